What follows belongs to an exercise in optimizing a design on an open flow for small area; a production flow would make more cautious choices. Function was checked by simulation only, so behaviour that the tests miss may differ from the original. The runs stand in the order in which they began. Some may have run side by side, so a run need not build on the results above it, and the first need not be the original design. Some runs may be left out. An edit can pass the tests and still lose a function that they never use. The flow treats the clock pin as an ideal source, which a real chip does not have. Power and IR drop assume default switching activity.

--- design/flow/design.v ---
package udp_pkg;
  localparam int WIDE_W         = 512;
  localparam int NARROW_W       = 256;
  localparam int WIDE_KEEP_W    = WIDE_W / 8;
  localparam int NARROW_KEEP_W  = NARROW_W / 8;
  localparam int BURST_W        = 8;
  localparam int ERR_W          = 16;
  localparam int PKT_SEQ_W      = 24;
  typedef struct packed {
    logic [NARROW_W-1:0]      data;
    logic [NARROW_KEEP_W-1:0] keep;
    logic                     last;
  } narrow_beat_t;
  localparam int NARROW_BEAT_W = NARROW_W + NARROW_KEEP_W + 1;
endpackage
`timescale 1ns/100ps
module udp_loop_top (
  input  logic                        clk,
  input  logic                        rst_n,
  input  logic                        burst_start,
  input  logic [udp_pkg::BURST_W-1:0] burst_len,
  output logic                        busy,
  output logic                        tx_valid,
  output udp_pkg::narrow_beat_t       tx_beat,
  input  logic                        tx_credit,
  input  logic                        rx_valid,
  input  udp_pkg::narrow_beat_t       rx_beat,
  output logic                        rx_credit,
  output logic [udp_pkg::BURST_W-1:0] pkt_count,
  output logic [udp_pkg::ERR_W-1:0]   err_count,
  output logic                        err_flag
);
  logic       gen_valid, gen_credit;
  logic [2:0] g_cred;
  logic [7:0] pkts_left;
  logic [1:0] g_beat;
  logic       g_send;
  assign g_send = busy && (g_cred != 3'd0);
  always_ff @(posedge clk or negedge rst_n) begin
    if (!rst_n) begin
      busy      <= 1'b0;
      gen_valid <= 1'b0;
      g_cred    <= 3'd4;
      pkts_left <= 8'd0;
      g_beat    <= 2'd0;
    end else begin
      gen_valid <= g_send;
      g_cred    <= g_cred - g_send + gen_credit;
      if (!busy && burst_start && (burst_len != 8'd0)) begin
        busy      <= 1'b1;
        pkts_left <= burst_len;
      end
      if (g_send) begin
        if (g_beat == 2'd2) begin
          g_beat    <= 2'd0;
          pkts_left <= pkts_left - 1'b1;
          if (pkts_left == 8'd1) busy <= 1'b0;
        end else begin
          g_beat <= g_beat + 1'b1;
        end
      end
    end
  end
  logic [2:0] f1;
  logic       c1;
  logic       dn_valid, dn_credit;
  logic       p1;
  assign p1 = (f1 != 3'd0) && c1;
  always_ff @(posedge clk or negedge rst_n) begin
    if (!rst_n) begin
      f1         <= 3'd0;
      c1         <= 1'b1;
      dn_valid   <= 1'b0;
      gen_credit <= 1'b0;
    end else begin
      dn_valid   <= p1;
      gen_credit <= p1;
      c1         <= (c1 && !p1) || dn_credit;
      f1         <= f1 + gen_valid - p1;
    end
  end
  logic       full;
  logic [2:0] n5;
  logic [2:0] cd;
  logic       nar_valid, nar_credit;
  logic       sd, fin;
  assign sd  = full && (cd != 3'd0);
  assign fin = (n5 == 3'd1) || (n5 == 3'd3) || (n5 == 3'd4);
  always_ff @(posedge clk or negedge rst_n) begin
    if (!rst_n) begin
      full      <= 1'b0;
      n5        <= 3'd0;
      cd        <= 3'd4;
      nar_valid <= 1'b0;
      dn_credit <= 1'b0;
    end else begin
      nar_valid <= sd;
      dn_credit <= sd && fin;
      cd        <= cd - sd + nar_credit;
      if (sd) begin
        n5 <= (n5 == 3'd4) ? 3'd0 : n5 + 1'b1;
        if (fin) full <= 1'b0;
      end
      if (dn_valid) full <= 1'b1;
    end
  end
  logic [2:0]  f2, c2;
  logic        p2;
  logic [23:0] t_seq;
  logic [2:0]  t_idx;
  assign p2 = (f2 != 3'd0) && (c2 != 3'd0);
  always_ff @(posedge clk or negedge rst_n) begin
    if (!rst_n) begin
      f2         <= 3'd0;
      c2         <= 3'd4;
      tx_valid   <= 1'b0;
      nar_credit <= 1'b0;
      t_seq      <= 24'hffffff;
      t_idx      <= 3'd4;
    end else begin
      tx_valid   <= p2;
      nar_credit <= p2;
      c2         <= c2 - p2 + tx_credit;
      f2         <= f2 + nar_valid - p2;
      if (p2) begin
        if (t_idx == 3'd4) begin
          t_idx <= 3'd0;
          t_seq <= t_seq + 1'b1;
        end else begin
          t_idx <= t_idx + 1'b1;
        end
      end
    end
  end
  always_comb begin
    for (int j = 0; j < 8; j++) begin
      tx_beat.data[32*j +: 32] = {t_seq, 2'b00, t_idx, j[2:0]};
    end
    tx_beat.keep = '1;
    tx_beat.last = t_idx[2];
  end
  logic [23:0]  a_seq;
  logic [1:0]   a_beat;
  logic         a_hl;                                   
  logic         a_lomm;                                 
  logic         z;
  logic [255:0] exp_data;
  logic         dk_mm, a_mm, rl;
  assign z  = a_hl && (a_beat == 2'd2);
  assign rl = rx_beat.last;
  always_comb begin
    for (int j = 0; j < 8; j++) begin
      exp_data[32*j +: 32] = z ? 32'd0 : {a_seq, 2'b00, a_beat, a_hl, j[2:0]};
    end
  end
  assign dk_mm = (rx_beat.data != exp_data) || (rx_beat.keep != {32{!z}});
  assign a_mm  = a_hl ? (a_lomm || dk_mm || (rl != (a_beat == 2'd2)))
                      : (dk_mm || (a_beat != 2'd2));
  always_ff @(posedge clk or negedge rst_n) begin
    if (!rst_n) begin
      a_seq  <= 24'd0;
      a_beat <= 2'd0;
      a_hl   <= 1'b0;
    end else if (rx_valid) begin
      if (!a_hl && !rl) begin
        a_hl <= 1'b1;
      end else begin
        a_hl <= 1'b0;
        if (a_beat == 2'd2) begin
          a_beat <= 2'd0;
          a_seq  <= a_seq + 1'b1;
        end else begin
          a_beat <= a_beat + 1'b1;
        end
      end
    end
  end
  always_ff @(posedge clk) begin
    if (rx_valid && !a_hl) a_lomm <= dk_mm;
  end
  logic [2:0] fr;
  logic       cr;
  logic [1:0] wp, rp;
  logic [1:0] mem [4];
  logic [1:0] ub;
  logic       up_valid, up_credit, pr;
  assign pr = (fr != 3'd0) && cr;
  always_ff @(posedge clk or negedge rst_n) begin
    if (!rst_n) begin
      fr        <= 3'd0;
      cr        <= 1'b1;
      wp        <= 2'd0;
      rp        <= 2'd0;
      up_valid  <= 1'b0;
      rx_credit <= 1'b0;
    end else begin
      up_valid  <= pr;
      rx_credit <= pr;
      cr        <= (cr && !pr) || up_credit;
      fr        <= fr + rx_valid - pr;
      if (rx_valid) wp <= wp + 1'b1;
      if (pr) rp <= rp + 1'b1;
    end
  end
  always_ff @(posedge clk) begin
    if (rx_valid) mem[wp] <= {rl, a_mm};
    if (pr) ub <= mem[rp];
  end
  logic       hl, pend, cu;
  logic [1:0] wq;                                       
  logic       chk_valid, chk_credit, su;
  assign su = pend && cu;
  always_ff @(posedge clk or negedge rst_n) begin
    if (!rst_n) begin
      hl        <= 1'b0;
      pend      <= 1'b0;
      cu        <= 1'b1;
      chk_valid <= 1'b0;
      up_credit <= 1'b0;
    end else begin
      chk_valid <= su;
      cu        <= (cu && !su) || chk_credit;
      up_credit <= su || (up_valid && !hl && !ub[1]);
      if (su) pend <= 1'b0;
      if (up_valid) begin
        if (hl) begin
          hl   <= 1'b0;
          pend <= 1'b1;
        end else if (ub[1]) begin
          pend <= 1'b1;
        end else begin
          hl <= 1'b1;
        end
      end
    end
  end
  always_ff @(posedge clk) begin
    if (up_valid && (hl || ub[1])) wq <= ub;
  end
  always_ff @(posedge clk or negedge rst_n) begin
    if (!rst_n) begin
      chk_credit <= 1'b0;
      pkt_count  <= '0;
      err_count  <= '0;
      err_flag   <= 1'b0;
    end else begin
      chk_credit <= chk_valid;
      if (chk_valid) begin
        if (wq[0]) begin
          err_count <= err_count + 1'b1;
          err_flag  <= 1'b1;
        end
        if (wq[1]) pkt_count <= pkt_count + 1'b1;
      end
    end
  end
endmodule
--- design/flow/constraint.sdc ---
create_clock -name core_clock -period 10.0 [get_ports {clk}]
set_input_delay 2.0000 -clock core_clock [delete_from_list [all_inputs] [get_ports {clk}]]
set_output_delay 2.0000 -clock core_clock [all_outputs]
set_load 0.01 [all_outputs]
--- design/flow/run.sh ---
#!/bin/bash
# synth_recipe.tcl (not shown) runs the flow's synth.tcl, then flattens the netlist and writes it again
# the make line also repeats each setting of config.mk as NAME=value (left out here)
make -C /OpenROAD-flow-scripts/flow DESIGN_CONFIG=/design/flow/config.mk WORK_HOME=/design/flow/orfs CLKGATE_MAP_FILE= SYNTH_SCRIPT=/design/flow/synth_recipe.tcl finish
--- design/flow/config.mk ---
export PLATFORM = sky130hd
export DESIGN_NAME = udp_loop_top
export DESIGN_NICKNAME = udp_loop_top
export VERILOG_FILES = /design/flow/design.v
export SDC_FILE = /design/flow/constraint.sdc
export NUM_CORES = 4
export LEC_CHECK = 0
export CAP_MARGIN = 20
export CORE_MARGIN = 2
export CORE_UTILIZATION = 40
export SLEW_MARGIN = 20
==> results of run 1 <==
[where the power goes]
group | total (W) | leakage (nW) | switching [W] | internal [W]
Sequential | 0.000730 | 1.74 | 0.0000968 | 0.000633
Combinational | 0.000529 | 4.43 | 0.000275 | 0.000254
Clock | 0.000642 | 0.296 | 0.000274 | 0.000368
Total | 0.00190 | 6.46 | 0.000645 | 0.00126
[layer usage]
layer	up-vias	routed length [um]
li1	5527	-
met1	5838	19290
met5	-	32
met3	104	3796
met4	4	1865
met2	573	26640
[stage by stage]
stage	area (sq um)	utilization
finish	16940	0.5568
global route	16940	0.5565
CTS	16930	0.5564
detailed placement	16340	0.5369
global placement	16340	0.5369
floorplan	12550	-
[final timing paths]
| check | to | slack [ns] | cells after the start |
|---|---|---|---|
| worst min-delay path | wq[0] | 0.44 | 0 |
| worst max register to register | mem[0][0] | 5.73 | 8 |
| worst max-delay path | mem[0][0] | 5.34 | 8 |
| min in group asynchronous | a_seq[20] | 1.65 | 1 |
| worst min register to register | wq[0] | 0.44 | 0 |
| max in group asynchronous | wp[0] | 6.87 | 2 |
[registers in the layout (all words and copies together), names as in the netlist, 3 cells and up]
name,count
fr,3
c2,3
cd,3
n5,3
f1,3
pkt_count,8
pkts_left,8
a_seq,24
mem,8
g_cred,3
f2,3
t_seq,24
err_count,16
t_idx,3
[final cells by class]
type,count,area [sq um]
sequential,143,3682
multi-input combinational,996,6390
fill,2799,13490
antenna,5,12.51
timing repair buffer,553,5515
clock inverter,13,137.6
inverter,66,255.2
clock buffer,19,454.2
tap,396,495.5
[cells by family (layout without fill, tap and decap cells)]
| family | count (synthesis) | count (layout) |
|---|---|---|
| AO/OA/AOI/OAI | 265 | 265 |
| XOR/XNOR | 119 | 119 |
| adder cells (fa/ha/maj) | 34 | 34 |
| buffers and inverters | 385 | 651 |
| flip-flops | 143 | 143 |
| multiplexers | 10 | 10 |
| other | 2 | 77 |
| AND/OR/NAND/NOR | 496 | 496 |
[cells in the mapped netlist, drive strengths merged (4+ instances only)]
cell,number,share of area
or2,6,0.0031
nor4bb,15,0.012
and2,10,0.0051
or3,15,0.0076
and4,6,0.0043
a2111oi,6,0.0048
nor2b,10,0.0051
nor4b,8,0.0057
dfrtp,99,0.20
nand2b,24,0.012
a22oi,14,0.0086
a211oi,7,0.0043
buf,291,0.17
nor2,101,0.031
fa,6,0.0098
nor3,44,0.018
nand3,38,0.015
xor2,27,0.019
and3b,4,0.0029
edfxtp,13,0.032
ha,28,0.029
or4,9,0.0055
o22ai,22,0.011
nand3b,5,0.0034
o21ai,48,0.020
a31oi,25,0.013
o221a,6,0.0055
inv,64,0.020
xnor2,92,0.066
nor3b,4,0.0024
nor4,34,0.018
and3,16,0.0081
o32ai,25,0.018
clkbuf,28,0.0086
o221ai,4,0.0029
a21o,5,0.0031
o2111ai,11,0.0078
dfstp,31,0.066
o21a,8,0.0049
mux2,5,0.0046
nand4,48,0.024
a21oi,51,0.021
nand2,96,0.029
[cell usage in the layout (no fill, tap or decap), drive strengths merged, types with 28 or more instances in the layout]
cell / n
nor2: 101
o21ai: 48
nand4: 48
a21oi: 51
conb: 72
xnor2: 92
nor4: 34
nand3: 38
dfstp: 31
nand2: 96
dfrtp: 99
ha: 28
clkdlybuf4s50: 545
nor3: 44
inv: 75
==> impl_metrics.env, run 1 <==
export IMPL_portBuffers=546
export IMPL_endpoint_kind="register"
export IMPL_grt_pass1_wl_um=72970
export IMPL_rsz0062_at_grt="no"
export IMPL_finalMaxSlewViolations=0
export IMPL_ys_ff_latch=143
export IMPL_grt_max_degree=72
export IMPL_grt_pass1_vias=11251
export IMPL_grt_busiest_layer="met2"
export IMPL_synth_simple_gate_area_frac=0.2164
export IMPL_max_clock_freq_ghz=0.2144
export IMPL_overflow=0
export IMPL_crit_required_ns=10.08
export IMPL_routed_via_count=12046
export IMPL_async_flop_share=0.9091
export IMPL_syn_area_per_cell_sq_um=8.450
export IMPL_dpl_worst_slack_ns=4.962
export IMPL_synth_compound_area_frac=0.1478
export IMPL_path_buf_inv=1
export IMPL_yosysWarnings=1
export IMPL_tightestPinTransition_ns=0.9770
export IMPL_cpPeakStageDelay_ns=0.54
export IMPL_initial_core_util=0.4038
export IMPL_critical_path_class="input port to register"
export IMPL_gp_congestion=0.9978
export IMPL_htreeDepth=4
export IMPL_wl_per_cell_um=23.56
export IMPL_finalSetupViolations=0
export IMPL_hold_violations=0
export IMPL_hold_buffers=0
export IMPL_grt_antenna_before_repair=5
export IMPL_synth_adder_area_share=0.03829
export IMPL_ios=619
export IMPL_dominantRegCellSynth="dfrtp_1"
export IMPL_post_cts_resized=0
export IMPL_critPathMaxFanout=4
export IMPL_clk_path_buf_depth=2
export IMPL_cts_root_buf="clkbuf_16"
export IMPL_vdd_drop_max_v=0.0001021
export IMPL_dieHeight_um=179.3
export IMPL_use_met3=0.06701
export IMPL_drv_cap=0
export IMPL_vias_per_cell=5.498
export IMPL_post_dp_hpwl_um=42120
export IMPL_die_area_sq_um=32130
export IMPL_post_cts_repair_setup_buffers=0
export IMPL_power_leakage_nw=6.464
export IMPL_grt_usage=0.3114
export IMPL_dp_cells=2154
export IMPL_worst_slew_margin_rel=0.3486
export IMPL_crit_family="simple AND/OR/NAND/NOR gates"
export IMPL_numCtsBuffers=17
export IMPL_hold_slack_ns=0.4374
export IMPL_fin_cells=2191
export IMPL_dr_pass1_iters=6
export IMPL_finalWirelength_um=51630
export IMPL_drtIter0Drc=854
export IMPL_startpoint_type="input port"
export IMPL_num_rows=64
export IMPL_drc=0
export IMPL_timing_rr_start="a_beat[1]"
export IMPL_area_delta_synth_final_pct=37.89
export IMPL_path_cells="clkdlybuf4s50_1 -> nor3_1 -> a21oi_1 -> a2111oi_0 -> o2111ai_1 -> or4_1 -> nor4_1 -> nand4_1"
export IMPL_cts_tree="built"
export IMPL_synth_cell_area_sq_um=12290
export IMPL_ys_types=79
export IMPL_clkSlewWorstSetupHoldPaths_ns=0.06
export IMPL_cts_sinks=143
export IMPL_period_minus_slack_ns=4.664
export IMPL_setup_tns_ns=0
export IMPL_synth_seq_area_share=0.2997
export IMPL_drive_above_1_share=0.05642
export IMPL_synth_edff_count=13
export IMPL_fin_ws_ns=5.336
export IMPL_synth_xor_area_share=0.08483
export IMPL_crit_start="rx_beat[171]"
export IMPL_core_area_sq_um=30430
export IMPL_ant_nets=0
export IMPL_synth_comb_area_leader="simple AND/OR/NAND/NOR gates"
export IMPL_outcome="finished clean"
export IMPL_use_met1=0.3580
export IMPL_die_w_um=179.3
export IMPL_worstHoldStart="ub[0]"
export IMPL_finClkSkew_ns=0.009020
export IMPL_powerDensity_nw_per_um2=112.2
export IMPL_nets=2113
export IMPL_min_path_type="register to register"
export IMPL_use_met2=0.5686
export IMPL_min_period_over_period=0.4664
export IMPL_synthCells=1454
export IMPL_muxShareOfSynthArea=0.01069
export IMPL_critPathSlowestCell="or4_1"
export IMPL_clock_latency_ns=0.42
export IMPL_crit_arrival_ns=4.75
export IMPL_p_total_w=0.001901
==> run 2, diff against run 1 <==
--- a/design/flow/design.v
+++ b/design/flow/design.v
@@ -32,8 +32,11 @@
 );
-  logic       gen_valid, gen_credit;
-  logic [2:0] g_cred;
+  logic       gen_valid;
   logic [7:0] pkts_left;
   logic [1:0] g_beat;
-  logic       g_send;
-  assign g_send = busy && (g_cred != 3'd0);
+  logic       g_send, g_ok;
+  logic [2:0] f1;
+  logic       dn_valid, dn_credit;
+  logic       p1;
+  assign g_ok   = !f1[2] && !(f1[1] && (f1[0] ? (gen_valid || dn_valid) : (gen_valid && dn_valid)));
+  assign g_send = busy && g_ok;
   always_ff @(posedge clk or negedge rst_n) begin
@@ -42,3 +45,2 @@
       gen_valid <= 1'b0;
-      g_cred    <= 3'd4;
       pkts_left <= 8'd0;
@@ -47,3 +49,2 @@
       gen_valid <= g_send;
-      g_cred    <= g_cred - g_send + gen_credit;
       if (!busy && burst_start && (burst_len != 8'd0)) begin
@@ -63,27 +64,20 @@
   end
-  logic [2:0] f1;
-  logic       c1;
-  logic       dn_valid, dn_credit;
-  logic       p1;
-  assign p1 = (f1 != 3'd0) && c1;
-  always_ff @(posedge clk or negedge rst_n) begin
-    if (!rst_n) begin
-      f1         <= 3'd0;
-      c1         <= 1'b1;
-      dn_valid   <= 1'b0;
-      gen_credit <= 1'b0;
-    end else begin
-      dn_valid   <= p1;
-      gen_credit <= p1;
-      c1         <= (c1 && !p1) || dn_credit;
-      f1         <= f1 + gen_valid - p1;
-    end
-  end
-  logic       full;
+  logic full;
+  assign p1 = (f1 != 3'd0) && !(dn_valid || full || dn_credit);
+  always_ff @(posedge clk or negedge rst_n) begin
+    if (!rst_n) begin
+      f1       <= 3'd0;
+      dn_valid <= 1'b0;
+    end else begin
+      dn_valid <= p1;
+      f1       <= f1 + gen_valid - p1;
+    end
+  end
   logic [2:0] n5;
-  logic [2:0] cd;
-  logic       nar_valid, nar_credit;
-  logic       sd, fin;
-  assign sd  = full && (cd != 3'd0);
-  assign fin = (n5 == 3'd1) || (n5 == 3'd3) || (n5 == 3'd4);
+  logic       nar_valid;
+  logic       sd, fin, d_ok;
+  logic [2:0] f2, c2;
+  assign d_ok = !f2[2] && !(f2[1] && (f2[0] ? (nar_valid || tx_valid) : (nar_valid && tx_valid)));
+  assign sd   = full && d_ok;
+  assign fin  = n5[2] || n5[0];
   always_ff @(posedge clk or negedge rst_n) begin
@@ -92,3 +86,2 @@
       n5        <= 3'd0;
-      cd        <= 3'd4;
       nar_valid <= 1'b0;
@@ -98,5 +91,4 @@
       dn_credit <= sd && fin;
-      cd        <= cd - sd + nar_credit;
       if (sd) begin
-        n5 <= (n5 == 3'd4) ? 3'd0 : n5 + 1'b1;
+        n5 <= n5[2] ? 3'd0 : n5 + 1'b1;
         if (fin) full <= 1'b0;
@@ -106,3 +98,2 @@
   end
-  logic [2:0]  f2, c2;
   logic        p2;
@@ -113,15 +104,13 @@
     if (!rst_n) begin
-      f2         <= 3'd0;
-      c2         <= 3'd4;
-      tx_valid   <= 1'b0;
-      nar_credit <= 1'b0;
-      t_seq      <= 24'hffffff;
-      t_idx      <= 3'd4;
-    end else begin
-      tx_valid   <= p2;
-      nar_credit <= p2;
-      c2         <= c2 - p2 + tx_credit;
-      f2         <= f2 + nar_valid - p2;
+      f2       <= 3'd0;
+      c2       <= 3'd4;
+      tx_valid <= 1'b0;
+      t_seq    <= 24'hffffff;
+      t_idx    <= 3'd4;
+    end else begin
+      tx_valid <= p2;
+      c2       <= c2 - p2 + tx_credit;
+      f2       <= f2 + nar_valid - p2;
       if (p2) begin
-        if (t_idx == 3'd4) begin
+        if (t_idx[2]) begin
           t_idx <= 3'd0;
@@ -141,19 +130,36 @@
   end
-  logic [23:0]  a_seq;
-  logic [1:0]   a_beat;
-  logic         a_hl;                                   
-  logic         a_lomm;                                 
-  logic         z;
-  logic [255:0] exp_data;
-  logic         dk_mm, a_mm, rl;
-  assign z  = a_hl && (a_beat == 2'd2);
+  logic [23:0] a_seq;
+  logic [1:0]  a_beat;
+  logic        a_hl;                                    
+  logic        a_lomm;                                  
+  logic        z, b2;
+  logic [28:0] e;                                       
+  logic [31:0] col_mm;
+  logic        keep_mm, dk_mm, a_mm, rl;
+  assign b2 = (a_beat == 2'd2);
+  assign z  = a_hl && b2;                               
   assign rl = rx_beat.last;
+  assign e  = z ? 29'd0 : {a_seq, 2'b00, a_beat, a_hl};
   always_comb begin
-    for (int j = 0; j < 8; j++) begin
-      exp_data[32*j +: 32] = z ? 32'd0 : {a_seq, 2'b00, a_beat, a_hl, j[2:0]};
-    end
-  end
-  assign dk_mm = (rx_beat.data != exp_data) || (rx_beat.keep != {32{!z}});
-  assign a_mm  = a_hl ? (a_lomm || dk_mm || (rl != (a_beat == 2'd2)))
-                      : (dk_mm || (a_beat != 2'd2));
+    logic [7:0] col;
+    for (int k = 0; k < 32; k++) begin
+      for (int j = 0; j < 8; j++) col[j] = rx_beat.data[32*j + k];
+      if (k >= 3) begin
+        col_mm[k] = e[k-3] ? !(&col) : (|col);
+      end else begin
+        logic [3:0] c1, c0;
+        int n1, n0;
+        n1 = 0; n0 = 0;
+        c1 = '0; c0 = '0;
+        for (int j = 0; j < 8; j++) begin
+          if (j[k]) begin c1[n1] = col[j]; n1++; end
+          else      begin c0[n0] = col[j]; n0++; end
+        end
+        col_mm[k] = (|c0) || (z ? (|c1) : !(&c1));
+      end
+    end
+  end
+  assign keep_mm = z ? (|rx_beat.keep) : !(&rx_beat.keep);
+  assign dk_mm   = (|col_mm) || keep_mm;
+  assign a_mm    = a_hl ? (a_lomm || dk_mm || (rl != b2)) : (dk_mm || !b2);
   always_ff @(posedge clk or negedge rst_n) begin
@@ -168,3 +174,3 @@
         a_hl <= 1'b0;
-        if (a_beat == 2'd2) begin
+        if (b2) begin
           a_beat <= 2'd0;
@@ -180,5 +186,3 @@
   end
-  logic [2:0] fr;
-  logic       cr;
-  logic [1:0] wp, rp;
+  logic [2:0] wp, rp;
   logic [1:0] mem [4];
@@ -186,28 +190,23 @@
   logic       up_valid, up_credit, pr;
-  assign pr = (fr != 3'd0) && cr;
-  always_ff @(posedge clk or negedge rst_n) begin
-    if (!rst_n) begin
-      fr        <= 3'd0;
-      cr        <= 1'b1;
-      wp        <= 2'd0;
-      rp        <= 2'd0;
-      up_valid  <= 1'b0;
-      rx_credit <= 1'b0;
-    end else begin
-      up_valid  <= pr;
-      rx_credit <= pr;
-      cr        <= (cr && !pr) || up_credit;
-      fr        <= fr + rx_valid - pr;
-      if (rx_valid) wp <= wp + 1'b1;
-      if (pr) rp <= rp + 1'b1;
-    end
-  end
-  always_ff @(posedge clk) begin
-    if (rx_valid) mem[wp] <= {rl, a_mm};
-    if (pr) ub <= mem[rp];
-  end
-  logic       hl, pend, cu;
+  logic       hl, pend;
   logic [1:0] wq;                                       
   logic       chk_valid, chk_credit, su;
-  assign su = pend && cu;
+  assign pr = (wp != rp) && !(up_valid || up_credit || pend);
+  assign ub = mem[rp[1:0]];
+  assign rx_credit = up_valid;
+  always_ff @(posedge clk or negedge rst_n) begin
+    if (!rst_n) begin
+      wp       <= 3'd0;
+      rp       <= 3'd0;
+      up_valid <= 1'b0;
+    end else begin
+      up_valid <= pr;
+      if (rx_valid) wp <= wp + 1'b1;
+      if (up_valid) rp <= rp + 1'b1;
+    end
+  end
+  always_ff @(posedge clk) begin
+    if (rx_valid) mem[wp[1:0]] <= {rl, a_mm};
+  end
+  assign su = pend && !(chk_valid || chk_credit);
   always_ff @(posedge clk or negedge rst_n) begin
@@ -216,3 +215,2 @@
       pend      <= 1'b0;
-      cu        <= 1'b1;
       chk_valid <= 1'b0;
@@ -221,3 +219,2 @@
       chk_valid <= su;
-      cu        <= (cu && !su) || chk_credit;
       up_credit <= su || (up_valid && !hl && !ub[1]);
==> run 2 against run 1 <==
The flow now stops in 3_2_place_iop. Synthesized cell count is 30% lower. Synthesized area is 24% lower.
==> impl_metrics.env, run 2 <==
export IMPL_async_flop_share=0.9160
export IMPL_synth_compound_area_frac=0.06185
export IMPL_ys_top_cells_by_count="262 x buf_4, 95 x nand4_1, 94 x dfrtp_1"
export IMPL_synth_most_common_cell="buf_4"
export IMPL_synth_adder_area_share=0.03400
export IMPL_synth_cell_area_sq_um=9346
export IMPL_ys_ff_latch=131
export IMPL_synthTopCellsByArea="dfrtp_1 25%, buf_4 21%, dfstp_2 7.3%"
export IMPL_synth_edff_count=11
export IMPL_yosysWarnings=1
export IMPL_muxShareOfSynthArea=0.01312
export IMPL_syn_area_per_cell_sq_um=9.245
export IMPL_dominantRegCellSynth="dfrtp_1"
export IMPL_synth_seq_area_share=0.3601
export IMPL_synth_xor_area_share=0.07590
export IMPL_synth_top_cell_by_area="dfrtp_1"
export IMPL_die_w_um=156.9
export IMPL_synth_simple_gate_area_frac=0.2281
export IMPL_lastStage="3_2_place_iop"
export IMPL_dieHeight_um=156.9
export IMPL_synth_top_area_frac=0.2517
export IMPL_outcome="stopped before the end"
export IMPL_error="[ERROR PPL-0024] Number of IO pins (619) exceeds maximum number of available positions (560). Increase the die perimeter from 627.44um to 841.84um."
export IMPL_initial_core_util=0.4103
export IMPL_num_rows=55
export IMPL_synth_comb_area_leader="simple AND/OR/NAND/NOR gates"
export IMPL_synthCells=1011
export IMPL_ys_types=58
## run 2: changes by cell type after synthesis, sizes merged, moves of 36 or more
cell / before / now
nor4: 34 / 77
inv: 64 / 28
nor2: 101 / 40
nand4: 48 / 95
nand2: 96 / 59
## run 2: cells by family after synthesis
group | count (synthesis)
compound gates | 89
fa+ha+maj | 24
buf+inv | 297
mux | 9
other cells | 2
xor+xnor | 81
flops | 131
simple gates | 378
==> run 3, diff against run 2 <==
==> design/flow/flow/run.sh (new file) <==
#!/bin/bash
# The standard layout (standard.sh), with the port buffers that
# global placement inserts made of the smallest buffer cell.
set -o pipefail
export BUFFER_PORTS_ARGS="-buffer_cell sky130_fd_sc_hd__buf_1"
bash standard.sh > standard.log 2>&1
==> design/flow/standard.sh (new file) <==
#!/bin/bash
# synth_recipe.tcl (not shown) runs the flow's synth.tcl, then flattens the netlist and writes it again
# the make line also repeats each setting of config.mk as NAME=value (left out here)
make -C /OpenROAD-flow-scripts/flow DESIGN_CONFIG=/design/flow/config.mk WORK_HOME=/design/flow/orfs CLKGATE_MAP_FILE= SYNTH_SCRIPT=/design/flow/synth_recipe.tcl "${@:-finish}"
removed: design/flow/run.sh
==> run 3 against run 2 <==
The run again fails in 3_2_place_iop. Synthesized cell count stayed put. Synthesized area unchanged.
==> impl_metrics.env, run 3 <==
export IMPL_ys_types=58
export IMPL_synthCells=1011
export IMPL_async_flop_share=0.9160
export IMPL_ys_top_cells_by_count="262 x buf_4, 95 x nand4_1, 94 x dfrtp_1"
export IMPL_synth_seq_area_share=0.3601
export IMPL_synthTopCellsByArea="dfrtp_1 25%, buf_4 21%, dfstp_2 7.3%"
export IMPL_initial_core_util=0.4103
export IMPL_synth_top_cell_by_area="dfrtp_1"
export IMPL_synth_most_common_cell="buf_4"
export IMPL_synth_top_area_frac=0.2517
export IMPL_die_w_um=156.9
export IMPL_synth_edff_count=11
export IMPL_dieHeight_um=156.9
export IMPL_yosysWarnings=1
export IMPL_lastStage="3_2_place_iop"
export IMPL_ys_ff_latch=131
export IMPL_synth_cell_area_sq_um=9346
export IMPL_error="[ERROR PPL-0024] Number of IO pins (619) exceeds maximum number of available positions (560). Increase the die perimeter from 627.44um to 841.84um."
export IMPL_num_rows=55
export IMPL_dominantRegCellSynth="dfrtp_1"
export IMPL_syn_area_per_cell_sq_um=9.245
export IMPL_outcome="stopped before the end"
-- run 3: kinds of logic after synthesis --
logic type | share of synthesized area
compound gates | 0.06185
simple gates | 0.2281
buf+inv | 0.2261
xor+xnor | 0.07590
other cells | 0.0008035
flops | 0.3601
mux | 0.01312
fa+ha+maj | 0.03400
==> run 4, diff against run 3 <==
--- a/design/flow/config.mk
+++ b/design/flow/config.mk
@@ -8,4 +8,4 @@
 export CAP_MARGIN = 20
-export CORE_MARGIN = 2
-export CORE_UTILIZATION = 40
+export CORE_AREA = 10 10 230 230
+export DIE_AREA = 0 0 240 240
 export SLEW_MARGIN = 20
==> run 4 against run 3 <==
Now clean on timing, DRC and antenna. Synthesized cell count did not move. Synthesized area did not move.
==> impl_metrics.env, run 4 <==
export IMPL_gp_congestion=0.9469
export IMPL_path_cells="buf_1 -> or4_1 -> a211oi_1 -> o22ai_1 -> or4_1 -> nor4_2 -> nand4_1"
export IMPL_drc=0
export IMPL_cts_tree="built"
export IMPL_clock_latency_ns=0.47
export IMPL_crit_family="simple AND/OR/NAND/NOR gates"
export IMPL_initial_core_util=0.1953
export IMPL_synth_edff_count=11
export IMPL_p_int_w=0.001321
export IMPL_register_area_sq_um=3366
export IMPL_power_frac_seq=0.399
export IMPL_crit_required_ns=10.15
export IMPL_hold_violations=0
export IMPL_grt_antenna_before_repair=11
export IMPL_startpoint_type="input port"
export IMPL_powerDensity_nw_per_um2=194.6
export IMPL_core_area_sq_um=47850
export IMPL_numCtsBuffers=17
export IMPL_area_delta_synth_final_pct=18.43
export IMPL_setup_tns_ns=0
export IMPL_vdd_drop_max_v=0.0001292
export IMPL_path_buf_inv=1
export IMPL_critical_path_class="input port to register"
export IMPL_nets=1706
export IMPL_rsz0062_at_grt="no"
export IMPL_finalMaxSlewViolations=0
export IMPL_post_dp_hpwl_um=39460
export IMPL_post_cts_repair_setup_buffers=0
export IMPL_dr_pass1_iters=5
export IMPL_power_leakage_nw=3.858
export IMPL_clockPowerShare=0.287
export IMPL_hold_slack_ns=0.4004
export IMPL_drtIter0Drc=297
export IMPL_finalSetupViolations=0
export IMPL_final_common_cell="buf_1"
export IMPL_cts_root_buf="clkbuf_16"
export IMPL_post_cts_resized=0
export IMPL_synth_top_cell_by_area="dfrtp_1"
export IMPL_grt_usage=0.1465
export IMPL_fill_cells=5325
export IMPL_vias_per_cell=4.431
export IMPL_grt_max_degree=63
export IMPL_drive_above_1_share=0.05663
export IMPL_die_area_sq_um=57600
export IMPL_ys_top_cells_by_count="262 x buf_4, 95 x nand4_1, 94 x dfrtp_1"
export IMPL_dieHeight_um=240
export IMPL_finalWirelength_um=44540
export IMPL_grt_pass1_wl_um=61470
export IMPL_crit_arrival_ns=4.22
export IMPL_drv_cap=0
export IMPL_final_cell_mix="545 x buf_1, 95 x nand4_1, 94 x dfrtp_1, 73 x nor4_1, 72 x conb_1"
export IMPL_ios=619
export IMPL_synth_seq_area_share=0.3601
export IMPL_synthTopCellsByArea="dfrtp_1 25%, buf_4 21%, dfstp_2 7.3%"
export IMPL_clk_path_buf_depth=2
export IMPL_period_minus_slack_ns=4.071
export IMPL_multi_input_comb_area_sq_um=4143
export IMPL_syn_area_per_cell_sq_um=9.245
export IMPL_die_w_um=240
export IMPL_grt_pass1_vias=9126
export IMPL_wl_per_cell_um=22.09
export IMPL_reg_top3="a_seq: 24 flops, t_seq: 24 flops, err_count: 16 flops"
export IMPL_combPwrFrac=0.314
export IMPL_dominantRegCellSynth="dfrtp_1"
export IMPL_max_clock_freq_ghz=0.2456
export IMPL_clkSlewWorstSetupHoldPaths_ns=0.06
export IMPL_power_switching_w=0.0008332
export IMPL_portBuffers=546
export IMPL_cpPeakStageDelay_ns=0.63
export IMPL_synth_most_common_cell="buf_4"
export IMPL_ys_ff_latch=131
export IMPL_synthCells=1011
export IMPL_async_flop_share=0.9160
export IMPL_critPathMaxFanout=4
export IMPL_ys_types=58
export IMPL_synth_top_area_frac=0.2517
export IMPL_worst_slew_margin_rel=0.3048
export IMPL_min_path_type="register to register"
export IMPL_htreeDepth=4
export IMPL_cts_sinks=131
export IMPL_endpoint_kind="register"
export IMPL_overflow=0
export IMPL_critPathSlowestCell="or4_1"
export IMPL_cpMostUsedCell="or4_1"
export IMPL_ant_nets=0
export IMPL_swShare=0.3868
export IMPL_outcome="finished clean"
export IMPL_min_period_over_period=0.4071
export IMPL_routed_via_count=8933
export IMPL_finClkSkew_ns=0.01037
export IMPL_num_rows=80
export IMPL_yosysWarnings=1
export IMPL_synth_cell_area_sq_um=9346
export IMPL_hold_buffers=0
export IMPL_tightestPinTransition_ns=1.033
run 4: cell counts after synthesis:
No cell type changed its count.
run 4: path summary, 6_finish.rpt:
path / from / endpoint / slack [ns] / cells after the start
max in group asynchronous: rst_n / a_seq[19] / 6.99 / 2
max: rx_beat[212] / mem[2][0] / 5.93 / 7
min: up_credit / up_valid / 0.40 / 1
min reg2reg: up_credit / up_valid / 0.40 / 1
max reg2reg: a_hl / mem[2][0] / 7.01 / 6
min in group asynchronous: rst_n / err_count[9] / 1.66 / 1
run 4: per-layer routing:
layer | share of wire | vias up | track usage | wire length [um]
met4 | 0.035 | 2 | 0.06614 | 1554
met2 | 0.54 | 484 | 0.2871 | 24160
met5 | 0.00029 | - | 0 | 13
met1 | 0.33 | 4277 | 0.1315 | 14610
met3 | 0.094 | 62 | 0.05129 | 4198
li1 | - | 4108 | - | -
run 4: worst register-to-register path: stages (launching register included):
cell and delay [ns]:
dfrtp_1 0.48, and3b_1 0.43, nor4b_1 0.40, o22ai_1 0.18, or4_1 0.63, nor4_2 0.34
nand4_1 0.22
run 4: area by class of cell:
type                            count  share of cell area
Multi-Input combinational cell    653              0.3742
Sequential cell                   131              0.3041
Timing Repair Buffer              551              0.1889
Tap cell                          615             0.06951
Clock buffer                       20             0.04420
Inverter                           28            0.009495
Clock inverter                     12            0.008251
Antenna cell                        6            0.001356
run 4: cell families (layout without fill, tap and decap cells):
group,count (synthesis),after routing,share of synthesized area
AOI/OAI and AO/OA,89,89,0.06185
xor gates and xnor gates,81,81,0.07590
adders and majority gates,24,24,0.03400
buffers and inverters,297,611,0.2261
DFF,131,131,0.3601
muxes,9,9,0.01312
other,2,78,0.0008035
and+or+nand+nor,378,378,0.2281
run 4: through the flow:
step | worst slack, ns | power (W) | instance area (sq um) | utilization | cells
after floorplan | 5.912 | 0.001375 | 9609 | - | 1081
after global placement | 5.254 | 0.001527 | 10460 | 0.2186 | 1978
after detailed placement | 5.482 | 0.001559 | 10470 | 0.2189 | 1978
after CTS | 6.001 | 0.002199 | 11050 | 0.2310 | 2010
after global routing | 5.829 | 0.002313 | 11060 | 0.2313 | 2014
final | 5.929 | 0.002154 | 11070 | 0.2314 | 2016
run 4: power by group through the flow:
stage,Combinational [W],Sequential [W],Clock (W)
6_report,0.000677,0.000858,0.000618
5_1_grt,0.000764,0.000886,0.000663
4_1_cts,0.000695,0.000861,0.000643
3_5_place_dp,0.000691,0.000867,0
3_3_place_gp,0.000668,0.000860,0
2_1_floorplan,0.000548,0.000827,0
==> run 5, diff against run 4 <==
--- a/design/flow/design.v
+++ b/design/flow/design.v
@@ -41,2 +41,7 @@
   assign g_send = busy && g_ok;
+  logic [8:0] pl_borrow;                                
+  always_comb begin
+    pl_borrow[0] = 1'b1;
+    for (int i = 0; i < 8; i++) pl_borrow[i+1] = pl_borrow[i] && !pkts_left[i];
+  end
   always_ff @(posedge clk or negedge rst_n) begin
@@ -56,3 +61,3 @@
           g_beat    <= 2'd0;
-          pkts_left <= pkts_left - 1'b1;
+          pkts_left <= pkts_left ^ pl_borrow[7:0];
           if (pkts_left == 8'd1) busy <= 1'b0;
@@ -102,2 +107,7 @@
   assign p2 = (f2 != 3'd0) && (c2 != 3'd0);
+  logic [24:0] t_carry;
+  always_comb begin
+    t_carry[0] = p2 && t_idx[2] && !t_idx[0];
+    for (int i = 0; i < 24; i++) t_carry[i+1] = t_carry[i] && t_seq[i];
+  end
   always_ff @(posedge clk or negedge rst_n) begin
@@ -107,4 +117,4 @@
       tx_valid <= 1'b0;
-      t_seq    <= 24'hffffff;
-      t_idx    <= 3'd4;
+      t_seq    <= 24'd0;
+      t_idx    <= 3'd7;
     end else begin
@@ -113,10 +123,4 @@
       f2       <= f2 + nar_valid - p2;
-      if (p2) begin
-        if (t_idx[2]) begin
-          t_idx <= 3'd0;
-          t_seq <= t_seq + 1'b1;
-        end else begin
-          t_idx <= t_idx + 1'b1;
-        end
-      end
+      t_seq    <= t_seq ^ t_carry[23:0];
+      if (p2) t_idx <= (t_idx == 3'd4) ? 3'd0 : t_idx + 1'b1;
     end
@@ -164,5 +168,13 @@
   assign a_mm    = a_hl ? (a_lomm || dk_mm || (rl != b2)) : (dk_mm || !b2);
-  always_ff @(posedge clk or negedge rst_n) begin
-    if (!rst_n) begin
-      a_seq  <= 24'd0;
+  logic [24:0] a_carry;
+  always_comb begin
+    a_carry[0] = rx_valid && (a_hl || rl) && b2;
+    for (int i = 0; i < 24; i++) a_carry[i+1] = a_carry[i] && a_seq[i];
+  end
+  always_ff @(posedge clk or negedge rst_n) begin
+    if (!rst_n) a_seq <= 24'd0;
+    else        a_seq <= a_seq ^ a_carry[23:0];
+  end
+  always_ff @(posedge clk or negedge rst_n) begin
+    if (!rst_n) begin
       a_beat <= 2'd0;
@@ -176,3 +188,2 @@
           a_beat <= 2'd0;
-          a_seq  <= a_seq + 1'b1;
         end else begin
@@ -236,2 +247,10 @@
   end
+  logic [16:0] e_carry;
+  logic [8:0]  p_carry;
+  always_comb begin
+    e_carry[0] = chk_valid && wq[0];
+    for (int i = 0; i < 16; i++) e_carry[i+1] = e_carry[i] && err_count[i];
+    p_carry[0] = chk_valid && wq[1];
+    for (int i = 0; i < 8; i++) p_carry[i+1] = p_carry[i] && pkt_count[i];
+  end
   always_ff @(posedge clk or negedge rst_n) begin
@@ -244,9 +263,5 @@
       chk_credit <= chk_valid;
-      if (chk_valid) begin
-        if (wq[0]) begin
-          err_count <= err_count + 1'b1;
-          err_flag  <= 1'b1;
-        end
-        if (wq[1]) pkt_count <= pkt_count + 1'b1;
-      end
+      err_count  <= err_count ^ e_carry[15:0];
+      pkt_count  <= pkt_count ^ p_carry[7:0];
+      if (chk_valid && wq[0]) err_flag <= 1'b1;
     end
==> design/flow/flow/run.sh (replaced) <==
#!/bin/bash
# The standard layout (standard.sh) with two changes:
#  - the port buffers that global placement inserts are the smallest buffer;
#  - clock tree synthesis uses small clock buffers and no dummy loads.
set -o pipefail
export BUFFER_PORTS_ARGS="-buffer_cell sky130_fd_sc_hd__buf_1"
export CTS_ARGS="-sink_clustering_enable -repair_clock_nets -dont_use_dummy_load -buf_list {sky130_fd_sc_hd__clkbuf_4 sky130_fd_sc_hd__clkbuf_8} -sink_clustering_size 20"
bash standard.sh > standard.log 2>&1
==> run 5 against run 4 <==
Via count is 12% lower. Non-clock buffer count is 2 lower. Cell area is 6.5% lower. Global-route usage is 3.2 points lower. Count of clock-buffer cells in the layout is 3 lower. First-iteration DRC count is 28% higher. Critical path depth is 20 higher. Critical path type unchanged. Critical endpoint is now a_seq[23]. Largest cell class unchanged. Largest power group unchanged. Highest routed layer is now met4.
==> impl_metrics.env, run 5 <==
export IMPL_outcome="finished clean"
export IMPL_drtIter0Drc=379
export IMPL_numCtsBuffers=17
export IMPL_hold_slack_ns=0.4034
export IMPL_grt_pass1_wl_um=48660
export IMPL_clkSlewWorstSetupHoldPaths_ns=0.07
export IMPL_critPathMaxFanout=8
export IMPL_hold_end="up_valid"
export IMPL_cts_sinks=131
export IMPL_dr_pass1_iters=5
export IMPL_post_dp_hpwl_um=30770
export IMPL_muxShareOfSynthArea=0.02004
export IMPL_finClkSkew_ns=0.01907
export IMPL_hold_violations=0
export IMPL_timing_rr_start="f2[1]"
export IMPL_synth_compound_area_frac=0.05706
export IMPL_grt_antenna_before_repair=3
export IMPL_synth_adder_area_share=0.1328
export IMPL_regToRegEndpoint="t_seq[23]"
export IMPL_portBuffers=546
export IMPL_drc=0
export IMPL_overflow=0
export IMPL_dieHeight_um=240
export IMPL_ys_ff_latch=131
export IMPL_synth_xor_area_share=0.01656
export IMPL_worstHoldStart="up_credit"
export IMPL_grt_max_degree=79
export IMPL_synth_cell_area_sq_um=8990
export IMPL_reg_top3="a_seq: 24 flops, t_seq: 24 flops, err_count: 16 flops"
export IMPL_power_leakage_nw=4.285
export IMPL_nets=1650
export IMPL_rr_worst_depth=28
export IMPL_period_minus_slack_ns=6.609
export IMPL_die_w_um=240
export IMPL_syn_area_per_cell_sq_um=10.14
export IMPL_reg2reg_slack_ns=4.18
export IMPL_synth_comb_area_leader="buffers and inverters"
export IMPL_finalSetupViolations=0
export IMPL_drv_cap=0
export IMPL_powerDensity_nw_per_um2=175.0
export IMPL_vias_per_cell=4.190
export IMPL_finalWirelength_um=34700
export IMPL_synth_top_area_frac=0.3229
export IMPL_startpoint_type="input port"
export IMPL_die_area_sq_um=57600
export IMPL_worst_slew_margin_rel=0.4154
export IMPL_htreeDepth=4
export IMPL_area_delta_synth_final_pct=15.10
export IMPL_initial_core_util=0.1879
export IMPL_max_clock_freq_ghz=0.1513
export IMPL_ant_nets=0
export IMPL_async_flop_share=0.9160
export IMPL_vdd_drop_max_v=0.00007939
export IMPL_clock_latency_ns=0.50
export IMPL_ys_top_cells_by_count="262 x buf_4, 116 x dfrtp_1, 89 x ha_1"
export IMPL_ys_types=58
export IMPL_hold_buffers=0
export IMPL_cts_tree="built"
export IMPL_rsz0062_at_grt="no"
export IMPL_post_cts_resized=0
export IMPL_ios=619
export IMPL_wl_per_cell_um=18.53
export IMPL_synthCells=887
export IMPL_min_path_type="register to register"
export IMPL_cts_root_buf="clkbuf_8"
export IMPL_tightestPinTransition_ns=0.8689
export IMPL_final_cell_mix="545 x buf_1, 116 x dfrtp_1, 89 x ha_1, 82 x nor4_1, 74 x nand4_1"
export IMPL_finalMaxSlewViolations=0
export IMPL_hold_path_depth=1
export IMPL_yosysWarnings=1
export IMPL_synth_most_common_cell="buf_4"
export IMPL_core_area_sq_um=47850
export IMPL_post_cts_repair_setup_buffers=0
export IMPL_gp_congestion=0.9275
export IMPL_min_period_over_period=0.6609
export IMPL_endpoint_kind="register"
export IMPL_dominantRegCellSynth="dfrtp_1"
export IMPL_crit_required_ns=10.36
export IMPL_synth_top_cell_by_area="dfrtp_1"
export IMPL_drive_above_1_share=0.02871
export IMPL_synth_seq_area_share=0.3713
export IMPL_setup_tns_ns=0
export IMPL_critical_path_class="input port to register"
export IMPL_crit_arrival_ns=6.97
export IMPL_final_common_cell="buf_1"
export IMPL_grt_pass1_vias=7988
export IMPL_grt_usage=0.1142
export IMPL_synth_edff_count=11
export IMPL_clk_path_buf_depth=2
export IMPL_routed_via_count=7848
export IMPL_synth_simple_gate_area_frac=0.1653
export IMPL_synthTopCellsByArea="dfrtp_1 32%, buf_4 22%, ha_1 12%"
export IMPL_num_rows=80
## run 5: worst max-delay path by stage
stage | start | cells after the start | to | slack [ns]
final | rx_beat[0] | 27 | a_seq[23] | 3.39
after global routing | rx_beat[0] | 27 | a_seq[23] | 3.10
after CTS | rx_beat[0] | 27 | a_seq[23] | 3.42
after detailed placement | rx_beat[0] | 27 | a_seq[23] | 2.82
after global placement | rx_beat[0] | 27 | a_seq[23] | 2.99
after floorplan | rx_valid | 27 | a_seq[23] | 3.41
## run 5: logic make-up after synthesis
group / count (synthesis)
adders and majority gates: 94
and+or+nand+nor: 247
muxes: 15
other: 2
DFF: 131
xor gates and xnor gates: 17
buffers and inverters: 301
AOI/OAI and AO/OA: 80
## run 5: final cells by class
cell class	count	area (sq um)
Fill cell	5270	37500
Timing Repair Buffer	549	2079
Sequential cell	131	3338
Inverter	32	120.1
Antenna cell	4	10.01
Clock buffer	17	234.0
Multi-Input combinational cell	525	3796
Tap cell	615	769.5
## run 5: worst max-delay path, cell delays in order
cell,delay (ns)
buf_1,0.16
o21ai_0,0.42
nor2_1,0.10
ha_1,0.20
ha_1,0.18
ha_1,0.19
ha_1,0.18
ha_1,0.17
ha_1,0.18
ha_1,0.18
ha_1,0.18
ha_1,0.18
ha_1,0.18
ha_1,0.18
ha_1,0.18
ha_1,0.18
ha_1,0.18
ha_1,0.18
ha_1,0.17
ha_1,0.17
ha_1,0.18
ha_1,0.18
ha_1,0.18
ha_1,0.18
ha_1,0.18
ha_1,0.19
xor2_1,0.14
## run 5: stage by stage
stage | util | setup slack, ns | instances | cell area, sq um | power [W]
after floorplan | - | 3.408 | 957 | 9253 | 0.001355
after global placement | 0.2110 | 2.995 | 1852 | 10100 | 0.001474
after detailed placement | 0.2110 | 2.822 | 1852 | 10100 | 0.001508
after CTS | 0.2159 | 3.415 | 1869 | 10330 | 0.001868
after global routing | 0.2162 | 3.098 | 1871 | 10340 | 0.001984
final | 0.2163 | 3.391 | 1873 | 10350 | 0.001811
## run 5: power by group
part	internal [W]	switching (W)	total (W)	leakage, nW
combinational	0.000274	0.000392	0.000667	2.52
clock	0.000149	0.000186	0.000334	0.122
sequential	0.000682	0.000128	0.000810	1.64
## run 5: routing by layer
| metal | wire length (um) | global-route usage |
|---|---|---|
| met5 | 0 | 0 |
| met4 | 731 | 0.04812 |
| met3 | 3303 | 0.03847 |
| met2 | 18250 | 0.2112 |
| met1 | 12410 | 0.1146 |
==> run 6, diff against run 5 <==
==> design/flow/flow/run.sh (replaced) <==
#!/bin/bash
set -o pipefail
export BUFFER_PORTS_ARGS="-buffer_cell sky130_fd_sc_hd__buf_1"
export CTS_ARGS="-sink_clustering_enable -repair_clock_nets -dont_use_dummy_load -buf_list {sky130_fd_sc_hd__clkbuf_4 sky130_fd_sc_hd__clkbuf_8} -sink_clustering_size 30"
export SKIP_REPAIR_TIE_FANOUT=1
bash standard.sh > standard.log 2>&1
--- a/design/flow/config.mk
+++ b/design/flow/config.mk
@@ -8,3 +8,3 @@
 export CAP_MARGIN = 20
-export CORE_AREA = 10 10 230 230
+export CORE_AREA = 60 60 180 180
 export DIE_AREA = 0 0 240 240
==> run 6 against run 5 <==
Sequential power shrank 0.6%. Clock skew grew 0.014 ns. Maximum frequency is 0.17% higher.
==> impl_metrics.env, run 6 <==
export IMPL_drv_cap=0
export IMPL_combPwrFrac=0.392
export IMPL_fin_ws_ns=3.403
export IMPL_syn_area_per_cell_sq_um=10.14
export IMPL_worst_slew_margin_rel=0.4730
export IMPL_num_rows=43
export IMPL_vdd_drop_max_v=0.0001205
export IMPL_period_minus_slack_ns=6.597
export IMPL_synth_seq_area_share=0.3713
export IMPL_hold_path_depth=1
export IMPL_drc=0
export IMPL_synth_top_cell_by_area="dfrtp_1"
export IMPL_dominantRegCellSynth="dfrtp_1"
export IMPL_grt_antenna_before_repair=113
export IMPL_synthCells=887
export IMPL_crit_arrival_ns=6.91
export IMPL_cpMostUsedCell="ha_1"
export IMPL_synth_cell_area_sq_um=8990
export IMPL_post_cts_resized=0
export IMPL_use_met1=0.1578
export IMPL_cts_tree="built"
export IMPL_power_switching_w=0.0007391
export IMPL_dpl_worst_slack_ns=2.949
export IMPL_grt_busiest_layer="met2"
export IMPL_hold_buffers=0
export IMPL_clk_path_buf_depth=2
export IMPL_grt_pass1_vias=7661
export IMPL_synth_edff_count=11
export IMPL_nets=1579
export IMPL_synthTopCellsByArea="dfrtp_1 32%, buf_4 22%, ha_1 12%"
export IMPL_htreeDepth=4
export IMPL_critical_path_class="input port to register"
export IMPL_async_flop_share=0.9160
export IMPL_cts_sinks=131
export IMPL_die_area_sq_um=57600
export IMPL_rr_worst_depth=28
export IMPL_use_met3=0.1756
export IMPL_finalSetupViolations=0
export IMPL_p_int_w=0.001103
export IMPL_finalMaxSlewViolations=0
export IMPL_post_cts_repair_setup_buffers=0
export IMPL_initial_core_util=0.6427
export IMPL_ant_nets=0
export IMPL_crit_required_ns=10.31
export IMPL_max_clock_freq_ghz=0.1516
export IMPL_clkSlewWorstSetupHoldPaths_ns=0.07
export IMPL_fin_util=0.6898
export IMPL_ys_top_cells_by_count="262 x buf_4, 116 x dfrtp_1, 89 x ha_1"
export IMPL_hold_violations=0
export IMPL_drive_above_1_share=0.02959
export IMPL_routed_via_count=8279
export IMPL_synth_most_common_cell="buf_4"
export IMPL_clockPowerShare=0.171
export IMPL_die_w_um=240
export IMPL_ys_ff_latch=131
export IMPL_powerDensity_nw_per_um2=190.9
export IMPL_cpPeakStageDelay_ns=0.38
export IMPL_grt_usage=0.1856
export IMPL_design_area_sq_um=9649
export IMPL_yosysWarnings=1
export IMPL_tightestPinTransition_ns=0.7906
export IMPL_drtIter0Drc=578
export IMPL_overflow=0
export IMPL_grt_max_degree=62
export IMPL_critPathSlowestCell="o21ai_0"
export IMPL_min_path_type="register to register"
export IMPL_vias_per_cell=5.851
export IMPL_post_dp_hpwl_um=58840
export IMPL_fill_cells=1174
export IMPL_dieHeight_um=240
export IMPL_startpoint_type="input port"
export IMPL_ys_types=58
export IMPL_placed_cell_area_sq_um=9281
export IMPL_path_depth=27
export IMPL_setup_tns_ns=0
export IMPL_use_met2=0.3123
export IMPL_path_buf_inv=1
export IMPL_numCtsBuffers=17
export IMPL_crit_family="adder cells"
export IMPL_finClkSkew_ns=0.03341
export IMPL_core_area_sq_um=13990
export IMPL_final_common_cell="buf_1"
export IMPL_power_leakage_nw=4.052
export IMPL_swShare=0.4012
export IMPL_finalWirelength_um=62440
export IMPL_gp_congestion=0.9038
export IMPL_endpoint_kind="register"
export IMPL_power_frac_seq=0.437
export IMPL_area_delta_synth_final_pct=7.335
export IMPL_clock_latency_ns=0.43
export IMPL_outcome="finished clean"
export IMPL_grt_pass1_wl_um=78400
export IMPL_rsz0062_at_grt="no"
export IMPL_critPathMaxFanout=8
export IMPL_synth_top_area_frac=0.3229
export IMPL_portBuffers=546
export IMPL_wl_per_cell_um=44.13
export IMPL_ios=619
export IMPL_cts_root_buf="clkbuf_8"
export IMPL_final_cell_mix="545 x buf_1, 116 x dfrtp_1, 89 x ha_1, 82 x nor4_1, 74 x nand4_1"
export IMPL_dr_pass1_iters=5
export IMPL_reg_top3="a_seq: 24 flops, t_seq: 24 flops, err_count: 16 flops"
export IMPL_min_period_over_period=0.6597
[run 6: changes by cell type in the layout (fill, tap and decap cells not counted)]
cell	before	now
conb_1	72	2
diode_2	4	52
buf_4	3	2
buf_6	1	0
clkbuf_4	0	1
[run 6: through the flow]
step	hold slack, ns	instances	total power [W]
after floorplan	0.3853	887	0.001355
after global placement	0.3915	1346	0.001547
after detailed placement	0.4030	1346	0.001567
after CTS	0.3872	1363	0.001889
after global routing	0.3949	1408	0.001995
final	0.3794	1415	0.001842
[run 6: final cells by class]
class                      count  area [sq um]  share of cell area
inverter                      32         120.1             0.01245
antenna                       52         130.1             0.01349
tap                          180         225.2             0.02334
timing repair buffer         548          2068              0.2143
sequential                   131          3338              0.3460
multi-input combinational    455          3533              0.3662
clock buffer                  17         234.0             0.02425
[run 6: kinds of logic after synthesis]
| group | after synthesis | synth area share |
|---|---|---|
| buffers and inverters | 301 | 0.2360 |
| AND/OR/NAND/NOR | 247 | 0.1653 |
| flip-flops | 131 | 0.3713 |
| adder cells (fa/ha/maj) | 94 | 0.1328 |
| AO/OA/AOI/OAI | 80 | 0.05707 |
| XOR/XNOR | 17 | 0.01656 |
| multiplexers | 15 | 0.02004 |
| other | 2 | 0.0008354 |
[run 6: routing by layer]
layer	share of wire	up-vias	routed length (um)
met5	0.012	-	770
met4	0.019	128	1165
met3	0.18	191	11320
met1	0.31	3786	19320
met2	0.48	520	29870
li1	-	3654	-
[run 6: final timing paths]
check,startpoint,endpoint,slack [ns]
setup reg to reg,f2[1],t_seq[23],4.24
setup / recovery,rx_beat[0],a_seq[23],3.40
min in group asynchronous,rst_n,err_count[2],1.67
hold / removal,up_credit,up_valid,0.38
hold reg to reg,up_credit,up_valid,0.38
max in group asynchronous,rst_n,pkts_left[1],7.04
[run 6: power by group through the flow]
stage               Sequential, W  Clock, W  Combinational (W)
CTS                      0.000807  0.000325           0.000758
detailed placement       0.000815         0           0.000751
floorplan                0.000805         0           0.000550
global route             0.000828  0.000349           0.000818
finish                   0.000805  0.000315           0.000722
global placement         0.000810         0           0.000738
==> run 7, diff against run 6 <==
--- a/design/flow/design.v
+++ b/design/flow/design.v
@@ -41,2 +41,6 @@
   assign g_send = busy && g_ok;
+  always_ff @(posedge clk) begin
+    if (!busy) pkts_left <= burst_len;
+    else if (g_send && (g_beat == 2'd2)) pkts_left <= pkts_left ^ pl_borrow[7:0];
+  end
   logic [8:0] pl_borrow;                                
@@ -50,3 +54,2 @@
       gen_valid <= 1'b0;
-      pkts_left <= 8'd0;
       g_beat    <= 2'd0;
@@ -56,3 +59,2 @@
         busy      <= 1'b1;
-        pkts_left <= burst_len;
       end
@@ -61,3 +63,2 @@
           g_beat    <= 2'd0;
-          pkts_left <= pkts_left ^ pl_borrow[7:0];
           if (pkts_left == 8'd1) busy <= 1'b0;
@@ -140,4 +141,4 @@
   logic [28:0] e;                                       
-  logic [31:0] col_mm;
-  logic        keep_mm, dk_mm, a_mm, rl;
+  logic [31:0] col_any, col_mm;
+  logic        keep_any, mm_nz, mm_z, dk_mm, a_mm, rl;
   assign b2 = (a_beat == 2'd2);
@@ -145,3 +146,3 @@
   assign rl = rx_beat.last;
-  assign e  = z ? 29'd0 : {a_seq, 2'b00, a_beat, a_hl};
+  assign e  = {a_seq, 2'b00, a_beat, a_hl};
   always_comb begin
@@ -150,4 +151,5 @@
       for (int j = 0; j < 8; j++) col[j] = rx_beat.data[32*j + k];
+      col_any[k] = |col;
       if (k >= 3) begin
-        col_mm[k] = e[k-3] ? !(&col) : (|col);
+        col_mm[k] = e[k-3] ? !(&col) : col_any[k];
       end else begin
@@ -161,8 +163,10 @@
         end
-        col_mm[k] = (|c0) || (z ? (|c1) : !(&c1));
-      end
-    end
-  end
-  assign keep_mm = z ? (|rx_beat.keep) : !(&rx_beat.keep);
-  assign dk_mm   = (|col_mm) || keep_mm;
+        col_mm[k] = (|c0) || !(&c1);
+      end
+    end
+  end
+  assign keep_any = |rx_beat.keep;
+  assign mm_nz    = (|col_mm) || !(&rx_beat.keep);
+  assign mm_z     = (|col_any) || keep_any;
+  assign dk_mm    = z ? mm_z : mm_nz;
   assign a_mm    = a_hl ? (a_lomm || dk_mm || (rl != b2)) : (dk_mm || !b2);
==> run 7 against run 6 <==
Still clean on timing, DRC and antenna. Cell area shrank 0.62%. Clock skew down 0.015 ns. Maximum frequency decreased by 1.7%. Sequential cell count unchanged. Combinational power down 6.0%. Clock power shrank 1%. Non-clock buffer count shrank 1. Global-route usage up 0.23 points. Critical path depth is the same. Critical endpoint unchanged.
==> impl_metrics.env, run 7 <==
export IMPL_die_w_um=240
export IMPL_ys_types=46
export IMPL_drive_above_1_share=0.03069
export IMPL_critPathSlowestCell="o21ai_0"
export IMPL_reg2reg_slack_ns=4.20
export IMPL_timing_rr_start="f2[1]"
export IMPL_nets=1569
export IMPL_endpoint_kind="register"
export IMPL_finalMaxSlewViolations=0
export IMPL_power_leakage_nw=3.959
export IMPL_ios=619
export IMPL_portBuffers=546
export IMPL_critical_path_class="input port to register"
export IMPL_ys_ff_latch=131
export IMPL_initial_core_util=0.6380
export IMPL_finalSetupViolations=0
export IMPL_final_common_cell="buf_1"
export IMPL_rsz0062_at_grt="no"
export IMPL_numCtsBuffers=17
export IMPL_hold_buffers=0
export IMPL_rr_worst_depth=28
export IMPL_grt_pass1_vias=7882
export IMPL_outcome="finished clean"
export IMPL_combPwrFrac=0.378
export IMPL_ant_nets=0
export IMPL_synth_edff_count=19
export IMPL_period_minus_slack_ns=6.712
export IMPL_crit_arrival_ns=7.00
export IMPL_register_area_sq_um=3378
export IMPL_cpPeakStageDelay_ns=0.43
export IMPL_drv_cap=0
export IMPL_dieHeight_um=240
export IMPL_synth_most_common_cell="buf_4"
export IMPL_synth_seq_area_share=0.3785
export IMPL_dominantRegCellSynth="dfrtp_1"
export IMPL_tightestPinTransition_ns=0.7319
export IMPL_vdd_drop_max_v=0.0001289
export IMPL_reg_top3="a_seq: 24 flops, t_seq: 24 flops, err_count: 16 flops"
export IMPL_critPathMaxFanout=8
export IMPL_area_delta_synth_final_pct=7.444
export IMPL_min_path_type="register to register"
export IMPL_swShare=0.3968
export IMPL_post_dp_hpwl_um=59620
export IMPL_grt_usage=0.1879
export IMPL_cts_sinks=131
export IMPL_drtIter0Drc=597
export IMPL_cts_tree="built"
export IMPL_use_met1=0.1555
export IMPL_clk_path_buf_depth=2
export IMPL_grt_busiest_layer="met2"
export IMPL_ys_top_cells_by_count="262 x buf_4, 108 x dfrtp_1, 89 x ha_1"
export IMPL_synthTopCellsByArea="dfrtp_1 30%, buf_4 22%, ha_1 12%"
export IMPL_grt_pass1_wl_um=79720
export IMPL_setup_tns_ns=0
export IMPL_yosysWarnings=1
export IMPL_clockPowerShare=0.174
export IMPL_hold_violations=0
export IMPL_dr_pass1_iters=5
export IMPL_synth_top_area_frac=0.3028
export IMPL_grt_max_degree=61
export IMPL_power_switching_w=0.0007116
export IMPL_multi_input_comb_area_sq_um=3448
export IMPL_path_buf_inv=1
export IMPL_use_met3=0.1880
export IMPL_final_cell_mix="545 x buf_1, 108 x dfrtp_1, 89 x ha_1, 84 x nor4_1, 82 x nand4_1"
export IMPL_startpoint_type="input port"
export IMPL_post_cts_resized=0
export IMPL_syn_area_per_cell_sq_um=10.19
export IMPL_num_rows=43
export IMPL_worst_slew_margin_rel=0.5121
export IMPL_drc=0
export IMPL_routed_via_count=8344
export IMPL_powerDensity_nw_per_um2=187.0
export IMPL_die_area_sq_um=57600
export IMPL_power_frac_seq=0.448
export IMPL_dpl_worst_slack_ns=2.866
export IMPL_synthCells=876
export IMPL_synth_cell_area_sq_um=8925
export IMPL_regToRegEndpoint="t_seq[23]"
export IMPL_crit_family="adder cells"
export IMPL_fin_ws_ns=3.288
export IMPL_fill_cells=1174
export IMPL_gp_congestion=0.9112
export IMPL_async_flop_share=0.8550
export IMPL_vias_per_cell=5.939
export IMPL_crit_required_ns=10.29
export IMPL_fin_util=0.6855
export IMPL_synth_top_cell_by_area="dfrtp_1"
export IMPL_overflow=0
export IMPL_worstHoldStart="dn_credit"
export IMPL_core_area_sq_um=13990
export IMPL_finalWirelength_um=63430
export IMPL_htreeDepth=4
export IMPL_hold_end="dn_valid"
export IMPL_cts_root_buf="clkbuf_8"
export IMPL_grt_antenna_before_repair=120
export IMPL_max_clock_freq_ghz=0.1490
export IMPL_wl_per_cell_um=45.14
export IMPL_hold_path_depth=1
export IMPL_use_met2=0.3181
export IMPL_p_int_w=0.001082
export IMPL_clkSlewWorstSetupHoldPaths_ns=0.06
export IMPL_post_cts_repair_setup_buffers=0
export IMPL_finClkSkew_ns=0.01826
export IMPL_clock_latency_ns=0.42
export IMPL_cpMostUsedCell="ha_1"
export IMPL_min_period_over_period=0.6712
-- run 7: cell types whose count changed after synthesis, moves of 4 or more --
cell	change
a21oi_1	+10
a22oi_1	-6
dfrtp_1	-8
edfxtp_1	+8
mux2i_1	-6
nand2_1	-7
nand4_1	+8
nor4_2	+5
o211a_1	-7
o211ai_1	-4
o21a_1	+9
-- run 7: routing by layer --
metal	routed length (um)	part of all wire
met1	19120	0.30
met2	30130	0.47
met3	12310	0.19
met4	1036	0.016
met5	836	0.013
-- run 7: cells by family after synthesis --
group | share of synthesized area
flops | 0.3785
buf+inv | 0.2351
xor+xnor | 0.01766
other cells | 0.0008415
compound gates | 0.05005
simple gates | 0.1706
mux | 0.01346
fa+ha+maj | 0.1337
-- run 7: final cells by class --
| type | count | share of cell area |
|---|---|---|
| Multi-Input combinational cell | 448 | 0.3596 |
| Sequential cell | 131 | 0.3523 |
| Timing Repair Buffer | 547 | 0.2149 |
| Clock buffer | 17 | 0.02440 |
| Tap cell | 180 | 0.02349 |
| Antenna cell | 52 | 0.01357 |
| Inverter | 30 | 0.01174 |
-- run 7: per-stage QoR --
step / instances / total power, W / hold slack [ns] / area (sq um)
floorplan: 876 / 0.001309 / 0.3853 / 8925
global placement: 1336 / 0.001495 / 0.3916 / 9225
detailed placement: 1336 / 0.001524 / 0.4013 / 9225
CTS: 1353 / 0.001842 / 0.4271 / 9459
global route: 1400 / 0.001938 / 0.4397 / 9577
finish: 1405 / 0.001793 / 0.4236 / 9589
-- run 7: power by group through the flow --
stage | logic (W) | clock network, W | registers [W]
after global routing | 0.000767 | 0.000346 | 0.000825
after detailed placement | 0.000709 | 0 | 0.000814
after floorplan | 0.000510 | 0 | 0.000799
final | 0.000679 | 0.000311 | 0.000803
after CTS | 0.000713 | 0.000323 | 0.000806
after global placement | 0.000687 | 0 | 0.000808
-- run 7: worst max-delay path by stage --
| stage | start | end | cells past startpoint |
|---|---|---|---|
| final | rx_beat[0] | a_seq[23] | 27 |
| after global routing | rx_beat[0] | a_seq[23] | 27 |
| after CTS | rx_beat[0] | a_seq[23] | 27 |
| after detailed placement | rx_beat[0] | a_seq[23] | 27 |
| after global placement | rx_beat[0] | a_seq[23] | 27 |
| after floorplan | rx_valid | a_seq[23] | 27 |
==> run 8, diff against run 7 <==
--- a/design/flow/flow/run.sh
+++ b/design/flow/flow/run.sh
@@ -1,3 +1,14 @@
 #!/bin/bash
+# The standard layout (standard.sh) with these changes:
+#  - synthesis maps the logic with the ABC script flow/abc_area.script
+#    (flow/synth.tcl is synth_recipe.tcl with only that change);
+#  - the port buffers that global placement inserts are the smallest buffer;
+#  - clock tree synthesis uses small clock buffers and no dummy loads;
+#  - constant outputs share one tie cell per value.
 set -o pipefail
+here=$(pwd)
+# The standard flow's synthesis script must be the one we replace
+head -1 synth_recipe.tcl | grep -q "proc synth" || exit 1
+sed "s#SYNTH_SCRIPT=[^ ]*#SYNTH_SCRIPT=$here/flow/synth.tcl#" standard.sh > my_standard.sh
+export MY_ABC_SCRIPT=$here/flow/abc_area.script
 export BUFFER_PORTS_ARGS="-buffer_cell sky130_fd_sc_hd__buf_1"
@@ -5,2 +16,2 @@
 export SKIP_REPAIR_TIE_FANOUT=1
-bash standard.sh > standard.log 2>&1
+bash my_standard.sh > standard.log 2>&1
==> design/flow/flow/abc_area.script (new file) <==
&get -n
&st
&deepsyn -T 30
&dch
&nf
&put
==> design/flow/flow/synth.tcl (new file) <==
# The standard flow's synth_recipe.tcl, with ABC mapping the logic with the script in
# flow/abc_area.script (registers are mapped before ABC and are unchanged)
proc synth {args} { yosys synth -nofsm -noshare {*}$args }
proc abc {args} {
  set i [lsearch -exact $args -script]
  if { $i >= 0 } {
    set args [lreplace $args [expr {$i + 1}] [expr {$i + 1}] $::env(MY_ABC_SCRIPT)]
  }
  yosys abc {*}$args
}
source $::env(SCRIPTS_DIR)/synth.tcl
# left out here: clear keep_hierarchy, flatten, clean up, hide names made inside functions, write 1_2_yosys.v
==> run 8 against run 7 <==
Largest cell class unchanged. Register-to-register slack better by 0.39 ns. First-iteration DRC count fell by 18%. Sequential power grew 2%. Via count is 0.47% lower. Total power rose by 1.9%. Wire length shrank 1.6%. Largest power group unchanged. Die area did not move. Critical path depth grew 1.
==> impl_metrics.env, run 8 <==
export IMPL_tightestPinTransition_ns=0.9360
export IMPL_grt_pass1_vias=7598
export IMPL_cpPeakStageDelay_ns=0.19
export IMPL_post_dp_hpwl_um=58810
export IMPL_hold_buffers=0
export IMPL_endpoint_kind="register"
export IMPL_synth_cell_area_sq_um=8836
export IMPL_die_area_sq_um=57600
export IMPL_post_cts_resized=0
export IMPL_synthTopCellsByArea="dfrtp_1 31%, buf_4 22%, ha_1 13%"
export IMPL_critPathSlowestCell="buf_1"
export IMPL_p_total_w=0.001828
export IMPL_grt_usage=0.1840
export IMPL_ant_nets=0
export IMPL_dr_pass1_iters=5
export IMPL_register_area_sq_um=3378
export IMPL_ys_ff_latch=131
export IMPL_wl_per_cell_um=44.18
export IMPL_cts_sinks=131
export IMPL_multi_input_comb_area_sq_um=3393
export IMPL_htreeDepth=4
export IMPL_dieHeight_um=240
export IMPL_placed_cell_area_sq_um=9155
export IMPL_fill_cells=1180
export IMPL_final_cell_mix="545 x buf_1, 108 x dfrtp_1, 89 x ha_1, 84 x nor4_1, 82 x nand4_1"
export IMPL_cpMostUsedCell="ha_1"
export IMPL_clkSlewWorstSetupHoldPaths_ns=0.06
export IMPL_synth_top_cell_by_area="dfrtp_1"
export IMPL_cts_tree="built"
export IMPL_routed_via_count=8305
export IMPL_min_period_over_period=0.6533
export IMPL_overflow=0
export IMPL_grt_antenna_before_repair=117
export IMPL_period_minus_slack_ns=6.533
export IMPL_vias_per_cell=5.878
export IMPL_initial_core_util=0.6317
export IMPL_final_common_cell="buf_1"
export IMPL_core_area_sq_um=13990
export IMPL_rsz0062_at_grt="no"
export IMPL_rr_worst_depth=28
export IMPL_synthCells=879
export IMPL_dpl_worst_slack_ns=3.004
export IMPL_drtIter0Drc=491
export IMPL_max_clock_freq_ghz=0.1531
export IMPL_setup_tns_ns=0
export IMPL_reg_top3="a_seq: 24 flops, t_seq: 24 flops, err_count: 16 flops"
export IMPL_critPathMaxFanout=10
export IMPL_nets=1577
export IMPL_hold_slack_ns=0.4022
export IMPL_use_met3=0.1808
export IMPL_finalSetupViolations=0
export IMPL_synth_top_area_frac=0.3059
export IMPL_cts_root_buf="clkbuf_8"
export IMPL_finalWirelength_um=62420
export IMPL_vdd_drop_max_v=0.0001031
export IMPL_design_area_sq_um=9519
export IMPL_finalMaxSlewViolations=0
export IMPL_fin_ws_ns=3.467
export IMPL_powerDensity_nw_per_um2=192.0
export IMPL_crit_arrival_ns=6.83
export IMPL_post_cts_repair_setup_buffers=0
export IMPL_use_met1=0.1551
export IMPL_ios=619
export IMPL_critical_path_class="input port to register"
export IMPL_area_delta_synth_final_pct=7.732
export IMPL_grt_busiest_layer="met2"
export IMPL_outcome="finished clean"
export IMPL_drv_cap=0
export IMPL_crit_required_ns=10.30
export IMPL_hold_path_depth=1
export IMPL_clock_latency_ns=0.42
export IMPL_ys_types=40
export IMPL_drc=0
export IMPL_synth_seq_area_share=0.3823
export IMPL_min_path_type="register to register"
export IMPL_drive_above_1_share=0.02117
export IMPL_clk_path_buf_depth=2
export IMPL_ys_top_cells_by_count="262 x buf_4, 108 x dfrtp_1, 89 x ha_1"
export IMPL_gp_congestion=0.8939
export IMPL_use_met2=0.3075
export IMPL_portBuffers=546
export IMPL_hold_violations=0
export IMPL_power_leakage_nw=3.849
export IMPL_finClkSkew_ns=0.02016
export IMPL_syn_area_per_cell_sq_um=10.05
export IMPL_dominantRegCellSynth="dfrtp_1"
export IMPL_die_w_um=240
export IMPL_yosysWarnings=1
export IMPL_reg2reg_slack_ns=4.59
export IMPL_synth_edff_count=19
export IMPL_synth_most_common_cell="buf_4"
export IMPL_worst_slew_margin_rel=0.3760
export IMPL_startpoint_type="input port"
export IMPL_grt_max_degree=79
export IMPL_async_flop_share=0.8550
export IMPL_num_rows=43
export IMPL_numCtsBuffers=17
export IMPL_grt_pass1_wl_um=77700
[run 8: where the power goes]
| part | leakage (nW) | internal (W) | switching (W) |
|---|---|---|---|
| sequential | 1.61 | 0.000689 | 0.000130 |
| clock | 0.123 | 0.000149 | 0.000164 |
| combinational | 2.11 | 0.000252 | 0.000443 |
| total | 3.85 | 0.00109 | 0.000737 |
[run 8: per-layer routing]
metal | routed length [um] | vias up
met4 | 980 | 140
met5 | 874 | -
li1 | - | 3642
met3 | 11920 | 203
met1 | 19090 | 3755
met2 | 29560 | 565
[run 8: critical path: cells and delay by family]
kind | cells | cell delay (ns)
XOR/XNOR | 1 | 0.13
AO/OA/AOI/OAI | 1 | 0.19
AND/OR/NAND/NOR | 2 | 0.14
buffers and inverters | 1 | 0.19
adder cells (fa/ha/maj) | 23 | 4.20
[run 8: cell families (layout without fill, tap and decap cells)]
group | after synthesis | in the layout | share of synthesized area
compound gates | 86 | 86 | 0.05381
xor+xnor | 19 | 19 | 0.01883
fa+ha+maj | 92 | 92 | 0.1328
buf+inv | 288 | 590 | 0.2336
flops | 131 | 131 | 0.3823
mux | 3 | 3 | 0.006372
other cells | 2 | 54 | 0.0008499
simple gates | 258 | 258 | 0.1713
[run 8: layout make-up]
type,instances,area share
Antenna cell,52,0.01367
Clock buffer,17,0.02458
Inverter,26,0.01025
Multi-Input combinational cell,460,0.3565
Sequential cell,131,0.3549
Tap cell,180,0.02366
Timing Repair Buffer,547,0.2165
[run 8: worst paths after layout]
path / start / end
min in group asynchronous: rst_n / err_count[4]
max reg2reg: f2[1] / t_seq[23]
max in group asynchronous: rst_n / a_seq[21]
max: rx_valid / a_seq[23]
min: up_credit / up_valid
min reg2reg: up_credit / up_valid
[run 8: per-stage QoR]
| step | instances | utilization |
|---|---|---|
| 4_1_cts | 1361 | 0.6712 |
| 3_3_place_gp | 1344 | 0.6545 |
| 6_report | 1413 | 0.6805 |
| 3_5_place_dp | 1344 | 0.6545 |
| 2_1_floorplan | 879 | - |
| 5_1_grt | 1406 | 0.6792 |
==> run 9, diff against run 8 <==
--- a/design/flow/design.v
+++ b/design/flow/design.v
@@ -207,3 +207,3 @@
   logic [1:0] wq;                                       
-  logic       chk_valid, chk_credit, su;
+  logic       chk_valid;
   assign pr = (wp != rp) && !(up_valid || up_credit || pend);
@@ -225,3 +225,2 @@
   end
-  assign su = pend && !(chk_valid || chk_credit);
   always_ff @(posedge clk or negedge rst_n) begin
@@ -233,15 +232,6 @@
     end else begin
-      chk_valid <= su;
-      up_credit <= su || (up_valid && !hl && !ub[1]);
-      if (su) pend <= 1'b0;
-      if (up_valid) begin
-        if (hl) begin
-          hl   <= 1'b0;
-          pend <= 1'b1;
-        end else if (ub[1]) begin
-          pend <= 1'b1;
-        end else begin
-          hl <= 1'b1;
-        end
-      end
+      chk_valid <= pend;
+      up_credit <= pend || (up_valid && !hl && !ub[1]);
+      pend      <= up_valid && (hl || ub[1]);
+      if (up_valid) hl <= !hl && !ub[1];
     end
@@ -261,3 +251,2 @@
     if (!rst_n) begin
-      chk_credit <= 1'b0;
       pkt_count  <= '0;
@@ -266,3 +255,2 @@
     end else begin
-      chk_credit <= chk_valid;
       err_count  <= err_count ^ e_carry[15:0];
--- a/design/flow/flow/run.sh
+++ b/design/flow/flow/run.sh
@@ -5,3 +5,5 @@
 #  - the port buffers that global placement inserts are the smallest buffer;
-#  - clock tree synthesis uses small clock buffers and no dummy loads;
+#  - the clock tree is built by flow/manual_cts.tcl before ORFS's CTS step:
+#    the flip-flops are split by location into 12 groups, each driven by a
+#    clock buffer at its centre, all driven by one root buffer;
 #  - constant outputs share one tie cell per value.
@@ -14,3 +16,4 @@
 export BUFFER_PORTS_ARGS="-buffer_cell sky130_fd_sc_hd__buf_1"
-export CTS_ARGS="-sink_clustering_enable -repair_clock_nets -dont_use_dummy_load -buf_list {sky130_fd_sc_hd__clkbuf_4 sky130_fd_sc_hd__clkbuf_8} -sink_clustering_size 30"
+export PRE_CTS_TCL=$here/flow/manual_cts.tcl
+export CTS_ARGS="-sink_clustering_enable -repair_clock_nets -dont_use_dummy_load -buf_list {sky130_fd_sc_hd__clkbuf_4 sky130_fd_sc_hd__clkbuf_8}"
 export SKIP_REPAIR_TIE_FANOUT=1
==> design/flow/flow/manual_cts.tcl (new file) <==
# Manual clock tree: split the clock sinks into N clusters by location
# (k-means) and drive each cluster from one clock buffer placed at its
# centre; the clock port drives only those N buffers.
proc manual_cts { ncl bufcell } {
  set block [ord::get_db_block]
  set dbu [$block getDbUnitsPerMicron]
  set pins {}
  set xs {}
  set ys {}
  foreach pin [get_pins -of_objects [get_nets clk]] {
    if { [get_property $pin direction] != "input" } { continue }
    set it [sta::sta_to_db_pin $pin]
    set inst [$it getInst]
    lassign [$inst getLocation] x y
    lappend pins $pin
    lappend xs [expr { double($x) / $dbu }]
    lappend ys [expr { double($y) / $dbu }]
  }
  set n [llength $pins]
  # initial centres: spread along the sorted x order
  set order [lsort -real -indices $xs]
  set cx {}
  set cy {}
  for { set c 0 } { $c < $ncl } { incr c } {
    set i [lindex $order [expr { int(($c + 0.5) * $n / $ncl) }]]
    lappend cx [lindex $xs $i]
    lappend cy [lindex $ys $i]
  }
  for { set iter 0 } { $iter < 50 } { incr iter } {
    set asg {}
    for { set i 0 } { $i < $n } { incr i } {
      set best 0
      set bd 1e30
      for { set c 0 } { $c < $ncl } { incr c } {
        set d [expr { abs([lindex $xs $i] - [lindex $cx $c]) + abs([lindex $ys $i] - [lindex $cy $c]) }]
        if { $d < $bd } { set bd $d; set best $c }
      }
      lappend asg $best
    }
    set ncx {}
    set ncy {}
    for { set c 0 } { $c < $ncl } { incr c } {
      set sx 0.0; set sy 0.0; set k 0
      for { set i 0 } { $i < $n } { incr i } {
        if { [lindex $asg $i] == $c } {
          set sx [expr { $sx + [lindex $xs $i] }]
          set sy [expr { $sy + [lindex $ys $i] }]
          incr k
        }
      }
      if { $k > 0 } {
        lappend ncx [expr { $sx / $k }]
        lappend ncy [expr { $sy / $k }]
      } else {
        lappend ncx [lindex $cx $c]
        lappend ncy [lindex $cy $c]
      }
    }
    set cx $ncx
    set cy $ncy
  }
  for { set c 0 } { $c < $ncl } { incr c } {
    set group {}
    for { set i 0 } { $i < $n } { incr i } {
      if { [lindex $asg $i] == $c } { lappend group [lindex $pins $i] }
    }
    if { [llength $group] == 0 } { continue }
    puts "manual_cts: buffer $c drives [llength $group] sinks at ([lindex $cx $c], [lindex $cy $c])"
    insert_buffer -buffer_cell $bufcell -net clk -load_pins $group \
      -location [list [lindex $cx $c] [lindex $cy $c]] \
      -buffer_name clkbuf_manual_$c -net_name clknet_manual_$c
  }
}

# a root buffer between the clock port and the leaf buffers
proc manual_root { bufcell } {
  set loads {}
  set sx 0.0; set sy 0.0
  foreach pin [get_pins -of_objects [get_nets clk]] {
    if { [get_property $pin direction] != "input" } { continue }
    lappend loads $pin
  }
  set block [ord::get_db_block]
  set dbu [$block getDbUnitsPerMicron]
  foreach pin $loads {
    lassign [[[sta::sta_to_db_pin $pin] getInst] getLocation] x y
    set sx [expr { $sx + double($x) / $dbu }]
    set sy [expr { $sy + double($y) / $dbu }]
  }
  set k [llength $loads]
  insert_buffer -buffer_cell $bufcell -net clk -load_pins $loads \
    -location [list [expr { $sx / $k }] [expr { $sy / $k }]] \
    -buffer_name clkbuf_manual_root -net_name clknet_manual_root
}

# Run as PRE_CTS_TCL inside ORFS's cts.tcl: 12 leaf buffers under one root.
# clock_tree_synthesis then finds the clock already buffered and adds none.
manual_cts 12 sky130_fd_sc_hd__clkbuf_8
manual_root sky130_fd_sc_hd__clkbuf_16
==> run 9 against run 8 <==
Sequential power down 0.6%. Combinational power up 1%. First-iteration DRC count up 13%. Sequential cell count down 1. Global-route usage up 0.092 points. Cell area down 1.1%.
==> impl_metrics.env, run 9 <==
export IMPL_clock_latency_ns=0.35
export IMPL_critPathMaxFanout=10
export IMPL_power_leakage_nw=3.802
export IMPL_dr_pass1_iters=5
export IMPL_hold_buffers=0
export IMPL_hold_violations=0
export IMPL_min_period_over_period=0.6646
export IMPL_rsz0062_at_grt="no"
export IMPL_dieHeight_um=240
export IMPL_powerDensity_nw_per_um2=190.4
export IMPL_synth_most_common_cell="buf_4"
export IMPL_finalMaxSlewViolations=0
export IMPL_drc=0
export IMPL_hold_end="up_valid"
export IMPL_endpoint_kind="register"
export IMPL_drtIter0Drc=553
export IMPL_ant_nets=0
export IMPL_post_dp_hpwl_um=59640
export IMPL_yosysWarnings=1
export IMPL_grt_usage=0.1850
export IMPL_clkSlewWorstSetupHoldPaths_ns=0.07
export IMPL_critPathSlowestCell="o21a_1"
export IMPL_p_total_w=0.001794
export IMPL_synthCells=871
export IMPL_synth_edff_count=19
export IMPL_ys_ff_latch=130
export IMPL_overflow=0
export IMPL_nets=1565
export IMPL_grt_pass1_wl_um=79050
export IMPL_gp_congestion=0.9154
export IMPL_rr_worst_depth=27
export IMPL_finClkSkew_ns=0.03240
export IMPL_register_area_sq_um=3353
export IMPL_synth_top_cell_by_area="dfrtp_1"
export IMPL_reg2reg_slack_ns=4.50
export IMPL_cpMostUsedCell="ha_1"
export IMPL_regToRegEndpoint="t_seq[23]"
export IMPL_ys_types=41
export IMPL_synth_top_area_frac=0.3046
export IMPL_grt_antenna_before_repair=104
export IMPL_outcome="finished clean"
export IMPL_routed_via_count=8099
export IMPL_initial_core_util=0.6284
export IMPL_max_clock_freq_ghz=0.1505
export IMPL_finalSetupViolations=0
export IMPL_core_area_sq_um=13990
export IMPL_finalWirelength_um=63100
export IMPL_vdd_drop_max_v=0.0001156
export IMPL_num_rows=43
export IMPL_path_buf_inv=1
export IMPL_area_delta_synth_final_pct=7.160
export IMPL_syn_area_per_cell_sq_um=10.09
export IMPL_crit_family="adder cells"
export IMPL_drv_cap=0
export IMPL_synth_cell_area_sq_um=8790
export IMPL_startpoint_type="input port"
export IMPL_critical_path_class="input port to register"
export IMPL_ys_top_cells_by_count="262 x buf_4, 107 x dfrtp_1, 89 x ha_1"
export IMPL_synth_seq_area_share=0.3815
export IMPL_wl_per_cell_um=45.17
export IMPL_post_cts_repair_setup_buffers=0
export IMPL_ios=619
export IMPL_worstHoldStart="up_credit"
export IMPL_synthTopCellsByArea="dfrtp_1 30%, buf_4 22%, ha_1 13%"
export IMPL_dominantRegCellSynth="dfrtp_1"
export IMPL_async_flop_share=0.8538
export IMPL_final_cell_mix="545 x buf_1, 107 x dfrtp_1, 89 x ha_1, 87 x nor4_1, 85 x nand4_1"
export IMPL_hold_path_depth=1
export IMPL_multi_input_comb_area_sq_um=3376
export IMPL_reg_top3="a_seq: 24 flops, t_seq: 24 flops, err_count: 16 flops"
export IMPL_die_area_sq_um=57600
export IMPL_cpPeakStageDelay_ns=0.20
export IMPL_grt_pass1_vias=7809
export IMPL_vias_per_cell=5.797
export IMPL_fin_util=0.6733
export IMPL_worst_slew_margin_rel=0.5206
export IMPL_fill_cells=1231
export IMPL_post_cts_resized=0
export IMPL_grt_max_degree=59
export IMPL_min_path_type="register to register"
export IMPL_drive_above_1_share=0.01796
export IMPL_period_minus_slack_ns=6.646
export IMPL_setup_tns_ns=0
export IMPL_tightestPinTransition_ns=0.7126
export IMPL_die_w_um=240
export IMPL_final_common_cell="buf_1"
export IMPL_crit_arrival_ns=6.86
export IMPL_crit_required_ns=10.22
export IMPL_portBuffers=546
export IMPL_crit_start="rx_valid"
export IMPL_timing_rr_start="f2[1]"
[run 9: layout make-up, without the clock buffers]
cell class,instances,share of cell area
inverter,25,0.009963
sequential,130,0.3560
timing repair buffer,547,0.2188
tap,180,0.02391
multi-input combinational,454,0.3584
antenna,48,0.01275
[run 9: cell families after synthesis]
family                     count (synthesis)  synth area share
DFF                                      130            0.3815
AOI/OAI and AO/OA                         89           0.05466
buffers and inverters                    287            0.2344
and+or+nand+nor                          250            0.1707
adders and majority gates                 92            0.1335
xor gates and xnor gates                  18           0.01794
muxes                                      3          0.006405
other                                      2         0.0008544
[run 9: worst reg2reg max path: cells and delay by family, from the launching register on]
kind | cells | cell delay, ns
adders and majority gates | 23 | 4.14
and+or+nand+nor | 3 | 0.61
DFF | 1 | 0.44
xor gates and xnor gates | 1 | 0.16
[run 9: routing by layer]
layer  wire length (um)  vias to the layer above  track usage
met5                798                        -      0.01197
met4               1331                      118      0.03242
li1                   -                     3605            -
met1              18950                     3717       0.1579
met3              11470                      193       0.1637
met2              30560                      466       0.3210
[run 9: per-stage QoR]
| stage | cell area, sq um | std cells | hold slack [ns] | worst slack [ns] |
|---|---|---|---|---|
| 2_1_floorplan | 8790 | 871 | 0.3772 | 3.459 |
| 3_3_place_gp | 9109 | 1336 | 0.3908 | 3.129 |
| 3_5_place_dp | 9109 | 1336 | 0.3977 | 3.000 |
| 4_1_cts | 9299 | 1349 | 0.3977 | 2.990 |
| 5_1_grt | 9402 | 1390 | 0.4213 | 3.147 |
| 6_report | 9419 | 1397 | 0.4053 | 3.354 |
[run 9: worst max path at each step]
stage | depth (start not counted) | to | slack [ns]
after CTS | 27 | a_seq[23] | 2.99
after global placement | 27 | a_seq[23] | 3.13
after detailed placement | 27 | a_seq[23] | 3.00
after floorplan | 26 | a_seq[23] | 3.46
final | 27 | a_seq[23] | 3.35
after global routing | 27 | a_seq[23] | 3.15
[run 9: power breakdown]
part	switching (W)	internal, W	leakage [nW]	total, W
Combinational	0.000451	0.000252	2.11	0.000703
Clock	0.000151	0.000125	0.0989	0.000276
Sequential	0.000130	0.000683	1.60	0.000814
==> run 10, diff against run 9 <==
--- a/design/flow/design.v
+++ b/design/flow/design.v
@@ -37,3 +37,3 @@
   logic [2:0] f1;
-  logic       dn_valid, dn_credit;
+  logic       dn_valid;
   logic       p1;
@@ -41,4 +41,6 @@
   assign g_send = busy && g_ok;
-  always_ff @(posedge clk) begin
-    if (!busy) pkts_left <= burst_len;
+  assign busy = (pkts_left != 8'd0);
+  always_ff @(posedge clk or negedge rst_n) begin
+    if (!rst_n) pkts_left <= 8'd0;
+    else if (!busy && burst_start) pkts_left <= burst_len;
     else if (g_send && (g_beat == 2'd2)) pkts_left <= pkts_left ^ pl_borrow[7:0];
@@ -52,3 +54,2 @@
     if (!rst_n) begin
-      busy      <= 1'b0;
       gen_valid <= 1'b0;
@@ -57,5 +58,2 @@
       gen_valid <= g_send;
-      if (!busy && burst_start && (burst_len != 8'd0)) begin
-        busy      <= 1'b1;
-      end
       if (g_send) begin
@@ -63,3 +61,2 @@
           g_beat    <= 2'd0;
-          if (pkts_left == 8'd1) busy <= 1'b0;
         end else begin
@@ -71,3 +68,3 @@
   logic full;
-  assign p1 = (f1 != 3'd0) && !(dn_valid || full || dn_credit);
+  assign p1 = (f1 != 3'd0) && !(dn_valid || full || nar_valid);
   always_ff @(posedge clk or negedge rst_n) begin
@@ -93,6 +90,4 @@
       nar_valid <= 1'b0;
-      dn_credit <= 1'b0;
     end else begin
       nar_valid <= sd;
-      dn_credit <= sd && fin;
       if (sd) begin
@@ -201,4 +196,5 @@
   end
-  logic [2:0] wp, rp;
-  logic [1:0] mem [4];
+  logic [1:0] q [4];
+  logic [2:0] n;                                        
+  logic [2:0] wpos;
   logic [1:0] ub;
@@ -208,4 +204,5 @@
   logic       chk_valid;
-  assign pr = (wp != rp) && !(up_valid || up_credit || pend);
-  assign ub = mem[rp[1:0]];
+  assign pr   = (n != 3'd0) && !(up_valid || up_credit || pend);
+  assign ub   = q[0];
+  assign wpos = n - up_valid;
   assign rx_credit = up_valid;
@@ -213,4 +210,3 @@
     if (!rst_n) begin
-      wp       <= 3'd0;
-      rp       <= 3'd0;
+      n        <= 3'd0;
       up_valid <= 1'b0;
@@ -218,4 +214,3 @@
       up_valid <= pr;
-      if (rx_valid) wp <= wp + 1'b1;
-      if (up_valid) rp <= rp + 1'b1;
+      n        <= n + rx_valid - up_valid;
     end
@@ -223,4 +218,8 @@
   always_ff @(posedge clk) begin
-    if (rx_valid) mem[wp[1:0]] <= {rl, a_mm};
-  end
+    for (int i = 0; i < 4; i++) begin
+      if (rx_valid && (wpos == i)) q[i] <= {rl, a_mm};
+      else if (up_valid) q[i] <= (i < 3) ? q[i+1] : q[i];
+    end
+  end
+  assign chk_valid = up_credit && !hl;
   always_ff @(posedge clk or negedge rst_n) begin
@@ -229,6 +228,4 @@
       pend      <= 1'b0;
-      chk_valid <= 1'b0;
       up_credit <= 1'b0;
     end else begin
-      chk_valid <= pend;
       up_credit <= pend || (up_valid && !hl && !ub[1]);
==> run 10 against run 9 <==
Still clean. Maximum frequency increased by 0.34%. Total power increased by 1.4%. First-iteration DRC count decreased by 12%. Hold slack improved by 0.035 ns. Sequential cell count decreased by 6. Setup slack improved by 0.022 ns. Synthesized area decreased by 1.3%. Sequential power decreased by 3.2%. Via count increased by 0.33%. Critical path type unchanged. Largest power group unchanged.
==> impl_metrics.env, run 10 <==
export IMPL_outcome="finished clean"
export IMPL_power_leakage_nw=3.774
export IMPL_hold_slack_ns=0.4407
export IMPL_hold_violations=0
export IMPL_drv_cap=0
export IMPL_grt_pass1_vias=7578
export IMPL_nets=1565
export IMPL_hold_buffers=0
export IMPL_crit_start="rx_beat[0]"
export IMPL_p_total_w=0.001818
export IMPL_synth_cell_area_sq_um=8672
export IMPL_die_area_sq_um=57600
export IMPL_syn_area_per_cell_sq_um=9.945
export IMPL_period_minus_slack_ns=6.624
export IMPL_critPathMaxFanout=6
export IMPL_dpl_worst_slack_ns=3.010
export IMPL_ios=619
export IMPL_dr_pass1_iters=4
export IMPL_portBuffers=546
export IMPL_synthTopCellsByArea="dfrtp_1 31%, buf_4 23%, ha_1 13%"
export IMPL_synth_top_cell_by_area="dfrtp_1"
export IMPL_min_path_type="register to register"
export IMPL_setup_tns_ns=0
export IMPL_post_cts_resized=0
export IMPL_vias_per_cell=5.850
export IMPL_reg2reg_slack_ns=4.55
export IMPL_core_area_sq_um=13990
export IMPL_routed_via_count=8126
export IMPL_finalMaxSlewViolations=0
export IMPL_area_delta_synth_final_pct=6.998
export IMPL_grt_max_degree=68
export IMPL_dieHeight_um=240
export IMPL_synth_top_area_frac=0.3145
export IMPL_initial_core_util=0.6199
export IMPL_drive_above_1_share=0.01624
export IMPL_crit_arrival_ns=6.88
export IMPL_ys_top_cells_by_count="262 x buf_4, 109 x dfrtp_1, 87 x ha_1"
export IMPL_grt_antenna_before_repair=88
export IMPL_grt_usage=0.1879
export IMPL_clock_latency_ns=0.36
export IMPL_drc=0
export IMPL_synth_seq_area_share=0.3647
export IMPL_regToRegEndpoint="t_seq[23]"
export IMPL_rr_worst_depth=27
export IMPL_powerDensity_nw_per_um2=195.9
export IMPL_timing_rr_start="f2[1]"
export IMPL_clkSlewWorstSetupHoldPaths_ns=0.09
export IMPL_min_period_over_period=0.6624
export IMPL_dominantRegCellSynth="dfrtp_1"
export IMPL_yosysWarnings=2
export IMPL_endpoint_kind="register"
export IMPL_synth_most_common_cell="buf_4"
export IMPL_critical_path_class="input port to register"
export IMPL_wl_per_cell_um=46.31
export IMPL_num_rows=43
export IMPL_max_clock_freq_ghz=0.1510
export IMPL_grt_pass1_wl_um=80250
export IMPL_ys_ff_latch=124
export IMPL_die_w_um=240
export IMPL_fill_cells=1253
export IMPL_synth_edff_count=11
export IMPL_startpoint_type="input port"
export IMPL_tightestPinTransition_ns=0.8872
export IMPL_timing_critical_path_to="a_seq[23]"
export IMPL_rsz0062_at_grt="no"
export IMPL_post_dp_hpwl_um=60510
export IMPL_post_cts_repair_setup_buffers=0
export IMPL_reg_top3="a_seq: 24 flops, t_seq: 24 flops, err_count: 16 flops"
export IMPL_finalWirelength_um=64320
export IMPL_crit_required_ns=10.26
export IMPL_ant_nets=0
export IMPL_async_flop_share=0.9113
export IMPL_overflow=0
export IMPL_gp_congestion=0.8525
export IMPL_worst_slew_margin_rel=0.4085
export IMPL_finClkSkew_ns=0.03316
export IMPL_fin_ws_ns=3.376
export IMPL_ys_types=44
export IMPL_drtIter0Drc=485
export IMPL_vdd_drop_max_v=0.0001534
export IMPL_final_cell_mix="545 x buf_1, 109 x dfrtp_1, 87 x ha_1, 77 x nand4_1, 74 x nor4_1"
export IMPL_final_common_cell="buf_1"
export IMPL_finalSetupViolations=0
export IMPL_synthCells=872
run 10: where the power goes:
part	total [W]	leakage [nW]	switching, W	internal [W]
logic	0.000753	2.12	0.000482	0.000271
clock network	0.000277	0.0988	0.000152	0.000125
registers	0.000788	1.56	0.000128	0.000660
run 10: stage by stage:
stage	instances	instance area (sq um)	util
5_1_grt	1386	9271	0.6628
3_3_place_gp	1337	8991	0.6428
4_1_cts	1350	9181	0.6564
3_5_place_dp	1337	8991	0.6428
6_report	1389	9279	0.6633
2_1_floorplan	872	8672	-
run 10: worst min path at each step:
stage               endpoint     from  slack, ns  cells after the start
finish                 wq[0]  q[0][0]       0.44                      0
global route           wq[0]  q[0][0]       0.47                      0
CTS                    wq[0]  q[0][0]       0.43                      0
detailed placement     wq[0]  q[0][0]       0.43                      0
global placement    up_valid     pend       0.42                      1
floorplan              wq[0]  q[0][0]       0.40                      0
run 10: kinds of logic after synthesis:
group / after synthesis / share of synthesized area
buf+inv: 293 / 0.2402
simple gates: 259 / 0.1792
flops: 124 / 0.3647
fa+ha+maj: 91 / 0.1348
compound gates: 84 / 0.05901
xor+xnor: 12 / 0.01212
mux: 7 / 0.009090
other cells: 2 / 0.0008660
run 10: final cells by class, without the clock buffers:
| type | instances | area, sq um | area share |
|---|---|---|---|
| Sequential cell | 124 | 3163 | 0.3409 |
| Timing Repair Buffer | 547 | 2061 | 0.2221 |
| Antenna cell | 39 | 97.59 | 0.01052 |
| Multi-Input combinational cell | 455 | 3426 | 0.3692 |
| Inverter | 31 | 116.4 | 0.01254 |
| Tap cell | 180 | 225.2 | 0.02427 |
run 10: per-layer routing:
layer,track usage,up-vias,routed length (um)
met1,0.1601,3783,19270
met4,0.03758,94,1372
li1,-,3594,-
met2,0.3331,487,32090
met3,0.1550,168,11040
met5,0,-,555
run 10: worst max-delay path, cell delays in order:
cell	delay [ns]
buf_1	0.14
o21a_1	0.27
nand2_1	0.11
nor2_1	0.05
ha_1	0.20
ha_1	0.18
ha_1	0.18
ha_1	0.18
ha_1	0.18
ha_1	0.17
ha_1	0.17
ha_1	0.17
ha_1	0.17
ha_1	0.19
ha_1	0.19
ha_1	0.19
ha_1	0.18
ha_1	0.18
ha_1	0.19
ha_1	0.18
ha_1	0.18
ha_1	0.18
ha_1	0.18
ha_1	0.18
ha_1	0.18
ha_1	0.18
ha_1	0.18
xor2_1	0.14
==> run 11, diff against run 10 <==
--- a/design/flow/design.v
+++ b/design/flow/design.v
@@ -32,4 +32,9 @@
 );
+  function automatic logic [2:0] jc_step(input logic [2:0] q, input logic up, input logic dn);
+    if (up && !dn)      jc_step = {q[1:0], !q[2]};
+    else if (dn && !up) jc_step = {!q[0], q[2:1]};
+    else                jc_step = q;
+  endfunction
   logic       gen_valid;
-  logic [7:0] pkts_left;
+  logic [7:0] pkts_nleft;
   logic [1:0] g_beat;
@@ -39,14 +44,15 @@
   logic       p1;
-  assign g_ok   = !f1[2] && !(f1[1] && (f1[0] ? (gen_valid || dn_valid) : (gen_valid && dn_valid)));
+  assign g_ok   = !((f1[2] && !f1[0]) || (f1[2] && f1[1] && (gen_valid || dn_valid)) ||
+                    (f1[1] && gen_valid && dn_valid));
   assign g_send = busy && g_ok;
-  assign busy = (pkts_left != 8'd0);
-  always_ff @(posedge clk or negedge rst_n) begin
-    if (!rst_n) pkts_left <= 8'd0;
-    else if (!busy && burst_start) pkts_left <= burst_len;
-    else if (g_send && (g_beat == 2'd2)) pkts_left <= pkts_left ^ pl_borrow[7:0];
-  end
-  logic [8:0] pl_borrow;                                
-  always_comb begin
-    pl_borrow[0] = 1'b1;
-    for (int i = 0; i < 8; i++) pl_borrow[i+1] = pl_borrow[i] && !pkts_left[i];
+  assign busy = (pkts_nleft != 8'hff);
+  logic [8:0] pl_carry;                                 
+  always_comb begin
+    pl_carry[0] = g_send && (g_beat == 2'd2);
+    for (int i = 0; i < 8; i++) pl_carry[i+1] = pl_carry[i] && pkts_nleft[i];
+  end
+  always_ff @(posedge clk or negedge rst_n) begin
+    if (!rst_n) pkts_nleft <= 8'hff;
+    else if (!busy && burst_start) pkts_nleft <= ~burst_len;
+    else pkts_nleft <= pkts_nleft ^ pl_carry[7:0];
   end
@@ -68,3 +74,3 @@
   logic full;
-  assign p1 = (f1 != 3'd0) && !(dn_valid || full || nar_valid);
+  assign p1 = (f1[0] || f1[2]) && !(dn_valid || full || nar_valid);
   always_ff @(posedge clk or negedge rst_n) begin
@@ -75,3 +81,3 @@
       dn_valid <= p1;
-      f1       <= f1 + gen_valid - p1;
+      f1       <= jc_step(f1, gen_valid, p1);
     end
@@ -82,5 +88,6 @@
   logic [2:0] f2, c2;
-  assign d_ok = !f2[2] && !(f2[1] && (f2[0] ? (nar_valid || tx_valid) : (nar_valid && tx_valid)));
+  assign d_ok = !((f2[2] && !f2[0]) || (f2[2] && f2[1] && (nar_valid || tx_valid)) ||
+                  (f2[1] && nar_valid && tx_valid));
   assign sd   = full && d_ok;
-  assign fin  = n5[2] || n5[0];
+  assign fin  = n5[2] || (n5[0] && !n5[1]);
   always_ff @(posedge clk or negedge rst_n) begin
@@ -93,3 +100,3 @@
       if (sd) begin
-        n5 <= n5[2] ? 3'd0 : n5 + 1'b1;
+        n5 <= {n5[1] && n5[0], n5[0], !n5[2]};
         if (fin) full <= 1'b0;
@@ -102,3 +109,3 @@
   logic [2:0]  t_idx;
-  assign p2 = (f2 != 3'd0) && (c2 != 3'd0);
+  assign p2 = (f2[0] || f2[2]) && (c2[0] || c2[2]);
   logic [24:0] t_carry;
@@ -111,3 +118,3 @@
       f2       <= 3'd0;
-      c2       <= 3'd4;
+      c2       <= 3'b110;
       tx_valid <= 1'b0;
@@ -117,4 +124,4 @@
       tx_valid <= p2;
-      c2       <= c2 - p2 + tx_credit;
-      f2       <= f2 + nar_valid - p2;
+      c2       <= jc_step(c2, tx_credit, p2);
+      f2       <= jc_step(f2, nar_valid, p2);
       t_seq    <= t_seq ^ t_carry[23:0];
@@ -198,3 +205,3 @@
   logic [2:0] n;                                        
-  logic [2:0] wpos;
+  logic [4:0] at;                                       
   logic [1:0] ub;
@@ -204,5 +211,5 @@
   logic       chk_valid;
-  assign pr   = (n != 3'd0) && !(up_valid || up_credit || pend);
+  assign pr   = (n[0] || n[2]) && !(up_valid || up_credit || pend);
   assign ub   = q[0];
-  assign wpos = n - up_valid;
+  assign at   = {n[2] && !n[0], n[2] && n[0], n[1] && !n[2], n[0] && !n[1], !n[0] && !n[2]};
   assign rx_credit = up_valid;
@@ -214,3 +221,3 @@
       up_valid <= pr;
-      n        <= n + rx_valid - up_valid;
+      n        <= jc_step(n, rx_valid, up_valid);
     end
@@ -219,3 +226,3 @@
     for (int i = 0; i < 4; i++) begin
-      if (rx_valid && (wpos == i)) q[i] <= {rl, a_mm};
+      if (rx_valid && (up_valid ? at[i+1] : at[i])) q[i] <= {rl, a_mm};
       else if (up_valid) q[i] <= (i < 3) ? q[i+1] : q[i];
==> run 11 against run 10 <==
Register-to-register slack got worse by 0.33 ns. Critical path type unchanged. Sequential share of layout area increased by 0.53 points. Die area did not move. Utilization is 0.79 points lower. Cell area down 1.2%. Critical path depth fell by 1. Sequential power shrank 1%. Via count up 1.7%. Wire length fell by 2.2%. First-iteration DRC count increased by 35%.
==> impl_metrics.env, run 11 <==
export IMPL_outcome="finished clean"
export IMPL_clockPowerShare=0.159
export IMPL_synth_edff_count=11
export IMPL_tightestPinTransition_ns=0.7750
export IMPL_dr_pass1_iters=6
export IMPL_power_switching_w=0.0007303
export IMPL_finClkSkew_ns=0.03472
export IMPL_finalSetupViolations=0
export IMPL_dpl_worst_slack_ns=3.003
export IMPL_period_minus_slack_ns=6.600
export IMPL_timing_rr_start="f2[2]"
export IMPL_nets=1545
export IMPL_synth_top_cell_by_area="dfrtp_1"
export IMPL_portBuffers=546
export IMPL_grt_usage=0.1828
export IMPL_async_flop_share=0.9113
export IMPL_syn_area_per_cell_sq_um=9.899
export IMPL_fin_ws_ns=3.400
export IMPL_critPathMaxFanout=6
export IMPL_ys_types=43
export IMPL_synthCells=862
export IMPL_synth_top_area_frac=0.2933
export IMPL_cpMostUsedCell="ha_1"
export IMPL_endpoint_kind="register"
export IMPL_drc=0
export IMPL_routed_via_count=8264
export IMPL_post_dp_hpwl_um=59450
export IMPL_rsz0062_at_grt="no"
export IMPL_power_leakage_nw=3.753
export IMPL_startpoint_type="input port"
export IMPL_crit_arrival_ns=6.83
export IMPL_drv_cap=0
export IMPL_clock_latency_ns=0.37
export IMPL_post_cts_resized=0
export IMPL_synth_most_common_cell="buf_4"
export IMPL_synthTopCellsByArea="dfrtp_1 29%, buf_4 23%, ha_1 12%"
export IMPL_reg_top3="a_seq: 24 flops, t_seq: 24 flops, err_count: 16 flops"
export IMPL_min_period_over_period=0.6600
export IMPL_power_frac_seq=0.443
export IMPL_final_cell_mix="545 x buf_1, 100 x dfrtp_1, 87 x nand4_1, 81 x ha_1, 80 x nor4_1"
export IMPL_final_common_cell="buf_1"
export IMPL_worst_slew_margin_rel=0.4786
export IMPL_initial_core_util=0.6100
export IMPL_dieHeight_um=240
export IMPL_swShare=0.4152
export IMPL_drtIter0Drc=657
export IMPL_yosysWarnings=2
export IMPL_ant_nets=0
export IMPL_p_int_w=0.001029
export IMPL_die_w_um=240
export IMPL_dominantRegCellSynth="dfrtp_1"
export IMPL_vias_per_cell=5.950
export IMPL_crit_family="adder cells"
export IMPL_drive_above_1_share=0.02414
export IMPL_powerDensity_nw_per_um2=191.8
export IMPL_ys_ff_latch=124
export IMPL_min_path_type="register to register"
export IMPL_grt_pass1_vias=7426
export IMPL_hold_violations=0
export IMPL_p_total_w=0.001759
export IMPL_combPwrFrac=0.399
export IMPL_clkSlewWorstSetupHoldPaths_ns=0.07
export IMPL_path_buf_inv=1
export IMPL_grt_pass1_wl_um=78670
export IMPL_core_area_sq_um=13990
export IMPL_ys_top_cells_by_count="262 x buf_4, 100 x dfrtp_1, 87 x nand4_1"
export IMPL_setup_tns_ns=0
export IMPL_hold_buffers=0
export IMPL_post_cts_repair_setup_buffers=0
export IMPL_crit_required_ns=10.23
export IMPL_critical_path_class="input port to register"
export IMPL_synth_cell_area_sq_um=8533
export IMPL_cpPeakStageDelay_ns=0.25
export IMPL_synth_seq_area_share=0.3720
export IMPL_vdd_drop_max_v=0.0001010
export IMPL_fin_util=0.6555
export IMPL_grt_max_degree=87
export IMPL_wl_per_cell_um=45.27
export IMPL_worstHoldStart="q[0][0]"
export IMPL_finalMaxSlewViolations=0
export IMPL_max_clock_freq_ghz=0.1515
export IMPL_critPathSlowestCell="o21a_1"
export IMPL_finalWirelength_um=62880
export IMPL_gp_congestion=0.8545
export IMPL_num_rows=43
export IMPL_grt_antenna_before_repair=109
export IMPL_crit_start="rx_beat[0]"
export IMPL_overflow=0
export IMPL_area_delta_synth_final_pct=7.449
export IMPL_ios=619
export IMPL_hold_slack_ns=0.4342
export IMPL_die_area_sq_um=57600
## run 11: changes by cell type in the layout (fill, tap and decap cells not counted), moves of 6 or more
| cell | delta |
|---|---|
| a21oi_1 | +15 |
| clkinv_1 | -14 |
| diode_2 | +10 |
| nand4_1 | +10 |
| dfrtp_1 | -9 |
| dfstp_2 | +9 |
| nor2_1 | +9 |
| xnor2_1 | -7 |
| ha_1 | -6 |
| nor4_1 | +6 |
## run 11: layout make-up, without the clock buffers
| class | instances | area, sq um |
|---|---|---|
| Fill cell | 1251 | 4820 |
| Multi-Input combinational cell | 459 | 3328 |
| Sequential cell | 124 | 3174 |
| Timing Repair Buffer | 547 | 2064 |
| Tap cell | 180 | 225.2 |
| Antenna cell | 49 | 122.6 |
| Inverter | 17 | 63.81 |
## run 11: worst register-to-register path: cells and delay by family (launching register included)
kind            cells  cell delay (ns)
flops               1             0.44
compound gates      1             0.44
buf+inv             1             0.24
xor+xnor            1             0.15
simple gates        1             0.23
fa+ha+maj          23             4.12
## run 11: cells by family (layout without fill, tap and decap cells)
| group | Yosys count | count (layout) | synth area share |
|---|---|---|---|
| other cells | 2 | 51 | 0.0008801 |
| flops | 124 | 124 | 0.3720 |
| mux | 7 | 7 | 0.009090 |
| buf+inv | 279 | 577 | 0.2380 |
| compound gates | 105 | 105 | 0.07537 |
| fa+ha+maj | 81 | 81 | 0.1188 |
| simple gates | 258 | 258 | 0.1798 |
| xor+xnor | 6 | 6 | 0.006158 |
## run 11: routing by layer
| layer | vias to the layer above | GRT usage | routed length [um] |
|---|---|---|---|
| li1 | 3637 | - | - |
| met5 | - | 0 | 732 |
| met3 | 182 | 0.1752 | 12120 |
| met4 | 118 | 0.02968 | 1300 |
| met2 | 510 | 0.3147 | 29890 |
| met1 | 3817 | 0.1526 | 18840 |
## run 11: power groups by stage
| stage | combinational (W) | sequential, W | clock [W] |
|---|---|---|---|
| final | 0.000702 | 0.000779 | 0.000279 |
| after CTS | 0.000736 | 0.000790 | 0.000216 |
| after global placement | 0.000726 | 0.000786 | 0 |
| after global routing | 0.000788 | 0.000801 | 0.000306 |
| after detailed placement | 0.000734 | 0.000790 | 0 |
| after floorplan | 0.000532 | 0.000777 | 0 |
## run 11: worst paths after layout
kind / to / cells past startpoint / slack [ns]
worst max-delay path: a_seq[23] / 27 / 3.40
worst min-delay path: wq[0] / 0 / 0.43
worst max register to register: t_seq[23] / 27 / 4.22
worst min register to register: wq[0] / 0 / 0.43
max in group asynchronous: a_seq[18] / 2 / 7.32
min in group asynchronous: n[0] / 1 / 1.59
## run 11: metrics by stage
step	cell area, sq um	std cells
after floorplan	8533	862
after global placement	8852	1327
after detailed placement	8852	1327
after CTS	9042	1340
after global routing	9154	1383
final	9169	1389
==> run 12, diff against run 11 <==
==> design/flow/flow/abc_area.script (replaced) <==
&get -n
&st
&deepsyn -J 100 -T 300
&dch
&nf
&put
--- a/design/flow/config.mk
+++ b/design/flow/config.mk
@@ -8,3 +8,3 @@
 export CAP_MARGIN = 20
-export CORE_AREA = 60 60 180 180
+export CORE_AREA = 65 65 175 175
 export DIE_AREA = 0 0 240 240
==> run 12 against run 11 <==
Still clean on timing, DRC and antenna. Hold slack worse by 0.0019 ns. Utilization up 11 points. Register-to-register slack worse by 0.03 ns. Critical path type unchanged. Largest power group unchanged. Highest routed layer unchanged.
==> impl_metrics.env, run 12 <==
export IMPL_power_leakage_nw=3.752
export IMPL_grt_usage=0.1978
export IMPL_yosysWarnings=2
export IMPL_synth_cell_area_sq_um=8533
export IMPL_synth_top_area_frac=0.2933
export IMPL_gp_congestion=0.8937
export IMPL_p_total_w=0.001781
export IMPL_setup_tns_ns=0
export IMPL_ys_ff_latch=124
export IMPL_final_cell_mix="545 x buf_1, 100 x dfrtp_1, 87 x nand4_1, 81 x ha_1, 80 x nor4_1"
export IMPL_max_clock_freq_ghz=0.1485
export IMPL_die_area_sq_um=57600
export IMPL_finalSetupViolations=0
export IMPL_vdd_drop_max_v=0.0001354
export IMPL_drv_cap=0
export IMPL_area_delta_synth_final_pct=6.657
export IMPL_dominantRegCellSynth="dfrtp_1"
export IMPL_rr_worst_depth=27
export IMPL_drc=0
export IMPL_num_rows=40
export IMPL_crit_arrival_ns=6.95
export IMPL_synthTopCellsByArea="dfrtp_1 29%, buf_4 23%, ha_1 12%"
export IMPL_min_path_type="register to register"
export IMPL_synth_top_cell_by_area="dfrtp_1"
export IMPL_die_w_um=240
export IMPL_reg_top3="a_seq: 24 flops, t_seq: 24 flops, err_count: 16 flops"
export IMPL_synth_most_common_cell="buf_4"
export IMPL_vias_per_cell=6.284
export IMPL_async_flop_share=0.9113
export IMPL_initial_core_util=0.7164
export IMPL_synth_edff_count=11
export IMPL_endpoint_kind="register"
export IMPL_routed_via_count=8464
export IMPL_tightestPinTransition_ns=0.7162
export IMPL_ant_nets=0
export IMPL_overflow=0
export IMPL_finalMaxSlewViolations=0
export IMPL_hold_violations=0
export IMPL_ys_top_cells_by_count="262 x buf_4, 100 x dfrtp_1, 87 x nand4_1"
export IMPL_synth_seq_area_share=0.3720
export IMPL_synthCells=862
export IMPL_worst_slew_margin_rel=0.5225
export IMPL_core_area_sq_um=11910
export IMPL_post_cts_repair_setup_buffers=0
export IMPL_clock_latency_ns=0.35
export IMPL_period_minus_slack_ns=6.733
export IMPL_ios=619
export IMPL_crit_required_ns=10.22
export IMPL_ys_types=43
export IMPL_finClkSkew_ns=0.02706
export IMPL_critical_path_class="input port to register"
export IMPL_outcome="finished clean"
export IMPL_finalWirelength_um=67590
export IMPL_min_period_over_period=0.6733
export IMPL_final_common_cell="buf_1"
export IMPL_wl_per_cell_um=50.18
export IMPL_portBuffers=546
export IMPL_grt_pass1_wl_um=84360
export IMPL_powerDensity_nw_per_um2=195.7
export IMPL_grt_max_degree=63
export IMPL_dieHeight_um=240
export IMPL_critPathMaxFanout=6
export IMPL_post_dp_hpwl_um=63690
export IMPL_clkSlewWorstSetupHoldPaths_ns=0.07
export IMPL_grt_pass1_vias=8024
export IMPL_startpoint_type="input port"
export IMPL_rsz0062_at_grt="no"
export IMPL_nets=1545
export IMPL_syn_area_per_cell_sq_um=9.899
export IMPL_drive_above_1_share=0.02414
export IMPL_grt_antenna_before_repair=100
export IMPL_hold_buffers=0
export IMPL_dr_pass1_iters=5
export IMPL_drtIter0Drc=648
export IMPL_post_cts_resized=0
export IMPL_hold_path_depth=0
-- run 12: layout make-up, without the clock buffers --
type                    instances  area [sq um]
multi-input cells             459          3328
flip-flops and latches        124          3174
fillers                       930          2810
repair buffers                547          2061
well taps                     147         183.9
diodes                         40         100.1
inverters                      17         63.81
-- run 12: report_power, final --
part           leakage [nW]  switching, W  total [W]  internal (W)
logic                  2.10      0.000480   0.000729      0.000249
registers              1.55      0.000124   0.000781      0.000657
clock network        0.0989      0.000145   0.000270      0.000125
-- run 12: per-stage QoR --
step	std cells	area, sq um	hold WS (ns)	setup WS [ns]	util
finish	1347	9101	0.4323	3.267	0.7641
global route	1341	9086	0.4565	3.068	0.7628
CTS	1307	9001	0.4197	2.899	0.7557
detailed placement	1294	8811	0.4155	2.883	0.7397
global placement	1294	8811	0.4022	3.142	0.7397
floorplan	862	8533	0.4003	3.436	-
-- run 12: path summary, 6_finish.rpt --
path	start	endpoint	slack, ns
setup / recovery	rx_beat[0]	a_seq[23]	3.27
hold / removal	q[0][0]	wq[0]	0.43
setup reg to reg	f2[2]	t_seq[23]	4.19
hold reg to reg	q[0][0]	wq[0]	0.43
max in group asynchronous	rst_n	g_beat[0]	7.10
min in group asynchronous	rst_n	err_count[14]	1.72
-- run 12: kinds of logic (layout without fill, tap and decap cells) --
kind of cell,Yosys count,in the layout,synth area share
other cells,2,42,0.0008801
mux,7,7,0.009090
simple gates,258,258,0.1798
xor+xnor,6,6,0.006158
fa+ha+maj,81,81,0.1188
compound gates,105,105,0.07537
flops,124,124,0.3720
buf+inv,279,577,0.2380
-- run 12: routing by layer --
layer  part of all wire  wire length [um]  global-route usage  vias to the layer above
met3               0.18             12180              0.1725                      222
met1               0.28             19110              0.1594                     3890
met4              0.024              1611             0.03397                      122
met2               0.50             33910              0.3574                      621
li1                   -                 -                   -                     3609
met5              0.011               777                   0                        -
-- run 12: worst max-delay path, cell delays in order --
cell    delay (ns)
buf_1         0.16
o21a_1        0.27
and2_0        0.18
ha_1          0.18
ha_1          0.18
ha_1          0.18
ha_1          0.18
ha_1          0.18
ha_1          0.18
ha_1          0.18
ha_1          0.19
ha_1          0.19
ha_1          0.18
ha_1          0.18
ha_1          0.18
ha_1          0.19
ha_1          0.19
ha_1          0.18
ha_1          0.18
ha_1          0.18
ha_1          0.18
ha_1          0.19
ha_1          0.19
ha_1          0.18
ha_1          0.18
ha_1          0.18
xor2_1        0.14
==> run 13, diff against run 12 <==
--- a/design/flow/flow/run.sh
+++ b/design/flow/flow/run.sh
@@ -6,3 +6,3 @@
 #  - the clock tree is built by flow/manual_cts.tcl before ORFS's CTS step:
-#    the flip-flops are split by location into 12 groups, each driven by a
+#    the flip-flops are split by location into 10 groups, each driven by a
 #    clock buffer at its centre, all driven by one root buffer;
--- a/design/flow/flow/manual_cts.tcl
+++ b/design/flow/flow/manual_cts.tcl
@@ -95,5 +95,5 @@
 
-# Run as PRE_CTS_TCL inside ORFS's cts.tcl: 12 leaf buffers under one root.
+# Run as PRE_CTS_TCL inside ORFS's cts.tcl: 10 leaf buffers under one root.
 # clock_tree_synthesis then finds the clock already buffered and adds none.
-manual_cts 12 sky130_fd_sc_hd__clkbuf_8
+manual_cts 10 sky130_fd_sc_hd__clkbuf_8
 manual_root sky130_fd_sc_hd__clkbuf_16
==> run 13 against run 12 <==
Synthesized cell count stayed put. Cell area is 0.33% lower. Clock power is 6% lower. Clock skew is 0.012 ns lower. Sequential share of layout area is 0.12 points higher. Via count hardly changed. Setup slack better by 0.014 ns. Global-route usage is 0.073 points lower. Critical endpoint unchanged. Largest cell class unchanged.
==> impl_metrics.env, run 13 <==
export IMPL_reg_top3="a_seq: 24 flops, t_seq: 24 flops, err_count: 16 flops"
export IMPL_clockPowerShare=0.144
export IMPL_final_cell_mix="545 x buf_1, 100 x dfrtp_1, 87 x nand4_1, 81 x ha_1, 80 x nor4_1"
export IMPL_ys_ff_latch=124
export IMPL_initial_core_util=0.7164
export IMPL_nets=1543
export IMPL_hold_violations=0
export IMPL_drive_above_1_share=0.02245
export IMPL_area_delta_synth_final_pct=6.305
export IMPL_drc=0
export IMPL_portBuffers=546
export IMPL_combPwrFrac=0.413
export IMPL_multi_input_comb_area_sq_um=3328
export IMPL_period_minus_slack_ns=6.719
export IMPL_rr_worst_depth=27
export IMPL_ant_nets=0
export IMPL_synthTopCellsByArea="dfrtp_1 29%, buf_4 23%, ha_1 12%"
export IMPL_regToRegEndpoint="t_seq[23]"
export IMPL_synth_top_area_frac=0.2933
export IMPL_use_met1=0.1626
export IMPL_design_area_sq_um=9071
export IMPL_power_frac_seq=0.443
export IMPL_use_met2=0.3564
export IMPL_post_dp_hpwl_um=63690
export IMPL_critical_path_class="input port to register"
export IMPL_vdd_drop_max_v=0.0001371
export IMPL_rsz0062_at_grt="no"
export IMPL_core_area_sq_um=11910
export IMPL_grt_pass1_wl_um=84060
export IMPL_dominantRegCellSynth="dfrtp_1"
export IMPL_wl_per_cell_um=50.09
export IMPL_powerDensity_nw_per_um2=194.0
export IMPL_ys_top_cells_by_count="262 x buf_4, 100 x dfrtp_1, 87 x nand4_1"
export IMPL_worstHoldStart="q[0][0]"
export IMPL_worst_slew_margin_rel=0.5154
export IMPL_crit_required_ns=10.23
export IMPL_ys_types=43
export IMPL_startpoint_type="input port"
export IMPL_use_met3=0.1656
export IMPL_crit_arrival_ns=6.95
export IMPL_gp_congestion=0.8937
export IMPL_finalMaxSlewViolations=0
export IMPL_clkSlewWorstSetupHoldPaths_ns=0.08
export IMPL_hold_buffers=0
export IMPL_synth_seq_area_share=0.3720
export IMPL_min_path_type="register to register"
export IMPL_critPathMaxFanout=6
export IMPL_grt_usage=0.1971
export IMPL_hold_end="wq[0]"
export IMPL_dpl_worst_slack_ns=2.883
export IMPL_outcome="finished clean"
export IMPL_synth_cell_area_sq_um=8533
export IMPL_synth_most_common_cell="buf_4"
export IMPL_num_rows=40
export IMPL_async_flop_share=0.9113
export IMPL_hold_path_depth=0
export IMPL_final_common_cell="buf_1"
export IMPL_tightestPinTransition_ns=0.7269
export IMPL_setup_tns_ns=0
export IMPL_ios=619
export IMPL_power_switching_w=0.0007463
export IMPL_drv_cap=0
export IMPL_finalWirelength_um=67320
export IMPL_routed_via_count=8459
export IMPL_syn_area_per_cell_sq_um=9.899
export IMPL_clock_latency_ns=0.34
export IMPL_fin_ws_ns=3.281
export IMPL_finalSetupViolations=0
export IMPL_placed_cell_area_sq_um=8811
export IMPL_swShare=0.4241
export IMPL_post_cts_resized=0
export IMPL_fin_util=0.7616
export IMPL_vias_per_cell=6.294
export IMPL_post_cts_repair_setup_buffers=0
export IMPL_overflow=0
export IMPL_synthCells=862
export IMPL_hold_slack_ns=0.4365
export IMPL_grt_max_degree=63
export IMPL_drtIter0Drc=760
export IMPL_dr_pass1_iters=7
export IMPL_synth_top_cell_by_area="dfrtp_1"
export IMPL_grt_antenna_before_repair=94
export IMPL_finClkSkew_ns=0.01489
export IMPL_grt_busiest_layer="met2"
export IMPL_dieHeight_um=240
export IMPL_endpoint_kind="register"
export IMPL_reg2reg_slack_ns=4.18
export IMPL_die_area_sq_um=57600
export IMPL_min_period_over_period=0.6719
export IMPL_timing_rr_start="f2[2]"
export IMPL_register_area_sq_um=3174
export IMPL_max_clock_freq_ghz=0.1488
export IMPL_grt_pass1_vias=7908
export IMPL_die_w_um=240
export IMPL_yosysWarnings=2
export IMPL_p_int_w=0.001014
export IMPL_synth_edff_count=11
export IMPL_fill_cells=950
export IMPL_power_leakage_nw=3.738
[run 13: kinds of logic (layout without fill, tap and decap cells)]
group / after synthesis / in the layout / share of synthesized area
flops: 124 / 124 / 0.3720
simple gates: 258 / 258 / 0.1798
buf+inv: 279 / 575 / 0.2380
xor+xnor: 6 / 6 / 0.006158
mux: 7 / 7 / 0.009090
compound gates: 105 / 105 / 0.07537
fa+ha+maj: 81 / 81 / 0.1188
other cells: 2 / 41 / 0.0008801
[run 13: area by class of cell, without the clock buffers]
type                       instances  area share
antenna                           39     0.01076
inverter                          17    0.007034
multi-input combinational        459      0.3669
tap                              147     0.02028
timing repair buffer             547      0.2272
sequential                       124      0.3499
[run 13: worst max-delay path by stage]
| stage | from | endpoint | slack (ns) | cells after the start |
|---|---|---|---|---|
| 2_1_floorplan | rx_beat[0] | a_seq[23] | 3.44 | 26 |
| 3_3_place_gp | rx_beat[0] | a_seq[23] | 3.14 | 27 |
| 3_5_place_dp | rx_valid | a_seq[23] | 2.88 | 27 |
| 4_1_cts | rx_valid | a_seq[23] | 2.90 | 27 |
| 5_1_grt | rx_beat[0] | a_seq[23] | 3.08 | 27 |
| 6_report | rx_beat[0] | a_seq[23] | 3.28 | 27 |
[run 13: power by group through the flow]
stage,logic (W),registers [W],clock network [W]
6_report,0.000727,0.000779,0.000254
3_5_place_dp,0.000759,0.000788,0
4_1_cts,0.000760,0.000790,0.000197
5_1_grt,0.000817,0.000806,0.000279
2_1_floorplan,0.000532,0.000777,0
3_3_place_gp,0.000735,0.000781,0
[run 13: worst max-delay path, cell delays in order]
cell    delay, ns
buf_1        0.16
o21a_1       0.27
and2_0       0.18
ha_1         0.18
ha_1         0.18
ha_1         0.18
ha_1         0.18
ha_1         0.18
ha_1         0.18
ha_1         0.18
ha_1         0.18
ha_1         0.19
ha_1         0.18
ha_1         0.18
ha_1         0.18
ha_1         0.19
ha_1         0.19
ha_1         0.18
ha_1         0.18
ha_1         0.18
ha_1         0.18
ha_1         0.19
ha_1         0.19
ha_1         0.18
ha_1         0.18
ha_1         0.18
xor2_1       0.14
[run 13: layer usage]
metal / share of wire / vias up
met2: 0.50 / 601
met5: 0.011 / -
li1: - / 3601
met3: 0.18 / 208
met4: 0.021 / 114
met1: 0.29 / 3935
[run 13: through the flow]
| stage | power, W | instances |
|---|---|---|
| after detailed placement | 0.001546 | 1294 |
| after global placement | 0.001516 | 1294 |
| after global routing | 0.001903 | 1339 |
| after CTS | 0.001746 | 1305 |
| final | 0.001760 | 1344 |
| after floorplan | 0.001308 | 862 |
==> run 14, diff against run 13 <==
--- a/design/flow/flow/run.sh
+++ b/design/flow/flow/run.sh
@@ -6,3 +6,3 @@
 #  - the clock tree is built by flow/manual_cts.tcl before ORFS's CTS step:
-#    the flip-flops are split by location into 10 groups, each driven by a
+#    the flip-flops are split by location into 8 groups, each driven by a
 #    clock buffer at its centre, all driven by one root buffer;
--- a/design/flow/flow/manual_cts.tcl
+++ b/design/flow/flow/manual_cts.tcl
@@ -95,5 +95,5 @@
 
-# Run as PRE_CTS_TCL inside ORFS's cts.tcl: 10 leaf buffers under one root.
+# Run as PRE_CTS_TCL inside ORFS's cts.tcl: 8 leaf buffers under one root.
 # clock_tree_synthesis then finds the clock already buffered and adds none.
-manual_cts 10 sky130_fd_sc_hd__clkbuf_8
+manual_cts 8 sky130_fd_sc_hd__clkbuf_8
 manual_root sky130_fd_sc_hd__clkbuf_16
==> run 14 against run 13 <==
Still clean. Synthesized area unchanged. Via count decreased by 0.25%. Total power decreased by 0.79%. Maximum frequency is 0.44% lower. Global-route usage grew 0.060 points. Hold slack gained 0.011 ns. First-iteration DRC count down 16%. Cell count down 0.15%. Register-to-register slack got worse by 0.02 ns. Utilization is 0.23 points lower. Highest routed layer unchanged.
==> impl_metrics.env, run 14 <==
export IMPL_core_area_sq_um=11910
export IMPL_vdd_drop_max_v=0.0001377
export IMPL_rsz0062_at_grt="no"
export IMPL_async_flop_share=0.9113
export IMPL_synth_top_area_frac=0.2933
export IMPL_powerDensity_nw_per_um2=193.1
export IMPL_fin_ws_ns=3.251
export IMPL_ys_ff_latch=124
export IMPL_synth_seq_area_share=0.3720
export IMPL_post_cts_resized=0
export IMPL_crit_required_ns=10.23
export IMPL_period_minus_slack_ns=6.749
export IMPL_post_cts_repair_setup_buffers=0
export IMPL_grt_pass1_vias=7958
export IMPL_final_cell_mix="545 x buf_1, 100 x dfrtp_1, 87 x nand4_1, 81 x ha_1, 80 x nor4_1"
export IMPL_ios=619
export IMPL_nets=1541
export IMPL_final_common_cell="buf_1"
export IMPL_drtIter0Drc=638
export IMPL_num_rows=40
export IMPL_overflow=0
export IMPL_area_delta_synth_final_pct=5.982
export IMPL_dp_cells=1294
export IMPL_synth_top_cell_by_area="dfrtp_1"
export IMPL_syn_area_per_cell_sq_um=9.899
export IMPL_fin_cells=1342
export IMPL_fill_cells=951
export IMPL_drc=0
export IMPL_clkSlewWorstSetupHoldPaths_ns=0.11
export IMPL_synthCells=862
export IMPL_outcome="finished clean"
export IMPL_portBuffers=546
export IMPL_crit_arrival_ns=6.98
export IMPL_synth_edff_count=11
export IMPL_dr_pass1_iters=5
export IMPL_routed_via_count=8438
export IMPL_grt_pass1_wl_um=84350
export IMPL_rr_worst_depth=27
export IMPL_tightestPinTransition_ns=0.7297
export IMPL_drive_above_1_share=0.02076
export IMPL_power_leakage_nw=3.723
export IMPL_finClkSkew_ns=0.03118
export IMPL_finalWirelength_um=67560
export IMPL_synthTopCellsByArea="dfrtp_1 29%, buf_4 23%, ha_1 12%"
export IMPL_hold_buffers=0
export IMPL_post_dp_hpwl_um=63690
export IMPL_die_area_sq_um=57600
export IMPL_worst_slew_margin_rel=0.5135
export IMPL_initial_core_util=0.7164
export IMPL_grt_usage=0.1977
export IMPL_ys_top_cells_by_count="262 x buf_4, 100 x dfrtp_1, 87 x nand4_1"
export IMPL_fin_util=0.7592
export IMPL_clock_latency_ns=0.34
export IMPL_dominantRegCellSynth="dfrtp_1"
export IMPL_grt_max_degree=63
export IMPL_hold_path_depth=0
export IMPL_die_w_um=240
export IMPL_endpoint_kind="register"
export IMPL_hold_violations=0
export IMPL_hold_slack_ns=0.4471
export IMPL_max_clock_freq_ghz=0.1482
export IMPL_grt_antenna_before_repair=93
export IMPL_setup_tns_ns=0
export IMPL_synth_most_common_cell="buf_4"
export IMPL_critPathMaxFanout=6
export IMPL_gp_congestion=0.8937
export IMPL_min_period_over_period=0.6749
export IMPL_synth_cell_area_sq_um=8533
export IMPL_startpoint_type="input port"
export IMPL_finalSetupViolations=0
export IMPL_yosysWarnings=2
export IMPL_dieHeight_um=240
export IMPL_dpl_worst_slack_ns=2.883
export IMPL_wl_per_cell_um=50.35
export IMPL_vias_per_cell=6.288
export IMPL_finalMaxSlewViolations=0
export IMPL_reg_top3="a_seq: 24 flops, t_seq: 24 flops, err_count: 16 flops"
export IMPL_ant_nets=0
export IMPL_min_path_type="register to register"
export IMPL_critical_path_class="input port to register"
export IMPL_drv_cap=0
export IMPL_ys_types=43
==> run 14: final cells by class, without the clock buffers <==
class	instances	area (sq um)	area share
Multi-Input combinational cell	459	3328	0.3680
Sequential cell	124	3174	0.3510
Timing Repair Buffer	547	2061	0.2279
Tap cell	147	183.9	0.02034
Antenna cell	39	97.59	0.01079
Inverter	17	63.81	0.007056
==> run 14: cell families after synthesis <==
family,synth area share
multiplexers,0.009090
AND/OR/NAND/NOR,0.1798
buffers and inverters,0.2380
XOR/XNOR,0.006158
flip-flops,0.3720
adder cells (fa/ha/maj),0.1188
AO/OA/AOI/OAI,0.07537
other,0.0008801
==> run 14: critical path, cell delays in order <==
cell and delay [ns]:
buf_1 0.16, o21a_1 0.27, and2_0 0.18, ha_1 0.18
ha_1 0.18, ha_1 0.18, ha_1 0.18, ha_1 0.18
ha_1 0.18, ha_1 0.18, ha_1 0.18, ha_1 0.19
ha_1 0.18, ha_1 0.18, ha_1 0.18, ha_1 0.19
ha_1 0.19, ha_1 0.19, ha_1 0.19, ha_1 0.19
ha_1 0.18, ha_1 0.19, ha_1 0.19, ha_1 0.18
ha_1 0.18, ha_1 0.18, xor2_1 0.14
==> run 14: per-layer routing <==
metal | vias to the layer above | part of all wire | GRT usage
li1 | 3602 | - | -
met1 | 3908 | 0.28 | 0.1637
met2 | 613 | 0.51 | 0.3590
met3 | 205 | 0.18 | 0.1641
met4 | 110 | 0.019 | 0.03001
met5 | - | 0.010 | 0
==> run 14: worst paths after layout <==
| check | from | end | slack [ns] |
|---|---|---|---|
| min | q[0][0] | wq[0] | 0.45 |
| min in group asynchronous | rst_n | err_count[14] | 1.70 |
| min reg2reg | q[0][0] | wq[0] | 0.45 |
| max | rx_beat[0] | a_seq[23] | 3.25 |
| max in group asynchronous | rst_n | t_seq[0] | 7.08 |
| max reg2reg | f2[2] | t_seq[23] | 4.16 |
==> run 14: metrics by stage <==
step | area, sq um | total power (W)
floorplan | 8533 | 0.001308
global placement | 8811 | 0.001516
detailed placement | 8811 | 0.001546
CTS | 8946 | 0.001732
global route | 9031 | 0.001883
finish | 9044 | 0.001746
==> run 14: power by group <==
part / internal [W] / switching [W]
combinational: 0.000249 / 0.000486
clock: 0.0000907 / 0.000139
sequential: 0.000656 / 0.000124
==> run 15, diff against run 14 <==
--- a/design/flow/design.v
+++ b/design/flow/design.v
@@ -148,3 +148,3 @@
   assign rl = rx_beat.last;
-  assign e  = {a_seq, 2'b00, a_beat, a_hl};
+  assign e  = z ? 29'd0 : {a_seq, 2'b00, a_beat, a_hl};
   always_comb begin
@@ -165,3 +165,3 @@
         end
-        col_mm[k] = (|c0) || !(&c1);
+        col_mm[k] = (|c0) || (z ? (|c1) : !(&c1));
       end
@@ -170,5 +170,3 @@
   assign keep_any = |rx_beat.keep;
-  assign mm_nz    = (|col_mm) || !(&rx_beat.keep);
-  assign mm_z     = (|col_any) || keep_any;
-  assign dk_mm    = z ? mm_z : mm_nz;
+  assign dk_mm    = (|col_mm) || (z ? keep_any : !(&rx_beat.keep));
   assign a_mm    = a_hl ? (a_lomm || dk_mm || (rl != b2)) : (dk_mm || !b2);
--- a/design/flow/flow/run.sh
+++ b/design/flow/flow/run.sh
@@ -6,3 +6,3 @@
 #  - the clock tree is built by flow/manual_cts.tcl before ORFS's CTS step:
-#    the flip-flops are split by location into 8 groups, each driven by a
+#    the flip-flops are split by location into 10 groups, each driven by a
 #    clock buffer at its centre, all driven by one root buffer;
--- a/design/flow/flow/manual_cts.tcl
+++ b/design/flow/flow/manual_cts.tcl
@@ -95,5 +95,5 @@
 
-# Run as PRE_CTS_TCL inside ORFS's cts.tcl: 8 leaf buffers under one root.
+# Run as PRE_CTS_TCL inside ORFS's cts.tcl: 10 leaf buffers under one root.
 # clock_tree_synthesis then finds the clock already buffered and adds none.
-manual_cts 8 sky130_fd_sc_hd__clkbuf_8
+manual_cts 10 sky130_fd_sc_hd__clkbuf_8
 manual_root sky130_fd_sc_hd__clkbuf_16
==> run 15 against run 14 <==
Cell count decreased by 1.3%. Die area is the same. Setup slack better by 0.031 ns. Total power grew 0.88%. Cell area shrank 0.12%. Via count shrank 2.7%. Maximum frequency grew 0.46%. Synthesized cell count fell by 1.7%. Sequential cell count did not move. Hold slack worse by 0.010 ns. First-iteration DRC count is 27% lower. Clock power grew about 10%.
==> impl_metrics.env, run 15 <==
export IMPL_power_switching_w=0.0007510
export IMPL_ys_ff_latch=124
export IMPL_critPathMaxFanout=7
export IMPL_finalMaxSlewViolations=0
export IMPL_synth_cell_area_sq_um=8502
export IMPL_synth_top_cell_by_area="dfrtp_1"
export IMPL_synthTopCellsByArea="dfrtp_1 29%, buf_4 23%, ha_1 12%"
export IMPL_crit_required_ns=10.23
export IMPL_portBuffers=546
export IMPL_gp_congestion=0.8758
export IMPL_cpPeakStageDelay_ns=0.26
export IMPL_finalSetupViolations=0
export IMPL_dr_pass1_iters=5
export IMPL_drtIter0Drc=467
export IMPL_min_period_over_period=0.6718
export IMPL_outcome="finished clean"
export IMPL_hold_violations=0
export IMPL_clkSlewWorstSetupHoldPaths_ns=0.09
export IMPL_post_cts_resized=0
export IMPL_grt_max_degree=80
export IMPL_ys_top_cells_by_count="262 x buf_4, 100 x dfrtp_1, 83 x nand4_1"
export IMPL_dominantRegCellSynth="dfrtp_1"
export IMPL_critPathSlowestCell="o21a_1"
export IMPL_core_area_sq_um=11910
export IMPL_endpoint_kind="register"
export IMPL_dieHeight_um=240
export IMPL_nets=1529
export IMPL_fin_ws_ns=3.282
export IMPL_overflow=0
export IMPL_rr_worst_depth=28
export IMPL_combPwrFrac=0.412
export IMPL_grt_pass1_vias=7653
export IMPL_wl_per_cell_um=49.82
export IMPL_min_path_type="register to register"
export IMPL_vias_per_cell=6.204
export IMPL_crit_arrival_ns=6.95
export IMPL_grt_usage=0.1926
export IMPL_synth_edff_count=11
export IMPL_grt_antenna_before_repair=77
export IMPL_hold_path_depth=0
export IMPL_vdd_drop_max_v=0.0001229
export IMPL_die_area_sq_um=57600
export IMPL_yosysWarnings=2
export IMPL_critical_path_class="input port to register"
export IMPL_hold_buffers=0
export IMPL_tightestPinTransition_ns=0.9477
export IMPL_grt_pass1_wl_um=81540
export IMPL_initial_core_util=0.7138
export IMPL_die_w_um=240
export IMPL_worst_slew_margin_rel=0.3682
export IMPL_powerDensity_nw_per_um2=195.0
export IMPL_power_frac_seq=0.444
export IMPL_final_common_cell="buf_1"
export IMPL_reg_top3="a_seq: 24 flops, t_seq: 24 flops, err_count: 16 flops"
export IMPL_p_int_w=0.001010
export IMPL_num_rows=40
export IMPL_post_cts_repair_setup_buffers=0
export IMPL_routed_via_count=8214
export IMPL_synth_most_common_cell="buf_4"
export IMPL_rsz0062_at_grt="no"
export IMPL_synth_top_area_frac=0.2943
export IMPL_finalWirelength_um=65970
export IMPL_drv_cap=0
export IMPL_synthCells=847
export IMPL_async_flop_share=0.9113
export IMPL_ios=619
export IMPL_setup_tns_ns=0
export IMPL_syn_area_per_cell_sq_um=10.04
export IMPL_finClkSkew_ns=0.03157
export IMPL_startpoint_type="input port"
export IMPL_swShare=0.4264
export IMPL_period_minus_slack_ns=6.718
export IMPL_post_dp_hpwl_um=61950
export IMPL_synth_seq_area_share=0.3734
export IMPL_area_delta_synth_final_pct=6.240
export IMPL_dpl_worst_slack_ns=2.936
export IMPL_power_leakage_nw=3.724
export IMPL_final_cell_mix="545 x buf_1, 100 x dfrtp_1, 83 x nand4_1, 81 x ha_1, 76 x nor4_1"
export IMPL_clockPowerShare=0.144
export IMPL_drive_above_1_share=0.02360
export IMPL_max_clock_freq_ghz=0.1489
export IMPL_ys_types=47
export IMPL_drc=0
export IMPL_ant_nets=0
export IMPL_cpMostUsedCell="ha_1"
export IMPL_clock_latency_ns=0.35
[run 15: changes by cell type after synthesis, sizes merged, moves of 6 or more]
cell	delta
o211ai	+23
o21ai	-23
a21o	-8
nand2	+10
a22oi	+6
a22o	+20
a21oi	-16
[run 15: worst paths after layout]
path                            start            to  slack [ns]
max                        rx_beat[0]     a_seq[23]        3.28
min                           q[0][0]         wq[0]        0.44
max reg2reg                     f2[0]     t_seq[23]        4.31
min reg2reg                   q[0][0]         wq[0]        0.44
max in group asynchronous       rst_n  pkt_count[1]        7.02
min in group asynchronous       rst_n     t_seq[22]        1.63
[run 15: kinds of logic (layout without fill, tap and decap cells)]
logic type | Yosys count | after routing | share of synthesized area
multiplexers | 3 | 3 | 0.003973
flip-flops | 124 | 124 | 0.3734
XOR/XNOR | 6 | 6 | 0.006181
AND/OR/NAND/NOR | 249 | 249 | 0.1694
AO/OA/AOI/OAI | 104 | 104 | 0.08860
adder cells (fa/ha/maj) | 81 | 81 | 0.1192
other | 2 | 35 | 0.0008833
buffers and inverters | 278 | 575 | 0.2384
[run 15: critical path, delay by kind of cell]
family | cells | cell delay [ns]
buffers and inverters | 1 | 0.15
xor gates and xnor gates | 1 | 0.14
adders and majority gates | 23 | 4.21
AOI/OAI and AO/OA | 1 | 0.26
and+or+nand+nor | 1 | 0.18
[run 15: area by class of cell, without the clock buffers]
type	count	area [sq um]
inverters	16	60.06
diodes	33	82.58
well taps	147	183.9
fillers	949	2879
repair buffers	548	2068
flip-flops and latches	124	3174
multi-input cells	445	3301
[run 15: power groups by stage]
stage          Combinational, W  Sequential [W]  Clock (W)
4_1_cts                0.000750        0.000791   0.000196
2_1_floorplan          0.000528        0.000774          0
3_3_place_gp           0.000730        0.000781          0
5_1_grt                0.000811        0.000806   0.000278
3_5_place_dp           0.000746        0.000789          0
6_report               0.000726        0.000782   0.000253
[run 15: routing by layer]
| metal | vias to the layer above | global-route usage | share of wire |
|---|---|---|---|
| met5 | - | 0 | 0.0082 |
| met4 | 84 | 0.03249 | 0.022 |
| met3 | 164 | 0.1508 | 0.16 |
| met2 | 519 | 0.3629 | 0.53 |
| met1 | 3871 | 0.1528 | 0.29 |
| li1 | 3576 | - | - |
[run 15: per-stage QoR]
stage | util | std cells | instance area, sq um | hold WS (ns) | power (W)
finish | 0.7583 | 1324 | 9032 | 0.4369 | 0.001761
global placement | 0.7377 | 1280 | 8787 | 0.4203 | 0.001511
detailed placement | 0.7377 | 1280 | 8787 | 0.4162 | 0.001535
global route | 0.7575 | 1320 | 9022 | 0.4513 | 0.001895
CTS | 0.7514 | 1291 | 8950 | 0.4092 | 0.001737
floorplan | - | 847 | 8502 | 0.4003 | 0.001302
==> run 16, diff against run 15 <==
--- a/design/flow/flow/manual_cts.tcl
+++ b/design/flow/flow/manual_cts.tcl
@@ -98,2 +98,2 @@
 manual_cts 10 sky130_fd_sc_hd__clkbuf_8
-manual_root sky130_fd_sc_hd__clkbuf_16
+manual_root sky130_fd_sc_hd__clkbuf_8
==> run 16 against run 15 <==
Setup slack better by 0.052 ns. Highest routed layer unchanged. Clock skew down 0.00075 ns. Sequential cell count unchanged. Largest cell class unchanged. Still clean. Critical endpoint unchanged.
==> impl_metrics.env, run 16 <==
export IMPL_min_period_over_period=0.6666
export IMPL_dr_pass1_iters=5
export IMPL_initial_core_util=0.7138
export IMPL_critPathMaxFanout=7
export IMPL_vdd_drop_max_v=0.0001288
export IMPL_final_cell_mix="545 x buf_1, 100 x dfrtp_1, 83 x nand4_1, 81 x ha_1, 76 x nor4_1"
export IMPL_core_area_sq_um=11910
export IMPL_crit_required_ns=10.28
export IMPL_powerDensity_nw_per_um2=194.4
export IMPL_synthTopCellsByArea="dfrtp_1 29%, buf_4 23%, ha_1 12%"
export IMPL_vias_per_cell=6.240
export IMPL_dp_cells=1280
export IMPL_drtIter0Drc=556
export IMPL_overflow=0
export IMPL_fin_cells=1323
export IMPL_critical_path_class="input port to register"
export IMPL_synthCells=847
export IMPL_post_dp_hpwl_um=61950
export IMPL_max_clock_freq_ghz=0.1500
export IMPL_grt_pass1_wl_um=81420
export IMPL_ys_types=47
export IMPL_synth_seq_area_share=0.3734
export IMPL_finalSetupViolations=0
export IMPL_nets=1529
export IMPL_hold_violations=0
export IMPL_post_cts_repair_setup_buffers=0
export IMPL_use_met1=0.1525
export IMPL_syn_area_per_cell_sq_um=10.04
export IMPL_post_cts_resized=0
export IMPL_fin_util=0.7571
export IMPL_outcome="finished clean"
export IMPL_use_met3=0.1505
export IMPL_drive_above_1_share=0.02360
export IMPL_dominantRegCellSynth="dfrtp_1"
export IMPL_finClkSkew_ns=0.03082
export IMPL_min_path_type="register to register"
export IMPL_grt_max_degree=80
export IMPL_synth_cell_area_sq_um=8502
export IMPL_startpoint_type="input port"
export IMPL_worst_slew_margin_rel=0.3730
export IMPL_ys_ff_latch=124
export IMPL_area_delta_synth_final_pct=6.078
export IMPL_dieHeight_um=240
export IMPL_grt_busiest_layer="met2"
export IMPL_synth_top_cell_by_area="dfrtp_1"
export IMPL_hold_buffers=0
export IMPL_final_common_cell="buf_1"
export IMPL_async_flop_share=0.9113
export IMPL_ios=619
export IMPL_drv_cap=0
export IMPL_synth_edff_count=11
export IMPL_grt_pass1_vias=7647
export IMPL_endpoint_kind="register"
export IMPL_ys_top_cells_by_count="262 x buf_4, 100 x dfrtp_1, 83 x nand4_1"
export IMPL_finalMaxSlewViolations=0
export IMPL_crit_arrival_ns=6.95
export IMPL_fill_cells=950
export IMPL_tightestPinTransition_ns=0.9405
export IMPL_synth_top_area_frac=0.2943
export IMPL_ant_nets=0
export IMPL_power_leakage_nw=3.719
export IMPL_gp_congestion=0.8758
export IMPL_die_w_um=240
export IMPL_use_met2=0.3628
export IMPL_setup_tns_ns=0
export IMPL_portBuffers=546
export IMPL_die_area_sq_um=57600
export IMPL_routed_via_count=8256
export IMPL_wl_per_cell_um=49.78
export IMPL_synth_most_common_cell="buf_4"
export IMPL_hold_slack_ns=0.4355
export IMPL_grt_usage=0.1924
export IMPL_finalWirelength_um=65860
export IMPL_yosysWarnings=2
export IMPL_rsz0062_at_grt="no"
export IMPL_period_minus_slack_ns=6.666
export IMPL_reg_top3="a_seq: 24 flops, t_seq: 24 flops, err_count: 16 flops"
export IMPL_num_rows=40
export IMPL_clock_latency_ns=0.41
export IMPL_clkSlewWorstSetupHoldPaths_ns=0.09
export IMPL_grt_antenna_before_repair=78
export IMPL_drc=0
-- run 16: cell counts after synthesis --
Identical to the previous run, type by type.
-- run 16: critical path, cell delays in order --
cell    delay (ns)
buf_1         0.15
o21a_1        0.26
and2_0        0.18
ha_1          0.18
ha_1          0.18
ha_1          0.18
ha_1          0.18
ha_1          0.18
ha_1          0.18
ha_1          0.19
ha_1          0.18
ha_1          0.18
ha_1          0.18
ha_1          0.18
ha_1          0.18
ha_1          0.18
ha_1          0.18
ha_1          0.18
ha_1          0.19
ha_1          0.18
ha_1          0.19
ha_1          0.19
ha_1          0.18
ha_1          0.18
ha_1          0.18
ha_1          0.19
xor2_1        0.14
-- run 16: layout make-up, without the clock buffers --
type	instances	area, sq um	area share
Inverter	16	60.06	0.006659
Timing Repair Buffer	548	2068	0.2293
Sequential cell	124	3174	0.3520
Multi-Input combinational cell	445	3301	0.3660
Tap cell	147	183.9	0.02039
Antenna cell	32	80.08	0.008879
-- run 16: power by group --
group / total, W / switching, W / internal (W) / leakage, nW
combinational: 0.000727 / 0.000481 / 0.000246 / 2.08
sequential: 0.000782 / 0.000125 / 0.000656 / 1.56
clock: 0.000245 / 0.000146 / 0.0000984 / 0.0793
total: 0.00175 / 0.000753 / 0.00100 / 3.72
-- run 16: worst paths after layout --
check                      cells after the start  slack (ns)            to        from
max                                           27        3.33     a_seq[23]  rx_beat[0]
max in group asynchronous                      2        7.08  pkt_count[1]       rst_n
min in group asynchronous                      1        1.57     t_seq[21]       rst_n
min reg2reg                                    0        0.44         wq[0]     q[0][0]
min                                            0        0.44         wq[0]     q[0][0]
max reg2reg                                   28        4.29     t_seq[23]       f2[0]
-- run 16: stage by stage --
step           setup slack, ns  total power [W]  area (sq um)
3_3_place_gp             3.135         0.001511          8787
5_1_grt                  3.122         0.001885          9011
6_report                 3.334         0.001753          9019
3_5_place_dp             2.936         0.001535          8787
4_1_cts                  2.913         0.001728          8939
2_1_floorplan            3.436         0.001302          8502
-- run 16: kinds of logic after synthesis --
kind of cell | count (synthesis) | synth area share
adder cells (fa/ha/maj) | 81 | 0.1192
AND/OR/NAND/NOR | 249 | 0.1694
flip-flops | 124 | 0.3734
other | 2 | 0.0008833
buffers and inverters | 278 | 0.2384
multiplexers | 3 | 0.003973
AO/OA/AOI/OAI | 104 | 0.08860
XOR/XNOR | 6 | 0.006181
-- run 16: layer usage --
layer | vias to the layer above | wire length, um
li1 | 3577 | -
met1 | 3869 | 18590
met2 | 547 | 34680
met3 | 177 | 10550
met4 | 86 | 1507
met5 | - | 534
==> run 17, diff against run 16 <==
--- a/design/flow/design.v
+++ b/design/flow/design.v
@@ -210,3 +210,3 @@
   assign pr   = (n[0] || n[2]) && !(up_valid || up_credit || pend);
-  assign ub   = q[0];
+  assign ub   = ({2{at[1]}} & q[0]) | ({2{at[2]}} & q[1]) | ({2{at[3]}} & q[2]) | ({2{at[4]}} & q[3]);
   assign at   = {n[2] && !n[0], n[2] && n[0], n[1] && !n[2], n[0] && !n[1], !n[0] && !n[2]};
@@ -223,5 +223,5 @@
   always_ff @(posedge clk) begin
-    for (int i = 0; i < 4; i++) begin
-      if (rx_valid && (up_valid ? at[i+1] : at[i])) q[i] <= {rl, a_mm};
-      else if (up_valid) q[i] <= (i < 3) ? q[i+1] : q[i];
+    if (rx_valid) begin
+      q[0] <= {rl, a_mm};
+      for (int i = 1; i < 4; i++) q[i] <= q[i-1];
     end
==> run 17 against run 16 <==
Maximum frequency is 1.1% higher. Highest routed layer unchanged. Total power shrank 3.3%. First-iteration DRC count is 6.7% higher. Via count about the same. Largest cell class unchanged. Cell area is 0.15% lower. Clock skew increased by 0.0023 ns. Register-to-register slack improved by 0.03 ns. Die area unchanged. Synthesized area shrank 0.96%. Synthesized cell count is 0.47% lower. Cell count rose by 1.7%. Setup slack better by 0.073 ns.
==> impl_metrics.env, run 17 <==
export IMPL_drive_above_1_share=0.02368
export IMPL_min_path_type="register to register"
export IMPL_finalMaxSlewViolations=0
export IMPL_grt_max_degree=69
export IMPL_final_common_cell="buf_1"
export IMPL_swShare=0.4313
export IMPL_synth_top_cell_by_area="dfrtp_1"
export IMPL_cpPeakStageDelay_ns=0.27
export IMPL_initial_core_util=0.7069
export IMPL_grt_pass1_wl_um=81120
export IMPL_finClkSkew_ns=0.03312
export IMPL_reg2reg_slack_ns=4.32
export IMPL_die_w_um=240
export IMPL_hold_end="up_valid"
export IMPL_hold_path_depth=1
export IMPL_rr_worst_depth=27
export IMPL_regToRegEndpoint="t_seq[23]"
export IMPL_synthTopCellsByArea="dfrtp_1 30%, buf_4 23%, ha_1 12%"
export IMPL_critical_path_class="input port to register"
export IMPL_yosysWarnings=2
export IMPL_grt_pass1_vias=7572
export IMPL_routed_via_count=8261
export IMPL_overflow=0
export IMPL_critPathMaxFanout=13
export IMPL_portBuffers=546
export IMPL_drv_cap=0
export IMPL_reg_top3="a_seq: 24 flops, t_seq: 24 flops, err_count: 16 flops"
export IMPL_power_leakage_nw=3.641
export IMPL_combPwrFrac=0.415
export IMPL_num_rows=40
export IMPL_synthCells=843
export IMPL_period_minus_slack_ns=6.592
export IMPL_grt_usage=0.1925
export IMPL_synth_most_common_cell="buf_4"
export IMPL_post_cts_resized=0
export IMPL_worstHoldStart="up_credit"
export IMPL_rsz0062_at_grt="no"
export IMPL_tightestPinTransition_ns=0.8075
export IMPL_finalWirelength_um=66230
export IMPL_synth_seq_area_share=0.3770
export IMPL_post_dp_hpwl_um=62280
export IMPL_worst_slew_margin_rel=0.4617
export IMPL_finalSetupViolations=0
export IMPL_ant_nets=0
export IMPL_powerDensity_nw_per_um2=188.3
export IMPL_area_delta_synth_final_pct=6.939
export IMPL_hold_violations=0
export IMPL_ios=619
export IMPL_startpoint_type="input port"
export IMPL_p_int_w=0.0009643
export IMPL_endpoint_kind="register"
export IMPL_async_flop_share=0.9113
export IMPL_max_clock_freq_ghz=0.1517
export IMPL_core_area_sq_um=11910
export IMPL_dieHeight_um=240
export IMPL_die_area_sq_um=57600
export IMPL_synth_cell_area_sq_um=8421
export IMPL_critPathSlowestCell="buf_1"
export IMPL_hold_buffers=0
export IMPL_crit_required_ns=10.28
export IMPL_syn_area_per_cell_sq_um=9.989
export IMPL_dominantRegCellSynth="dfrtp_1"
export IMPL_ys_ff_latch=124
export IMPL_min_period_over_period=0.6592
export IMPL_wl_per_cell_um=49.20
export IMPL_nets=1525
export IMPL_synth_top_area_frac=0.2972
export IMPL_drtIter0Drc=593
export IMPL_clock_latency_ns=0.40
export IMPL_gp_congestion=0.8475
export IMPL_final_cell_mix="545 x buf_1, 100 x dfrtp_1, 82 x nand4_1, 81 x ha_1, 76 x nor4_1"
export IMPL_ys_top_cells_by_count="262 x buf_4, 100 x dfrtp_1, 82 x nand4_1"
export IMPL_ys_types=45
export IMPL_clkSlewWorstSetupHoldPaths_ns=0.09
export IMPL_setup_tns_ns=0
export IMPL_power_frac_seq=0.443
export IMPL_post_cts_repair_setup_buffers=0
export IMPL_grt_antenna_before_repair=130
export IMPL_timing_rr_start="c2[0]"
export IMPL_clockPowerShare=0.142
export IMPL_drc=0
export IMPL_vias_per_cell=6.137
export IMPL_crit_arrival_ns=6.88
export IMPL_p_total_w=0.001696
export IMPL_outcome="finished clean"
export IMPL_dr_pass1_iters=5
export IMPL_synth_edff_count=11
export IMPL_cpMostUsedCell="ha_1"
export IMPL_power_switching_w=0.0007313
export IMPL_vdd_drop_max_v=0.0003201
==> run 17: final cells by class, without the clock buffers <==
cell class | count | area (sq um)
Antenna cell | 59 | 147.6
Fill cell | 929 | 2907
Inverter | 24 | 90.09
Multi-Input combinational cell | 433 | 3189
Sequential cell | 124 | 3174
Tap cell | 147 | 183.9
Timing Repair Buffer | 548 | 2068
==> run 17: per-layer routing <==
layer | up-vias | track usage | wire [um]
li1 | 3584 | - | -
met1 | 3760 | 0.1610 | 19660
met2 | 570 | 0.3178 | 30950
met3 | 207 | 0.1966 | 13460
met4 | 140 | 0.03859 | 1276
met5 | - | 0 | 888
==> run 17: cell families after synthesis <==
group	synth area share
xor+xnor	0.006241
mux	0.002378
fa+ha+maj	0.1204
simple gates	0.1572
other cells	0.0008919
flops	0.3770
buf+inv	0.2443
compound gates	0.09168
==> run 17: through the flow <==
step	cell area (sq um)	utilization	setup slack, ns	hold WS, ns	std cells
after floorplan	8421	-	3.536	0.4111	843
after global placement	8706	0.7309	3.139	0.4225	1276
after detailed placement	8706	0.7309	2.944	0.4432	1276
after CTS	8857	0.7436	2.943	0.4432	1287
after global routing	8975	0.7535	3.107	0.4672	1334
final	9005	0.7560	3.408	0.4560	1346
==> run 17: worst max path at each step <==
stage | start | to
finish | rx_valid | a_seq[23]
global route | rx_valid | a_seq[23]
CTS | rx_valid | a_seq[23]
detailed placement | rx_valid | a_seq[23]
global placement | rx_valid | a_seq[23]
floorplan | rx_beat[0] | a_seq[23]
==> run 17: critical path: cells and delay by family <==
family          cells  cell delay, ns
fa+ha+maj          23            4.19
buf+inv             1            0.27
compound gates      1            0.21
xor+xnor            1            0.14
simple gates        1            0.08
==> run 17: power by group through the flow <==
stage                     Sequential [W]  Combinational [W]  Clock, W
final                           0.000751           0.000703  0.000242
after global routing            0.000775           0.000793  0.000267
after CTS                       0.000760           0.000736  0.000188
after detailed placement        0.000759           0.000733         0
after global placement          0.000753           0.000720         0
after floorplan                 0.000751           0.000513         0
==> run 18, diff against run 17 <==
--- a/design/flow/flow/run.sh
+++ b/design/flow/flow/run.sh
@@ -6,3 +6,3 @@
 #  - the clock tree is built by flow/manual_cts.tcl before ORFS's CTS step:
-#    the flip-flops are split by location into 10 groups, each driven by a
+#    the flip-flops are split by location into 8 groups, each driven by a
 #    clock buffer at its centre, all driven by one root buffer;
--- a/design/flow/flow/manual_cts.tcl
+++ b/design/flow/flow/manual_cts.tcl
@@ -95,5 +95,5 @@
 
-# Run as PRE_CTS_TCL inside ORFS's cts.tcl: 10 leaf buffers under one root.
+# Run as PRE_CTS_TCL inside ORFS's cts.tcl: 8 leaf buffers under one root.
 # clock_tree_synthesis then finds the clock already buffered and adds none.
-manual_cts 10 sky130_fd_sc_hd__clkbuf_8
+manual_cts 8 sky130_fd_sc_hd__clkbuf_8
 manual_root sky130_fd_sc_hd__clkbuf_8
==> run 18 against run 17 <==
Largest cell class unchanged. Critical endpoint unchanged. First-iteration DRC count shrank 5.7%. Cell count is the same. Global-route usage shrank 0.072 points. Still clean.
==> impl_metrics.env, run 18 <==
export IMPL_synth_compound_area_frac=0.09168
export IMPL_power_leakage_nw=3.627
export IMPL_routed_via_count=8206
export IMPL_min_path_type="register to register"
export IMPL_synth_comb_area_leader="buffers and inverters"
export IMPL_initial_core_util=0.7069
export IMPL_dr_pass1_iters=5
export IMPL_p_int_w=0.0009469
export IMPL_vdd_drop_max_v=0.0003173
export IMPL_die_area_sq_um=57600
export IMPL_finClkSkew_ns=0.02483
export IMPL_drv_cap=0
export IMPL_nets=1523
export IMPL_synth_simple_gate_area_frac=0.1572
export IMPL_synth_cell_area_sq_um=8421
export IMPL_hold_slack_ns=0.4588
export IMPL_grt_antenna_before_repair=132
export IMPL_async_flop_share=0.9113
export IMPL_ys_top_cells_by_count="262 x buf_4, 100 x dfrtp_1, 82 x nand4_1"
export IMPL_post_cts_repair_setup_buffers=0
export IMPL_gp_congestion=0.8475
export IMPL_dominantRegCellSynth="dfrtp_1"
export IMPL_ys_ff_latch=124
export IMPL_swShare=0.4333
export IMPL_powerDensity_nw_per_um2=186.0
export IMPL_synth_top_cell_by_area="dfrtp_1"
export IMPL_syn_area_per_cell_sq_um=9.989
export IMPL_grt_usage=0.1917
export IMPL_num_rows=40
export IMPL_placed_cell_area_sq_um=8706
export IMPL_grt_max_degree=69
export IMPL_ios=619
export IMPL_hold_violations=0
export IMPL_finalSetupViolations=0
export IMPL_synth_top_area_frac=0.2972
export IMPL_critical_path_class="input port to register"
export IMPL_setup_tns_ns=0
export IMPL_grt_pass1_vias=7515
export IMPL_synth_most_common_cell="buf_4"
export IMPL_reg_top3="a_seq: 24 flops, t_seq: 24 flops, err_count: 16 flops"
export IMPL_max_clock_freq_ghz=0.1510
export IMPL_drtIter0Drc=559
export IMPL_power_switching_w=0.0007239
export IMPL_synthTopCellsByArea="dfrtp_1 30%, buf_4 23%, ha_1 12%"
export IMPL_synth_edff_count=11
export IMPL_portBuffers=546
export IMPL_grt_pass1_wl_um=80820
export IMPL_combPwrFrac=0.420
export IMPL_core_area_sq_um=11910
export IMPL_ant_nets=0
export IMPL_synthCells=843
export IMPL_die_w_um=240
export IMPL_min_period_over_period=0.6621
export IMPL_period_minus_slack_ns=6.621
export IMPL_synth_adder_area_share=0.1204
export IMPL_worst_slew_margin_rel=0.4543
export IMPL_final_common_cell="buf_1"
export IMPL_endpoint_kind="register"
export IMPL_clockPowerShare=0.131
export IMPL_area_delta_synth_final_pct=6.672
export IMPL_post_dp_hpwl_um=62280
export IMPL_dieHeight_um=240
export IMPL_clkSlewWorstSetupHoldPaths_ns=0.09
export IMPL_drive_above_1_share=0.02197
export IMPL_rsz0062_at_grt="no"
export IMPL_hold_buffers=0
export IMPL_design_area_sq_um=8982
export IMPL_synth_xor_area_share=0.006241
export IMPL_startpoint_type="input port"
export IMPL_outcome="finished clean"
export IMPL_finalMaxSlewViolations=0
export IMPL_crit_arrival_ns=6.88
export IMPL_clock_latency_ns=0.38
export IMPL_overflow=0
export IMPL_critPathMaxFanout=13
export IMPL_p_total_w=0.001671
export IMPL_muxShareOfSynthArea=0.002377
export IMPL_tightestPinTransition_ns=0.8186
export IMPL_finalWirelength_um=65920
export IMPL_drc=0
export IMPL_power_frac_seq=0.449
export IMPL_synth_seq_area_share=0.3770
export IMPL_wl_per_cell_um=48.97
export IMPL_ys_types=45
export IMPL_final_cell_mix="545 x buf_1, 100 x dfrtp_1, 82 x nand4_1, 81 x ha_1, 76 x nor4_1"
export IMPL_vias_per_cell=6.097
export IMPL_post_cts_resized=0
export IMPL_crit_required_ns=10.26
export IMPL_yosysWarnings=2
run 18: cell count changes in the layout (fill, tap and decap cells not counted), sizes merged:
cell,delta
diode,+2
clkbuf,-2
run 18: kinds of logic after synthesis:
kind of cell | count (synthesis)
AOI/OAI and AO/OA | 111
xor gates and xnor gates | 6
DFF | 124
adders and majority gates | 81
other | 2
and+or+nand+nor | 231
buffers and inverters | 286
muxes | 2
run 18: power by group through the flow:
stage	registers [W]	clock network (W)	logic [W]
2_1_floorplan	0.000751	0	0.000513
3_3_place_gp	0.000753	0	0.000720
3_5_place_dp	0.000759	0	0.000733
4_1_cts	0.000760	0.000168	0.000736
5_1_grt	0.000774	0.000242	0.000792
6_report	0.000750	0.000219	0.000702
run 18: layer usage:
layer | up-vias | track usage | wire length, um
met5 | - | 0 | 891
met4 | 140 | 0.04040 | 1438
met3 | 211 | 0.1972 | 13420
met2 | 528 | 0.3153 | 30570
met1 | 3745 | 0.1599 | 19590
li1 | 3582 | - | -
run 18: metrics by stage:
step,worst slack [ns],cells,util
2_1_floorplan,3.536,843,-
3_3_place_gp,3.139,1276,0.7309
3_5_place_dp,2.944,1276,0.7309
4_1_cts,2.951,1285,0.7413
5_1_grt,3.093,1334,0.7516
6_report,3.379,1346,0.7541
run 18: worst paths after layout:
path                            from      endpoint  slack, ns  depth (start not counted)
max                         rx_valid     a_seq[23]       3.38                         27
min                        up_credit      up_valid       0.46                          1
min reg2reg                up_credit      up_valid       0.46                          1
max in group asynchronous      rst_n      t_seq[2]       7.08                          2
max reg2reg                    c2[0]     t_seq[23]       4.31                         27
min in group asynchronous      rst_n  err_count[8]       1.65                          1
run 18: critical path, cell delays in order:
cell and delay [ns]:
buf_1 0.27, o21ai_0 0.22, nor2_1 0.08, ha_1 0.19
ha_1 0.19, ha_1 0.18, ha_1 0.18, ha_1 0.18
ha_1 0.18, ha_1 0.18, ha_1 0.18, ha_1 0.18
ha_1 0.19, ha_1 0.19, ha_1 0.18, ha_1 0.18
ha_1 0.18, ha_1 0.18, ha_1 0.18, ha_1 0.18
ha_1 0.18, ha_1 0.19, ha_1 0.18, ha_1 0.18
ha_1 0.18, ha_1 0.18, xor2_1 0.13
run 18: cell type report, without the clock buffers:
| cell class | count | area (sq um) |
|---|---|---|
| Sequential cell | 124 | 3174 |
| Tap cell | 147 | 183.9 |
| Inverter | 24 | 90.09 |
| Multi-Input combinational cell | 433 | 3189 |
| Antenna cell | 61 | 152.6 |
| Timing Repair Buffer | 548 | 2068 |
| Fill cell | 933 | 2929 |

## port drivers added, routing unchanged
In the flow no input, the clock included, has a driving cell. The finished layouts below were timed again as built, in two steps. Step 1 sets driving cells, clkbuf_16 on the clock port and buf_2 on the other inputs (assumed; they add their load-dependent delay and slew). Step 2 times the ports against the registers' clock, not the clock port: input delays grow and output delays shrink by t, the midpoint of the rising clock arrivals with the driver on. Three values: ideal, step 1, step 2; two values: the first two.
| run | shift t [ns] | slack for setup (ns) | worst hold slack (ns) | clock arrival spread, ns | worst data-port slew with drivers (ns) |
|---|---|---|---|---|---|
| run 1 | 0.471 | 5.336 / 5.361 / 4.890 | 0.437 / 0.437 / 0.437 | 0.011 / 0.012 | 0.14 |
| run 4 | 0.505 | 5.929 / 5.905 / 5.400 | 0.400 / 0.400 / 0.400 | 0.016 / 0.016 | 0.17 |
| run 5 | 0.542 | 3.391 / 3.411 / 2.869 | 0.403 / 0.403 / 0.403 | 0.030 / 0.030 | 0.09 |
| run 6 | 0.462 | 3.403 / 3.383 / 2.922 | 0.379 / 0.379 / 0.379 | 0.033 / 0.033 | 0.17 |
| run 7 | 0.463 | 3.288 / 3.273 / 2.811 | 0.424 / 0.424 / 0.424 | 0.018 / 0.019 | 0.21 |
| run 8 | 0.455 | 3.467 / 3.456 / 3.001 | 0.402 / 0.402 / 0.402 | 0.021 / 0.020 | 0.15 |
| run 9 | 0.398 | 3.354 / 3.342 / 2.944 | 0.405 / 0.405 / 0.405 | 0.038 / 0.038 | 0.17 |
| run 10 | 0.393 | 3.376 / 3.360 / 2.967 | 0.441 / 0.441 / 0.441 | 0.035 / 0.036 | 0.18 |
| run 11 | 0.407 | 3.400 / 3.391 / 2.984 | 0.434 / 0.434 / 0.434 | 0.035 / 0.035 | 0.16 |
| run 12 | 0.393 | 3.267 / 3.258 / 2.865 | 0.432 / 0.432 / 0.432 | 0.028 / 0.028 | 0.17 |
| run 13 | 0.392 | 3.281 / 3.267 / 2.876 | 0.437 / 0.437 / 0.437 | 0.015 / 0.015 | 0.17 |
| run 14 | 0.379 | 3.251 / 3.234 / 2.856 | 0.447 / 0.447 / 0.447 | 0.031 / 0.031 | 0.17 |
| run 15 | 0.389 | 3.282 / 3.272 / 2.883 | 0.437 / 0.437 / 0.437 | 0.032 / 0.032 | 0.20 |
| run 16 | 0.438 | 3.334 / 3.319 / 2.881 | 0.435 / 0.435 / 0.435 | 0.031 / 0.031 | 0.20 |
| run 17 | 0.436 | 3.408 / 3.394 / 2.958 | 0.456 / 0.456 / 0.456 | 0.034 / 0.033 | 0.16 |
| run 18 | 0.415 | 3.379 / 3.363 / 2.948 | 0.459 / 0.459 / 0.459 | 0.026 / 0.026 | 0.15 |
After both steps every run listed still meets setup and hold. For run 4, which loses most, drivers alone change the setup slack by -0.024 ns; drivers and shift together by -0.529 ns.
